This is an optimization exercise on Yosys and OpenROAD, whose aim is small area, a short achievable clock period and few clock cycles per item, not a production implementation. In this exercise RTL edits were held to simulation tests only and were not proved equivalent to the original. Order is by start time. A run may have started before the one above it ended, and the first run may already hold edits. Some runs may be left out. An edit can pass the tests and still lose a function that they never use.

==> flow/design.v <==
`timescale 1ns/1ps
`default_nettype none
module fu_controller (
	input  logic                         clk,
	input  logic                         rst_n,
	input  logic                         start,
	input  logic [5-1:0]        num_steps,
	input  logic                         maxpool_mode,
	input  logic                         in_valid,
	output logic                         wr_clr,
	output logic                         wr_en,
	output logic                         rd_clr,
	output logic [4-1:0] rd_en,
	output logic                         reset_pe,
	output logic                         write_out_en,
	output logic                         row_first,
	output logic                         pool_mode,
	output logic                         done,
	output logic                         busy
);
	localparam int N      = 4;
	localparam int SKEW_W = 5 + 1;
	localparam int ROW_W  = $clog2(N);
	localparam logic [2:0] IDLE    = 3'd0;
	localparam logic [2:0] LOAD    = 3'd1;
	localparam logic [2:0] COMPUTE = 3'd2;
	localparam logic [2:0] DRAIN   = 3'd3;
	localparam logic [2:0] FINISH  = 3'd4;
	logic [2:0] state_q;
	logic [2:0] state_d;
	logic [5-1:0] steps_q;
	logic [5-1:0] step_cnt;
	logic [SKEW_W-1:0]     skew_cnt;
	logic [SKEW_W-1:0]     skew_last;
	logic [ROW_W-1:0]      row_cnt;
	logic                  load_first;
	logic                  compute_first;
	logic                  pool_q;
	assign skew_last = {1'b0, steps_q} + SKEW_W'(2 * N - 1);
	always_comb begin
		state_d = state_q;
		case (state_q)
			IDLE: begin
				if (start) begin
					state_d = LOAD;
				end
			end
			LOAD: begin
				if (in_valid && step_cnt == steps_q - 1'b1) begin
					state_d = COMPUTE;
				end
			end
			COMPUTE: begin
				if (skew_cnt == skew_last) begin
					state_d = DRAIN;
				end
			end
			DRAIN: begin
				if (row_cnt == ROW_W'(N - 1)) begin
					state_d = FINISH;
				end
			end
			FINISH: begin
				state_d = IDLE;
			end
			default: begin
				state_d = IDLE;
			end
		endcase
	end
	always_ff @(posedge clk) begin
		if (!rst_n) begin
			state_q       <= IDLE;
			step_cnt      <= '0;
			skew_cnt      <= '0;
			row_cnt       <= '0;
			load_first    <= 1'b0;
			compute_first <= 1'b0;
		end else begin
			state_q       <= state_d;
			step_cnt      <= (state_q == LOAD) ? step_cnt + 5'(in_valid) : '0;
			skew_cnt      <= (state_q == COMPUTE) ? skew_cnt + 1'b1 : '0;
			row_cnt       <= (state_q == DRAIN) ? row_cnt + 1'b1 : '0;
			load_first    <= (state_q == IDLE) && start;
			compute_first <= (state_q == LOAD) && (state_d == COMPUTE);
		end
	end
	always_ff @(posedge clk) begin
		if (state_q == IDLE && start) begin
			steps_q <= num_steps;
			pool_q  <= maxpool_mode;
		end
	end
	assign wr_clr = load_first;
	assign wr_en  = (state_q == LOAD) && in_valid;
	assign rd_clr = compute_first;
	for (genvar i = 0; i < N; i++) begin : g_rd_en
		assign rd_en[i] = (state_q == COMPUTE)
			&& (skew_cnt >= SKEW_W'(i))
			&& (skew_cnt < SKEW_W'(i) + {1'b0, steps_q});
	end
	assign reset_pe     = compute_first;
	assign write_out_en = (state_q == DRAIN);
	assign row_first    = (state_q == DRAIN) && (row_cnt == '0);
	assign pool_mode    = pool_q;
	assign done         = (state_q == FINISH);
	assign busy         = (state_q != IDLE);
endmodule
`default_nettype wire
`timescale 1ns/1ps
`default_nettype none
module skew_fifo_array (
	input  logic                                        clk,
	input  logic                                        rst_n,
	input  logic [4*16-1:0] data_in,
	input  logic                                        wr_clr,
	input  logic                                        wr_en,
	input  logic                                        rd_clr,
	input  logic [4-1:0]                rd_en,
	output logic [4*16-1:0] data_out
);
	localparam int N     = 4;
	localparam int W     = 16;
	localparam int DEPTH = 16;
	localparam int AW    = $clog2(DEPTH);
	localparam int PW    = 5;
	logic [PW-1:0] wr_ptr;
	logic [AW-1:0] wr_addr;
	assign wr_addr = wr_clr ? '0 : wr_ptr[AW-1:0];
	always_ff @(posedge clk) begin
		if (!rst_n) begin
			wr_ptr <= '0;
		end else if (wr_clr) begin
			wr_ptr <= PW'(wr_en);
		end else if (wr_en) begin
			wr_ptr <= wr_ptr + 1'b1;
		end
	end
	for (genvar i = 0; i < N; i++) begin : g_lane
		logic [W-1:0]  mem [0:DEPTH-1];
		logic [PW-1:0] rd_ptr;
		logic [AW-1:0] rd_addr;
		assign rd_addr = rd_clr ? '0 : rd_ptr[AW-1:0];
		always_ff @(posedge clk) begin
			if (wr_en) begin
				mem[wr_addr] <= data_in[i*W +: W];
			end
		end
		always_ff @(posedge clk) begin
			if (!rst_n) begin
				rd_ptr            <= '0;
				data_out[i*W +: W] <= '0;
			end else begin
				if (rd_clr) begin
					rd_ptr <= PW'(rd_en[i]);
				end else if (rd_en[i]) begin
					rd_ptr <= rd_ptr + 1'b1;
				end
				data_out[i*W +: W] <= rd_en[i] ? mem[rd_addr] : '0;
			end
		end
	end
endmodule
`default_nettype wire
`timescale 1ns/1ps
`default_nettype none
module pe_array (
	input  logic                                        clk,
	input  logic                                        rst_n,
	input  logic                                        reset_pe,
	input  logic                                        write_out_en,
	input  logic [4*16-1:0] ifm_in,
	input  logic [4*16-1:0] wgt_in,
	output logic [4*16-1:0] ofm_row
);
	localparam int N = 4;
	localparam int W = 16;
	logic [N*N*W-1:0] a_q;
	logic [N*N*W-1:0] b_q;
	logic [N*N*W-1:0] acc;
	for (genvar r = 0; r < N; r++) begin : g_row
		for (genvar c = 0; c < N; c++) begin : g_col
			localparam int P = r * N + c;
			logic [W-1:0] a_in;
			logic [W-1:0] b_in;
			logic [W-1:0] below;
			logic [W-1:0] prod;
			if (c == 0) begin : g_left_edge
				assign a_in = ifm_in[r*W +: W];
			end else begin : g_from_left
				assign a_in = a_q[(P-1)*W +: W];
			end
			if (r == 0) begin : g_top_edge
				assign b_in = wgt_in[c*W +: W];
			end else begin : g_from_above
				assign b_in = b_q[(P-N)*W +: W];
			end
			if (r == N - 1) begin : g_last_row
				assign below = '0;
			end else begin : g_inner_row
				assign below = acc[(P+N)*W +: W];
			end
			assign prod = a_in * b_in;
			always_ff @(posedge clk) begin
				if (!rst_n) begin
					a_q[P*W +: W] <= '0;
					b_q[P*W +: W] <= '0;
					acc[P*W +: W] <= '0;
				end else begin
					a_q[P*W +: W] <= a_in;
					b_q[P*W +: W] <= b_in;
					if (reset_pe) begin
						acc[P*W +: W] <= '0;
					end else if (write_out_en) begin
						acc[P*W +: W] <= below;
					end else begin
						acc[P*W +: W] <= acc[P*W +: W] + prod;
					end
				end
			end
		end
	end
	for (genvar c = 0; c < N; c++) begin : g_out
		assign ofm_row[c*W +: W] = write_out_en ? acc[c*W +: W] : '0;
	end
endmodule
`default_nettype wire
`timescale 1ns/1ps
`default_nettype none
module ofm_output_stage (
	input  logic                                        clk,
	input  logic                                        rst_n,
	input  logic                                        write_out_en,
	input  logic                                        row_first,
	input  logic                                        maxpool_mode,
	input  logic [4*16-1:0] ofm_row,
	output logic                                        ofm_valid,
	output logic [4*16-1:0] ofm_data
);
	localparam int N = 4;
	localparam int W = 16;
	logic             odd_q;
	logic             row_odd;
	logic [N*W-1:0]   row_buf;
	logic [N*W-1:0]   vert_max;
	logic [N*W-1:0]   pooled;
	logic [N*W-1:0]   selected;
	assign row_odd = row_first ? 1'b0 : odd_q;
	for (genvar i = 0; i < N; i++) begin : g_vert
		assign vert_max[i*W +: W] = ($signed(row_buf[i*W +: W]) > $signed(ofm_row[i*W +: W]))
			? row_buf[i*W +: W] : ofm_row[i*W +: W];
	end
	for (genvar j = 0; j < N; j++) begin : g_pool
		if (j < N / 2) begin : g_low
			assign pooled[j*W +: W] = ($signed(vert_max[2*j*W +: W]) > $signed(vert_max[(2*j+1)*W +: W]))
				? vert_max[2*j*W +: W] : vert_max[(2*j+1)*W +: W];
		end else begin : g_high
			assign pooled[j*W +: W] = '0;
		end
	end
	assign selected = maxpool_mode ? pooled : ofm_row;
	always_ff @(posedge clk) begin
		if (!rst_n) begin
			odd_q     <= 1'b0;
			ofm_valid <= 1'b0;
		end else begin
			ofm_valid <= write_out_en && (!maxpool_mode || row_odd);
			if (write_out_en) begin
				odd_q <= !row_odd;
			end
		end
	end
	always_ff @(posedge clk) begin
		if (write_out_en && !row_odd) begin
			row_buf <= ofm_row;
		end
		if (write_out_en) begin
			for (int i = 0; i < N; i++) begin
				ofm_data[i*W +: W] <= selected[i*W + W - 1] ? '0 : selected[i*W +: W];
			end
		end
	end
endmodule
`default_nettype wire
`timescale 1ns/1ps
`default_nettype none
module functional_unit (
	input  logic                                        clk,
	input  logic                                        rst_n,
	input  logic                                        start,
	input  logic [5-1:0]                       num_steps,
	input  logic                                        maxpool_mode,
	input  logic                                        in_valid,
	input  logic [4*16-1:0] ifm_data,
	input  logic [4*16-1:0] wgt_data,
	output logic                                        done,
	output logic                                        busy,
	output logic                                        ofm_valid,
	output logic [4*16-1:0] ofm_data
);
	localparam int N = 4;
	localparam int W = 16;
	logic [N*W-1:0] ifm_lanes;
	logic [N*W-1:0] wgt_lanes;
	logic [N*W-1:0] ofm_row;
	logic           reset_pe;
	logic           write_out_en;
	logic           row_first;
	logic           pool_mode;
	logic           wr_clr;
	logic           wr_en;
	logic           rd_clr;
	logic [N-1:0]   rd_en;
	fu_controller control (
		.clk          ( clk          ),
		.rst_n        ( rst_n        ),
		.start        ( start        ),
		.num_steps    ( num_steps    ),
		.maxpool_mode ( maxpool_mode ),
		.in_valid     ( in_valid     ),
		.wr_clr       ( wr_clr       ),
		.wr_en        ( wr_en        ),
		.rd_clr       ( rd_clr       ),
		.rd_en        ( rd_en        ),
		.reset_pe     ( reset_pe     ),
		.write_out_en ( write_out_en ),
		.row_first    ( row_first    ),
		.pool_mode    ( pool_mode    ),
		.done         ( done         ),
		.busy         ( busy         )
	);
	skew_fifo_array ifm_fifo_array (
		.clk      ( clk       ),
		.rst_n    ( rst_n     ),
		.data_in  ( ifm_data  ),
		.wr_clr   ( wr_clr    ),
		.wr_en    ( wr_en     ),
		.rd_clr   ( rd_clr    ),
		.rd_en    ( rd_en     ),
		.data_out ( ifm_lanes )
	);
	skew_fifo_array wgt_fifo_array (
		.clk      ( clk       ),
		.rst_n    ( rst_n     ),
		.data_in  ( wgt_data  ),
		.wr_clr   ( wr_clr    ),
		.wr_en    ( wr_en     ),
		.rd_clr   ( rd_clr    ),
		.rd_en    ( rd_en     ),
		.data_out ( wgt_lanes )
	);
	pe_array pe_grid (
		.clk          ( clk          ),
		.rst_n        ( rst_n        ),
		.reset_pe     ( reset_pe     ),
		.write_out_en ( write_out_en ),
		.ifm_in       ( ifm_lanes    ),
		.wgt_in       ( wgt_lanes    ),
		.ofm_row      ( ofm_row      )
	);
	ofm_output_stage ofm_stage (
		.clk          ( clk          ),
		.rst_n        ( rst_n        ),
		.write_out_en ( write_out_en ),
		.row_first    ( row_first    ),
		.maxpool_mode ( pool_mode    ),
		.ofm_row      ( ofm_row      ),
		.ofm_valid    ( ofm_valid    ),
		.ofm_data     ( ofm_data     )
	);
endmodule
`default_nettype wire
==> flow/run.sh <==
#!/bin/bash
# synth_recipe.tcl (not shown) runs the flow's synth.tcl, then flattens the netlist and writes it again
# the make line also repeats each setting of config.mk as NAME=value (left out here)
make -C /OpenROAD-flow-scripts/flow DESIGN_CONFIG=/design/flow/config.mk WORK_HOME=/design/flow/orfs CLKGATE_MAP_FILE= SYNTH_SCRIPT=/design/flow/synth_recipe.tcl finish
==> flow/config.mk <==
export PLATFORM = sky130hd
export DESIGN_NAME = functional_unit
export DESIGN_NICKNAME = functional_unit
export VERILOG_FILES = /design/flow/design.v
export SDC_FILE = /design/flow/constraint.sdc
export NUM_CORES = 4
export LEC_CHECK = 0
export CAP_MARGIN = 20
export CORE_MARGIN = 2
export CORE_UTILIZATION = 40
export SLEW_MARGIN = 20
==> flow/constraint.sdc <==
create_clock -name core_clock -period 8.0 [get_ports {clk}]
set_input_delay 1.6000 -clock core_clock [delete_from_list [all_inputs] [get_ports {clk}]]
set_output_delay 1.6000 -clock core_clock [all_outputs]
set_load 0.01 [all_outputs]
==> reports/results.ini, run 1 <==
[outcome]
outcome=complete, no violations

[sta]
finalSetupViolCount=0
final_critical_path_setup_slack_ns=1.049
timing.max_slew.rel_slack=0.2201
finalCriticalPeriod_ns=6.951
post_route_setup_tns_ns=0
report.final.slew_viol_count=0
fmaxAchievable_mhz=143.9
finalHoldViolations=0
timing.final.crit_share=0.8689
clock-skew-final_ns=0.06632
worstMarginPinSlew_ns=1.170
grt_setup_unrepaired=no

[logic_synthesis]
synth_area_leaders=sky130_fd_sc_hd__edfxtp_1 (35%), sky130_fd_sc_hd__fa_1 (16%), sky130_fd_sc_hd__dfxtp_1 (9.0%)
yosysMostFrequentCell=sky130_fd_sc_hd__inv_1
synthDistinctLibCells=77
sequential_area_share_after_synthesis=0.4447
synth-async-reset-ratio=0
post_synth_most_frequent_cells=sky130_fd_sc_hd__inv_1 (2,343), sky130_fd_sc_hd__edfxtp_1 (2,178), sky130_fd_sc_hd__nand2_1 (1,987), sky130_fd_sc_hd__fa_1 (1,504), sky130_fd_sc_hd__and2_1 (1,150)
synth_top_area_share=0.3548
yosys_register_bits=3006
synth.largest_area_cell=sky130_fd_sc_hd__edfxtp_1
ys.flop_type=sky130_fd_sc_hd__edfxtp_1
synth.yosys.warnings=4
post_synth.cell_area_avg_um2=11.08
netlist_instances=16640
number_of_synthesized_flops_with_an_enable_pin=2178
synth_area_mm2=0.1843

[finish]
multi_input_comb_area_mm2=0.09065
sequential_cell_area_mm2=0.08204
layout.filler_cells=42780
area.growth.synth_to_final_pct=10.41
share_of_cells_above_drive_strength_1=0.07001
final_net_count=19110

[routing]
detailedRoute.firstIterationViolations=9153
firstDrtPassIters=6
final_antenna_net_count=0
vias=120000
drt_wl_total_um=504900
drcViolationCount=0
avgViaCountPerCell=5.230
post_detailed_route_wirelength_per_cell_um=22.01

[clock_tree]
cts.path.max_buffers=4
hold_buffers=0
cts_tree=done
post_cts_setup_buffer_count=0
clkSinkCount=3006
cts_htree_levels=5
clock_latency_at_the_later_pin_of_the_worst_skew_pair_ns=0.97
numCtsBuffers=330
cts_root_buf=sky130_fd_sc_hd__clkbuf_16
cts-resized-gates=0
clk_pin_slew_ns=0.06

[global_routing]
grt_antenna_before_repair=65
grt_pass1_wl_um=766500
globalRoute.totalOverflow=0
grt_pass1_vias=121200
grt_start_max_net_pins=142
grt.total_usage=0.2151

[flow_run]
drv_cap=0

[worst_setup_path]
crit_path_cell_trace=nand2b_1 -> or2_4 -> inv_8 -> buf_4 -> nand2_1 -> ha_1 -> nand3_1 -> or4_1 -> o32ai_1 -> a31o_1 -> buf_4 -> mux2i_1 -> ha_1 -> a211oi_1 -> nand3_1 -> o21ai_0 -> a21boi_1 -> nand2b_1 -> o22ai_1 -> a31oi_4 -> nor2b_1
critPathTopFamily=simple AND/OR/NAND/NOR gates
worst_path_max_delay_cell=sky130_fd_sc_hd__or4_1
critical_path.max_stage_delay_ns=0.54
critical_path_arrival_ns=7.64
critical_path_required_ns=8.69
crit_fanout=62
critical_path_class=reg2reg
startpoint_type=register
cp.buffers_inverters=3
endpoint_kind=register

[place]
gp_congestion=0.8601
buffer_ports.inserted=200
dp_hpwl_um=338400
dp_slack_ns=1.037

[hold_path]
worstHoldPathType=reg2reg

[floorplanning]
rows=249
core_region_area_mm2=0.4595
ioPinCount=205
dieArea_mm2=0.4663
floorplan.die.height_um=682.9
effective_utilization_at_floorplan=0.4012
chipWidth_um=682.9

==> registers in the layout (all words and copies together) (netlist names), 4 cells and up <==
register	count
control.skew_cnt	6
control.step_cnt	5
control.steps_q	5
ifm_fifo_array.data_out	64
ifm_fifo_array.g_lane.mem	1024
ifm_fifo_array.g_lane.rd_ptr	16
ifm_fifo_array.wr_ptr	4
ofm_stage.ofm_data	60
ofm_stage.row_buf	64
pe_grid.a_q	192
pe_grid.acc	256
pe_grid.b_q	192
wgt_fifo_array.data_out	64
wgt_fifo_array.g_lane.mem	1024
wgt_fifo_array.g_lane.rd_ptr	16
wgt_fifo_array.wr_ptr	4
==> logic make-up (layout without fill, tap and decap cells) <==
family                     Yosys count  after routing  share of synthesized area
and+or+nand+nor                   4334           4334                     0.1136
buffers and inverters             3207           3335                    0.06580
DFF                               3006           3006                     0.4447
adders and majority gates         2477           2477                     0.2294
AOI/OAI and AO/OA                 2237           2237                    0.07371
muxes                              694            694                    0.04042
xor gates and xnor gates           681            681                    0.03236
other                                1             26                 0.00002034
==> path summary, 6_finish.rpt <==
path                                    startpoint  cells after the start                endpoint  slack [ns]
worst min-delay path            control.row_cnt[0]                      1      control.row_cnt[0]        0.46
worst min register to register  control.row_cnt[0]                      1      control.row_cnt[0]        0.46
worst max-delay path            control.state_q[0]                     21  ofm_stage.ofm_data[20]        1.05
worst max register to register  control.state_q[0]                     21  ofm_stage.ofm_data[20]        1.05
==> cells in the final DEF (no fill, tap or decap), drive strengths merged, types with 19 or more instances in the layout <==
cell,n
mux2,400
o21a,43
and3,34
nand4,30
mux2i,294
a22oi,129
nand2,1987
a2111oi,19
diode,22
bufinv,21
clkinv,116
o21ai,348
a211oi,176
a21oi,1049
or3,32
nor2,331
o221ai,128
o22ai,31
edfxtp,2178
and2,1150
dfxtp,828
a21o,55
buf,189
ha,973
a31oi,23
o211ai,144
nor3,117
clkdlybuf4s50,199
nand2b,39
inv,2367
nand3,225
clkbuf,427
fa,1504
nor2b,342
xnor2,530
xor2,151
==> final cells by class <==
cell class                      count  area share
Sequential cell                  3006      0.4031
Antenna cell                       22   0.0002705
Timing Repair Buffer              388     0.01753
Multi-Input combinational cell  10430      0.4454
Clock buffer                      427     0.04413
Clock inverter                    175    0.008545
Inverter                         2345     0.04328
Tap cell                         6149     0.03780
==> layer usage <==
metal	track usage	up-vias	wire, um
li1	-	54580	-
met1	0.2949	61140	217700
met2	0.3573	3414	239800
met3	0.02642	804	30020
met4	0.06502	32	17080
met5	0	-	214
==> stage by stage <==
step	instances	hold WS (ns)	area [um^2]	utilization
finish	22940	0.4561	203500	0.4429
global route	22920	0.4858	203500	0.4428
CTS	22920	0.4595	203400	0.4427
detailed placement	22310	0.4510	192700	0.4194
global placement	22310	0.4346	192700	0.4194
floorplan	16640	0.4173	184400	-
Testbench counts, summed over its fixed seeds: cycles 10,094, jobs 320.
Power of run 1 is not shown: the default activity estimate is doubtful for this run.
==> run 2, diff against run 1 <==
==> flow/design.v (replaced) <==
`timescale 1ns/1ps
`default_nettype none
module fu_controller #(
	parameter int MAC_STAGES = 2
) (
	input  logic                  clk,
	input  logic                  rst_n,
	input  logic                  start,
	input  logic [5-1:0] num_steps,
	input  logic                  maxpool_mode,
	input  logic                  in_valid,
	output logic                  beat,        
	output logic                  op_pool,     
	output logic                  clr,         
	output logic                  copy_q,      
	output logic                  rd_valid_q,  
	output logic                  rd_pool_q,   
	output logic                  rd_last_q,   
	output logic                  busy
);
	localparam int FIN = MAC_STAGES;
	logic                  busy_q;
	logic                  loading_q;
	logic [5-1:0] rem_q;
	logic                  last1_q;
	logic                  mode_q;
	logic [FIN-1:0]        lpipe_q;    
	logic [FIN-1:0]        mpipe_q;    
	logic                  pend_q;
	logic                  pmode_q;
	logic [2:0]            cnt_q;
	logic                  cpool_q;
	logic [3:0]            free_q;
	logic                  len_q;      
	logic                  flush_q;
	logic                  take;
	logic                  is_last;
	logic                  loading_d;
	logic                  fin;
	logic                  pending;
	logic                  pmode;
	logic                  pend_d;
	logic [2:0]            cnt_d;
	logic                  n_pending;
	logic                  n_pmode;
	logic [3:0]            free_d;
	logic [3:0]            free_dec;
	logic [3:0]            free_job;
	logic                  len_d;
	logic                  busy_d;
	assign take    = start && !busy_q;
	assign beat    = rst_n && loading_q && in_valid;
	assign is_last = beat && last1_q;
	assign loading_d = take || (loading_q && !is_last);
	assign fin     = lpipe_q[FIN-1];
	assign pending = fin || pend_q;
	assign pmode   = fin ? mpipe_q[FIN-1] : pmode_q;
	assign pend_d  = pending && !copy_q;
	assign cnt_d   = copy_q ? (cpool_q ? 3'd2 : 3'd4) : ((cnt_q != 3'd0) ? cnt_q - 3'd1 : 3'd0);
	if (FIN > 1) begin : g_next
		assign n_pending = lpipe_q[FIN-2] || pend_d;
		assign n_pmode   = lpipe_q[FIN-2] ? mpipe_q[FIN-2] : pmode;
	end else begin : g_next_now
		assign n_pending = is_last || pend_d;
		assign n_pmode   = is_last ? mode_q : pmode;
	end
	assign free_dec = (free_q != 4'd0) ? free_q - 4'd1 : 4'd0;
	assign free_job = ((free_q > 4'(FIN)) ? free_q : 4'(FIN)) + (mode_q ? 4'd1 : 4'd3);
	assign free_d   = is_last ? free_job : free_dec;
	assign len_d    = is_last ? mode_q : len_q;
	assign busy_d   = loading_d || (is_last ? (free_job > (mode_q ? 4'(FIN + 2) : 4'(FIN + 4)))
	                                        : (free_dec > (len_q ? 4'(FIN + 2) : 4'(FIN + 4))));
	always_ff @(posedge clk) begin
		if (!rst_n) begin
			busy_q     <= 1'b0;
			loading_q  <= 1'b0;
			lpipe_q    <= '0;
			pend_q     <= 1'b0;
			cnt_q      <= 3'd0;
			copy_q     <= 1'b0;
			rd_valid_q <= 1'b0;
			rd_last_q  <= 1'b0;
			free_q     <= 4'd0;
		end else begin
			busy_q     <= busy_d;
			loading_q  <= loading_d;
			lpipe_q    <= FIN'({lpipe_q, is_last});
			pend_q     <= pend_d;
			cnt_q      <= cnt_d;
			copy_q     <= n_pending && (cnt_d <= 3'd1);
			rd_valid_q <= (cnt_d != 3'd0);
			rd_last_q  <= (cnt_d == 3'd1);
			free_q     <= free_d;
		end
	end
	always_ff @(posedge clk) begin
		flush_q <= !rst_n;
	end
	always_ff @(posedge clk) begin
		if (take) begin
			rem_q   <= num_steps;
			last1_q <= (num_steps == 5'(1));
			mode_q  <= maxpool_mode;
		end else if (beat) begin
			rem_q   <= rem_q - 1'b1;
			last1_q <= (rem_q == 5'(2));
		end
		mpipe_q <= FIN'({mpipe_q, mode_q});
		pmode_q <= pmode;
		cpool_q <= n_pmode;
		len_q   <= len_d;
		if (copy_q) begin
			rd_pool_q <= cpool_q;
		end
	end
	assign op_pool = mode_q;
	assign clr     = copy_q || !rst_n || flush_q;
	assign busy    = busy_q;
endmodule
`default_nettype wire
`timescale 1ns/1ps
`default_nettype none
module skew_fifo_array (
	input  logic                                        clk,
	input  logic                                        beat,
	input  logic                                        pool,
	input  logic [4*16-1:0] ifm_data,
	input  logic [4*16-1:0] wgt_data,
	output logic [4*16-1:0] ifm_q,
	output logic [4*8-1:0]              one_q,
	output logic [4*8-1:0]              two_q,
	output logic [4*8-1:0]              neg_q
);
	localparam int N = 4;
	localparam int W = 16;
	always_ff @(posedge clk) begin
		ifm_q[0*W +: W] <= ifm_data[0*W +: W];
		ifm_q[1*W +: W] <= pool ? ifm_data[2*W +: W] : ifm_data[1*W +: W];
		ifm_q[2*W +: W] <= pool ? ifm_data[1*W +: W] : ifm_data[2*W +: W];
		ifm_q[3*W +: W] <= ifm_data[3*W +: W];
	end
	for (genvar c = 0; c < N; c++) begin : g_lane
		logic [W:0] b;
		assign b = {wgt_data[c*W +: W], 1'b0};
		for (genvar j = 0; j < 8; j++) begin : g_digit
			logic lo, mid, hi;
			assign lo  = b[2*j];
			assign mid = b[2*j+1];
			assign hi  = b[2*j+2];
			always_ff @(posedge clk) begin
				one_q[c*8+j] <= beat && (mid ^ lo);
				two_q[c*8+j] <= beat && ((hi && !mid && !lo) || (!hi && mid && lo));
				neg_q[c*8+j] <= beat && hi;
			end
		end
	end
endmodule
`default_nettype wire
`timescale 1ns/1ps
`default_nettype none
module fa_cell (
	input  logic a,
	input  logic b,
	input  logic c,
	output logic s,
	output logic co
);
	assign s  = a ^ b ^ c;
	assign co = (a & b) | (a & c) | (b & c);
endmodule
module ha_cell (
	input  logic a,
	input  logic b,
	output logic s,
	output logic co
);
	assign s  = a ^ b;
	assign co = a & b;
endmodule
module mac_pe (
	input  logic        clk,
	input  logic        clr,
	input  logic [15:0] a,
	input  logic [7:0]  one,
	input  logic [7:0]  two,
	input  logic [7:0]  neg,
	output logic [15:0] sum
);
	logic p0, p1, p2, p3, p4, p5, p6, p7, p8, p9, p10, p11, p12, p13, p14, p15, p16, p17, p18, p19, p20, p21, p22, p23, p24, p25, p26, p27, p28, p29, p30, p31, p32, p33, p34, p35, p36, p37, p38, p39, p40, p41, p42, p43, p44, p45, p46, p47, p48, p49, p50, p51, p52, p53, p54, p55, p56, p57, p58, p59, p60, p61, p62, p63, p64, p65, p66, p67, p68, p69, p70, p71, p72, p73, p74, p75, p76, p77, p78, p79, p80, p81, p82, p83, p84, p85, p86, p87, p88, p89, p90, p91, p92, p93, p94, p95, p96, p97, p98, p99, p100, p101, p102, p103, p104, p105, p106, p107, p108, p109, p110, p111, p112, p113, p114, p115, p116, p117, p118, p119, p120, p121, p122, p123, p124, p125, p126, p127, p128, p129, p130, p131, p132, p133, p134, p135, p136, p137, p138, p139, p140, p141, p142, p143, p144, p145, p146, p147, p148, p149, p150, p151, p152, p153, p154, p155, p156, p157, p158, p159, p160, p161, p162;
	logic q0, q1, q2, q3, q4, q5, q6, q7, q8, q9, q10, q11, q12, q13, q14, q15, q16, q17, q18, q19, q20, q21, q22, q23, q24, q25, q26, q27, q28, q29, q30, q31, q32, q33, q34, q35, q36, q37, q38, q39, q40, q41;
	logic [15:0] m0, m0_q;
	logic [15:0] m1, m1_q;
	logic [15:0] m2, m2_q;
	logic [15:0] s0, s1, acc;
	assign p0 = ((one[0] & a[0]) | (two[0] & 1'b0)) ^ neg[0];
	assign p1 = ((one[0] & a[1]) | (two[0] & a[0])) ^ neg[0];
	assign p2 = ((one[0] & a[2]) | (two[0] & a[1])) ^ neg[0];
	assign p3 = ((one[0] & a[3]) | (two[0] & a[2])) ^ neg[0];
	assign p4 = ((one[0] & a[4]) | (two[0] & a[3])) ^ neg[0];
	assign p5 = ((one[0] & a[5]) | (two[0] & a[4])) ^ neg[0];
	assign p6 = ((one[0] & a[6]) | (two[0] & a[5])) ^ neg[0];
	assign p7 = ((one[0] & a[7]) | (two[0] & a[6])) ^ neg[0];
	assign p8 = ((one[0] & a[8]) | (two[0] & a[7])) ^ neg[0];
	assign p9 = ((one[0] & a[9]) | (two[0] & a[8])) ^ neg[0];
	assign p10 = ((one[0] & a[10]) | (two[0] & a[9])) ^ neg[0];
	assign p11 = ((one[0] & a[11]) | (two[0] & a[10])) ^ neg[0];
	assign p12 = ((one[0] & a[12]) | (two[0] & a[11])) ^ neg[0];
	assign p13 = ((one[0] & a[13]) | (two[0] & a[12])) ^ neg[0];
	assign p14 = ((one[0] & a[14]) | (two[0] & a[13])) ^ neg[0];
	assign p15 = ((one[0] & a[15]) | (two[0] & a[14])) ^ neg[0];
	assign p16 = ((one[1] & a[0]) | (two[1] & 1'b0)) ^ neg[1];
	assign p17 = ((one[1] & a[1]) | (two[1] & a[0])) ^ neg[1];
	assign p18 = ((one[1] & a[2]) | (two[1] & a[1])) ^ neg[1];
	assign p19 = ((one[1] & a[3]) | (two[1] & a[2])) ^ neg[1];
	assign p20 = ((one[1] & a[4]) | (two[1] & a[3])) ^ neg[1];
	assign p21 = ((one[1] & a[5]) | (two[1] & a[4])) ^ neg[1];
	assign p22 = ((one[1] & a[6]) | (two[1] & a[5])) ^ neg[1];
	assign p23 = ((one[1] & a[7]) | (two[1] & a[6])) ^ neg[1];
	assign p24 = ((one[1] & a[8]) | (two[1] & a[7])) ^ neg[1];
	assign p25 = ((one[1] & a[9]) | (two[1] & a[8])) ^ neg[1];
	assign p26 = ((one[1] & a[10]) | (two[1] & a[9])) ^ neg[1];
	assign p27 = ((one[1] & a[11]) | (two[1] & a[10])) ^ neg[1];
	assign p28 = ((one[1] & a[12]) | (two[1] & a[11])) ^ neg[1];
	assign p29 = ((one[1] & a[13]) | (two[1] & a[12])) ^ neg[1];
	assign p30 = ((one[2] & a[0]) | (two[2] & 1'b0)) ^ neg[2];
	assign p31 = ((one[2] & a[1]) | (two[2] & a[0])) ^ neg[2];
	assign p32 = ((one[2] & a[2]) | (two[2] & a[1])) ^ neg[2];
	assign p33 = ((one[2] & a[3]) | (two[2] & a[2])) ^ neg[2];
	assign p34 = ((one[2] & a[4]) | (two[2] & a[3])) ^ neg[2];
	assign p35 = ((one[2] & a[5]) | (two[2] & a[4])) ^ neg[2];
	assign p36 = ((one[2] & a[6]) | (two[2] & a[5])) ^ neg[2];
	assign p37 = ((one[2] & a[7]) | (two[2] & a[6])) ^ neg[2];
	assign p38 = ((one[2] & a[8]) | (two[2] & a[7])) ^ neg[2];
	assign p39 = ((one[2] & a[9]) | (two[2] & a[8])) ^ neg[2];
	assign p40 = ((one[2] & a[10]) | (two[2] & a[9])) ^ neg[2];
	assign p41 = ((one[2] & a[11]) | (two[2] & a[10])) ^ neg[2];
	assign p42 = ((one[3] & a[0]) | (two[3] & 1'b0)) ^ neg[3];
	assign p43 = ((one[3] & a[1]) | (two[3] & a[0])) ^ neg[3];
	assign p44 = ((one[3] & a[2]) | (two[3] & a[1])) ^ neg[3];
	assign p45 = ((one[3] & a[3]) | (two[3] & a[2])) ^ neg[3];
	assign p46 = ((one[3] & a[4]) | (two[3] & a[3])) ^ neg[3];
	assign p47 = ((one[3] & a[5]) | (two[3] & a[4])) ^ neg[3];
	assign p48 = ((one[3] & a[6]) | (two[3] & a[5])) ^ neg[3];
	assign p49 = ((one[3] & a[7]) | (two[3] & a[6])) ^ neg[3];
	assign p50 = ((one[3] & a[8]) | (two[3] & a[7])) ^ neg[3];
	assign p51 = ((one[3] & a[9]) | (two[3] & a[8])) ^ neg[3];
	assign p52 = ((one[4] & a[0]) | (two[4] & 1'b0)) ^ neg[4];
	assign p53 = ((one[4] & a[1]) | (two[4] & a[0])) ^ neg[4];
	assign p54 = ((one[4] & a[2]) | (two[4] & a[1])) ^ neg[4];
	assign p55 = ((one[4] & a[3]) | (two[4] & a[2])) ^ neg[4];
	assign p56 = ((one[4] & a[4]) | (two[4] & a[3])) ^ neg[4];
	assign p57 = ((one[4] & a[5]) | (two[4] & a[4])) ^ neg[4];
	assign p58 = ((one[4] & a[6]) | (two[4] & a[5])) ^ neg[4];
	assign p59 = ((one[4] & a[7]) | (two[4] & a[6])) ^ neg[4];
	assign p60 = ((one[5] & a[0]) | (two[5] & 1'b0)) ^ neg[5];
	assign p61 = ((one[5] & a[1]) | (two[5] & a[0])) ^ neg[5];
	assign p62 = ((one[5] & a[2]) | (two[5] & a[1])) ^ neg[5];
	assign p63 = ((one[5] & a[3]) | (two[5] & a[2])) ^ neg[5];
	assign p64 = ((one[5] & a[4]) | (two[5] & a[3])) ^ neg[5];
	assign p65 = ((one[5] & a[5]) | (two[5] & a[4])) ^ neg[5];
	assign p66 = (one[6] & a[0]) | (two[6] & 1'b0);
	assign p67 = (one[6] & a[1]) | (two[6] & a[0]);
	assign p68 = (one[6] & a[2]) | (two[6] & a[1]);
	assign p69 = (one[6] & a[3]) | (two[6] & a[2]);
	assign p70 = p66;
	assign p71 = p67 ^ (neg[6] & (p66));
	assign p72 = p68 ^ (neg[6] & (p66 | p67));
	assign p73 = p69 ^ (neg[6] & (p66 | p67 | p68));
	assign p74 = one[7] & a[0];
	assign p75 = (one[7] & (a[1] ^ (neg[7] & a[0]))) | (two[7] & a[0]);
	assign p76 = neg[1] ^ p2;
	assign p77 = neg[1] & p2;
	assign p78 = p3 ^ p17;
	assign p79 = p3 & p17;
	assign p80 = neg[2] ^ p4 ^ p18;
	assign p81 = (neg[2] & p4) | (neg[2] & p18) | (p4 & p18);
	assign p82 = p30 ^ p79;
	assign p83 = p30 & p79;
	assign p84 = p5 ^ p19 ^ p31;
	assign p85 = (p5 & p19) | (p5 & p31) | (p19 & p31);
	assign p86 = p81 ^ p83;
	assign p87 = p81 & p83;
	assign p88 = neg[3] ^ p6 ^ p20;
	assign p89 = (neg[3] & p6) | (neg[3] & p20) | (p6 & p20);
	assign p90 = p32 ^ p42 ^ p85;
	assign p91 = (p32 & p42) | (p32 & p85) | (p42 & p85);
	assign p92 = p88 ^ p87;
	assign p93 = p88 & p87;
	assign p94 = p7 ^ p21 ^ p33;
	assign p95 = (p7 & p21) | (p7 & p33) | (p21 & p33);
	assign p96 = p43 ^ p89 ^ p94;
	assign p97 = (p43 & p89) | (p43 & p94) | (p89 & p94);
	assign p98 = p91 ^ p93;
	assign p99 = p91 & p93;
	assign p100 = neg[4] ^ p8 ^ p22;
	assign p101 = (neg[4] & p8) | (neg[4] & p22) | (p8 & p22);
	assign p102 = p34 ^ p44 ^ p52;
	assign p103 = (p34 & p44) | (p34 & p52) | (p44 & p52);
	assign p104 = p95 ^ p100 ^ p102;
	assign p105 = (p95 & p100) | (p95 & p102) | (p100 & p102);
	assign p106 = p97 ^ p104;
	assign p107 = p97 & p104;
	assign p108 = p9 ^ p23 ^ p35;
	assign p109 = (p9 & p23) | (p9 & p35) | (p23 & p35);
	assign p110 = p45 ^ p53 ^ p101;
	assign p111 = (p45 & p53) | (p45 & p101) | (p53 & p101);
	assign p112 = p103 ^ p108 ^ p105;
	assign p113 = (p103 & p108) | (p103 & p105) | (p108 & p105);
	assign p114 = p110 ^ p107;
	assign p115 = p110 & p107;
	assign p116 = neg[5] ^ p10 ^ p24;
	assign p117 = (neg[5] & p10) | (neg[5] & p24) | (p10 & p24);
	assign p118 = p36 ^ p46 ^ p54;
	assign p119 = (p36 & p46) | (p36 & p54) | (p46 & p54);
	assign p120 = p60 ^ p109 ^ p116;
	assign p121 = (p60 & p109) | (p60 & p116) | (p109 & p116);
	assign p122 = p118 ^ p111 ^ p120;
	assign p123 = (p118 & p111) | (p118 & p120) | (p111 & p120);
	assign p124 = p11 ^ p25 ^ p37;
	assign p125 = (p11 & p25) | (p11 & p37) | (p25 & p37);
	assign p126 = p47 ^ p55 ^ p61;
	assign p127 = (p47 & p55) | (p47 & p61) | (p55 & p61);
	assign p128 = p117 ^ p119 ^ p124;
	assign p129 = (p117 & p119) | (p117 & p124) | (p119 & p124);
	assign p130 = p126 ^ p121;
	assign p131 = p126 & p121;
	assign p132 = p12 ^ p26 ^ p38;
	assign p133 = (p12 & p26) | (p12 & p38) | (p26 & p38);
	assign p134 = p48 ^ p56 ^ p62;
	assign p135 = (p48 & p56) | (p48 & p62) | (p56 & p62);
	assign p136 = p125 ^ p127 ^ p70;
	assign p137 = (p125 & p127) | (p125 & p70) | (p127 & p70);
	assign p138 = p132 ^ p134 ^ p129;
	assign p139 = (p132 & p134) | (p132 & p129) | (p134 & p129);
	assign p140 = p13 ^ p27 ^ p39;
	assign p141 = (p13 & p27) | (p13 & p39) | (p27 & p39);
	assign p142 = p49 ^ p57 ^ p63;
	assign p143 = (p49 & p57) | (p49 & p63) | (p57 & p63);
	assign p144 = p133 ^ p135 ^ p71;
	assign p145 = (p133 & p135) | (p133 & p71) | (p135 & p71);
	assign p146 = p140 ^ p142 ^ p137;
	assign p147 = (p140 & p142) | (p140 & p137) | (p142 & p137);
	assign p148 = p14 ^ p28 ^ p40;
	assign p149 = (p14 & p28) | (p14 & p40) | (p28 & p40);
	assign p150 = p50 ^ p58 ^ p64;
	assign p151 = (p50 & p58) | (p50 & p64) | (p58 & p64);
	assign p152 = p74 ^ p141 ^ p143;
	assign p153 = (p74 & p141) | (p74 & p143) | (p141 & p143);
	assign p154 = p72 ^ p148 ^ p150;
	assign p155 = (p72 & p148) | (p72 & p150) | (p148 & p150);
	assign p156 = p145 ^ p152;
	assign p157 = p145 & p152;
	assign p158 = p15 ^ p29 ^ p41;
	assign p159 = p51 ^ p59 ^ p65;
	assign p160 = p149 ^ p151 ^ p73;
	assign p161 = p75 ^ p158 ^ p159;
	assign p162 = p153 ^ p155 ^ p160;
	assign m0 = {p161, p154, p144, p136, p128, p113, p112, p99, p96, p90, p84, p80, p77, p16, p1, p0};
	assign m1 = {p157, p147, p139, p131, p123, p115, p114, p106, p98, p92, p86, p82, p78, p76, 1'b0, neg[0]};
	assign m2 = {p162, p156, p146, p138, p130, p122, 1'b0, 1'b0, 1'b0, 1'b0, 1'b0, 1'b0, 1'b0, 1'b0, 1'b0, 1'b0};
	always_ff @(posedge clk) begin
		m0_q <= m0;
		m1_q <= m1;
		m2_q <= m2;
	end
	assign q0 = m0_q[10] ^ m1_q[10];
	assign q1 = m0_q[10] & m1_q[10];
	assign q2 = m0_q[11] ^ m1_q[11] ^ m2_q[11];
	assign q3 = (m0_q[11] & m1_q[11]) | (m0_q[11] & m2_q[11]) | (m1_q[11] & m2_q[11]);
	assign q4 = m0_q[12] ^ m1_q[12] ^ m2_q[12];
	assign q5 = (m0_q[12] & m1_q[12]) | (m0_q[12] & m2_q[12]) | (m1_q[12] & m2_q[12]);
	assign q6 = m0_q[13] ^ m1_q[13] ^ m2_q[13];
	assign q7 = (m0_q[13] & m1_q[13]) | (m0_q[13] & m2_q[13]) | (m1_q[13] & m2_q[13]);
	assign q8 = m0_q[14] ^ m1_q[14] ^ m2_q[14];
	assign q9 = (m0_q[14] & m1_q[14]) | (m0_q[14] & m2_q[14]) | (m1_q[14] & m2_q[14]);
	assign q10 = m0_q[15] ^ m1_q[15] ^ m2_q[15];
	assign q11 = m0_q[0] ^ m1_q[0];
	assign q12 = m0_q[0] & m1_q[0];
	assign q13 = m0_q[1] ^ acc[1];
	assign q14 = m0_q[1] & acc[1];
	assign q15 = m0_q[2] ^ m1_q[2] ^ acc[2];
	assign q16 = (m0_q[2] & m1_q[2]) | (m0_q[2] & acc[2]) | (m1_q[2] & acc[2]);
	assign q17 = m0_q[3] ^ m1_q[3] ^ acc[3];
	assign q18 = (m0_q[3] & m1_q[3]) | (m0_q[3] & acc[3]) | (m1_q[3] & acc[3]);
	assign q19 = m0_q[4] ^ m1_q[4] ^ acc[4];
	assign q20 = (m0_q[4] & m1_q[4]) | (m0_q[4] & acc[4]) | (m1_q[4] & acc[4]);
	assign q21 = m0_q[5] ^ m1_q[5] ^ acc[5];
	assign q22 = (m0_q[5] & m1_q[5]) | (m0_q[5] & acc[5]) | (m1_q[5] & acc[5]);
	assign q23 = m0_q[6] ^ m1_q[6] ^ acc[6];
	assign q24 = (m0_q[6] & m1_q[6]) | (m0_q[6] & acc[6]) | (m1_q[6] & acc[6]);
	assign q25 = m0_q[7] ^ m1_q[7] ^ acc[7];
	assign q26 = (m0_q[7] & m1_q[7]) | (m0_q[7] & acc[7]) | (m1_q[7] & acc[7]);
	assign q27 = m0_q[8] ^ m1_q[8] ^ acc[8];
	assign q28 = (m0_q[8] & m1_q[8]) | (m0_q[8] & acc[8]) | (m1_q[8] & acc[8]);
	assign q29 = m0_q[9] ^ m1_q[9] ^ acc[9];
	assign q30 = (m0_q[9] & m1_q[9]) | (m0_q[9] & acc[9]) | (m1_q[9] & acc[9]);
	assign q31 = m2_q[10] ^ acc[10] ^ q0;
	assign q32 = (m2_q[10] & acc[10]) | (m2_q[10] & q0) | (acc[10] & q0);
	assign q33 = acc[11] ^ q1 ^ q2;
	assign q34 = (acc[11] & q1) | (acc[11] & q2) | (q1 & q2);
	assign q35 = acc[12] ^ q3 ^ q4;
	assign q36 = (acc[12] & q3) | (acc[12] & q4) | (q3 & q4);
	assign q37 = acc[13] ^ q5 ^ q6;
	assign q38 = (acc[13] & q5) | (acc[13] & q6) | (q5 & q6);
	assign q39 = acc[14] ^ q7 ^ q8;
	assign q40 = (acc[14] & q7) | (acc[14] & q8) | (q7 & q8);
	assign q41 = acc[15] ^ q9 ^ q10;
	assign s0 = {q40, q38, q36, q34, q32, q30, q28, q26, q24, q22, q20, q18, q16, q14, q12, q11};
	assign s1 = {q41, q39, q37, q35, q33, q31, q29, q27, q25, q23, q21, q19, q17, q15, q13, acc[0]};
	assign sum = s0 + s1;
	always_ff @(posedge clk) begin
		acc <= clr ? '0 : sum;
	end
endmodule
module pe_array (
	input  logic                                               clk,
	input  logic                                               clr,
	input  logic [4*16-1:0]        ifm_in,
	input  logic [4*8-1:0]                     one,
	input  logic [4*8-1:0]                     two,
	input  logic [4*8-1:0]                     neg,
	output logic [4*4*16-1:0] sum
);
	localparam int N = 4;
	localparam int W = 16;
	for (genvar r = 0; r < N; r++) begin : g_row
		for (genvar c = 0; c < N; c++) begin : g_col
			mac_pe pe (
				.clk   ( clk                     ),
				.clr   ( clr                     ),
				.a     ( ifm_in[r*W +: W]        ),
				.one   ( one[c*8 +: 8]           ),
				.two   ( two[c*8 +: 8]           ),
				.neg   ( neg[c*8 +: 8]           ),
				.sum   ( sum[(r*N+c)*W +: W]     )
			);
		end
	end
endmodule
`default_nettype wire
`timescale 1ns/1ps
`default_nettype none
module ofm_output_stage (
	input  logic                                                          clk,
	input  logic                                                          rst_n,
	input  logic                                                          copy,
	input  logic [4*4*16-1:0] acc,
	input  logic                                                          rd_valid,
	input  logic                                                          rd_pool,
	input  logic                                                          rd_last,
	output logic                                                          ofm_valid,
	output logic                                                          done,
	output logic [4*16-1:0]                   ofm_data
);
	localparam int N = 4;
	localparam int W = 16;
	localparam int R = N * W;
	logic [R-1:0] sh0, sh1, sh2, sh3;
	logic [R-1:0] sel;
	always_ff @(posedge clk) begin
		sh0 <= copy ? acc[0*R +: R] : sh1;
		sh1 <= copy ? acc[1*R +: R] : sh2;
		sh2 <= copy ? acc[2*R +: R] : sh3;
		sh3 <= acc[3*R +: R];
	end
	for (genvar j = 0; j < N; j++) begin : g_lane
		logic [W-1:0] row;
		assign row = sh0[j*W +: W];
		if (j < N / 2) begin : g_pool
			logic [W-1:0] v0, v1, v2, v3, m;
			logic         ge01, ge02, ge03, ge12, ge13, ge23;
			logic         s0, s1, s2, s3, allneg;
			assign v0 = sh0[2*j*W +: W];
			assign v1 = sh0[(2*j+1)*W +: W];
			assign v2 = sh2[2*j*W +: W];
			assign v3 = sh2[(2*j+1)*W +: W];
			assign ge01 = $signed(v0) >= $signed(v1);
			assign ge02 = $signed(v0) >= $signed(v2);
			assign ge03 = $signed(v0) >= $signed(v3);
			assign ge12 = $signed(v1) >= $signed(v2);
			assign ge13 = $signed(v1) >= $signed(v3);
			assign ge23 = $signed(v2) >= $signed(v3);
			assign s0 = ge01 && ge02 && ge03;
			assign s1 = !ge01 && ge12 && ge13;
			assign s2 = !ge02 && !ge12 && ge23;
			assign s3 = !ge03 && !ge13 && !ge23;
			assign allneg = v0[W-1] && v1[W-1] && v2[W-1] && v3[W-1];
			assign m = ({W{s0}} & v0) | ({W{s1}} & v1) | ({W{s2}} & v2) | ({W{s3}} & v3);
			assign sel[j*W +: W] = rd_pool ? (allneg ? '0 : m) : (row[W-1] ? '0 : row);
		end else begin : g_plain
			assign sel[j*W +: W] = (rd_pool || row[W-1]) ? '0 : row;
		end
	end
	always_ff @(posedge clk) begin
		if (!rst_n) begin
			ofm_valid <= 1'b0;
			done      <= 1'b0;
		end else begin
			ofm_valid <= rd_valid;
			done      <= rd_valid && rd_last;
		end
	end
	always_ff @(posedge clk) begin
		ofm_data <= sel;
	end
endmodule
`default_nettype wire
`timescale 1ns/1ps
`default_nettype none
module functional_unit (
	input  logic                                        clk,
	input  logic                                        rst_n,
	input  logic                                        start,
	input  logic [5-1:0]                       num_steps,
	input  logic                                        maxpool_mode,
	input  logic                                        in_valid,
	input  logic [4*16-1:0] ifm_data,
	input  logic [4*16-1:0] wgt_data,
	output logic                                        done,
	output logic                                        busy,
	output logic                                        ofm_valid,
	output logic [4*16-1:0] ofm_data
);
	localparam int N = 4;
	localparam int W = 16;
	logic [N*W-1:0]   ifm_q;
	logic [N*8-1:0]   one_q;
	logic [N*8-1:0]   two_q;
	logic [N*8-1:0]   neg_q;
	logic [N*N*W-1:0] sum;
	logic             beat;
	logic             op_pool;
	logic             clr;
	logic             copy_q;
	logic             rd_valid_q;
	logic             rd_pool_q;
	logic             rd_last_q;
	fu_controller control (
		.clk          ( clk          ),
		.rst_n        ( rst_n        ),
		.start        ( start        ),
		.num_steps    ( num_steps    ),
		.maxpool_mode ( maxpool_mode ),
		.in_valid     ( in_valid     ),
		.beat         ( beat         ),
		.op_pool      ( op_pool      ),
		.clr          ( clr          ),
		.copy_q       ( copy_q       ),
		.rd_valid_q   ( rd_valid_q   ),
		.rd_pool_q    ( rd_pool_q    ),
		.rd_last_q    ( rd_last_q    ),
		.busy         ( busy         )
	);
	skew_fifo_array operands (
		.clk      ( clk      ),
		.beat     ( beat     ),
		.pool     ( op_pool  ),
		.ifm_data ( ifm_data ),
		.wgt_data ( wgt_data ),
		.ifm_q    ( ifm_q    ),
		.one_q    ( one_q    ),
		.two_q    ( two_q    ),
		.neg_q    ( neg_q    )
	);
	pe_array pe_grid (
		.clk    ( clk     ),
		.clr    ( clr     ),
		.ifm_in ( ifm_q   ),
		.one    ( one_q   ),
		.two    ( two_q   ),
		.neg    ( neg_q   ),
		.sum    ( sum     )
	);
	ofm_output_stage ofm_stage (
		.clk       ( clk        ),
		.rst_n     ( rst_n      ),
		.copy      ( copy_q     ),
		.acc       ( sum        ),
		.rd_valid  ( rd_valid_q ),
		.rd_pool   ( rd_pool_q  ),
		.rd_last   ( rd_last_q  ),
		.ofm_valid ( ofm_valid  ),
		.done      ( done       ),
		.ofm_data  ( ofm_data   )
	);
endmodule
`default_nettype wire
--- a/flow/config.mk
+++ b/flow/config.mk
@@ -8,4 +8,5 @@
 export CAP_MARGIN = 20
 export CORE_MARGIN = 2
 export CORE_UTILIZATION = 40
+export SETUP_SLACK_MARGIN = 5
 export SLEW_MARGIN = 20
==> reports/results.ini, run 2 <==
[routing]
vias=72070  ; -40%
detailedRoute.firstIterationViolations=8141  ; -11%
avgViaCountPerCell=5.828  ; +11%
drcViolationCount=0  ; unchanged
post_detailed_route_wirelength_per_cell_um=26.77  ; +22%
final_antenna_net_count=0  ; unchanged
firstDrtPassIters=7  ; +1
drt_wl_total_um=331100  ; -34%

[clock_tree]
cts_htree_levels=4  ; -1
numCtsBuffers=153  ; -54%
clk_pin_slew_ns=0.07  ; about the same
cts_tree=done
hold_buffers=0  ; unchanged
clkSinkCount=1347  ; -55%
cts.path.max_buffers=3  ; -1
clock_latency_at_the_later_pin_of_the_worst_skew_pair_ns=0.84  ; -0.13 ns
cts_root_buf=sky130_fd_sc_hd__clkbuf_16

[logic_synthesis]
synthDistinctLibCells=85  ; +10%
number_of_synthesized_flops_with_an_enable_pin=9  ; -99.6%
synth_area_mm2=0.09207  ; -50%
sequential_area_share_after_synthesis=0.2939  ; -0.1509
yosys_register_bits=1347  ; -55%
post_synth.cell_area_avg_um2=9.899  ; -11%
synth.yosys.warnings=4  ; unchanged
post_synth_most_frequent_cells=sky130_fd_sc_hd__dfxtp_1 (1,338), sky130_fd_sc_hd__xnor2_1 (1,055), sky130_fd_sc_hd__a22oi_1 (1,007), sky130_fd_sc_hd__inv_1 (833), sky130_fd_sc_hd__fa_1 (785)
synth_top_area_share=0.2909  ; -0.06387
netlist_instances=9301  ; -44%
synth-async-reset-ratio=0  ; unchanged
ys.flop_type=sky130_fd_sc_hd__dfxtp_1
synth_area_leaders=sky130_fd_sc_hd__dfxtp_1 (29%), sky130_fd_sc_hd__fa_1 (17%), sky130_fd_sc_hd__xnor2_1 (10%)
yosysMostFrequentCell=sky130_fd_sc_hd__dfxtp_1
synth.largest_area_cell=sky130_fd_sc_hd__dfxtp_1

[worst_setup_path]
startpoint_type=register
critical_path_class=reg2reg
crit_fanout=2  ; -97%
endpoint_kind=register
critical_path_required_ns=8.71  ; +0.02 ns
critical_path_arrival_ns=3.78  ; -3.86 ns

[sta]
finalSetupViolCount=0  ; unchanged
fmaxAchievable_mhz=325.2  ; +130%
timing.final.crit_share=0.3843  ; -0.4846
post_route_setup_tns_ns=0  ; unchanged
report.final.slew_viol_count=0  ; unchanged
clock-skew-final_ns=0.04470  ; -0.02163 ns
worstMarginPinSlew_ns=1.155  ; -0.01507 ns
grt_setup_unrepaired=yes
timing.max_slew.rel_slack=0.2273  ; +0.007206
finalCriticalPeriod_ns=3.075  ; -3.876 ns
finalHoldViolations=0  ; unchanged

[global_routing]
grt_start_max_net_pins=146  ; +2.8%
grt.total_usage=0.2701  ; +0.05500
grt_pass1_vias=73280  ; -40%
grt_pass1_wl_um=478300  ; -38%
globalRoute.totalOverflow=0  ; unchanged
grt_antenna_before_repair=17  ; -74%

[finish]
final_net_count=10780  ; -44%
area.growth.synth_to_final_pct=14.43
sequential_cell_area_mm2=0.02744  ; -67%
share_of_cells_above_drive_strength_1=0.1236  ; +0.05363
mostFrequentLayoutCells=sky130_fd_sc_hd__dfxtp_1 (1,161), sky130_fd_sc_hd__xnor2_1 (1,050), sky130_fd_sc_hd__a22oi_1 (1,007)
largest_registers_in_the_final_layout=pe_grid.g_row.g_col.pe.acc (256), pe_grid.g_row.g_col.pe.m0_q (256), pe_grid.g_row.g_col.pe.m1_q (228)
layout.filler_cells=21330  ; -50%
mostFrequentLayoutCell=sky130_fd_sc_hd__dfxtp_1
multi_input_comb_area_mm2=0.06061  ; -33%

[place]
buffer_ports.inserted=204  ; +2.0%
dp_hpwl_um=203100  ; -40%
gp_congestion=0.8778  ; +2.1%

[floorplanning]
ioPinCount=205  ; unchanged
effective_utilization_at_floorplan=0.4013  ; about the same
core_region_area_mm2=0.2295  ; -50%
dieArea_mm2=0.2340  ; -50%
rows=176  ; -29%
chipWidth_um=483.8  ; -29%
floorplan.die.height_um=483.8  ; -29%

[outcome]
outcome=complete, no violations

[hold_path]
worstHoldPathType=reg2reg

[flow_run]
drv_cap=0  ; unchanged

==> run 2: final timing paths <==
| kind | slack (ns) | endpoint | depth (start not counted) | startpoint |
|---|---|---|---|---|
| hold reg to reg | 0.36 | control.mpipe_q[1] | 0 | control.mpipe_q[0] |
| setup / recovery | 4.93 | ofm_stage.sh2[62] | 11 | pe_grid.g_row[2].g_col[3].pe.m2_q[11] |
| setup reg to reg | 4.93 | ofm_stage.sh2[62] | 11 | pe_grid.g_row[2].g_col[3].pe.m2_q[11] |
| hold / removal | 0.36 | control.mpipe_q[1] | 0 | control.mpipe_q[0] |
==> run 2: layout make-up <==
class,instances,area share
clock inverter,60,0.007885
inverter,841,0.03020
sequential,1347,0.2604
multi-input combinational,6413,0.5753
tap,3026,0.03593
clock buffer,214,0.04150
antenna,7,0.0001663
timing repair buffer,458,0.04862
==> run 2: critical path, cell delays in order (launching register included) <==
cell and delay [ns]:
sky130_fd_sc_hd__dfxtp_2 0.32, sky130_fd_sc_hd__fa_1 0.52, sky130_fd_sc_hd__inv_1 0.05, sky130_fd_sc_hd__fa_1 0.49, sky130_fd_sc_hd__inv_2 0.05, sky130_fd_sc_hd__ha_4 0.27
sky130_fd_sc_hd__inv_4 0.04, sky130_fd_sc_hd__a2111o_1 0.45, sky130_fd_sc_hd__a21oi_2 0.23, sky130_fd_sc_hd__o21ai_2 0.10, sky130_fd_sc_hd__nor3b_4 0.17, sky130_fd_sc_hd__o31ai_2 0.26
==> run 2: cells by family after synthesis <==
group,Yosys count,synth area share
DFF,1347,0.2939
AOI/OAI and AO/OA,1922,0.1459
buffers and inverters,1545,0.06352
muxes,167,0.02041
other,1,0.00004073
and+or+nand+nor,1367,0.07307
adders and majority gates,1432,0.2586
xor gates and xnor gates,1520,0.1446
==> run 2: per-layer routing <==
layer,share of wire,routed length (um),vias up,track usage
met4,0.052,17080,10,0.1115
met2,0.41,136100,4539,0.3928
li1,-,-,31070,-
met3,0.13,41980,1029,0.08678
met1,0.41,135800,35420,0.3676
met5,0.00022,73,-,0
==> run 2: metrics by stage <==
stage               cell area (um^2)  setup slack (ns)  instances  utilization  hold WS, ns
floorplan                      92120             5.011       9302            -       0.3257
global placement               96410             3.958      11960       0.4202       0.3300
detailed placement             96420             4.062      11960       0.4202       0.3466
CTS                           103200             4.936      12290       0.4498       0.3599
global route                  105400             4.878      12360       0.4591       0.3641
finish                        105400             4.925      12370       0.4592       0.3585
==> run 2: what timing repair did <==
| action | in CTS | in global routing |
|---|---|---|
| pin swaps | 49 | 109 |
| cloned | 3 | 6 |
| setup buffers | 55 | 59 |
| gates resized for setup | 598 | 340 |
| endpoints found under the setup margin | 572 | 223 |
| endpoints found under the hold margin | 0 | 0 |
Testbench counts for the RTL of run 2, summed over its fixed seeds: cycles 3,181, jobs 320.
Power of run 2 is not shown: the default activity estimate is doubtful for this run.
==> run 3, diff against run 2 <==
--- a/flow/config.mk
+++ b/flow/config.mk
@@ -8,5 +8,7 @@
 export CAP_MARGIN = 20
 export CORE_MARGIN = 2
 export CORE_UTILIZATION = 40
+export CTS_CLUSTER_DIAMETER = 80
+export CTS_CLUSTER_SIZE = 24
 export SETUP_SLACK_MARGIN = 5
 export SLEW_MARGIN = 20
==> reports/results.ini, run 3 <==
[sta]
finalCriticalPeriod_ns=3.085  ; +0.01035 ns
fmaxAchievable_mhz=324.2  ; -0.34%
finalHoldViolations=0  ; unchanged
timing.final.crit_share=0.3856  ; +0.001294
clock-skew-final_ns=0.03646  ; -0.008234 ns
report.final.slew_viol_count=0  ; unchanged
post_route_setup_tns_ns=0  ; unchanged
finalSetupViolCount=0  ; unchanged
timing.max_slew.rel_slack=0.2264  ; -0.0008500
grt_setup_unrepaired=yes
worstMarginPinSlew_ns=1.156  ; +0.001270 ns

[finish]
sequential_cell_area_mm2=0.02743  ; about the same
mostFrequentLayoutCells=sky130_fd_sc_hd__dfxtp_1 (1,170), sky130_fd_sc_hd__xnor2_1 (1,050), sky130_fd_sc_hd__a22oi_1 (1,007)
mostFrequentLayoutCell=sky130_fd_sc_hd__dfxtp_1
layout.filler_cells=21460  ; +0.62%
multi_input_comb_area_mm2=0.06067  ; about the same
final_net_count=10730  ; -0.51%
share_of_cells_above_drive_strength_1=0.1125  ; -0.01110
largest_registers_in_the_final_layout=pe_grid.g_row.g_col.pe.acc (256), pe_grid.g_row.g_col.pe.m0_q (256), pe_grid.g_row.g_col.pe.m1_q (228)
area.growth.synth_to_final_pct=12.69
number_of_non_filler_instances_in_the_completed_layout=12260  ; -0.82%

[floorplanning]
rows=176  ; unchanged
ioPinCount=205  ; unchanged
effective_utilization_at_floorplan=0.4013  ; unchanged
chipWidth_um=483.8  ; unchanged
core_region_area_mm2=0.2295  ; unchanged
dieArea_mm2=0.2340  ; unchanged
floorplan.die.height_um=483.8  ; unchanged

[worst_setup_path]
critical_path_arrival_ns=3.70  ; -0.08 ns
timing.reg2reg.worst_path_depth=11  ; unchanged
setup.reg_to_reg.worst_slack_ns=4.92  ; about the same
reg2reg_to=ofm_stage.ofm_data[0]
crit_fanout=15  ; +13
startpoint_type=register
critical_path_required_ns=8.61  ; -0.10 ns
critical_path_class=reg2reg
endpoint_kind=register
r2r-start=ofm_stage.sh2[15]

[logic_synthesis]
ys.flop_type=sky130_fd_sc_hd__dfxtp_1
synthDistinctLibCells=85  ; unchanged
synth_area_leaders=sky130_fd_sc_hd__dfxtp_1 (29%), sky130_fd_sc_hd__fa_1 (17%), sky130_fd_sc_hd__xnor2_1 (10%)
synth-async-reset-ratio=0  ; unchanged
netlist_instances=9301  ; unchanged
synth_top_area_share=0.2909  ; unchanged
sequential_area_share_after_synthesis=0.2939  ; unchanged
post_synth_most_frequent_cells=sky130_fd_sc_hd__dfxtp_1 (1,338), sky130_fd_sc_hd__xnor2_1 (1,055), sky130_fd_sc_hd__a22oi_1 (1,007), sky130_fd_sc_hd__inv_1 (833), sky130_fd_sc_hd__fa_1 (785)
post_synth.cell_area_avg_um2=9.899  ; unchanged
number_of_synthesized_flops_with_an_enable_pin=9  ; unchanged
yosys_register_bits=1347  ; unchanged
synth_area_mm2=0.09207  ; unchanged
yosysMostFrequentCell=sky130_fd_sc_hd__dfxtp_1
synth.yosys.warnings=4  ; unchanged
synth.largest_area_cell=sky130_fd_sc_hd__dfxtp_1

[routing]
post_detailed_route_wirelength_per_cell_um=26.89  ; +0.44%
final_antenna_net_count=0  ; unchanged
firstDrtPassIters=7  ; unchanged
avgViaCountPerCell=5.825  ; about the same
detailedRoute.firstIterationViolations=8370  ; +2.8%
vias=71440  ; -0.87%
drcViolationCount=0  ; unchanged
drt_wl_total_um=329800  ; -0.39%

[clock_tree]
numCtsBuffers=92  ; -40%
clk_pin_slew_ns=0.10  ; +0.03 ns
cts_root_buf=sky130_fd_sc_hd__clkbuf_16
cts.path.max_buffers=3  ; unchanged
cts_tree=done
cts_htree_levels=3  ; -1
hold_buffers=0  ; unchanged
clock_latency_at_the_later_pin_of_the_worst_skew_pair_ns=0.78  ; -0.06 ns
clkSinkCount=1347  ; unchanged

[hold_path]
timing.hold.worst_path_depth=0  ; unchanged
worstHoldPathType=reg2reg
min_delay_worst_endpoint=control.mpipe_q[1]
holdCritStartpoint=control.mpipe_q[0]

[flow_run]
drv_cap=0  ; unchanged

[place]
dp_hpwl_um=203100  ; unchanged
place.detailed.instances=11960  ; unchanged
buffer_ports.inserted=204  ; unchanged
gp_congestion=0.8778  ; unchanged

[global_routing]
grt.total_usage=0.2688  ; -0.001348
globalRoute.totalOverflow=0  ; unchanged
grt_pass1_vias=72730  ; -0.75%
grt_pass1_wl_um=476800  ; -0.31%
grt_start_max_net_pins=146  ; unchanged
grt_antenna_before_repair=22  ; +5

[outcome]
outcome=complete, no violations

-- run 3: cell counts after synthesis --
No cell type changed its count.
-- run 3: layer usage --
layer / routed length, um / track usage / vias to the layer above
met4: 16290 / 0.1129 / 16
met2: 135100 / 0.3888 / 4329
met1: 137600 / 0.3725 / 35270
met5: 188 / 0 / -
li1: - / - / 30890
met3: 40590 / 0.07731 / 936
-- run 3: worst max path at each step --
stage	from	to	slack (ns)	depth (start not counted)
after floorplan	operands.neg_q[20]	pe_grid.g_row[0].g_col[2].pe.m2_q[15]	5.01	10
after global placement	ofm_stage.sh2[15]	ofm_stage.ofm_data[4]	3.96	10
after detailed placement	rst_n	pe_grid.g_row[3].g_col[0].pe.acc[10]	4.06	4
after CTS	pe_grid.g_row[2].g_col[3].pe.m0_q[11]	ofm_stage.sh2[62]	4.93	11
after global routing	ofm_stage.sh2[21]	ofm_stage.ofm_data[3]	4.79	11
final	ofm_stage.sh2[15]	ofm_stage.ofm_data[0]	4.92	11
-- run 3: metrics by stage --
stage | instance area [um^2] | util | setup WS, ns | hold slack [ns]
global placement | 96410 | 0.4202 | 3.958 | 0.3300
detailed placement | 96420 | 0.4202 | 4.062 | 0.3466
global route | 103800 | 0.4521 | 4.792 | 0.3686
finish | 103800 | 0.4522 | 4.915 | 0.3631
CTS | 101600 | 0.4426 | 4.925 | 0.3638
floorplan | 92120 | - | 5.011 | 0.3257
-- run 3: logic make-up (layout without fill, tap and decap cells) --
| kind of cell | count (synthesis) | in the layout | share of synthesized area |
|---|---|---|---|
| compound gates | 1922 | 1922 | 0.1459 |
| buf+inv | 1545 | 1472 | 0.06352 |
| xor+xnor | 1520 | 1520 | 0.1446 |
| fa+ha+maj | 1432 | 1432 | 0.2586 |
| simple gates | 1367 | 1370 | 0.07307 |
| flops | 1347 | 1347 | 0.2939 |
| mux | 167 | 167 | 0.02041 |
| other cells | 1 | 8 | 0.00004073 |
-- run 3: worst max-delay path, cell delays in order, from the launching register on --
cell                         delay (ns)
sky130_fd_sc_hd__dfxtp_4           0.47
sky130_fd_sc_hd__clkinvlp_4        0.19
sky130_fd_sc_hd__ha_4              0.31
sky130_fd_sc_hd__nand4_1           0.13
sky130_fd_sc_hd__or4_4             0.57
sky130_fd_sc_hd__a21oi_2           0.14
sky130_fd_sc_hd__a2111oi_2         0.08
sky130_fd_sc_hd__mux2i_2           0.31
sky130_fd_sc_hd__nor4b_4           0.10
sky130_fd_sc_hd__buf_12            0.19
sky130_fd_sc_hd__a222oi_1          0.33
sky130_fd_sc_hd__o21ai_1           0.11
-- run 3: timing repair --
action | CTS | global route
cloned | 2 | 7
pin swaps | 47 | 100
gates resized for setup | 511 | 324
setup buffers | 58 | 62
endpoints found under the setup margin | 581 | 382
-- run 3: layout make-up --
type | instances | share of cell area
multi-input cells | 6413 | 0.5847
flip-flops and latches | 1347 | 0.2643
repair buffers | 464 | 0.05147
well taps | 3026 | 0.03649
inverters | 841 | 0.03070
clock buffers | 104 | 0.02372
clock inverters | 63 | 0.008501
diodes | 6 | 0.0001447
Power of run 3 is not shown: the default activity estimate is doubtful for this run.
==> run 4, diff against run 3 <==
--- a/flow/config.mk
+++ b/flow/config.mk
@@ -5,6 +5,7 @@
 export SDC_FILE = /design/flow/constraint.sdc
 export NUM_CORES = 4
 export LEC_CHECK = 0
+export ABC_AREA = 1
 export CAP_MARGIN = 20
 export CORE_MARGIN = 2
 export CORE_UTILIZATION = 40
==> reports/results.ini, run 4 <==
[clock_tree]
clk_pin_slew_ns=0.09  ; about the same
clock_latency_at_the_later_pin_of_the_worst_skew_pair_ns=0.83  ; +0.05 ns
cts_root_buf=sky130_fd_sc_hd__clkbuf_16
cts.path.max_buffers=3  ; unchanged
clkSinkCount=1347  ; unchanged
cts_tree=done
hold_buffers=0  ; unchanged
numCtsBuffers=105  ; +14%
cts_htree_levels=3  ; unchanged

[logic_synthesis]
number_of_synthesized_flops_with_an_enable_pin=9  ; unchanged
netlist_instances=10310  ; +11%
synth_area_mm2=0.09182  ; -0.27%
synth_area_leaders=sky130_fd_sc_hd__dfxtp_1 (29%), sky130_fd_sc_hd__fa_1 (17%), sky130_fd_sc_hd__xor2_1 (12%)
synth-compound-area-share=0.1204  ; -0.02556
synth_top_area_share=0.2917  ; +0.0007928
yosysMostFrequentCell=sky130_fd_sc_hd__inv_1
post_synth_most_frequent_cells=sky130_fd_sc_hd__inv_1 (1,376), sky130_fd_sc_hd__dfxtp_1 (1,338), sky130_fd_sc_hd__xor2_1 (1,297), sky130_fd_sc_hd__nand2_1 (1,069), sky130_fd_sc_hd__o22ai_1 (1,008)
synth_xor_xnor_area_share=0.1467  ; +0.002111
synth-async-reset-ratio=0  ; unchanged
sequential_area_share_after_synthesis=0.2947  ; +0.0008008
synthDistinctLibCells=55  ; -35%
main_combinational_cell_family_by_area_after_synthesis=adder cells
yosys.area_share.simple=0.09284  ; +0.01977
synth.largest_area_cell=sky130_fd_sc_hd__dfxtp_1
yosys_register_bits=1347  ; unchanged
post_synth.cell_area_avg_um2=8.905  ; -10%
synth.mux.area_fraction=0.0001226  ; -0.02029
ys.flop_type=sky130_fd_sc_hd__dfxtp_1
yosys.area_share.adder=0.2593  ; +0.0007048
synth.yosys.warnings=4  ; unchanged

[floorplanning]
effective_utilization_at_floorplan=0.4032  ; +0.001970
floorplan.die.height_um=483.1  ; -0.14%
rows=175  ; -0.57%
dieArea_mm2=0.2334  ; -0.27%
core_region_area_mm2=0.2277  ; -0.76%
chipWidth_um=483.1  ; -0.14%
ioPinCount=205  ; unchanged

[sta]
clock-skew-final_ns=0.07169  ; +0.03523 ns
grt_setup_unrepaired=yes
fmaxAchievable_mhz=332.8  ; +2.7%
report.final.slew_viol_count=0  ; unchanged
post_route_setup_tns_ns=0  ; unchanged
worstMarginPinSlew_ns=0.9981  ; -0.1580 ns
finalSetupViolCount=0  ; unchanged
timing.max_slew.rel_slack=0.3321  ; +0.1057
finalHoldViolations=0  ; unchanged
finalCriticalPeriod_ns=3.004  ; -0.08051 ns
timing.final.crit_share=0.3756  ; -0.01006

[worst_setup_path]
critical_path.max_stage_delay_ns=0.52  ; -0.05 ns
timing.reg2reg.worst_path_depth=10  ; -1
crit_fanout=21  ; +6
critical_path_class=reg2reg
critical_path_arrival_ns=3.69  ; about the same
r2r-start=operands.one_q[27]
critical_path.startpoint=operands.one_q[27]
critical_path_required_ns=8.69  ; +0.08 ns
crit_path_cell_trace=inv_6 -> buf_6 -> o22ai_1 -> xor2_1 -> fa_1 -> inv_1 -> fa_1 -> inv_1 -> ha_1 -> ha_1
worst_path_max_delay_cell=sky130_fd_sc_hd__fa_1
endpoint_kind=register
startpoint_type=register

[global_routing]
grt.total_usage=0.2783  ; +0.009523
use_met2=0.3944  ; +0.005532
grt_pass1_vias=75360  ; +3.6%
grt_most_used_layer=met2
groute.layer.met3.usage=0.08415  ; +0.006848
grt_start_max_net_pins=151  ; +3.4%
grt_pass1_wl_um=490900  ; +3.0%
grt_use_met1=0.3928  ; +0.02032
globalRoute.totalOverflow=0  ; unchanged
grt_antenna_before_repair=21  ; -4.5%

[routing]
firstDrtPassIters=9  ; +2
post_detailed_route_wirelength_per_cell_um=25.77  ; -4.2%
drt_wl_total_um=344500  ; +4.5%
detailedRoute.firstIterationViolations=8655  ; +3.4%
drcViolationCount=0  ; unchanged
final_antenna_net_count=0  ; unchanged
vias=75940  ; +6.3%
avgViaCountPerCell=5.680  ; -2.5%

[flow_run]
drv_cap=0  ; unchanged

[outcome]
outcome=complete, no violations

[place]
gp_congestion=0.9189  ; +4.7%
place.detailed.instances=13050  ; +9.1%
dpl_cell_area_mm2=0.09623  ; -0.19%
dp_hpwl_um=228200  ; +12%
buffer_ports.inserted=204  ; unchanged

[finish]
final_design_area_no_fill_mm2=0.1037  ; about the same
number_of_non_filler_instances_in_the_completed_layout=13370  ; +9.0%
layout.filler_cells=21820  ; +1.7%
share_of_cells_above_drive_strength_1=0.08733  ; -0.02522
largest_registers_in_the_final_layout=pe_grid.g_row.g_col.pe.acc (256), pe_grid.g_row.g_col.pe.m0_q (256), pe_grid.g_row.g_col.pe.m1_q (228)
mostFrequentLayoutCell=sky130_fd_sc_hd__inv_1
area.growth.synth_to_final_pct=12.95
mostFrequentLayoutCells=sky130_fd_sc_hd__inv_1 (1,330), sky130_fd_sc_hd__xor2_1 (1,278), sky130_fd_sc_hd__dfxtp_1 (1,236)
final_net_count=11830  ; +10%

[hold_path]
worstHoldPathType=reg2reg
holdCritStartpoint=control.mpipe_q[0]
timing.hold.worst_path_depth=0  ; unchanged

run 4: cell count changes after synthesis, sizes merged, moves of 72 or more:
cell / delta
xor2: +832
mux2: -162
nand3: +179
nand2: +638
and2: -272
o22ai: +989
o21ai: +253
inv: +579
a22oi: -1007
xnor2: -817
clkbuf: -171
a21o: -77
buf: +72
nor2: +338
run 4: worst max-delay path, delay by kind of cell, from the launching register on:
family / cells / cell delay (ns)
AOI/OAI and AO/OA: 1 / 0.14
xor gates and xnor gates: 1 / 0.20
buffers and inverters: 4 / 0.61
DFF: 1 / 0.44
adders and majority gates: 4 / 1.45
run 4: final cells by class:
class	count	area, um^2	area share
repair buffers	441	4885	0.04710
flip-flops and latches	1347	27260	0.2629
inverters	1450	5781	0.05573
clock buffers	115	2706	0.02609
diodes	9	22.52	0.0002171
well taps	3009	3765	0.03630
repair inverters	9	71.32	0.0006876
clock inverters	80	1210	0.01167
multi-input cells	6910	58010	0.5593
run 4: kinds of logic after synthesis:
kind of cell / Yosys count
AO/OA/AOI/OAI: 1881
XOR/XNOR: 1535
adder cells (fa/ha/maj): 1432
buffers and inverters: 2055
flip-flops: 1347
multiplexers: 1
other: 1
AND/OR/NAND/NOR: 2059
run 4: path summary, 6_finish.rpt:
path                                          endpoint  slack [ns]
setup / recovery  pe_grid.g_row[1].g_col[3].pe.m1_q[9]        5.00
hold / removal                      control.mpipe_q[1]        0.35
setup reg to reg  pe_grid.g_row[1].g_col[3].pe.m1_q[9]        5.00
hold reg to reg                     control.mpipe_q[1]        0.35
run 4: metal layers:
| metal | routed length (um) | up-vias | share of wire |
|---|---|---|---|
| met1 | 148100 | 36880 | 0.43 |
| met5 | 113 | - | 0.00033 |
| met2 | 137600 | 4812 | 0.40 |
| met4 | 15950 | 16 | 0.046 |
| met3 | 42750 | 1029 | 0.12 |
| li1 | - | 33210 | - |
run 4: timing repair:
action,in CTS,in global routing
endpoints found under the setup margin,767,300
setup buffers,30,63
pin swaps,11,54
endpoints found under the hold margin,0,0
gates resized for setup,602,366
cloned,9,15
run 4: metrics by stage:
step / hold WS, ns / utilization / setup WS, ns
floorplan: 0.3257 / - / 5.003
global placement: 0.3334 / 0.4226 / 3.260
detailed placement: 0.3329 / 0.4226 / 3.251
CTS: 0.3544 / 0.4453 / 4.899
global route: 0.3696 / 0.4554 / 4.959
finish: 0.3544 / 0.4555 / 4.996
Power of run 4 is not shown: the default activity estimate is doubtful for this run.
==> run 5, diff against run 4 <==
==> flow/design.v (replaced) <==
`timescale 1ns/1ps
`default_nettype none
module fu_controller #(
	parameter int MAC_STAGES = 2
) (
	input  logic                  clk,
	input  logic                  rst_n,
	input  logic                  start,
	input  logic [5-1:0] num_steps,
	input  logic                  maxpool_mode,
	input  logic                  in_valid,
	output logic                  beat,        
	output logic                  clr,         
	output logic                  copy_q,      
	output logic                  rd_valid_q,  
	output logic                  rd_emit_q,   
	output logic                  rd_vmax_q,   
	output logic                  rd_pool_q,   
	output logic                  rd_last_q,   
	output logic                  busy
);
	localparam int FIN = MAC_STAGES;
	logic                  busy_q;
	logic                  loading_q;
	logic [5-1:0] rem_q;
	logic                  last1_q;
	logic                  mode_q;
	logic [FIN-1:0]        lpipe_q;    
	logic [FIN-1:0]        mpipe_q;    
	logic                  pend_q;
	logic                  pmode_q;
	logic [2:0]            cnt_q;
	logic                  cpool_q;
	logic [3:0]            free_q;
	logic                  flush_q;
	logic                  take;
	logic                  is_last;
	logic                  loading_d;
	logic                  fin;
	logic                  pending;
	logic                  pmode;
	logic                  pend_d;
	logic [2:0]            cnt_d;
	logic                  n_pending;
	logic                  n_pmode;
	logic [3:0]            free_d;
	logic [3:0]            free_dec;
	logic [3:0]            free_job;
	logic                  pool_n;
	logic                  busy_d;
	assign take    = start && !busy_q;
	assign beat    = rst_n && loading_q && in_valid;
	assign is_last = beat && last1_q;
	assign loading_d = take || (loading_q && !is_last);
	assign fin     = lpipe_q[FIN-1];
	assign pending = fin || pend_q;
	assign pmode   = fin ? mpipe_q[FIN-1] : pmode_q;
	assign pend_d  = pending && !copy_q;
	assign cnt_d   = copy_q ? 3'd4 : ((cnt_q != 3'd0) ? cnt_q - 3'd1 : 3'd0);
	assign pool_n  = copy_q ? cpool_q : rd_pool_q;
	if (FIN > 1) begin : g_next
		assign n_pending = lpipe_q[FIN-2] || pend_d;
		assign n_pmode   = lpipe_q[FIN-2] ? mpipe_q[FIN-2] : pmode;
	end else begin : g_next_now
		assign n_pending = is_last || pend_d;
		assign n_pmode   = is_last ? mode_q : pmode;
	end
	assign free_dec = (free_q != 4'd0) ? free_q - 4'd1 : 4'd0;
	assign free_job = ((free_q > 4'(FIN)) ? free_q : 4'(FIN)) + 4'd3;
	assign free_d   = is_last ? free_job : free_dec;
	assign busy_d   = loading_d || (is_last ? (free_job > 4'(FIN + 4)) : (free_dec > 4'(FIN + 4)));
	always_ff @(posedge clk) begin
		if (!rst_n) begin
			busy_q     <= 1'b0;
			loading_q  <= 1'b0;
			lpipe_q    <= '0;
			pend_q     <= 1'b0;
			cnt_q      <= 3'd0;
			copy_q     <= 1'b0;
			rd_valid_q <= 1'b0;
			rd_emit_q  <= 1'b0;
			rd_vmax_q  <= 1'b0;
			rd_last_q  <= 1'b0;
			free_q     <= 4'd0;
		end else begin
			busy_q     <= busy_d;
			loading_q  <= loading_d;
			lpipe_q    <= FIN'({lpipe_q, is_last});
			pend_q     <= pend_d;
			cnt_q      <= cnt_d;
			copy_q     <= n_pending && (cnt_d <= 3'd1);
			rd_valid_q <= (cnt_d != 3'd0);
			rd_emit_q  <= (cnt_d != 3'd0) && (!pool_n || cnt_d[0]);
			rd_vmax_q  <= (cnt_d != 3'd0) && pool_n && !cnt_d[0];
			rd_last_q  <= (cnt_d == 3'd1);
			free_q     <= free_d;
		end
	end
	always_ff @(posedge clk) begin
		flush_q <= !rst_n;
	end
	always_ff @(posedge clk) begin
		if (take) begin
			rem_q   <= num_steps;
			last1_q <= (num_steps == 5'(1));
			mode_q  <= maxpool_mode;
		end else if (beat) begin
			rem_q   <= rem_q - 1'b1;
			last1_q <= (rem_q == 5'(2));
		end
		mpipe_q <= FIN'({mpipe_q, mode_q});
		pmode_q <= pmode;
		cpool_q <= n_pmode;
		rd_pool_q <= pool_n;
	end
	assign clr     = copy_q || !rst_n || flush_q;
	assign busy    = busy_q;
endmodule
`default_nettype wire
`timescale 1ns/1ps
`default_nettype none
module skew_fifo_array (
	input  logic                                        clk,
	input  logic                                        beat,
	input  logic [4*16-1:0] ifm_data,
	input  logic [4*16-1:0] wgt_data,
	output logic [4*16-1:0] ifm_q,
	output logic [4*16-1:0] ifm3_q,
	output logic [4*8-1:0]              s1_q,
	output logic [4*8-1:0]              s2_q,
	output logic [4*8-1:0]              s3_q
);
	localparam int N = 4;
	localparam int W = 16;
	logic [N*W-1:0] lanes;
	assign lanes = ifm_data;
	always_ff @(posedge clk) begin
		ifm_q <= lanes;
	end
	for (genvar r = 0; r < N; r++) begin : g_row
		logic [W-1:0] a;
		assign a = lanes[r*W +: W];
		always_ff @(posedge clk) begin
			ifm3_q[r*W +: W] <= a + {a[W-2:0], 1'b0};
		end
	end
	for (genvar c = 0; c < N; c++) begin : g_lane
		for (genvar j = 0; j < 8; j++) begin : g_digit
			logic [1:0] d;
			assign d = wgt_data[c*W + 2*j +: 2];
			always_ff @(posedge clk) begin
				s1_q[c*8+j] <= beat && (d == 2'd1);
				s2_q[c*8+j] <= beat && (d == 2'd2);
				s3_q[c*8+j] <= beat && (d == 2'd3);
			end
		end
	end
endmodule
`default_nettype wire
`timescale 1ns/1ps
`default_nettype none
module fa_cell (
	input  logic a,
	input  logic b,
	input  logic c,
	output logic s,
	output logic co
);
	assign s  = a ^ b ^ c;
	assign co = (a & b) | (a & c) | (b & c);
endmodule
module ha_cell (
	input  logic a,
	input  logic b,
	output logic s,
	output logic co
);
	assign s  = a ^ b;
	assign co = a & b;
endmodule
module mac_pe (
	input  logic        clk,
	input  logic        clr,
	input  logic [15:0] a,
	input  logic [15:0] t,
	input  logic [7:0]  d1,
	input  logic [7:0]  d2,
	input  logic [7:0]  d3,
	output logic [15:0] sum
);
	logic p0, p1, p2, p3, p4, p5, p6, p7, p8, p9, p10, p11, p12, p13, p14, p15, p16, p17, p18, p19, p20, p21, p22, p23, p24, p25, p26, p27, p28, p29, p30, p31, p32, p33, p34, p35, p36, p37, p38, p39, p40, p41, p42, p43, p44, p45, p46, p47, p48, p49, p50, p51, p52, p53, p54, p55, p56, p57, p58, p59, p60, p61, p62, p63, p64, p65, p66, p67, p68, p69, p70, p71, p72, p73, p74, p75, p76, p77, p78, p79, p80, p81, p82, p83, p84, p85, p86, p87, p88, p89, p90, p91, p92, p93, p94, p95, p96, p97, p98, p99, p100, p101, p102, p103, p104, p105, p106, p107, p108, p109, p110, p111, p112, p113, p114, p115, p116, p117, p118, p119, p120, p121, p122, p123, p124, p125, p126, p127, p128, p129, p130, p131, p132, p133, p134, p135, p136, p137, p138;
	logic q0, q1, q2, q3, q4, q5, q6, q7, q8, q9, q10, q11, q12, q13, q14, q15, q16, q17, q18, q19, q20, q21, q22, q23, q24, q25, q26, q27, q28, q29, q30, q31, q32, q33, q34, q35, q36, q37;
	logic [15:0] m0, m0_q;
	logic [15:0] m1, m1_q;
	logic [15:0] m2, m2_q;
	logic [15:0] s0, s1, acc;
	assign p0 = (d1[0] & a[0]) | (d3[0] & t[0]);
	assign p1 = (d1[0] & a[1]) | (d2[0] & a[0]) | (d3[0] & t[1]);
	assign p2 = (d1[0] & a[2]) | (d2[0] & a[1]) | (d3[0] & t[2]);
	assign p3 = (d1[0] & a[3]) | (d2[0] & a[2]) | (d3[0] & t[3]);
	assign p4 = (d1[0] & a[4]) | (d2[0] & a[3]) | (d3[0] & t[4]);
	assign p5 = (d1[0] & a[5]) | (d2[0] & a[4]) | (d3[0] & t[5]);
	assign p6 = (d1[0] & a[6]) | (d2[0] & a[5]) | (d3[0] & t[6]);
	assign p7 = (d1[0] & a[7]) | (d2[0] & a[6]) | (d3[0] & t[7]);
	assign p8 = (d1[0] & a[8]) | (d2[0] & a[7]) | (d3[0] & t[8]);
	assign p9 = (d1[0] & a[9]) | (d2[0] & a[8]) | (d3[0] & t[9]);
	assign p10 = (d1[0] & a[10]) | (d2[0] & a[9]) | (d3[0] & t[10]);
	assign p11 = (d1[0] & a[11]) | (d2[0] & a[10]) | (d3[0] & t[11]);
	assign p12 = (d1[0] & a[12]) | (d2[0] & a[11]) | (d3[0] & t[12]);
	assign p13 = (d1[0] & a[13]) | (d2[0] & a[12]) | (d3[0] & t[13]);
	assign p14 = (d1[0] & a[14]) | (d2[0] & a[13]) | (d3[0] & t[14]);
	assign p15 = (d1[0] & a[15]) | (d2[0] & a[14]) | (d3[0] & t[15]);
	assign p16 = (d1[1] & a[0]) | (d3[1] & t[0]);
	assign p17 = (d1[1] & a[1]) | (d2[1] & a[0]) | (d3[1] & t[1]);
	assign p18 = (d1[1] & a[2]) | (d2[1] & a[1]) | (d3[1] & t[2]);
	assign p19 = (d1[1] & a[3]) | (d2[1] & a[2]) | (d3[1] & t[3]);
	assign p20 = (d1[1] & a[4]) | (d2[1] & a[3]) | (d3[1] & t[4]);
	assign p21 = (d1[1] & a[5]) | (d2[1] & a[4]) | (d3[1] & t[5]);
	assign p22 = (d1[1] & a[6]) | (d2[1] & a[5]) | (d3[1] & t[6]);
	assign p23 = (d1[1] & a[7]) | (d2[1] & a[6]) | (d3[1] & t[7]);
	assign p24 = (d1[1] & a[8]) | (d2[1] & a[7]) | (d3[1] & t[8]);
	assign p25 = (d1[1] & a[9]) | (d2[1] & a[8]) | (d3[1] & t[9]);
	assign p26 = (d1[1] & a[10]) | (d2[1] & a[9]) | (d3[1] & t[10]);
	assign p27 = (d1[1] & a[11]) | (d2[1] & a[10]) | (d3[1] & t[11]);
	assign p28 = (d1[1] & a[12]) | (d2[1] & a[11]) | (d3[1] & t[12]);
	assign p29 = (d1[1] & a[13]) | (d2[1] & a[12]) | (d3[1] & t[13]);
	assign p30 = (d1[2] & a[0]) | (d3[2] & t[0]);
	assign p31 = (d1[2] & a[1]) | (d2[2] & a[0]) | (d3[2] & t[1]);
	assign p32 = (d1[2] & a[2]) | (d2[2] & a[1]) | (d3[2] & t[2]);
	assign p33 = (d1[2] & a[3]) | (d2[2] & a[2]) | (d3[2] & t[3]);
	assign p34 = (d1[2] & a[4]) | (d2[2] & a[3]) | (d3[2] & t[4]);
	assign p35 = (d1[2] & a[5]) | (d2[2] & a[4]) | (d3[2] & t[5]);
	assign p36 = (d1[2] & a[6]) | (d2[2] & a[5]) | (d3[2] & t[6]);
	assign p37 = (d1[2] & a[7]) | (d2[2] & a[6]) | (d3[2] & t[7]);
	assign p38 = (d1[2] & a[8]) | (d2[2] & a[7]) | (d3[2] & t[8]);
	assign p39 = (d1[2] & a[9]) | (d2[2] & a[8]) | (d3[2] & t[9]);
	assign p40 = (d1[2] & a[10]) | (d2[2] & a[9]) | (d3[2] & t[10]);
	assign p41 = (d1[2] & a[11]) | (d2[2] & a[10]) | (d3[2] & t[11]);
	assign p42 = (d1[3] & a[0]) | (d3[3] & t[0]);
	assign p43 = (d1[3] & a[1]) | (d2[3] & a[0]) | (d3[3] & t[1]);
	assign p44 = (d1[3] & a[2]) | (d2[3] & a[1]) | (d3[3] & t[2]);
	assign p45 = (d1[3] & a[3]) | (d2[3] & a[2]) | (d3[3] & t[3]);
	assign p46 = (d1[3] & a[4]) | (d2[3] & a[3]) | (d3[3] & t[4]);
	assign p47 = (d1[3] & a[5]) | (d2[3] & a[4]) | (d3[3] & t[5]);
	assign p48 = (d1[3] & a[6]) | (d2[3] & a[5]) | (d3[3] & t[6]);
	assign p49 = (d1[3] & a[7]) | (d2[3] & a[6]) | (d3[3] & t[7]);
	assign p50 = (d1[3] & a[8]) | (d2[3] & a[7]) | (d3[3] & t[8]);
	assign p51 = (d1[3] & a[9]) | (d2[3] & a[8]) | (d3[3] & t[9]);
	assign p52 = (d1[4] & a[0]) | (d3[4] & t[0]);
	assign p53 = (d1[4] & a[1]) | (d2[4] & a[0]) | (d3[4] & t[1]);
	assign p54 = (d1[4] & a[2]) | (d2[4] & a[1]) | (d3[4] & t[2]);
	assign p55 = (d1[4] & a[3]) | (d2[4] & a[2]) | (d3[4] & t[3]);
	assign p56 = (d1[4] & a[4]) | (d2[4] & a[3]) | (d3[4] & t[4]);
	assign p57 = (d1[4] & a[5]) | (d2[4] & a[4]) | (d3[4] & t[5]);
	assign p58 = (d1[4] & a[6]) | (d2[4] & a[5]) | (d3[4] & t[6]);
	assign p59 = (d1[4] & a[7]) | (d2[4] & a[6]) | (d3[4] & t[7]);
	assign p60 = (d1[5] & a[0]) | (d3[5] & t[0]);
	assign p61 = (d1[5] & a[1]) | (d2[5] & a[0]) | (d3[5] & t[1]);
	assign p62 = (d1[5] & a[2]) | (d2[5] & a[1]) | (d3[5] & t[2]);
	assign p63 = (d1[5] & a[3]) | (d2[5] & a[2]) | (d3[5] & t[3]);
	assign p64 = (d1[5] & a[4]) | (d2[5] & a[3]) | (d3[5] & t[4]);
	assign p65 = (d1[5] & a[5]) | (d2[5] & a[4]) | (d3[5] & t[5]);
	assign p66 = (d1[6] & a[0]) | (d3[6] & t[0]);
	assign p67 = (d1[6] & a[1]) | (d2[6] & a[0]) | (d3[6] & t[1]);
	assign p68 = (d1[6] & a[2]) | (d2[6] & a[1]) | (d3[6] & t[2]);
	assign p69 = (d1[6] & a[3]) | (d2[6] & a[2]) | (d3[6] & t[3]);
	assign p70 = (d1[7] & a[0]) | (d3[7] & t[0]);
	assign p71 = (d1[7] & a[1]) | (d2[7] & a[0]) | (d3[7] & t[1]);
	assign p72 = p4 ^ p18;
	assign p73 = p4 & p18;
	assign p74 = p5 ^ p19 ^ p31;
	assign p75 = (p5 & p19) | (p5 & p31) | (p19 & p31);
	assign p76 = p6 ^ p20 ^ p32;
	assign p77 = (p6 & p20) | (p6 & p32) | (p20 & p32);
	assign p78 = p42 ^ p75;
	assign p79 = p42 & p75;
	assign p80 = p7 ^ p21 ^ p33;
	assign p81 = (p7 & p21) | (p7 & p33) | (p21 & p33);
	assign p82 = p43 ^ p77 ^ p80;
	assign p83 = (p43 & p77) | (p43 & p80) | (p77 & p80);
	assign p84 = p8 ^ p22 ^ p34;
	assign p85 = (p8 & p22) | (p8 & p34) | (p22 & p34);
	assign p86 = p44 ^ p52 ^ p81;
	assign p87 = (p44 & p52) | (p44 & p81) | (p52 & p81);
	assign p88 = p84 ^ p83;
	assign p89 = p84 & p83;
	assign p90 = p9 ^ p23 ^ p35;
	assign p91 = (p9 & p23) | (p9 & p35) | (p23 & p35);
	assign p92 = p45 ^ p53 ^ p85;
	assign p93 = (p45 & p53) | (p45 & p85) | (p53 & p85);
	assign p94 = p90 ^ p87 ^ p92;
	assign p95 = (p90 & p87) | (p90 & p92) | (p87 & p92);
	assign p96 = p10 ^ p24 ^ p36;
	assign p97 = (p10 & p24) | (p10 & p36) | (p24 & p36);
	assign p98 = p46 ^ p54 ^ p60;
	assign p99 = (p46 & p54) | (p46 & p60) | (p54 & p60);
	assign p100 = p91 ^ p96 ^ p98;
	assign p101 = (p91 & p96) | (p91 & p98) | (p96 & p98);
	assign p102 = p11 ^ p25 ^ p37;
	assign p103 = (p11 & p25) | (p11 & p37) | (p25 & p37);
	assign p104 = p47 ^ p55 ^ p61;
	assign p105 = (p47 & p55) | (p47 & p61) | (p55 & p61);
	assign p106 = p97 ^ p99 ^ p102;
	assign p107 = (p97 & p99) | (p97 & p102) | (p99 & p102);
	assign p108 = p12 ^ p26 ^ p38;
	assign p109 = (p12 & p26) | (p12 & p38) | (p26 & p38);
	assign p110 = p48 ^ p56 ^ p62;
	assign p111 = (p48 & p56) | (p48 & p62) | (p56 & p62);
	assign p112 = p66 ^ p103 ^ p105;
	assign p113 = (p66 & p103) | (p66 & p105) | (p103 & p105);
	assign p114 = p108 ^ p110;
	assign p115 = p108 & p110;
	assign p116 = p13 ^ p27 ^ p39;
	assign p117 = (p13 & p27) | (p13 & p39) | (p27 & p39);
	assign p118 = p49 ^ p57 ^ p63;
	assign p119 = (p49 & p57) | (p49 & p63) | (p57 & p63);
	assign p120 = p67 ^ p109 ^ p111;
	assign p121 = (p67 & p109) | (p67 & p111) | (p109 & p111);
	assign p122 = p116 ^ p118 ^ p115;
	assign p123 = (p116 & p118) | (p116 & p115) | (p118 & p115);
	assign p124 = p14 ^ p28 ^ p40;
	assign p125 = (p14 & p28) | (p14 & p40) | (p28 & p40);
	assign p126 = p50 ^ p58 ^ p64;
	assign p127 = (p50 & p58) | (p50 & p64) | (p58 & p64);
	assign p128 = p68 ^ p70 ^ p117;
	assign p129 = (p68 & p70) | (p68 & p117) | (p70 & p117);
	assign p130 = p119 ^ p124 ^ p126;
	assign p131 = (p119 & p124) | (p119 & p126) | (p124 & p126);
	assign p132 = p121 ^ p128;
	assign p133 = p121 & p128;
	assign p134 = p15 ^ p29 ^ p41;
	assign p135 = p51 ^ p59 ^ p65;
	assign p136 = p69 ^ p71 ^ p125;
	assign p137 = p127 ^ p134 ^ p135;
	assign p138 = p129 ^ p131 ^ p136;
	assign m0 = {p137, p130, p113, p107, p104, p93, p89, p86, p79, p76, p73, p30, p3, p2, p1, p0};
	assign m1 = {p133, p123, p120, p112, p101, p95, p94, p88, p82, p78, p74, p72, p17, p16, 1'b0, 1'b0};
	assign m2 = {p138, p132, p122, p114, p106, p100, 1'b0, 1'b0, 1'b0, 1'b0, 1'b0, 1'b0, 1'b0, 1'b0, 1'b0, 1'b0};
	always_ff @(posedge clk) begin
		m0_q <= m0;
		m1_q <= m1;
		m2_q <= m2;
	end
	assign q0 = m0_q[10] ^ m1_q[10];
	assign q1 = m0_q[10] & m1_q[10];
	assign q2 = m0_q[11] ^ m1_q[11] ^ m2_q[11];
	assign q3 = (m0_q[11] & m1_q[11]) | (m0_q[11] & m2_q[11]) | (m1_q[11] & m2_q[11]);
	assign q4 = m0_q[12] ^ m1_q[12] ^ m2_q[12];
	assign q5 = (m0_q[12] & m1_q[12]) | (m0_q[12] & m2_q[12]) | (m1_q[12] & m2_q[12]);
	assign q6 = m0_q[13] ^ m1_q[13] ^ m2_q[13];
	assign q7 = (m0_q[13] & m1_q[13]) | (m0_q[13] & m2_q[13]) | (m1_q[13] & m2_q[13]);
	assign q8 = m0_q[14] ^ m1_q[14] ^ m2_q[14];
	assign q9 = (m0_q[14] & m1_q[14]) | (m0_q[14] & m2_q[14]) | (m1_q[14] & m2_q[14]);
	assign q10 = m0_q[15] ^ m1_q[15] ^ m2_q[15];
	assign q11 = m0_q[2] ^ m1_q[2];
	assign q12 = m0_q[2] & m1_q[2];
	assign q13 = m0_q[3] ^ m1_q[3] ^ acc[3];
	assign q14 = (m0_q[3] & m1_q[3]) | (m0_q[3] & acc[3]) | (m1_q[3] & acc[3]);
	assign q15 = m0_q[4] ^ m1_q[4] ^ acc[4];
	assign q16 = (m0_q[4] & m1_q[4]) | (m0_q[4] & acc[4]) | (m1_q[4] & acc[4]);
	assign q17 = m0_q[5] ^ m1_q[5] ^ acc[5];
	assign q18 = (m0_q[5] & m1_q[5]) | (m0_q[5] & acc[5]) | (m1_q[5] & acc[5]);
	assign q19 = m0_q[6] ^ m1_q[6] ^ acc[6];
	assign q20 = (m0_q[6] & m1_q[6]) | (m0_q[6] & acc[6]) | (m1_q[6] & acc[6]);
	assign q21 = m0_q[7] ^ m1_q[7] ^ acc[7];
	assign q22 = (m0_q[7] & m1_q[7]) | (m0_q[7] & acc[7]) | (m1_q[7] & acc[7]);
	assign q23 = m0_q[8] ^ m1_q[8] ^ acc[8];
	assign q24 = (m0_q[8] & m1_q[8]) | (m0_q[8] & acc[8]) | (m1_q[8] & acc[8]);
	assign q25 = m0_q[9] ^ m1_q[9] ^ acc[9];
	assign q26 = (m0_q[9] & m1_q[9]) | (m0_q[9] & acc[9]) | (m1_q[9] & acc[9]);
	assign q27 = m2_q[10] ^ acc[10] ^ q0;
	assign q28 = (m2_q[10] & acc[10]) | (m2_q[10] & q0) | (acc[10] & q0);
	assign q29 = acc[11] ^ q1 ^ q2;
	assign q30 = (acc[11] & q1) | (acc[11] & q2) | (q1 & q2);
	assign q31 = acc[12] ^ q3 ^ q4;
	assign q32 = (acc[12] & q3) | (acc[12] & q4) | (q3 & q4);
	assign q33 = acc[13] ^ q5 ^ q6;
	assign q34 = (acc[13] & q5) | (acc[13] & q6) | (q5 & q6);
	assign q35 = acc[14] ^ q7 ^ q8;
	assign q36 = (acc[14] & q7) | (acc[14] & q8) | (q7 & q8);
	assign q37 = acc[15] ^ q9 ^ q10;
	assign s0 = {q36, q34, q32, q30, q28, q26, q24, q22, q20, q18, q16, q14, q12, q11, m0_q[1], m0_q[0]};
	assign s1 = {q37, q35, q33, q31, q29, q27, q25, q23, q21, q19, q17, q15, q13, acc[2], acc[1], acc[0]};
	assign sum = s0 + s1;
	always_ff @(posedge clk) begin
		acc <= clr ? '0 : sum;
	end
endmodule
module pe_array (
	input  logic                                               clk,
	input  logic                                               clr,
	input  logic [4*16-1:0]        ifm_in,
	input  logic [4*16-1:0]        ifm3_in,
	input  logic [4*8-1:0]                     s1,
	input  logic [4*8-1:0]                     s2,
	input  logic [4*8-1:0]                     s3,
	output logic [4*4*16-1:0] sum
);
	localparam int N = 4;
	localparam int W = 16;
	for (genvar r = 0; r < N; r++) begin : g_row
		for (genvar c = 0; c < N; c++) begin : g_col
			mac_pe pe (
				.clk   ( clk                     ),
				.clr   ( clr                     ),
				.a     ( ifm_in[r*W +: W]        ),
				.t     ( ifm3_in[r*W +: W]       ),
				.d1    ( s1[c*8 +: 8]            ),
				.d2    ( s2[c*8 +: 8]            ),
				.d3    ( s3[c*8 +: 8]            ),
				.sum   ( sum[(r*N+c)*W +: W]     )
			);
		end
	end
endmodule
`default_nettype wire
`timescale 1ns/1ps
`default_nettype none
module ofm_output_stage (
	input  logic                                                          clk,
	input  logic                                                          rst_n,
	input  logic                                                          copy,
	input  logic [4*4*16-1:0] acc,
	input  logic                                                          rd_valid,
	input  logic                                                          rd_emit,
	input  logic                                                          rd_vmax,
	input  logic                                                          rd_pool,
	input  logic                                                          rd_last,
	output logic                                                          ofm_valid,
	output logic                                                          done,
	output logic [4*16-1:0]                   ofm_data
);
	localparam int N = 4;
	localparam int W = 16;
	localparam int R = N * W;
	logic [R-1:0] sh0, sh1, sh2, sh3;
	logic [R-1:0] vmax;
	logic [R-1:0] sel;
	for (genvar c = 0; c < N; c++) begin : g_vert
		assign vmax[c*W +: W] = ($signed(sh0[c*W +: W]) >= $signed(sh1[c*W +: W]))
			? sh0[c*W +: W] : sh1[c*W +: W];
	end
	always_ff @(posedge clk) begin
		sh0 <= copy ? acc[0*R +: R] : (rd_vmax ? vmax : sh1);
		sh1 <= copy ? acc[1*R +: R] : sh2;
		sh2 <= copy ? acc[2*R +: R] : sh3;
		sh3 <= acc[3*R +: R];
	end
	for (genvar j = 0; j < N; j++) begin : g_lane
		logic [W-1:0] row;
		assign row = sh0[j*W +: W];
		if (j < N / 2) begin : g_pool
			logic [W-1:0] m;
			assign m = ($signed(sh0[2*j*W +: W]) >= $signed(sh0[(2*j+1)*W +: W]))
				? sh0[2*j*W +: W] : sh0[(2*j+1)*W +: W];
			assign sel[j*W +: W] = rd_pool ? (m[W-1] ? '0 : m) : (row[W-1] ? '0 : row);
		end else begin : g_plain
			assign sel[j*W +: W] = (rd_pool || row[W-1]) ? '0 : row;
		end
	end
	always_ff @(posedge clk) begin
		if (!rst_n) begin
			ofm_valid <= 1'b0;
			done      <= 1'b0;
		end else begin
			ofm_valid <= rd_emit;
			done      <= rd_valid && rd_last;
		end
	end
	always_ff @(posedge clk) begin
		ofm_data <= sel;
	end
endmodule
`default_nettype wire
`timescale 1ns/1ps
`default_nettype none
module functional_unit (
	input  logic                                        clk,
	input  logic                                        rst_n,
	input  logic                                        start,
	input  logic [5-1:0]                       num_steps,
	input  logic                                        maxpool_mode,
	input  logic                                        in_valid,
	input  logic [4*16-1:0] ifm_data,
	input  logic [4*16-1:0] wgt_data,
	output logic                                        done,
	output logic                                        busy,
	output logic                                        ofm_valid,
	output logic [4*16-1:0] ofm_data
);
	localparam int N = 4;
	localparam int W = 16;
	logic [N*W-1:0]   ifm_q;
	logic [N*W-1:0]   ifm3_q;
	logic [N*8-1:0]   s1_q;
	logic [N*8-1:0]   s2_q;
	logic [N*8-1:0]   s3_q;
	logic [N*N*W-1:0] sum;
	logic             beat;
	logic             clr;
	logic             copy_q;
	logic             rd_valid_q;
	logic             rd_emit_q;
	logic             rd_vmax_q;
	logic             rd_pool_q;
	logic             rd_last_q;
	fu_controller control (
		.clk          ( clk          ),
		.rst_n        ( rst_n        ),
		.start        ( start        ),
		.num_steps    ( num_steps    ),
		.maxpool_mode ( maxpool_mode ),
		.in_valid     ( in_valid     ),
		.beat         ( beat         ),
		.clr          ( clr          ),
		.copy_q       ( copy_q       ),
		.rd_valid_q   ( rd_valid_q   ),
		.rd_emit_q    ( rd_emit_q    ),
		.rd_vmax_q    ( rd_vmax_q    ),
		.rd_pool_q    ( rd_pool_q    ),
		.rd_last_q    ( rd_last_q    ),
		.busy         ( busy         )
	);
	skew_fifo_array operands (
		.clk      ( clk      ),
		.beat     ( beat     ),
		.ifm_data ( ifm_data ),
		.wgt_data ( wgt_data ),
		.ifm_q    ( ifm_q    ),
		.ifm3_q   ( ifm3_q   ),
		.s1_q     ( s1_q     ),
		.s2_q     ( s2_q     ),
		.s3_q     ( s3_q     )
	);
	pe_array pe_grid (
		.clk    ( clk     ),
		.clr    ( clr     ),
		.ifm_in  ( ifm_q   ),
		.ifm3_in ( ifm3_q  ),
		.s1      ( s1_q    ),
		.s2      ( s2_q    ),
		.s3      ( s3_q    ),
		.sum    ( sum     )
	);
	ofm_output_stage ofm_stage (
		.clk       ( clk        ),
		.rst_n     ( rst_n      ),
		.copy      ( copy_q     ),
		.acc       ( sum        ),
		.rd_valid  ( rd_valid_q ),
		.rd_emit   ( rd_emit_q  ),
		.rd_vmax   ( rd_vmax_q  ),
		.rd_pool   ( rd_pool_q  ),
		.rd_last   ( rd_last_q  ),
		.ofm_valid ( ofm_valid  ),
		.done      ( done       ),
		.ofm_data  ( ofm_data   )
	);
endmodule
`default_nettype wire
==> reports/results.ini, run 5 <==
[logic_synthesis]
yosysMostFrequentCell=sky130_fd_sc_hd__nand2_1
sequential_area_share_after_synthesis=0.3218  ; +0.02711
synth.largest_area_cell=sky130_fd_sc_hd__dfxtp_1
synthDistinctLibCells=43  ; -22%
synth_top_area_share=0.2979  ; +0.006211
ys.flop_type=sky130_fd_sc_hd__dfxtp_1
synth-async-reset-ratio=0  ; unchanged
netlist_instances=11290  ; +9.5%
synth.yosys.warnings=4  ; unchanged
post_synth.cell_area_avg_um2=7.922  ; -11%
post_synth_most_frequent_cells=sky130_fd_sc_hd__nand2_1 (2,863), sky130_fd_sc_hd__dfxtp_1 (1,331), sky130_fd_sc_hd__inv_1 (1,310), sky130_fd_sc_hd__nand3_1 (844), sky130_fd_sc_hd__a21oi_1 (701)
yosys_register_bits=1402  ; +4.1%
synth_area_mm2=0.08944  ; -2.6%
number_of_synthesized_flops_with_an_enable_pin=71  ; +62
synth_area_leaders=sky130_fd_sc_hd__dfxtp_1 (30%), sky130_fd_sc_hd__fa_1 (15%), sky130_fd_sc_hd__nand2_1 (12%)

[floorplanning]
rows=173  ; -1.1%
core_region_area_mm2=0.2223  ; -2.4%
ioPinCount=205  ; unchanged
effective_utilization_at_floorplan=0.4023  ; -0.0009029
chipWidth_um=476.9  ; -1.3%
dieArea_mm2=0.2274  ; -2.6%
floorplan.die.height_um=476.9  ; -1.3%

[routing]
vias=81370  ; +7.1%
post_detailed_route_wirelength_per_cell_um=25.84  ; +0.29%
final_antenna_net_count=0  ; unchanged
avgViaCountPerCell=5.765  ; +1.5%
detailedRoute.firstIterationViolations=11540  ; +33%
firstDrtPassIters=10  ; +1
drt_wl_total_um=364700  ; +5.9%
drcViolationCount=0  ; unchanged

[worst_setup_path]
endpoint_kind=register
path_common_cell=sky130_fd_sc_hd__fa_1
crit_fanout=49  ; +130%
startpoint_type=register
critical_path_required_ns=8.65  ; -0.04 ns
critical_path_class=reg2reg
worst_path_max_delay_cell=sky130_fd_sc_hd__dfxtp_2
critical_path.max_stage_delay_ns=0.61  ; +0.09 ns
crit_path_cell_trace=buf_8 -> a22o_1 -> a21oi_1 -> fa_1 -> inv_1 -> fa_1 -> fa_1
critical_path_arrival_ns=3.70  ; about the same

[sta]
timing.max_slew.rel_slack=0.1553  ; -0.1769
post_route_setup_tns_ns=0  ; unchanged
fmaxAchievable_mhz=328.3  ; -1.4%
grt_setup_unrepaired=yes
finalHoldViolations=0  ; unchanged
clock-skew-final_ns=0.07316  ; +0.001469 ns
timing.final.crit_share=0.3807  ; +0.005165
report.final.slew_viol_count=0  ; unchanged
finalSetupViolCount=0  ; unchanged
finalCriticalPeriod_ns=3.046  ; +0.04132 ns
worstMarginPinSlew_ns=1.265  ; +0.2672 ns

[finish]
layout.filler_cells=21900  ; +0.38%
largest_registers_in_the_final_layout=pe_grid.g_row.g_col.pe.acc (256), pe_grid.g_row.g_col.pe.m0_q (256), pe_grid.g_row.g_col.pe.m1_q (224)
share_of_cells_above_drive_strength_1=0.06885  ; -0.01847
area.growth.synth_to_final_pct=10.73
mostFrequentLayoutCells=sky130_fd_sc_hd__nand2_1 (2,844), sky130_fd_sc_hd__inv_1 (1,286), sky130_fd_sc_hd__dfxtp_1 (1,234)
number_of_non_filler_instances_in_the_completed_layout=14110  ; +5.6%
sequential_cell_area_mm2=0.02897  ; +6.3%
final_net_count=12370  ; +4.6%
mostFrequentLayoutCell=sky130_fd_sc_hd__nand2_1
multi_input_comb_area_mm2=0.05376  ; -7.3%

[global_routing]
grt_most_used_layer=met2
grt_use_met1=0.4169  ; +0.02413
globalRoute.totalOverflow=0  ; unchanged
grt.total_usage=0.3069  ; +0.02861
grt_pass1_vias=79130  ; +5.0%
grt_start_max_net_pins=135  ; -11%
grt_antenna_before_repair=18  ; -14%
use_met2=0.4268  ; +0.03247
groute.layer.met3.usage=0.1138  ; +0.02961
grt_pass1_wl_um=524200  ; +6.8%

[hold_path]
worstHoldPathType=reg2reg

[place]
gp_congestion=0.9130  ; -0.64%
buffer_ports.inserted=202  ; -0.98%
dp_hpwl_um=235400  ; +3.2%
place.detailed.instances=13880  ; +6.4%

[clock_tree]
clkSinkCount=1402  ; +4.1%
cts.path.max_buffers=3  ; unchanged
cts_root_buf=sky130_fd_sc_hd__clkbuf_16
numCtsBuffers=106  ; +0.95%
cts_htree_levels=3  ; unchanged
cts_tree=done
clk_pin_slew_ns=0.09  ; about the same
clock_latency_at_the_later_pin_of_the_worst_skew_pair_ns=0.83  ; about the same

[outcome]
outcome=complete, no violations

[flow_run]
drv_cap=0  ; unchanged

run 5: cell types whose count changed after synthesis, moves of 62 or more:
cell,change
sky130_fd_sc_hd__nand2_1,+1794
sky130_fd_sc_hd__xor2_1,-1069
sky130_fd_sc_hd__o22ai_1,-1008
sky130_fd_sc_hd__nand3_1,+624
sky130_fd_sc_hd__a21oi_1,+405
sky130_fd_sc_hd__a22o_1,+400
sky130_fd_sc_hd__clkbuf_1,+273
sky130_fd_sc_hd__ha_1,-138
sky130_fd_sc_hd__nor3_1,+105
sky130_fd_sc_hd__fa_1,-93
sky130_fd_sc_hd__buf_2,-66
sky130_fd_sc_hd__inv_1,-66
sky130_fd_sc_hd__edfxtp_1,+62
run 5: worst max-delay path: cells and delay by family, from the launching register on:
family / cells / cell delay [ns]
compound gates: 2 / 0.31
fa+ha+maj: 3 / 1.35
buf+inv: 2 / 0.53
flops: 1 / 0.61
run 5: logic make-up after synthesis:
kind of cell,Yosys count,share of synthesized area
other cells,1,0.00004193
flops,1402,0.3218
simple gates,4587,0.2119
buf+inv,2069,0.08759
xor+xnor,446,0.04368
mux,1,0.0001259
compound gates,1583,0.1088
fa+ha+maj,1201,0.2261
run 5: area by class of cell:
| class | count | area share |
|---|---|---|
| Multi-Input combinational cell | 7822 | 0.5428 |
| Clock buffer | 113 | 0.02779 |
| Timing Repair Buffer | 392 | 0.03731 |
| Sequential cell | 1402 | 0.2925 |
| Antenna cell | 14 | 0.0003537 |
| Clock inverter | 85 | 0.01183 |
| Inverter | 1311 | 0.04982 |
| Tap cell | 2975 | 0.03759 |
run 5: stage by stage:
stage,utilization,instance area (um^2),setup slack [ns],hold slack (ns)
floorplan,-,89460,4.972,0.3233
global placement,0.4216,93720,3.747,0.3347
detailed placement,0.4216,93720,3.669,0.3482
CTS,0.4401,97840,4.965,0.3645
global route,0.4454,99000,4.866,0.3749
finish,0.4455,99040,4.954,0.3649
run 5: layer usage:
layer / part of all wire / wire length (um)
met1: 0.40 / 147500
met2: 0.39 / 143300
met3: 0.14 / 52630
met4: 0.058 / 21280
met5: 0.00019 / 70
run 5: path summary, 6_finish.rpt:
path / slack, ns / start / end / depth (start not counted)
max: 4.95 / operands.s1_q[16] / pe_grid.g_row[2].g_col[2].pe.m1_q[9] / 7
min: 0.36 / control.mpipe_q[0] / control.mpipe_q[1] / 0
max reg2reg: 4.95 / operands.s1_q[16] / pe_grid.g_row[2].g_col[2].pe.m1_q[9] / 7
min reg2reg: 0.36 / control.mpipe_q[0] / control.mpipe_q[1] / 0
run 5: timing repair:
item                                    4_1_cts  5_1_grt
setup buffers                                 4       17
endpoints found under the setup margin      286      302
resized for setup                           307      256
pin swaps                                    15       72
gates cloned                                  0        1
hold buffers                                  0        0
Testbench counts for the RTL of run 5, summed over its fixed seeds: cycles 3,202, jobs 320.
Power of run 5 is not shown: the default activity estimate is doubtful for this run.
==> run 6, diff against run 5 <==
--- a/flow/design.v
+++ b/flow/design.v
@@ -188,8 +188,8 @@
 	input  logic [7:0]  d3,
 	output logic [15:0] sum
 );
-	logic p0, p1, p2, p3, p4, p5, p6, p7, p8, p9, p10, p11, p12, p13, p14, p15, p16, p17, p18, p19, p20, p21, p22, p23, p24, p25, p26, p27, p28, p29, p30, p31, p32, p33, p34, p35, p36, p37, p38, p39, p40, p41, p42, p43, p44, p45, p46, p47, p48, p49, p50, p51, p52, p53, p54, p55, p56, p57, p58, p59, p60, p61, p62, p63, p64, p65, p66, p67, p68, p69, p70, p71, p72, p73, p74, p75, p76, p77, p78, p79, p80, p81, p82, p83, p84, p85, p86, p87, p88, p89, p90, p91, p92, p93, p94, p95, p96, p97, p98, p99, p100, p101, p102, p103, p104, p105, p106, p107, p108, p109, p110, p111, p112, p113, p114, p115, p116, p117, p118, p119, p120, p121, p122, p123, p124, p125, p126, p127, p128, p129, p130, p131, p132, p133, p134, p135, p136, p137, p138;
-	logic q0, q1, q2, q3, q4, q5, q6, q7, q8, q9, q10, q11, q12, q13, q14, q15, q16, q17, q18, q19, q20, q21, q22, q23, q24, q25, q26, q27, q28, q29, q30, q31, q32, q33, q34, q35, q36, q37;
+	logic p0, p1, p2, p3, p4, p5, p6, p7, p8, p9, p10, p11, p12, p13, p14, p15, p16, p17, p18, p19, p20, p21, p22, p23, p24, p25, p26, p27, p28, p29, p30, p31, p32, p33, p34, p35, p36, p37, p38, p39, p40, p41, p42, p43, p44, p45, p46, p47, p48, p49, p50, p51, p52, p53, p54, p55, p56, p57, p58, p59, p60, p61, p62, p63, p64, p65, p66, p67, p68, p69, p70, p71, p72, p73, p74, p75, p76, p77, p78, p79, p80, p81, p82, p83, p84, p85, p86, p87, p88, p89, p90, p91, p92, p93, p94, p95, p96, p97, p98, p99, p100, p101, p102, p103, p104, p105, p106, p107, p108, p109, p110, p111, p112, p113, p114, p115, p116, p117, p118, p119, p120, p121, p122, p123, p124, p125, p126, p127, p128, p129, p130, p131, p132, p133, p134, p135, p136, p137, p138, p139, p140, p141, p142;
+	logic q0, q1, q2, q3, q4, q5, q6, q7, q8, q9, q10, q11, q12, q13, q14, q15, q16, q17, q18, q19, q20, q21, q22, q23, q24, q25, q26, q27, q28, q29, q30, q31, q32, q33;
 	logic [15:0] m0, m0_q;
 	logic [15:0] m1, m1_q;
 	logic [15:0] m2, m2_q;
@@ -296,91 +296,91 @@
 	assign p99 = (p46 & p54) | (p46 & p60) | (p54 & p60);
 	assign p100 = p91 ^ p96 ^ p98;
 	assign p101 = (p91 & p96) | (p91 & p98) | (p96 & p98);
-	assign p102 = p11 ^ p25 ^ p37;
-	assign p103 = (p11 & p25) | (p11 & p37) | (p25 & p37);
-	assign p104 = p47 ^ p55 ^ p61;
-	assign p105 = (p47 & p55) | (p47 & p61) | (p55 & p61);
-	assign p106 = p97 ^ p99 ^ p102;
-	assign p107 = (p97 & p99) | (p97 & p102) | (p99 & p102);
-	assign p108 = p12 ^ p26 ^ p38;
-	assign p109 = (p12 & p26) | (p12 & p38) | (p26 & p38);
-	assign p110 = p48 ^ p56 ^ p62;
-	assign p111 = (p48 & p56) | (p48 & p62) | (p56 & p62);
-	assign p112 = p66 ^ p103 ^ p105;
-	assign p113 = (p66 & p103) | (p66 & p105) | (p103 & p105);
-	assign p114 = p108 ^ p110;
-	assign p115 = p108 & p110;
-	assign p116 = p13 ^ p27 ^ p39;
-	assign p117 = (p13 & p27) | (p13 & p39) | (p27 & p39);
-	assign p118 = p49 ^ p57 ^ p63;
-	assign p119 = (p49 & p57) | (p49 & p63) | (p57 & p63);
-	assign p120 = p67 ^ p109 ^ p111;
-	assign p121 = (p67 & p109) | (p67 & p111) | (p109 & p111);
-	assign p122 = p116 ^ p118 ^ p115;
-	assign p123 = (p116 & p118) | (p116 & p115) | (p118 & p115);
-	assign p124 = p14 ^ p28 ^ p40;
-	assign p125 = (p14 & p28) | (p14 & p40) | (p28 & p40);
-	assign p126 = p50 ^ p58 ^ p64;
-	assign p127 = (p50 & p58) | (p50 & p64) | (p58 & p64);
-	assign p128 = p68 ^ p70 ^ p117;
-	assign p129 = (p68 & p70) | (p68 & p117) | (p70 & p117);
-	assign p130 = p119 ^ p124 ^ p126;
-	assign p131 = (p119 & p124) | (p119 & p126) | (p124 & p126);
-	assign p132 = p121 ^ p128;
-	assign p133 = p121 & p128;
-	assign p134 = p15 ^ p29 ^ p41;
-	assign p135 = p51 ^ p59 ^ p65;
-	assign p136 = p69 ^ p71 ^ p125;
-	assign p137 = p127 ^ p134 ^ p135;
-	assign p138 = p129 ^ p131 ^ p136;
-	assign m0 = {p137, p130, p113, p107, p104, p93, p89, p86, p79, p76, p73, p30, p3, p2, p1, p0};
-	assign m1 = {p133, p123, p120, p112, p101, p95, p94, p88, p82, p78, p74, p72, p17, p16, 1'b0, 1'b0};
-	assign m2 = {p138, p132, p122, p114, p106, p100, 1'b0, 1'b0, 1'b0, 1'b0, 1'b0, 1'b0, 1'b0, 1'b0, 1'b0, 1'b0};
+	assign p102 = p93 ^ p100;
+	assign p103 = p93 & p100;
+	assign p104 = p11 ^ p25 ^ p37;
+	assign p105 = (p11 & p25) | (p11 & p37) | (p25 & p37);
+	assign p106 = p47 ^ p55 ^ p61;
+	assign p107 = (p47 & p55) | (p47 & p61) | (p55 & p61);
+	assign p108 = p97 ^ p99 ^ p104;
+	assign p109 = (p97 & p99) | (p97 & p104) | (p99 & p104);
+	assign p110 = p106 ^ p101 ^ p108;
+	assign p111 = (p106 & p101) | (p106 & p108) | (p101 & p108);
+	assign p112 = p12 ^ p26 ^ p38;
+	assign p113 = (p12 & p26) | (p12 & p38) | (p26 & p38);
+	assign p114 = p48 ^ p56 ^ p62;
+	assign p115 = (p48 & p56) | (p48 & p62) | (p56 & p62);
+	assign p116 = p66 ^ p105 ^ p107;
+	assign p117 = (p66 & p105) | (p66 & p107) | (p105 & p107);
+	assign p118 = p112 ^ p114 ^ p109;
+	assign p119 = (p112 & p114) | (p112 & p109) | (p114 & p109);
+	assign p120 = p13 ^ p27 ^ p39;
+	assign p121 = (p13 & p27) | (p13 & p39) | (p27 & p39);
+	assign p122 = p49 ^ p57 ^ p63;
+	assign p123 = (p49 & p57) | (p49 & p63) | (p57 & p63);
+	assign p124 = p67 ^ p113 ^ p115;
+	assign p125 = (p67 & p113) | (p67 & p115) | (p113 & p115);
+	assign p126 = p120 ^ p122 ^ p117;
+	assign p127 = (p120 & p122) | (p120 & p117) | (p122 & p117);
+	assign p128 = p14 ^ p28 ^ p40;
+	assign p129 = (p14 & p28) | (p14 & p40) | (p28 & p40);
+	assign p130 = p50 ^ p58 ^ p64;
+	assign p131 = (p50 & p58) | (p50 & p64) | (p58 & p64);
+	assign p132 = p68 ^ p70 ^ p121;
+	assign p133 = (p68 & p70) | (p68 & p121) | (p70 & p121);
+	assign p134 = p123 ^ p128 ^ p130;
+	assign p135 = (p123 & p128) | (p123 & p130) | (p128 & p130);
+	assign p136 = p125 ^ p132;
+	assign p137 = p125 & p132;
+	assign p138 = p15 ^ p29 ^ p41;
+	assign p139 = p51 ^ p59 ^ p65;
+	assign p140 = p69 ^ p71 ^ p129;
+	assign p141 = p131 ^ p138 ^ p139;
+	assign p142 = p133 ^ p135 ^ p140;
+	assign m0 = {p141, p134, p124, p116, p103, p95, p89, p86, p79, p76, p73, p30, p3, p2, p1, p0};
+	assign m1 = {p137, p127, p119, p111, p110, p102, p94, p88, p82, p78, p74, p72, p17, p16, 1'b0, 1'b0};
+	assign m2 = {p142, p136, p126, p118, 1'b0, 1'b0, 1'b0, 1'b0, 1'b0, 1'b0, 1'b0, 1'b0, 1'b0, 1'b0, 1'b0, 1'b0};
 	always_ff @(posedge clk) begin
 		m0_q <= m0;
 		m1_q <= m1;
 		m2_q <= m2;
 	end
-	assign q0 = m0_q[10] ^ m1_q[10];
-	assign q1 = m0_q[10] & m1_q[10];
-	assign q2 = m0_q[11] ^ m1_q[11] ^ m2_q[11];
-	assign q3 = (m0_q[11] & m1_q[11]) | (m0_q[11] & m2_q[11]) | (m1_q[11] & m2_q[11]);
-	assign q4 = m0_q[12] ^ m1_q[12] ^ m2_q[12];
-	assign q5 = (m0_q[12] & m1_q[12]) | (m0_q[12] & m2_q[12]) | (m1_q[12] & m2_q[12]);
-	assign q6 = m0_q[13] ^ m1_q[13] ^ m2_q[13];
-	assign q7 = (m0_q[13] & m1_q[13]) | (m0_q[13] & m2_q[13]) | (m1_q[13] & m2_q[13]);
-	assign q8 = m0_q[14] ^ m1_q[14] ^ m2_q[14];
-	assign q9 = (m0_q[14] & m1_q[14]) | (m0_q[14] & m2_q[14]) | (m1_q[14] & m2_q[14]);
-	assign q10 = m0_q[15] ^ m1_q[15] ^ m2_q[15];
-	assign q11 = m0_q[2] ^ m1_q[2];
-	assign q12 = m0_q[2] & m1_q[2];
-	assign q13 = m0_q[3] ^ m1_q[3] ^ acc[3];
-	assign q14 = (m0_q[3] & m1_q[3]) | (m0_q[3] & acc[3]) | (m1_q[3] & acc[3]);
-	assign q15 = m0_q[4] ^ m1_q[4] ^ acc[4];
-	assign q16 = (m0_q[4] & m1_q[4]) | (m0_q[4] & acc[4]) | (m1_q[4] & acc[4]);
-	assign q17 = m0_q[5] ^ m1_q[5] ^ acc[5];
-	assign q18 = (m0_q[5] & m1_q[5]) | (m0_q[5] & acc[5]) | (m1_q[5] & acc[5]);
-	assign q19 = m0_q[6] ^ m1_q[6] ^ acc[6];
-	assign q20 = (m0_q[6] & m1_q[6]) | (m0_q[6] & acc[6]) | (m1_q[6] & acc[6]);
-	assign q21 = m0_q[7] ^ m1_q[7] ^ acc[7];
-	assign q22 = (m0_q[7] & m1_q[7]) | (m0_q[7] & acc[7]) | (m1_q[7] & acc[7]);
-	assign q23 = m0_q[8] ^ m1_q[8] ^ acc[8];
-	assign q24 = (m0_q[8] & m1_q[8]) | (m0_q[8] & acc[8]) | (m1_q[8] & acc[8]);
-	assign q25 = m0_q[9] ^ m1_q[9] ^ acc[9];
-	assign q26 = (m0_q[9] & m1_q[9]) | (m0_q[9] & acc[9]) | (m1_q[9] & acc[9]);
-	assign q27 = m2_q[10] ^ acc[10] ^ q0;
-	assign q28 = (m2_q[10] & acc[10]) | (m2_q[10] & q0) | (acc[10] & q0);
-	assign q29 = acc[11] ^ q1 ^ q2;
-	assign q30 = (acc[11] & q1) | (acc[11] & q2) | (q1 & q2);
-	assign q31 = acc[12] ^ q3 ^ q4;
-	assign q32 = (acc[12] & q3) | (acc[12] & q4) | (q3 & q4);
-	assign q33 = acc[13] ^ q5 ^ q6;
-	assign q34 = (acc[13] & q5) | (acc[13] & q6) | (q5 & q6);
-	assign q35 = acc[14] ^ q7 ^ q8;
-	assign q36 = (acc[14] & q7) | (acc[14] & q8) | (q7 & q8);
-	assign q37 = acc[15] ^ q9 ^ q10;
-	assign s0 = {q36, q34, q32, q30, q28, q26, q24, q22, q20, q18, q16, q14, q12, q11, m0_q[1], m0_q[0]};
-	assign s1 = {q37, q35, q33, q31, q29, q27, q25, q23, q21, q19, q17, q15, q13, acc[2], acc[1], acc[0]};
+	assign q0 = m0_q[12] ^ m1_q[12];
+	assign q1 = m0_q[12] & m1_q[12];
+	assign q2 = m0_q[13] ^ m1_q[13] ^ m2_q[13];
+	assign q3 = (m0_q[13] & m1_q[13]) | (m0_q[13] & m2_q[13]) | (m1_q[13] & m2_q[13]);
+	assign q4 = m0_q[14] ^ m1_q[14] ^ m2_q[14];
+	assign q5 = (m0_q[14] & m1_q[14]) | (m0_q[14] & m2_q[14]) | (m1_q[14] & m2_q[14]);
+	assign q6 = m0_q[15] ^ m1_q[15] ^ m2_q[15];
+	assign q7 = m0_q[2] ^ m1_q[2];
+	assign q8 = m0_q[2] & m1_q[2];
+	assign q9 = m0_q[3] ^ m1_q[3] ^ acc[3];
+	assign q10 = (m0_q[3] & m1_q[3]) | (m0_q[3] & acc[3]) | (m1_q[3] & acc[3]);
+	assign q11 = m0_q[4] ^ m1_q[4] ^ acc[4];
+	assign q12 = (m0_q[4] & m1_q[4]) | (m0_q[4] & acc[4]) | (m1_q[4] & acc[4]);
+	assign q13 = m0_q[5] ^ m1_q[5] ^ acc[5];
+	assign q14 = (m0_q[5] & m1_q[5]) | (m0_q[5] & acc[5]) | (m1_q[5] & acc[5]);
+	assign q15 = m0_q[6] ^ m1_q[6] ^ acc[6];
+	assign q16 = (m0_q[6] & m1_q[6]) | (m0_q[6] & acc[6]) | (m1_q[6] & acc[6]);
+	assign q17 = m0_q[7] ^ m1_q[7] ^ acc[7];
+	assign q18 = (m0_q[7] & m1_q[7]) | (m0_q[7] & acc[7]) | (m1_q[7] & acc[7]);
+	assign q19 = m0_q[8] ^ m1_q[8] ^ acc[8];
+	assign q20 = (m0_q[8] & m1_q[8]) | (m0_q[8] & acc[8]) | (m1_q[8] & acc[8]);
+	assign q21 = m0_q[9] ^ m1_q[9] ^ acc[9];
+	assign q22 = (m0_q[9] & m1_q[9]) | (m0_q[9] & acc[9]) | (m1_q[9] & acc[9]);
+	assign q23 = m0_q[10] ^ m1_q[10] ^ acc[10];
+	assign q24 = (m0_q[10] & m1_q[10]) | (m0_q[10] & acc[10]) | (m1_q[10] & acc[10]);
+	assign q25 = m0_q[11] ^ m1_q[11] ^ acc[11];
+	assign q26 = (m0_q[11] & m1_q[11]) | (m0_q[11] & acc[11]) | (m1_q[11] & acc[11]);
+	assign q27 = m2_q[12] ^ acc[12] ^ q0;
+	assign q28 = (m2_q[12] & acc[12]) | (m2_q[12] & q0) | (acc[12] & q0);
+	assign q29 = acc[13] ^ q1 ^ q2;
+	assign q30 = (acc[13] & q1) | (acc[13] & q2) | (q1 & q2);
+	assign q31 = acc[14] ^ q3 ^ q4;
+	assign q32 = (acc[14] & q3) | (acc[14] & q4) | (q3 & q4);
+	assign q33 = acc[15] ^ q5 ^ q6;
+	assign s0 = {q32, q30, q28, q26, q24, q22, q20, q18, q16, q14, q12, q10, q8, q7, m0_q[1], m0_q[0]};
+	assign s1 = {q33, q31, q29, q27, q25, q23, q21, q19, q17, q15, q13, q11, q9, acc[2], acc[1], acc[0]};
 	assign sum = s0 + s1;
 	always_ff @(posedge clk) begin
 		acc <= clr ? '0 : sum;
==> reports/results.ini, run 6 <==
[logic_synthesis]
synth.yosys.warnings=4  ; unchanged
post_synth.cell_area_avg_um2=8.009  ; +1.1%
yosys_register_bits=1370  ; -2.3%
post_synth_most_frequent_cells=sky130_fd_sc_hd__nand2_1 (2,725), sky130_fd_sc_hd__dfxtp_1 (1,299), sky130_fd_sc_hd__inv_1 (1,155), sky130_fd_sc_hd__nand3_1 (782), sky130_fd_sc_hd__a21oi_1 (757)
netlist_instances=11020  ; -2.4%
synth.largest_area_cell=sky130_fd_sc_hd__dfxtp_1
synthDistinctLibCells=49  ; +14%
ys.flop_type=sky130_fd_sc_hd__dfxtp_1
synth-async-reset-ratio=0  ; unchanged
synth_area_mm2=0.08824  ; -1.3%
yosysMostFrequentCell=sky130_fd_sc_hd__nand2_1
number_of_synthesized_flops_with_an_enable_pin=71  ; unchanged
synth_area_leaders=sky130_fd_sc_hd__dfxtp_1 (29%), sky130_fd_sc_hd__fa_1 (16%), sky130_fd_sc_hd__nand2_1 (12%)
sequential_area_share_after_synthesis=0.3189  ; -0.002876
synth_top_area_share=0.2947  ; -0.003200

[clock_tree]
cts_htree_levels=3  ; unchanged
hold_buffers=0  ; unchanged
cts.path.max_buffers=3  ; unchanged
cts_tree=done
numCtsBuffers=100  ; -5.7%
cts_root_buf=sky130_fd_sc_hd__clkbuf_16
clk_pin_slew_ns=0.10  ; about the same
clock_latency_at_the_later_pin_of_the_worst_skew_pair_ns=0.84  ; about the same
clkSinkCount=1370  ; -2.3%

[worst_setup_path]
crit_fanout=13  ; -73%
r2r-start=operands.s3_q[6]
critical_path.startpoint=operands.s3_q[6]
setup.reg_to_reg.worst_slack_ns=4.80  ; -0.16 ns
reg2reg_to=pe_grid.g_row[3].g_col[0].pe.m2_q[13]
crit_end=pe_grid.g_row[3].g_col[0].pe.m2_q[13]
critical_path_required_ns=8.66  ; about the same
timing.reg2reg.worst_path_depth=4  ; -3
critical_path_arrival_ns=3.86  ; +0.16 ns
critical_path_class=reg2reg
startpoint_type=register
endpoint_kind=register

[sta]
timing.max_slew.rel_slack=0.1662  ; +0.01087
worstMarginPinSlew_ns=1.251  ; -0.01458 ns
report.final.slew_viol_count=0  ; unchanged
clock-skew-final_ns=0.06935  ; -0.003808 ns
timing.final.crit_share=0.4002  ; +0.01945
post_route_setup_tns_ns=0  ; unchanged
finalHoldViolations=0  ; unchanged
final_critical_path_setup_slack_ns=4.799  ; -0.1556 ns
fmaxAchievable_mhz=312.4  ; -4.9%
grt_setup_unrepaired=yes
finalCriticalPeriod_ns=3.201  ; +0.1556 ns
finalSetupViolCount=0  ; unchanged

[finish]
final_net_count=12090  ; -2.3%
final_util=0.4431  ; -0.002441
layout.filler_cells=21480  ; -1.9%
share_of_cells_above_drive_strength_1=0.06182  ; -0.007034
largest_registers_in_the_final_layout=pe_grid.g_row.g_col.pe.acc (256), pe_grid.g_row.g_col.pe.m0_q (256), pe_grid.g_row.g_col.pe.m1_q (224)
mostFrequentLayoutCells=sky130_fd_sc_hd__nand2_1 (2,721), sky130_fd_sc_hd__dfxtp_1 (1,177), sky130_fd_sc_hd__inv_1 (1,145)
area.growth.synth_to_final_pct=10.22
mostFrequentLayoutCell=sky130_fd_sc_hd__nand2_1

[routing]
detailedRoute.firstIterationViolations=11090  ; -3.9%
firstDrtPassIters=10  ; unchanged
final_antenna_net_count=0  ; unchanged
vias=80870  ; -0.61%
drt_wl_total_um=367500  ; +0.75%
post_detailed_route_wirelength_per_cell_um=26.78  ; +3.6%
avgViaCountPerCell=5.893  ; +2.2%
drcViolationCount=0  ; unchanged

[global_routing]
grt_pass1_wl_um=527900  ; +0.72%
grt_pass1_vias=79010  ; -0.16%
grt_start_max_net_pins=113  ; -16%
grt.total_usage=0.3168  ; +0.009900
globalRoute.totalOverflow=0  ; unchanged
grt_antenna_before_repair=23  ; +5

[place]
dp_slack_ns=3.570  ; -0.09853 ns
buffer_ports.inserted=202  ; unchanged
gp_congestion=0.9552  ; +4.6%
dp_hpwl_um=236600  ; +0.51%

[floorplanning]
ioPinCount=205  ; unchanged
effective_utilization_at_floorplan=0.4020  ; about the same
core_region_area_mm2=0.2195  ; -1.3%
rows=172  ; -0.58%
dieArea_mm2=0.2244  ; -1.3%
chipWidth_um=473.7  ; -0.67%
floorplan.die.height_um=473.7  ; -0.67%

[flow_run]
drv_cap=0  ; unchanged

[hold_path]
worstHoldPathType=reg2reg
timing.hold.worst_path_depth=0  ; unchanged

[outcome]
outcome=complete, no violations

## run 6: cell types whose count changed after synthesis, sizes merged, moves of 9 or more
cell / before / now
a21oi: 701 / 758
a22o: 400 / 448
dfxtp: 1331 / 1299
inv: 1310 / 1157
nand2: 2871 / 2735
nand3: 846 / 795
o21ai: 354 / 345
## run 6: through the flow
step,hold WS [ns],area [um^2],cells
final,0.3531,97260,13720
after global routing,0.3609,97220,13710
after global placement,0.3304,92410,13500
after floorplan,0.3233,88250,11020
after detailed placement,0.3336,92420,13500
after CTS,0.3537,96500,13700
## run 6: worst max-delay path: stages, from the launching register on
cell                      delay [ns]
sky130_fd_sc_hd__dfxtp_1        0.67
sky130_fd_sc_hd__nor2_1         1.09
sky130_fd_sc_hd__nor2_1         0.27
sky130_fd_sc_hd__fa_1           0.52
sky130_fd_sc_hd__fa_1           0.46
## run 6: cell families after synthesis
group	Yosys count	share of synthesized area
fa+ha+maj	1201	0.2292
buf+inv	1916	0.08226
other cells	1	0.00004250
compound gates	1689	0.1187
simple gates	4392	0.2064
xor+xnor	447	0.04437
mux	1	0.0001276
flops	1370	0.3189
## run 6: timing repair
action | in CTS | in global routing
setup endpoints to repair | 374 | 216
cloned | 2 | 0
pin swaps | 5 | 10
resized for setup | 324 | 119
setup buffers | 4 | 14
## run 6: how the worst min path moves through the flow
| stage | startpoint | slack, ns | end |
|---|---|---|---|
| final | control.mpipe_q[0] | 0.35 | control.mpipe_q[1] |
| after global routing | control.mpipe_q[0] | 0.36 | control.mpipe_q[1] |
| after CTS | control.mpipe_q[0] | 0.35 | control.mpipe_q[1] |
| after detailed placement | control.mpipe_q[0] | 0.33 | control.mpipe_q[1] |
| after global placement | control.mpipe_q[0] | 0.33 | control.mpipe_q[1] |
| after floorplan | control.mode_q | 0.32 | control.mpipe_q[0] |
## run 6: final cells by class
cell class                 instances  area (um^2)  share of cell area
tap                             2871         3592             0.03694
multi-input combinational       7734        53240              0.5474
sequential                      1370        28360              0.2917
antenna                           14        35.03           0.0003602
timing repair buffer             391         3831             0.03939
clock inverter                    70         1101             0.01132
clock buffer                     115         2706             0.02783
inverter                        1157         4374             0.04498
timing repair inverter             1        8.758          0.00009006
## run 6: metal layers
layer | up-vias | global-route usage | share of wire
met5 | - | 0.002596 | 0.0014
met1 | 38570 | 0.4236 | 0.40
li1 | 34830 | - | -
met2 | 6003 | 0.4461 | 0.40
met3 | 1446 | 0.1203 | 0.14
met4 | 24 | 0.1506 | 0.061
Testbench counts for the RTL of run 6, summed over its fixed seeds: cycles 3,202, jobs 320.
Power of run 6 is not shown: the default activity estimate is doubtful for this run.
==> run 7, diff against run 6 <==
--- a/flow/design.v
+++ b/flow/design.v
@@ -188,8 +188,8 @@
 	input  logic [7:0]  d3,
 	output logic [15:0] sum
 );
-	logic p0, p1, p2, p3, p4, p5, p6, p7, p8, p9, p10, p11, p12, p13, p14, p15, p16, p17, p18, p19, p20, p21, p22, p23, p24, p25, p26, p27, p28, p29, p30, p31, p32, p33, p34, p35, p36, p37, p38, p39, p40, p41, p42, p43, p44, p45, p46, p47, p48, p49, p50, p51, p52, p53, p54, p55, p56, p57, p58, p59, p60, p61, p62, p63, p64, p65, p66, p67, p68, p69, p70, p71, p72, p73, p74, p75, p76, p77, p78, p79, p80, p81, p82, p83, p84, p85, p86, p87, p88, p89, p90, p91, p92, p93, p94, p95, p96, p97, p98, p99, p100, p101, p102, p103, p104, p105, p106, p107, p108, p109, p110, p111, p112, p113, p114, p115, p116, p117, p118, p119, p120, p121, p122, p123, p124, p125, p126, p127, p128, p129, p130, p131, p132, p133, p134, p135, p136, p137, p138, p139, p140, p141, p142;
-	logic q0, q1, q2, q3, q4, q5, q6, q7, q8, q9, q10, q11, q12, q13, q14, q15, q16, q17, q18, q19, q20, q21, q22, q23, q24, q25, q26, q27, q28, q29, q30, q31, q32, q33;
+	logic p0, p1, p2, p3, p4, p5, p6, p7, p8, p9, p10, p11, p12, p13, p14, p15, p16, p17, p18, p19, p20, p21, p22, p23, p24, p25, p26, p27, p28, p29, p30, p31, p32, p33, p34, p35, p36, p37, p38, p39, p40, p41, p42, p43, p44, p45, p46, p47, p48, p49, p50, p51, p52, p53, p54, p55, p56, p57, p58, p59, p60, p61, p62, p63, p64, p65, p66, p67, p68, p69, p70, p71, p72, p73, p74, p75, p76, p77, p78, p79, p80, p81, p82, p83, p84, p85, p86, p87, p88, p89, p90, p91, p92, p93, p94, p95, p96, p97, p98, p99, p100, p101, p102, p103, p104, p105, p106, p107, p108, p109, p110, p111, p112, p113, p114, p115, p116, p117, p118, p119, p120, p121, p122, p123, p124, p125, p126, p127, p128, p129, p130, p131, p132, p133, p134, p135, p136, p137, p138, p139, p140, p141, p142, p143, p144, p145, p146;
+	logic q0, q1, q2, q3, q4, q5, q6, q7, q8, q9, q10, q11, q12, q13, q14, q15, q16, q17, q18, q19, q20, q21, q22, q23, q24, q25, q26, q27, q28, q29;
 	logic [15:0] m0, m0_q;
 	logic [15:0] m1, m1_q;
 	logic [15:0] m2, m2_q;
@@ -314,73 +314,73 @@
 	assign p117 = (p66 & p105) | (p66 & p107) | (p105 & p107);
 	assign p118 = p112 ^ p114 ^ p109;
 	assign p119 = (p112 & p114) | (p112 & p109) | (p114 & p109);
-	assign p120 = p13 ^ p27 ^ p39;
-	assign p121 = (p13 & p27) | (p13 & p39) | (p27 & p39);
-	assign p122 = p49 ^ p57 ^ p63;
-	assign p123 = (p49 & p57) | (p49 & p63) | (p57 & p63);
-	assign p124 = p67 ^ p113 ^ p115;
-	assign p125 = (p67 & p113) | (p67 & p115) | (p113 & p115);
-	assign p126 = p120 ^ p122 ^ p117;
-	assign p127 = (p120 & p122) | (p120 & p117) | (p122 & p117);
-	assign p128 = p14 ^ p28 ^ p40;
-	assign p129 = (p14 & p28) | (p14 & p40) | (p28 & p40);
-	assign p130 = p50 ^ p58 ^ p64;
-	assign p131 = (p50 & p58) | (p50 & p64) | (p58 & p64);
-	assign p132 = p68 ^ p70 ^ p121;
-	assign p133 = (p68 & p70) | (p68 & p121) | (p70 & p121);
-	assign p134 = p123 ^ p128 ^ p130;
-	assign p135 = (p123 & p128) | (p123 & p130) | (p128 & p130);
-	assign p136 = p125 ^ p132;
-	assign p137 = p125 & p132;
-	assign p138 = p15 ^ p29 ^ p41;
-	assign p139 = p51 ^ p59 ^ p65;
-	assign p140 = p69 ^ p71 ^ p129;
-	assign p141 = p131 ^ p138 ^ p139;
-	assign p142 = p133 ^ p135 ^ p140;
-	assign m0 = {p141, p134, p124, p116, p103, p95, p89, p86, p79, p76, p73, p30, p3, p2, p1, p0};
-	assign m1 = {p137, p127, p119, p111, p110, p102, p94, p88, p82, p78, p74, p72, p17, p16, 1'b0, 1'b0};
-	assign m2 = {p142, p136, p126, p118, 1'b0, 1'b0, 1'b0, 1'b0, 1'b0, 1'b0, 1'b0, 1'b0, 1'b0, 1'b0, 1'b0, 1'b0};
+	assign p120 = p116 ^ p111;
+	assign p121 = p116 & p111;
+	assign p122 = p13 ^ p27 ^ p39;
+	assign p123 = (p13 & p27) | (p13 & p39) | (p27 & p39);
+	assign p124 = p49 ^ p57 ^ p63;
+	assign p125 = (p49 & p57) | (p49 & p63) | (p57 & p63);
+	assign p126 = p67 ^ p113 ^ p115;
+	assign p127 = (p67 & p113) | (p67 & p115) | (p113 & p115);
+	assign p128 = p122 ^ p124 ^ p117;
+	assign p129 = (p122 & p124) | (p122 & p117) | (p124 & p117);
+	assign p130 = p126 ^ p119 ^ p128;
+	assign p131 = (p126 & p119) | (p126 & p128) | (p119 & p128);
+	assign p132 = p14 ^ p28 ^ p40;
+	assign p133 = (p14 & p28) | (p14 & p40) | (p28 & p40);
+	assign p134 = p50 ^ p58 ^ p64;
+	assign p135 = (p50 & p58) | (p50 & p64) | (p58 & p64);
+	assign p136 = p68 ^ p70 ^ p123;
+	assign p137 = (p68 & p70) | (p68 & p123) | (p70 & p123);
+	assign p138 = p125 ^ p132 ^ p134;
+	assign p139 = (p125 & p132) | (p125 & p134) | (p132 & p134);
+	assign p140 = p127 ^ p136 ^ p138;
+	assign p141 = (p127 & p136) | (p127 & p138) | (p136 & p138);
+	assign p142 = p15 ^ p29 ^ p41;
+	assign p143 = p51 ^ p59 ^ p65;
+	assign p144 = p69 ^ p71 ^ p133;
+	assign p145 = p135 ^ p142 ^ p143;
+	assign p146 = p137 ^ p139 ^ p144;
+	assign m0 = {p145, p129, p121, p118, p103, p95, p89, p86, p79, p76, p73, p30, p3, p2, p1, p0};
+	assign m1 = {p141, p131, p130, p120, p110, p102, p94, p88, p82, p78, p74, p72, p17, p16, 1'b0, 1'b0};
+	assign m2 = {p146, p140, 1'b0, 1'b0, 1'b0, 1'b0, 1'b0, 1'b0, 1'b0, 1'b0, 1'b0, 1'b0, 1'b0, 1'b0, 1'b0, 1'b0};
 	always_ff @(posedge clk) begin
 		m0_q <= m0;
 		m1_q <= m1;
 		m2_q <= m2;
 	end
-	assign q0 = m0_q[12] ^ m1_q[12];
-	assign q1 = m0_q[12] & m1_q[12];
-	assign q2 = m0_q[13] ^ m1_q[13] ^ m2_q[13];
-	assign q3 = (m0_q[13] & m1_q[13]) | (m0_q[13] & m2_q[13]) | (m1_q[13] & m2_q[13]);
-	assign q4 = m0_q[14] ^ m1_q[14] ^ m2_q[14];
-	assign q5 = (m0_q[14] & m1_q[14]) | (m0_q[14] & m2_q[14]) | (m1_q[14] & m2_q[14]);
-	assign q6 = m0_q[15] ^ m1_q[15] ^ m2_q[15];
-	assign q7 = m0_q[2] ^ m1_q[2];
-	assign q8 = m0_q[2] & m1_q[2];
-	assign q9 = m0_q[3] ^ m1_q[3] ^ acc[3];
-	assign q10 = (m0_q[3] & m1_q[3]) | (m0_q[3] & acc[3]) | (m1_q[3] & acc[3]);
-	assign q11 = m0_q[4] ^ m1_q[4] ^ acc[4];
-	assign q12 = (m0_q[4] & m1_q[4]) | (m0_q[4] & acc[4]) | (m1_q[4] & acc[4]);
-	assign q13 = m0_q[5] ^ m1_q[5] ^ acc[5];
-	assign q14 = (m0_q[5] & m1_q[5]) | (m0_q[5] & acc[5]) | (m1_q[5] & acc[5]);
-	assign q15 = m0_q[6] ^ m1_q[6] ^ acc[6];
-	assign q16 = (m0_q[6] & m1_q[6]) | (m0_q[6] & acc[6]) | (m1_q[6] & acc[6]);
-	assign q17 = m0_q[7] ^ m1_q[7] ^ acc[7];
-	assign q18 = (m0_q[7] & m1_q[7]) | (m0_q[7] & acc[7]) | (m1_q[7] & acc[7]);
-	assign q19 = m0_q[8] ^ m1_q[8] ^ acc[8];
-	assign q20 = (m0_q[8] & m1_q[8]) | (m0_q[8] & acc[8]) | (m1_q[8] & acc[8]);
-	assign q21 = m0_q[9] ^ m1_q[9] ^ acc[9];
-	assign q22 = (m0_q[9] & m1_q[9]) | (m0_q[9] & acc[9]) | (m1_q[9] & acc[9]);
-	assign q23 = m0_q[10] ^ m1_q[10] ^ acc[10];
-	assign q24 = (m0_q[10] & m1_q[10]) | (m0_q[10] & acc[10]) | (m1_q[10] & acc[10]);
-	assign q25 = m0_q[11] ^ m1_q[11] ^ acc[11];
-	assign q26 = (m0_q[11] & m1_q[11]) | (m0_q[11] & acc[11]) | (m1_q[11] & acc[11]);
-	assign q27 = m2_q[12] ^ acc[12] ^ q0;
-	assign q28 = (m2_q[12] & acc[12]) | (m2_q[12] & q0) | (acc[12] & q0);
-	assign q29 = acc[13] ^ q1 ^ q2;
-	assign q30 = (acc[13] & q1) | (acc[13] & q2) | (q1 & q2);
-	assign q31 = acc[14] ^ q3 ^ q4;
-	assign q32 = (acc[14] & q3) | (acc[14] & q4) | (q3 & q4);
-	assign q33 = acc[15] ^ q5 ^ q6;
-	assign s0 = {q32, q30, q28, q26, q24, q22, q20, q18, q16, q14, q12, q10, q8, q7, m0_q[1], m0_q[0]};
-	assign s1 = {q33, q31, q29, q27, q25, q23, q21, q19, q17, q15, q13, q11, q9, acc[2], acc[1], acc[0]};
+	assign q0 = m0_q[14] ^ m1_q[14];
+	assign q1 = m0_q[14] & m1_q[14];
+	assign q2 = m0_q[15] ^ m1_q[15] ^ m2_q[15];
+	assign q3 = m0_q[2] ^ m1_q[2];
+	assign q4 = m0_q[2] & m1_q[2];
+	assign q5 = m0_q[3] ^ m1_q[3] ^ acc[3];
+	assign q6 = (m0_q[3] & m1_q[3]) | (m0_q[3] & acc[3]) | (m1_q[3] & acc[3]);
+	assign q7 = m0_q[4] ^ m1_q[4] ^ acc[4];
+	assign q8 = (m0_q[4] & m1_q[4]) | (m0_q[4] & acc[4]) | (m1_q[4] & acc[4]);
+	assign q9 = m0_q[5] ^ m1_q[5] ^ acc[5];
+	assign q10 = (m0_q[5] & m1_q[5]) | (m0_q[5] & acc[5]) | (m1_q[5] & acc[5]);
+	assign q11 = m0_q[6] ^ m1_q[6] ^ acc[6];
+	assign q12 = (m0_q[6] & m1_q[6]) | (m0_q[6] & acc[6]) | (m1_q[6] & acc[6]);
+	assign q13 = m0_q[7] ^ m1_q[7] ^ acc[7];
+	assign q14 = (m0_q[7] & m1_q[7]) | (m0_q[7] & acc[7]) | (m1_q[7] & acc[7]);
+	assign q15 = m0_q[8] ^ m1_q[8] ^ acc[8];
+	assign q16 = (m0_q[8] & m1_q[8]) | (m0_q[8] & acc[8]) | (m1_q[8] & acc[8]);
+	assign q17 = m0_q[9] ^ m1_q[9] ^ acc[9];
+	assign q18 = (m0_q[9] & m1_q[9]) | (m0_q[9] & acc[9]) | (m1_q[9] & acc[9]);
+	assign q19 = m0_q[10] ^ m1_q[10] ^ acc[10];
+	assign q20 = (m0_q[10] & m1_q[10]) | (m0_q[10] & acc[10]) | (m1_q[10] & acc[10]);
+	assign q21 = m0_q[11] ^ m1_q[11] ^ acc[11];
+	assign q22 = (m0_q[11] & m1_q[11]) | (m0_q[11] & acc[11]) | (m1_q[11] & acc[11]);
+	assign q23 = m0_q[12] ^ m1_q[12] ^ acc[12];
+	assign q24 = (m0_q[12] & m1_q[12]) | (m0_q[12] & acc[12]) | (m1_q[12] & acc[12]);
+	assign q25 = m0_q[13] ^ m1_q[13] ^ acc[13];
+	assign q26 = (m0_q[13] & m1_q[13]) | (m0_q[13] & acc[13]) | (m1_q[13] & acc[13]);
+	assign q27 = m2_q[14] ^ acc[14] ^ q0;
+	assign q28 = (m2_q[14] & acc[14]) | (m2_q[14] & q0) | (acc[14] & q0);
+	assign q29 = acc[15] ^ q1 ^ q2;
+	assign s0 = {q28, q26, q24, q22, q20, q18, q16, q14, q12, q10, q8, q6, q4, q3, m0_q[1], m0_q[0]};
+	assign s1 = {q29, q27, q25, q23, q21, q19, q17, q15, q13, q11, q9, q7, q5, acc[2], acc[1], acc[0]};
 	assign sum = s0 + s1;
 	always_ff @(posedge clk) begin
 		acc <= clr ? '0 : sum;
==> reports/results.ini, run 7 <==
[global_routing]
grt_antenna_before_repair=21  ; -8.7%
use_met2=0.4256  ; -0.02053
grt_start_max_net_pins=134  ; +19%
grt_pass1_vias=77580  ; -1.8%
groute.layer.met3.usage=0.09923  ; -0.02105
grt.total_usage=0.2996  ; -0.01723
grt_most_used_layer=met2
grt_use_met1=0.4080  ; -0.01561
globalRoute.totalOverflow=0  ; unchanged
grt_pass1_wl_um=501600  ; -5.0%

[routing]
detailedRoute.firstIterationViolations=10020  ; -9.7%
drt_wl_total_um=349600  ; -4.9%
firstDrtPassIters=9  ; -1
drcViolationCount=0  ; unchanged
post_detailed_route_wirelength_per_cell_um=25.65  ; -4.2%
vias=79090  ; -2.2%
final_antenna_net_count=0  ; unchanged
avgViaCountPerCell=5.803  ; -1.5%

[finish]
mostFrequentLayoutCell=sky130_fd_sc_hd__nand2_1
area.growth.synth_to_final_pct=11.36
final_net_count=12020  ; -0.64%
layout.filler_cells=21230  ; -1.2%
mostFrequentLayoutCells=sky130_fd_sc_hd__nand2_1 (2,716), sky130_fd_sc_hd__dfxtp_1 (1,158), sky130_fd_sc_hd__inv_1 (1,064)
largest_registers_in_the_final_layout=pe_grid.g_row.g_col.pe.acc (256), pe_grid.g_row.g_col.pe.m0_q (256), pe_grid.g_row.g_col.pe.m1_q (224)
share_of_cells_above_drive_strength_1=0.06078  ; -0.001045

[floorplanning]
floorplan.die.height_um=471.1  ; -0.54%
core_region_area_mm2=0.2170  ; -1.2%
dieArea_mm2=0.2220  ; -1.1%
effective_utilization_at_floorplan=0.4023  ; about the same
ioPinCount=205  ; unchanged
rows=171  ; -0.58%
chipWidth_um=471.1  ; -0.54%

[logic_synthesis]
synth.yosys.warnings=4  ; unchanged
post_synth.cell_area_avg_um2=8.012  ; about the same
post_synth_most_frequent_cells=sky130_fd_sc_hd__nand2_1 (2,717), sky130_fd_sc_hd__dfxtp_1 (1,267), sky130_fd_sc_hd__inv_1 (1,069), sky130_fd_sc_hd__nand3_1 (784), sky130_fd_sc_hd__a21oi_1 (742)
synth_area_mm2=0.08728  ; -1.1%
yosys_register_bits=1338  ; -2.3%
netlist_instances=10890  ; -1.1%
yosysMostFrequentCell=sky130_fd_sc_hd__nand2_1
synth_area_leaders=sky130_fd_sc_hd__dfxtp_1 (29%), sky130_fd_sc_hd__fa_1 (16%), sky130_fd_sc_hd__nand2_1 (12%)
synth-async-reset-ratio=0  ; unchanged
ys.flop_type=sky130_fd_sc_hd__dfxtp_1
number_of_synthesized_flops_with_an_enable_pin=71  ; unchanged
synth.largest_area_cell=sky130_fd_sc_hd__dfxtp_1
sequential_area_share_after_synthesis=0.3150  ; -0.003847
synthDistinctLibCells=48  ; -2.0%
synth_top_area_share=0.2906  ; -0.004112

[clock_tree]
clock_latency_at_the_later_pin_of_the_worst_skew_pair_ns=0.83  ; about the same
cts_tree=done
clkSinkCount=1338  ; -2.3%
numCtsBuffers=99  ; -1.0%
cts_root_buf=sky130_fd_sc_hd__clkbuf_16
cts_htree_levels=3  ; unchanged
cts.path.max_buffers=3  ; unchanged
clk_pin_slew_ns=0.10  ; about the same

[sta]
timing.final.crit_share=0.3757  ; -0.02445
finalHoldViolations=0  ; unchanged
timing.max_slew.rel_slack=0.2855  ; +0.1194
final_critical_path_setup_slack_ns=4.994  ; +0.1956 ns
finalCriticalPeriod_ns=3.006  ; -0.1956 ns
grt_setup_unrepaired=no
worstMarginPinSlew_ns=1.060  ; -0.1903 ns
report.final.slew_viol_count=0  ; unchanged
finalSetupViolCount=0  ; unchanged
fmaxAchievable_mhz=332.7  ; +6.5%
post_route_setup_tns_ns=0  ; unchanged
clock-skew-final_ns=0.05581  ; -0.01354 ns

[place]
dp_hpwl_um=226400  ; -4.3%
gp_congestion=0.9454  ; -1.0%
buffer_ports.inserted=202  ; unchanged
dp_slack_ns=3.673  ; +0.1033 ns

[worst_setup_path]
critical_path_required_ns=8.68  ; +0.02 ns
setup.reg_to_reg.worst_slack_ns=4.99  ; +0.20 ns
critical_path_arrival_ns=3.69  ; -0.17 ns
endpoint_kind=register
critical_path_class=reg2reg
critical_path.startpoint=operands.ifm_q[30]
reg2reg_to=pe_grid.g_row[1].g_col[3].pe.m2_q[14]
startpoint_type=register
crit_end=pe_grid.g_row[1].g_col[3].pe.m2_q[14]
r2r-start=operands.ifm_q[30]
crit_fanout=8  ; -5
timing.reg2reg.worst_path_depth=6  ; +2

[flow_run]
drv_cap=0  ; unchanged

[outcome]
outcome=complete, no violations

[hold_path]
worstHoldPathType=reg2reg
holdCritStartpoint=control.mode_q

==> run 7: kinds of logic (layout without fill, tap and decap cells) <==
kind of cell | count (synthesis) | in the layout | synth area share
adders and majority gates | 1201 | 1201 | 0.2317
and+or+nand+nor | 4394 | 4394 | 0.2097
AOI/OAI and AO/OA | 1680 | 1680 | 0.1192
xor gates and xnor gates | 446 | 446 | 0.04476
buffers and inverters | 1833 | 1697 | 0.07950
DFF | 1338 | 1338 | 0.3150
other | 1 | 17 | 0.00004297
muxes | 1 | 1 | 0.0001290
==> run 7: critical path, stage by stage, from the launching register on <==
cell,delay [ns]
sky130_fd_sc_hd__dfxtp_1,0.90
sky130_fd_sc_hd__a22o_1,0.29
sky130_fd_sc_hd__a21oi_1,0.08
sky130_fd_sc_hd__fa_1,0.56
sky130_fd_sc_hd__fa_1,0.52
sky130_fd_sc_hd__inv_1,0.05
sky130_fd_sc_hd__fa_1,0.47
==> run 7: routing by layer <==
metal | routed length (um) | part of all wire
met1 | 142600 | 0.41
met4 | 20840 | 0.060
met5 | 149 | 0.00043
met3 | 47490 | 0.14
met2 | 138500 | 0.40
==> run 7: repair_timing <==
item,4_1_cts,5_1_grt
hold buffers,0,0
setup endpoints to repair,392,234
pin swaps,0,1
resized for setup,284,196
setup buffers,14,65
cloned,1,9
==> run 7: area by class of cell <==
type / instances / area [um^2] / area share
multi-input combinational: 7726 / 53040 / 0.5457
sequential: 1338 / 27760 / 0.2856
timing repair buffer: 444 / 5054 / 0.05199
inverter: 1069 / 4045 / 0.04162
tap: 2854 / 3571 / 0.03674
clock buffer: 108 / 2574 / 0.02648
clock inverter: 76 / 1122 / 0.01155
antenna: 13 / 32.53 / 0.0003347
==> run 7: metrics by stage <==
step                cells  instance area [um^2]  hold slack, ns    util
floorplan           10900                 87340          0.3233       -
global placement    13340                 91330          0.3276  0.4210
detailed placement  13340                 91340          0.3269  0.4210
CTS                 13540                 95740          0.3483  0.4413
global route        13620                 97170          0.3599  0.4479
finish              13630                 97200          0.3473  0.4480
==> run 7: worst min-delay path by stage <==
stage / endpoint / slack, ns / depth (start not counted)
CTS: control.mpipe_q[0] / 0.35 / 0
detailed placement: control.mpipe_q[0] / 0.33 / 0
global placement: control.mpipe_q[0] / 0.33 / 0
global route: control.mpipe_q[0] / 0.36 / 0
finish: control.mpipe_q[0] / 0.35 / 0
floorplan: control.mpipe_q[0] / 0.32 / 0
Testbench counts for the RTL of run 7, summed over its fixed seeds: cycles 3,202, jobs 320.
Power of run 7 is not shown: the default activity estimate is doubtful for this run.

-- port drivers added, routing unchanged --
In the flow no input, the clock included, has a driving cell. The finished layouts below were timed again as built, in two steps.
Step 1 sets driving cells, clkbuf_16 on the clock port and buf_2 on the other inputs (assumed; they add their load-dependent delay and slew).
Step 2, shift: input delay + t, output delay - t, t = (earliest + latest rising clock arrival at the registers) / 2. This alone moves slack from input paths to output paths.
Slacks: ideal / step 1 / step 2; pairs: ideal / step 1.
run	t, ns	slack for setup (ns)	worst hold slack (ns)	slew at the worst register clock pin (ns)	worst data-port slew with drivers (ns)
run 1	1.062	1.049 / 1.049 / 1.049	0.456 / 0.456 / 0.456	0.08 / 0.08	0.24
run 2	0.907	4.925 / 4.925 / 4.452	0.358 / 0.358 / 0.358	0.07 / 0.07	0.08
run 3	0.851	4.915 / 4.915 / 4.488	0.363 / 0.363 / 0.363	0.10 / 0.10	0.09
run 4	0.881	4.996 / 4.975 / 4.283	0.354 / 0.354 / 0.354	0.10 / 0.10	0.13
run 5	0.892	4.954 / 4.954 / 4.324	0.365 / 0.365 / 0.365	0.10 / 0.10	0.16
run 6	0.901	4.799 / 4.799 / 4.296	0.353 / 0.353 / 0.353	0.10 / 0.10	0.12
run 7	0.893	4.994 / 4.965 / 4.280	0.347 / 0.347 / 0.347	0.10 / 0.10	0.13
After both steps setup and hold are still met in every run listed. For run 7, which loses most, drivers alone change the setup slack by -0.029 ns; drivers and shift together by -0.714 ns.
